Background: an optimization exercise with open tools, aiming at small area and a short achievable clock period. Do not read the settings as production practice.
The RTL was checked by simulation tests, not by an equivalence proof against the original design.
Order is by start time. A run may have started before the one above it ended, and the first run may already hold edits.
Not every run is shown, and edits may drop behaviour that the tests do not exercise.

<file path="flow/run.sh">
#!/bin/bash
# synth_recipe.tcl (not shown) runs the flow's synth.tcl, then flattens the netlist and writes it again
# the make line also repeats each setting of config.mk as NAME=value (left out here)
make -C /OpenROAD-flow-scripts/flow DESIGN_CONFIG=/design/flow/config.mk WORK_HOME=/design/flow/orfs CLKGATE_MAP_FILE= SYNTH_SCRIPT=/design/flow/synth_recipe.tcl finish
</file>
<file path="flow/config.mk">
export PLATFORM = sky130hd
export DESIGN_NAME = reg_check_monitor
export DESIGN_NICKNAME = reg_check_monitor
export VERILOG_FILES = /design/flow/design.v
export SDC_FILE = /design/flow/constraint.sdc
export NUM_CORES = 4
export LEC_CHECK = 0
export CAP_MARGIN = 20
export CORE_MARGIN = 2
export CORE_UTILIZATION = 40
export SLEW_MARGIN = 20
</file>
<file path="flow/constraint.sdc">
create_clock -name core_clock -period 7.0 [get_ports {clk}]
set_input_delay 1.4000 -clock core_clock [delete_from_list [all_inputs] [get_ports {clk}]]
set_output_delay 1.4000 -clock core_clock [all_outputs]
set_load 0.01 [all_outputs]
</file>
<file path="flow/design.v">
package reg_check_monitor_pkg;
  typedef enum logic [1:0] {IDLE, RUN, CHECK, DONE} state_t;
  localparam int DEF_DATA_W = 32;
  localparam int DEF_NUM_REGS = 32;
  localparam int DEF_NUM_CHECKS = 8;
  localparam int DEF_CYC_W = 32;
endpackage
module reg_check_table
#(
  parameter int DATA_W = reg_check_monitor_pkg::DEF_DATA_W,
  parameter int NUM_REGS = reg_check_monitor_pkg::DEF_NUM_REGS,
  parameter int NUM_CHECKS = reg_check_monitor_pkg::DEF_NUM_CHECKS,
  localparam int AW = $clog2(NUM_REGS),
  localparam int IW = $clog2(NUM_CHECKS)
) (
  input  logic clk,
  input  logic rst_n,
  input  logic we_i,
  input  logic [IW-1:0] w_idx_i,
  input  logic [AW-1:0] w_reg_i,
  input  logic [DATA_W-1:0] w_exp_i,
  input  logic w_en_i,
  input  logic [IW-1:0] r_idx_i,
  output logic [AW-1:0] r_reg_o,
  output logic [DATA_W-1:0] r_exp_o,
  output logic r_en_o
);
  logic [NUM_CHECKS-1:0] en_q;
  logic [AW-1:0] reg_q [NUM_CHECKS];
  logic [DATA_W-1:0] exp_q [NUM_CHECKS];
  always_ff @(posedge clk or negedge rst_n) begin
    if (!rst_n) begin
      en_q <= '0;
      for (int i = 0; i < NUM_CHECKS; i++) begin
        reg_q[i] <= '0;
        exp_q[i] <= '0;
      end
    end else if (we_i) begin
      en_q[w_idx_i] <= w_en_i;
      reg_q[w_idx_i] <= w_reg_i;
      exp_q[w_idx_i] <= w_exp_i;
    end
  end
  assign r_reg_o = reg_q[r_idx_i];
  assign r_exp_o = exp_q[r_idx_i];
  assign r_en_o = en_q[r_idx_i];
endmodule
module reg_check_monitor
#(
  parameter int DATA_W = reg_check_monitor_pkg::DEF_DATA_W,
  parameter int NUM_REGS = reg_check_monitor_pkg::DEF_NUM_REGS,
  parameter int NUM_CHECKS = reg_check_monitor_pkg::DEF_NUM_CHECKS,
  parameter int CYC_W = reg_check_monitor_pkg::DEF_CYC_W,
  localparam int AW = $clog2(NUM_REGS),
  localparam int IW = $clog2(NUM_CHECKS)
) (
  input  logic clk,
  input  logic rst_n,
  input  logic wr_en,
  input  logic [AW-1:0] wr_addr,
  input  logic [DATA_W-1:0] wr_data,
  input  logic cfg_valid,
  output logic cfg_ready,
  input  logic [IW-1:0] cfg_idx,
  input  logic [AW-1:0] cfg_reg,
  input  logic [DATA_W-1:0] cfg_exp,
  input  logic cfg_en,
  input  logic start,
  input  logic [CYC_W-1:0] target_cycle,
  output logic busy,
  output logic done,
  output logic pass,
  output logic [IW:0] fail_count,
  output logic [IW-1:0] first_fail_idx,
  output logic [CYC_W-1:0] cycle_cnt
);
  localparam logic [IW-1:0] LAST = IW'(NUM_CHECKS - 1);
  reg_check_monitor_pkg::state_t state_q, state_d;
  logic [CYC_W-1:0] cnt_q, cnt_d, tgt_q, tgt_d;
  logic [IW-1:0] idx_q, idx_d, first_q, first_d;
  logic [IW:0] fails_q, fails_d;
  logic pass_q, pass_d;
  logic [DATA_W-1:0] shadow_q [NUM_REGS];
  logic [AW-1:0] t_reg;
  logic [DATA_W-1:0] t_exp;
  logic t_en, hit;
  assign cfg_ready = state_q == reg_check_monitor_pkg::IDLE;
  reg_check_table #(.DATA_W(DATA_W), .NUM_REGS(NUM_REGS), .NUM_CHECKS(NUM_CHECKS)) u_table (
    .clk(clk),
    .rst_n(rst_n),
    .we_i(cfg_valid && cfg_ready),
    .w_idx_i(cfg_idx),
    .w_reg_i(cfg_reg),
    .w_exp_i(cfg_exp),
    .w_en_i(cfg_en),
    .r_idx_i(idx_q),
    .r_reg_o(t_reg),
    .r_exp_o(t_exp),
    .r_en_o(t_en)
  );
  assign hit = t_en && shadow_q[t_reg] != t_exp;
  always_ff @(posedge clk or negedge rst_n) begin
    if (!rst_n) begin
      for (int i = 0; i < NUM_REGS; i++) shadow_q[i] <= '0;
    end else if (wr_en) begin
      shadow_q[wr_addr] <= wr_data;
    end
  end
  always_ff @(posedge clk or negedge rst_n) begin
    if (!rst_n) begin
      state_q <= reg_check_monitor_pkg::IDLE;
      cnt_q <= '0;
      tgt_q <= '0;
      idx_q <= '0;
      first_q <= '0;
      fails_q <= '0;
      pass_q <= 1'b0;
    end else begin
      state_q <= state_d;
      cnt_q <= cnt_d;
      tgt_q <= tgt_d;
      idx_q <= idx_d;
      first_q <= first_d;
      fails_q <= fails_d;
      pass_q <= pass_d;
    end
  end
  always_comb begin
    state_d = state_q;
    cnt_d = cnt_q;
    tgt_d = tgt_q;
    idx_d = idx_q;
    first_d = first_q;
    fails_d = fails_q;
    pass_d = pass_q;
    case (state_q)
      reg_check_monitor_pkg::IDLE, reg_check_monitor_pkg::DONE: if (start) begin
        state_d = reg_check_monitor_pkg::RUN;
        cnt_d = CYC_W'(1);
        tgt_d = target_cycle;
        idx_d = '0;
        first_d = '0;
        fails_d = '0;
        pass_d = 1'b0;
      end
      reg_check_monitor_pkg::RUN: begin
        cnt_d = &cnt_q ? cnt_q : cnt_q + CYC_W'(1);
        state_d = cnt_q >= tgt_q ? reg_check_monitor_pkg::CHECK : reg_check_monitor_pkg::RUN;
      end
      reg_check_monitor_pkg::CHECK: begin
        fails_d = hit ? fails_q + (IW+1)'(1) : fails_q;
        first_d = hit && fails_q == '0 ? idx_q : first_q;
        idx_d = idx_q == LAST ? idx_q : idx_q + IW'(1);
        state_d = idx_q == LAST ? reg_check_monitor_pkg::DONE : reg_check_monitor_pkg::CHECK;
        pass_d = idx_q == LAST ? fails_d == '0 : pass_q;
      end
      default: state_d = reg_check_monitor_pkg::IDLE;
    endcase
  end
  assign busy = state_q == reg_check_monitor_pkg::RUN || state_q == reg_check_monitor_pkg::CHECK;
  assign done = state_q == reg_check_monitor_pkg::DONE;
  assign pass = pass_q;
  assign fail_count = fails_q;
  assign first_fail_idx = first_q;
  assign cycle_cnt = cnt_q;
endmodule
</file>
==> results of run 1 <==
through the flow:
step / instances / hold WS [ns] / util (%) / instance area [µm²]
after CTS: 7309 / 0.4973 / 46.74 / 74200
after global routing: 7312 / 0.5045 / 46.76 / 74220
final: 7318 / 0.4972 / 46.76 / 74240
after floorplan: 4992 / 0.4652 / - / 64110
after global placement: 7019 / 0.4792 / 43.44 / 68950
after detailed placement: 7024 / 0.4843 / 43.50 / 69050
cells in the final DEF, fill, tap and decap left out, types with 11 or more instances in the layout:
cell                n
a2111oi_0          85
a211oi_1           13
a21o_1             16
a21oi_1            40
a221oi_1           60
a222oi_1           36
a22o_1             37
a22oi_1           156
and3_1            294
and4_1             11
buf_12             21
buf_2              16
buf_4             189
clkbuf_1           47
clkbuf_16         157
clkbuf_8           35
clkdlybuf4s50_1   140
clkinv_2           24
dfrtp_1          1404
ha_1               47
inv_1              50
mux2_2           1375
mux2i_1            28
nand2_1           193
nand2_2            11
nand3_1           106
nand4_1            93
nor2_1             76
nor2_4             19
nor3_1             37
nor3_2             16
nor3_4             13
nor4_1             19
o21ai_0            86
o22ai_1            12
or3_1              16
xnor2_1            11
xor2_1             22
logic make-up after synthesis:
family	after synthesis	synth area share [%]
XOR/XNOR	33	0.4508
multiplexers	1405	24.66
buffers and inverters	460	2.861
AND/OR/NAND/NOR	987	8.372
flip-flops	1405	54.84
AO/OA/AOI/OAI	651	7.824
adder cells (fa/ha/maj)	51	0.9953
worst max-delay path, delay by kind of cell (launching register included):
family	cells	cell delay, ns
compound gates	7	2.58
fa+ha+maj	1	0.38
buf+inv	4	0.80
flops	1	0.51
mux	1	0.21
simple gates	7	2.13
worst paths after layout:
kind	depth (start not counted)	start	slack, ns	end
min in group asynchronous	1	rst_n	0.57	tgt_q[0]
max in group asynchronous	2	rst_n	4.70	shadow_q[6][24]
hold / removal	1	u_table.exp_q[0][29]	0.50	u_table.exp_q[0][29]
hold reg to reg	1	u_table.exp_q[0][29]	0.50	u_table.exp_q[0][29]
setup reg to reg	20	idx_q[0]	0.22	fails_q[0]
setup / recovery	20	idx_q[0]	0.22	fails_q[0]
flip-flops by register name, summed over array words and instances (netlist names):
signal / cells
state_q: 2
cnt_q: 32
pass_q: 1
first_q: 3
u_table.en_q: 8
idx_q: 3
fails_q: 4
shadow_q: 1024
u_table.exp_q: 256
u_table.reg_q: 40
tgt_q: 32
layer usage:
layer  routed length [µm]  up-vias  track usage [%]
met5                   87        -                0
met3                21640      542            6.544
met1                96910    24369            39.04
met4                 9878       10            11.59
li1                     -    18849                -
met2               102100     2365            41.74
cell type report:
type                       count  area share (%)
sequential                  1405           47.37
clock buffer                 239           6.179
timing repair buffer         372           4.640
clock inverter                46          0.7669
antenna                        7         0.02360
tap                         2072           3.492
multi-input combinational   3127           37.28
inverter                      50          0.2528
repair_timing:
action / in CTS / in global routing
setup endpoints to repair: 0 / 8
hold buffers: 0 / 0
gates resized for setup: 0 / 4
setup buffers: 0 / 2
==> results.txt, run 1 <==
outcome = no timing/DRC/antenna violations
all-layer global routing usage = 27.96%
Hold Vio Cnt, Final = 0
die span in y = 404.4 µm
fin crit share = 96.90%
type of origin of the critical path = register
Least-Margin Pin Slew = 1.263 ns
gr ovfl total = 0
top_reg_cell synth = dfrtp_1
hpwl dp = 141.5 mm
hold crit path type = reg2reg
Yosys top cell area share = 54.84%
final setup violation count = 0
Pre-antenna DRT Iters = 9
Layout area overhead = 15.79%
share of layout cells above drive strength 1 = 37.51%
Final TNS setup = 0 ns
Die X = 404.4 µm
Syn Nets = 5158
first-pass GRT wire length = 333.5 mm
Yosys cell types = 83
vias in the first global route = 45.70k
CTS tree = done
CTS root buffer = clkbuf_16
synth top area cells = dfrtp_1 55%, mux2_2 24%, and3_1 2.9%
fin. max-slew vios = 0
crit-path max cell delay = 0.67 ns
Ports = 158
Slew HR = 15.62%
pre-CTS setup slack = 0.09313 ns
RD Place Congestion = 0.9291
core area = 158700 µm²
unrepaired setup endpoints after global routing = false
crit path max fanout = 29
Commonest cells post-synth = 1405 x dfrtp_1, 1375 x mux2_2, 319 x clkbuf_1
Iter 0 DRT Violations = 5102
WL per Instance = 31.51 µm
register area share after synthesis = 54.84%
row count = 146
Num CTS Buffers = 156
vias post-DR = 46.14k
initial antenna violation count = 11
antenna-violating nets left = 0
WS Path Type = reg2reg
max cap viols = 0
Final Skew = 0.03973 ns
Worst EP arrival = 7.43 ns
sequential cell area = 35160 µm²
Final WS setup = 0.2172 ns
Critical Path RT = 7.65 ns
H-tree depth = 4
CTS Sinks = 1405
Cell Area, Synth = 64110 µm²
EDFF count, synth = 0
IO Port Bufs = 157
count leader, synth = dfrtp_1
highest-delay cell along the critical path = a221oi_1
Max clock buf depth = 3
drt drc = 0
cell taking the most area after synthesis = dfrtp_1
async set-or-reset flop fraction in the synthesized netlist = 100.0%
fill count = 14.11k
via/cell ratio = 6.304
CTS clock-pin slew for the worst setup and hold paths = 0.05 ns
starting density of the core = 40.39%
Clock Latency Late Sink = 0.83 ns
crit path time final = 6.783 ns
achievable clock frequency = 147.4 MHz
#FFs+latches synth = 1405
Synth Warn # = 5
CP most frequent cell = buf_4
largest net degree at the start of global routing = 144
crit end category = register
die area = 163500 µm²
DRT Wirelength = 230.6 mm
Synth Area per Inst = 12.84 µm²
worst-path cell chain = inv_1 > ha_1 > buf_4 > a22oi_1 > a31oi_1 > o22ai_1 > a21oi_4 > and2_1 > buf_4 > a221oi_1 > nand4_1 > or4_1 > nand3_1 > o311ai_0 > nor4_1 > buf_4 > nand4_4 > nand2_2 > mux2i_1 > o22ai_1
Nets = 5278
area occupied by multi-input gates = 27680 µm²
Post-Syn Instances = 4992
Power of run 1 is not shown: the default activity estimate is doubtful for this run.
==> inputs of run 2 (changes only) <==
==> flow/design.v (replaced) <==
package reg_check_monitor_pkg;
  typedef enum logic [1:0] {IDLE, RUN, CHECK, DONE} state_t;
  localparam int DEF_DATA_W = 32;
  localparam int DEF_NUM_REGS = 32;
  localparam int DEF_NUM_CHECKS = 8;
  localparam int DEF_CYC_W = 32;
endpackage
module reg_check_table
#(
  parameter int DATA_W = reg_check_monitor_pkg::DEF_DATA_W,
  parameter int NUM_REGS = reg_check_monitor_pkg::DEF_NUM_REGS,
  parameter int NUM_CHECKS = reg_check_monitor_pkg::DEF_NUM_CHECKS,
  localparam int AW = $clog2(NUM_REGS),
  localparam int IW = $clog2(NUM_CHECKS)
) (
  input  logic clk,
  input  logic rst_n,
  input  logic we_i,
  input  logic [IW-1:0] w_idx_i,
  input  logic [AW-1:0] w_reg_i,
  input  logic [DATA_W-1:0] w_exp_i,
  input  logic w_en_i,
  input  logic [IW-1:0] r_idx_i,
  input  logic [IW-1:0] rr_idx_i,
  output logic [AW-1:0] r_reg_o,
  output logic [DATA_W-1:0] r_exp_o,
  output logic r_en_o
);
  logic [NUM_CHECKS-1:0] en_q;
  logic [AW-1:0] reg_q [NUM_CHECKS];
  logic [DATA_W-1:0] exp_q [NUM_CHECKS];
  always_ff @(posedge clk or negedge rst_n) begin
    if (!rst_n) begin
      en_q <= '0;
    end else if (we_i) begin
      en_q[w_idx_i] <= w_en_i;
    end
  end
  always_ff @(posedge clk) begin
    if (we_i) begin
      reg_q[w_idx_i] <= w_reg_i;
      exp_q[w_idx_i] <= w_exp_i;
    end
  end
  assign r_reg_o = reg_q[rr_idx_i];
  assign r_exp_o = exp_q[r_idx_i];
  assign r_en_o = en_q[r_idx_i];
endmodule
module reg_check_monitor
#(
  parameter int DATA_W = reg_check_monitor_pkg::DEF_DATA_W,
  parameter int NUM_REGS = reg_check_monitor_pkg::DEF_NUM_REGS,
  parameter int NUM_CHECKS = reg_check_monitor_pkg::DEF_NUM_CHECKS,
  parameter int CYC_W = reg_check_monitor_pkg::DEF_CYC_W,
  localparam int AW = $clog2(NUM_REGS),
  localparam int IW = $clog2(NUM_CHECKS)
) (
  input  logic clk,
  input  logic rst_n,
  input  logic wr_en,
  input  logic [AW-1:0] wr_addr,
  input  logic [DATA_W-1:0] wr_data,
  input  logic cfg_valid,
  output logic cfg_ready,
  input  logic [IW-1:0] cfg_idx,
  input  logic [AW-1:0] cfg_reg,
  input  logic [DATA_W-1:0] cfg_exp,
  input  logic cfg_en,
  input  logic start,
  input  logic [CYC_W-1:0] target_cycle,
  output logic busy,
  output logic done,
  output logic pass,
  output logic [IW:0] fail_count,
  output logic [IW-1:0] first_fail_idx,
  output logic [CYC_W-1:0] cycle_cnt
);
  localparam logic [IW-1:0] LAST = IW'(NUM_CHECKS - 1);
  logic idle_q, busy_q, chk_q, done_q;
  logic [CYC_W-1:0] cnt_q, tgt_q;
  logic [IW-1:0] idx_q, rp_q, rp_d, first_q;
  logic [IW:0] fails_q;
  logic pass_q;
  logic [DATA_W-1:0] shadow_q [NUM_REGS];
  logic [NUM_REGS-1:0] wrote_q;
  logic [AW-1:0] rd_reg_q, t_reg;
  logic [DATA_W-1:0] t_exp, sv, diff_q;
  logic t_en, en_q, t_we, run, go, leave, last, hit;
  assign t_we = cfg_valid && idle_q;
  reg_check_table #(.DATA_W(DATA_W), .NUM_REGS(NUM_REGS), .NUM_CHECKS(NUM_CHECKS)) u_table (
    .clk(clk),
    .rst_n(rst_n),
    .we_i(t_we),
    .w_idx_i(cfg_idx),
    .w_reg_i(cfg_reg),
    .w_exp_i(cfg_exp),
    .w_en_i(cfg_en),
    .r_idx_i(rp_q),
    .rr_idx_i(rp_d),
    .r_reg_o(t_reg),
    .r_exp_o(t_exp),
    .r_en_o(t_en)
  );
  always_ff @(posedge clk) begin
    if (wr_en) shadow_q[wr_addr] <= wr_data;
  end
  always_ff @(posedge clk or negedge rst_n) begin
    if (!rst_n) wrote_q <= '0;
    else if (wr_en) wrote_q[wr_addr] <= 1'b1;
  end
  assign go = start && (idle_q || done_q);
  assign run = busy_q && !chk_q;
  assign leave = run && cnt_q == tgt_q;
  assign last = chk_q && idx_q == LAST;
  assign rp_d = leave ? IW'(1) : (chk_q && !last) ? idx_q + IW'(2) : '0;
  always_comb begin
    if (wr_en && wr_addr == rd_reg_q) sv = wr_data;
    else if (wrote_q[rd_reg_q]) sv = shadow_q[rd_reg_q];
    else sv = '0;
  end
  assign hit = en_q && |diff_q;
  always_ff @(posedge clk) begin
    if (go) tgt_q <= target_cycle > CYC_W'(1) ? target_cycle : CYC_W'(1);
    idx_q <= chk_q ? idx_q + IW'(1) : '0;
    rp_q <= rp_d;
    rd_reg_q <= t_we && cfg_idx == rp_d ? cfg_reg : t_reg;
    diff_q <= sv ^ t_exp;
    en_q <= t_en;
  end
  always_ff @(posedge clk or negedge rst_n) begin
    if (!rst_n) begin
      idle_q <= 1'b1;
      busy_q <= 1'b0;
      chk_q <= 1'b0;
      done_q <= 1'b0;
      cnt_q <= '0;
      first_q <= '0;
      fails_q <= '0;
      pass_q <= 1'b0;
    end else begin
      idle_q <= idle_q && !start;
      busy_q <= go || (busy_q && !last);
      chk_q <= leave || (chk_q && !last);
      done_q <= last || (done_q && !start);
      if (go) cnt_q <= CYC_W'(1);
      else if (run && !(&cnt_q)) cnt_q <= cnt_q + CYC_W'(1);
      if (go) begin
        first_q <= '0;
        fails_q <= '0;
        pass_q <= 1'b0;
      end else if (chk_q) begin
        if (hit) fails_q <= fails_q + (IW+1)'(1);
        if (hit && fails_q == '0) first_q <= idx_q;
        if (last) pass_q <= fails_q == '0 && !hit;
      end
    end
  end
  assign cfg_ready = idle_q;
  assign busy = busy_q;
  assign done = done_q;
  assign pass = pass_q;
  assign fail_count = fails_q;
  assign first_fail_idx = first_q;
  assign cycle_cnt = cnt_q;
endmodule
==> results.txt, run 2 <==
placed cell area = 62870 µm² (-8.9%)
fin. max-slew vios = 0 (unchanged)
row count = 140 (-4.1%)
WS Path Type = reg2reg
final instance area = 67860 µm² (-8.6%)
Clock Latency Late Sink = 0.79 ns (-0.04 ns)
#FFs+latches synth = 1475 (+5.0%)
Pre-antenna DRT Iters = 6 (-3)
RR Endpoint = diff_q[1]
DRT Wirelength = 160.0 mm (-31%)
Die X = 386.9 µm (-4.3%)
highest-delay cell along the critical path = nand3_2
crit path max fanout = 40 (+38%)
Synth Area per Inst = 15.82 µm² (+23%)
CTS clock-pin slew for the worst setup and hold paths = 0.06 ns (about the same)
max layer used = met5
Final Skew = 0.02588 ns (-0.01385 ns)
achievable clock frequency = 211.4 MHz (+43%)
fill count = 12.51k (-11%)
Layout area overhead = 15.69% (about the same)
Critical Path RT = 7.63 ns (-0.02 ns)
cell taking the most area after synthesis = edfxtp_1
Reg with most FFs = shadow_q
Least-Margin Pin Slew = 1.168 ns (-0.09492 ns)
Final TNS setup = 0 ns (unchanged)
hpwl dp = 92.75 mm (-34%)
Iter 0 DRT Violations = 3413 (-33%)
share of layout cells above drive strength 1 = 13.24% (-24 points)
Syn Nets = 3835 (-26%)
starting density of the core = 40.29% (-0.092 points)
# hold bufs at CTS = 0 (unchanged)
async set-or-reset flop fraction in the synthesized netlist = 5.695% (-94 points)
area occupied by multi-input gates = 14460 µm² (-48%)
Post-Syn Instances = 3708 (-26%)
EDFF count, synth = 1352 (+1352)
unrepaired setup endpoints after global routing = false
all-layer global routing usage = 21.03% (-6.9 points)
type of origin of the critical path = register
crit path time final = 4.731 ns (-2.052 ns)
RD Place Congestion = 0.8297 (-11%)
die span in y = 386.9 µm (-4.3%)
Reg2Reg Depth = 8 (-60%)
drt drc = 0 (unchanged)
crit end category = register
placed cells = 5670 (-19%)
outcome = no timing/DRC/antenna violations
Cell Area, Synth = 58660 µm² (-8.5%)
reg2reg start = rp_q[1]
crit-path leading delay family = multiplexers
met3 WL = 12.60 mm (-42%)
Yosys top cell area share = 69.22% (+14 points)
Yosys cell types = 67 (-19%)
Nets = 4035 (-24%)
Worst EP arrival = 5.36 ns (-2.07 ns)
met2 routed WL = 74.95 mm (-27%)
max cap viols = 0 (unchanged)
Hold Vio Cnt, Final = 0 (unchanged)
CTS Sinks = 1475 (+5.0%)
register area share after synthesis = 74.13% (+19 points)
max reg flops = 1024 (unchanged)
FF-to-FF setup slack = 2.27 ns (+2.05 ns)
synth top area cells = edfxtp_1 69%, mux2i_1 6.1%, nand2_1 3.8%
final setup violation count = 0 (unchanged)
most frequent cells in the layout = 1352 x edfxtp_1, 587 x nand2_1, 353 x mux2i_1
largest net degree at the start of global routing = 124 (-14%)
IO Port Bufs = 157 (unchanged)
WL per Instance = 26.87 µm (-15%)
count leader, synth = edfxtp_1
worst-path cell chain = mux4_2 > mux2i_4 > nand3_2 > buf_4 > o22ai_1 > nor4_1 > a31oi_2 > xor2_1
# resized after CTS = 0 (unchanged)
crit-path max cell delay = 0.88 ns (+0.21 ns)
hold crit path type = in2async
fin crit share = 67.59% (-29 points)
top_reg_cell synth = edfxtp_1
first-pass GRT wire length = 230.1 mm (-31%)
gr ovfl total = 0 (unchanged)
Slew HR = 21.95% (+6.3 points)
Max clock buf depth = 3 (unchanged)
post-CTS setup buffers = 0 (unchanged)
die area = 149700 µm² (-8.4%)
Commonest cells post-synth = 1352 x edfxtp_1, 588 x nand2_1, 355 x mux2i_1
H-tree depth = 4 (unchanged)
initial antenna violation count = 7 (-4)
Num CTS Buffers = 153 (-1.9%)
M1 wire length = 67.54 mm (-30%)
Synth Warn # = 2 (-3)
Non-Filler Instances = 5954 (-19%)
antenna-violating nets left = 0 (unchanged)
most common cell after layout, fill and taps aside = edfxtp_1
CTS root buffer = clkbuf_16
Ports = 158 (unchanged)
core area = 145600 µm² (-8.3%)
vias in the first global route = 33.04k (-28%)
vias post-DR = 33.11k (-28%)
critical path buffer and inverter count = 1 (-3)
CTS tree = done
top flop regs = shadow_q (1024), u_table.exp_q (256), u_table.reg_q (40)
via/cell ratio = 5.560 (-12%)
sequential cell area = 43490 µm² (+24%)
run 2: per-layer routing:
layer	vias to the layer above	global-route usage (%)
met5	-	0
met4	6	7.073
met3	282	4.608
met2	1320	33.55
met1	16913	28.57
li1	14584	-
run 2: cell type report:
type	instances	share of cell area [%]
antenna	3	0.01106
inverter	17	0.09403
timing repair buffer	269	3.627
clock buffer	192	6.145
multi-input combinational	1992	21.31
clock inverter	89	1.193
sequential	1475	64.09
tap	1917	3.535
run 2: worst max-delay path by stage:
stage          startpoint                  end  slack [ns]  cells past startpoint
3_5_place_dp   wr_addr[0]      shadow_q[13][9]        2.00                      5
2_1_floorplan  cfg_idx[0]  u_table.exp_q[2][0]        1.25                      2
4_1_cts           rp_q[1]            diff_q[0]        2.25                      8
3_3_place_gp   wr_addr[1]      shadow_q[13][8]        2.03                      6
6_report          rp_q[1]            diff_q[1]        2.27                      8
5_1_grt           rp_q[1]           diff_q[15]        2.12                     10
run 2: worst reg2reg max path, stage by stage (launching register included):
cell	delay, ns
dfxtp_4	0.76
mux4_2	0.65
mux2i_4	0.85
nand3_2	0.88
buf_4	0.53
o22ai_1	0.48
nor4_1	0.14
a31oi_2	0.22
xor2_1	0.08
run 2: cell families after synthesis:
kind of cell | after synthesis | share of synthesized area (%)
AO/OA/AOI/OAI | 282 | 3.727
XOR/XNOR | 108 | 1.625
adder cells (fa/ha/maj) | 12 | 0.2560
buffers and inverters | 241 | 1.877
flip-flops | 1475 | 74.13
multiplexers | 445 | 9.320
AND/OR/NAND/NOR | 1145 | 9.062
run 2: stage by stage:
stage	worst slack, ns	hold WS (ns)	utilization (%)
global placement	2.030	0.4273	43.20
detailed placement	1.996	0.4415	43.19
CTS	2.250	0.3544	46.61
global route	2.124	0.3839	46.62
floorplan	1.248	0.4173	-
finish	2.269	0.4149	46.62
Power of run 2 is not shown: the default activity estimate is doubtful for this run.
==> inputs of run 3 (changes only) <==
--- a/flow/design.v
+++ b/flow/design.v
@@ -20,31 +20,31 @@
   input  logic [AW-1:0] w_reg_i,
   input  logic [DATA_W-1:0] w_exp_i,
   input  logic w_en_i,
-  input  logic [IW-1:0] r_idx_i,
-  input  logic [IW-1:0] rr_idx_i,
-  output logic [AW-1:0] r_reg_o,
-  output logic [DATA_W-1:0] r_exp_o,
-  output logic r_en_o
+  output logic [NUM_CHECKS-1:0] en_o,
+  output logic [NUM_CHECKS-1:0][AW-1:0] reg_o,
+  output logic [NUM_CHECKS-1:0][DATA_W-1:0] exp_o
 );
   logic [NUM_CHECKS-1:0] en_q;
-  logic [AW-1:0] reg_q [NUM_CHECKS];
-  logic [DATA_W-1:0] exp_q [NUM_CHECKS];
+  logic [NUM_CHECKS-1:0][AW-1:0] reg_q;
+  logic [NUM_CHECKS-1:0][DATA_W-1:0] exp_q;
   always_ff @(posedge clk or negedge rst_n) begin
     if (!rst_n) begin
       en_q <= '0;
-    end else if (we_i) begin
-      en_q[w_idx_i] <= w_en_i;
+    end else begin
+      for (int i = 0; i < NUM_CHECKS; i++) if (we_i && w_idx_i == IW'(i)) en_q[i] <= w_en_i;
     end
   end
   always_ff @(posedge clk) begin
-    if (we_i) begin
-      reg_q[w_idx_i] <= w_reg_i;
-      exp_q[w_idx_i] <= w_exp_i;
+    for (int i = 0; i < NUM_CHECKS; i++) begin
+      if (we_i && w_idx_i == IW'(i)) begin
+        reg_q[i] <= w_reg_i;
+        exp_q[i] <= w_exp_i;
+      end
     end
   end
-  assign r_reg_o = reg_q[rr_idx_i];
-  assign r_exp_o = exp_q[r_idx_i];
-  assign r_en_o = en_q[r_idx_i];
+  assign en_o = en_q;
+  assign reg_o = reg_q;
+  assign exp_o = exp_q;
 endmodule
 module reg_check_monitor
 #(
@@ -78,14 +78,21 @@
   localparam logic [IW-1:0] LAST = IW'(NUM_CHECKS - 1);
   logic idle_q, busy_q, chk_q, done_q;
   logic [CYC_W-1:0] cnt_q, tgt_q;
-  logic [IW-1:0] idx_q, rp_q, rp_d, first_q;
+  logic [IW-1:0] idx_q, first_q;
   logic [IW:0] fails_q;
   logic pass_q;
-  logic [DATA_W-1:0] shadow_q [NUM_REGS];
-  logic [NUM_REGS-1:0] wrote_q;
-  logic [AW-1:0] rd_reg_q, t_reg;
-  logic [DATA_W-1:0] t_exp, sv, diff_q;
-  logic t_en, en_q, t_we, run, go, leave, last, hit;
+  logic [NUM_REGS-1:0][DATA_W-1:0] shadow_q;
+  logic [NUM_REGS-1:0] wrote_q, wsel;
+  logic [NUM_CHECKS-1:0] rp_q, rp_d;
+  logic [NUM_REGS-1:0] rd_q;
+  logic [DATA_W-1:0] diff_q;
+  logic en_q;
+  logic [NUM_CHECKS-1:0] t_en;
+  logic [NUM_CHECKS-1:0][AW-1:0] t_reg;
+  logic [NUM_CHECKS-1:0][DATA_W-1:0] t_exp;
+  logic [AW-1:0] n_reg;
+  logic [DATA_W-1:0] sv, e_exp;
+  logic t_we, run, go, leave, last, hit;
   assign t_we = cfg_valid && idle_q;
   reg_check_table #(.DATA_W(DATA_W), .NUM_REGS(NUM_REGS), .NUM_CHECKS(NUM_CHECKS)) u_table (
     .clk(clk),
@@ -95,37 +102,43 @@
     .w_reg_i(cfg_reg),
     .w_exp_i(cfg_exp),
     .w_en_i(cfg_en),
-    .r_idx_i(rp_q),
-    .rr_idx_i(rp_d),
-    .r_reg_o(t_reg),
-    .r_exp_o(t_exp),
-    .r_en_o(t_en)
+    .en_o(t_en),
+    .reg_o(t_reg),
+    .exp_o(t_exp)
   );
+  always_comb begin
+    for (int r = 0; r < NUM_REGS; r++) wsel[r] = wr_en && wr_addr == AW'(r);
+  end
   always_ff @(posedge clk) begin
-    if (wr_en) shadow_q[wr_addr] <= wr_data;
+    for (int r = 0; r < NUM_REGS; r++) if (wsel[r]) shadow_q[r] <= wr_data;
   end
   always_ff @(posedge clk or negedge rst_n) begin
     if (!rst_n) wrote_q <= '0;
-    else if (wr_en) wrote_q[wr_addr] <= 1'b1;
+    else wrote_q <= wrote_q | wsel;
   end
   assign go = start && (idle_q || done_q);
   assign run = busy_q && !chk_q;
   assign leave = run && cnt_q == tgt_q;
   assign last = chk_q && idx_q == LAST;
-  assign rp_d = leave ? IW'(1) : (chk_q && !last) ? idx_q + IW'(2) : '0;
+  assign rp_d = leave ? NUM_CHECKS'(2) : chk_q ? {rp_q[NUM_CHECKS-2:0], rp_q[NUM_CHECKS-1]} : NUM_CHECKS'(1);
   always_comb begin
-    if (wr_en && wr_addr == rd_reg_q) sv = wr_data;
-    else if (wrote_q[rd_reg_q]) sv = shadow_q[rd_reg_q];
-    else sv = '0;
+    n_reg = '0;
+    for (int i = 0; i < NUM_CHECKS; i++) if (rp_d[i]) n_reg |= t_reg[i];
+    if (t_we && rp_d[cfg_idx]) n_reg = cfg_reg;
+    sv = '0;
+    for (int r = 0; r < NUM_REGS; r++) if (rd_q[r] && wrote_q[r]) sv |= shadow_q[r];
+    if (|(wsel & rd_q)) sv = wr_data;
+    e_exp = '0;
+    for (int i = 0; i < NUM_CHECKS; i++) if (rp_q[i]) e_exp |= t_exp[i];
   end
   assign hit = en_q && |diff_q;
   always_ff @(posedge clk) begin
     if (go) tgt_q <= target_cycle > CYC_W'(1) ? target_cycle : CYC_W'(1);
     idx_q <= chk_q ? idx_q + IW'(1) : '0;
     rp_q <= rp_d;
-    rd_reg_q <= t_we && cfg_idx == rp_d ? cfg_reg : t_reg;
-    diff_q <= sv ^ t_exp;
-    en_q <= t_en;
+    for (int r = 0; r < NUM_REGS; r++) rd_q[r] <= n_reg == AW'(r);
+    diff_q <= sv ^ e_exp;
+    en_q <= |(rp_q & t_en);
   end
   always_ff @(posedge clk or negedge rst_n) begin
     if (!rst_n) begin
--- a/flow/config.mk
+++ b/flow/config.mk
@@ -8,4 +8,5 @@
 export CAP_MARGIN = 20
 export CORE_MARGIN = 2
 export CORE_UTILIZATION = 40
+export SETUP_SLACK_MARGIN = 4
 export SLEW_MARGIN = 20
==> results.txt, run 3 <==
Adder-Cell Fraction of Synth Area = 0.1124% (-0.14 points)
Final TNS setup = 0 ns (unchanged)
cell taking the most area after synthesis = edfxtp_1
antenna-violating nets left = 0 (unchanged)
fin. max-slew vios = 0 (unchanged)
pre-CTS setup slack = 1.938 ns (-0.05830 ns)
CTS Sinks = 1512 (+2.5%)
# hold bufs at CTS = 0 (unchanged)
vias in the first global route = 32.38k (-2.0%)
via/cell ratio = 6.284 (+13%)
H-tree depth = 4 (unchanged)
Max clock buf depth = 3 (unchanged)
#FFs+latches synth = 1512 (+2.5%)
core area = 137800 µm² (-5.3%)
largest family of logic cells by synthesized area = compound AO/OA/AOI/OAI gates
area occupied by multi-input gates = 11190 µm² (-23%)
Non-Filler Instances = 5354 (-10%)
Commonest cells post-synth = 1352 x edfxtp_1, 478 x a22oi_1, 195 x clkbuf_1
Reg with most FFs = shadow_q
outcome = no timing/DRC/antenna violations
Slew HR = 15.96% (-6.0 points)
register area share after synthesis = 79.47% (+5.3 points)
RD Place Congestion = 0.8611 (+3.8%)
final setup violation count = 0 (unchanged)
die area = 142100 µm² (-5.1%)
crit-path leading delay family = simple AND/OR/NAND/NOR gates
Clock Latency Late Sink = 0.78 ns (about the same)
Worst EP arrival = 3.46 ns (-1.90 ns)
hold crit path type = reg2reg
EDFF count, synth = 1352 (unchanged)
synth top area cells = edfxtp_1 73%, a22oi_1 6.4%, dfrtp_1 3.7%
max cap viols = 0 (unchanged)
fill count = 11.54k (-7.8%)
placed cell area = 59750 µm² (-5.0%)
Final Skew = 0.03956 ns (+0.01368 ns)
xor/xnor share of the synthesized area = 1.522% (-0.10 points)
Iter 0 DRT Violations = 5134 (+50%)
share of layout cells above drive strength 1 = 18.02% (+4.8 points)
Synth Area per Inst = 17.50 µm² (+11%)
Yosys cell types = 76 (+13%)
starting density of the core = 40.37% (+0.077 points)
top flop regs = shadow_q (1024), u_table.exp_q (256), u_table.reg_q (40)
crit path time final = 3.058 ns (-1.673 ns)
most frequent cells in the layout = 1352 x edfxtp_1, 478 x a22oi_1, 159 x clkbuf_16
WS Path Type = in2reg
Layout area overhead = 17.96%
Final WS setup = 3.942 ns (+1.673 ns)
highest-delay cell along the critical path = nor2_4
hpwl dp = 100.9 mm (+8.8%)
crit end category = register
placed cells = 5014 (-12%)
Least-Margin Pin Slew = 1.259 ns (+0.09127 ns)
final instance area = 65640 µm² (-3.3%)
CTS tree = done
all-layer global routing usage = 25.46% (+4.4 points)
achievable clock frequency = 327.0 MHz (+55%)
Num CTS Buffers = 154 (+0.65%)
initial antenna violation count = 11 (+4)
async set-or-reset flop fraction in the synthesized netlist = 5.556% (-0.14 points)
post-synthesis compound-gate area fraction = 10.66% (+6.9 points)
fin crit share = 43.69% (-24 points)
largest net degree at the start of global routing = 68 (-45%)
post-synthesis simple-gate area fraction = 5.624% (-3.4 points)
vias post-DR = 33.65k (+1.6%)
mux contribution to synthesized area = 0.8679% (-8.5 points)
Post-Syn Instances = 3179 (-14%)
DRT Wirelength = 184.4 mm (+15%)
worst-path cell chain = buf_2 > nor2b_1 > nand3_2 > nor2_4 > buf_4
Hold Vio Cnt, Final = 0 (unchanged)
Nets = 3554 (-12%)
Yosys top cell area share = 72.96% (+3.7 points)
Die X = 377.0 µm (-2.6%)
type of origin of the critical path = primary input
Synth Warn # = 2 (unchanged)
sequential cell area = 44270 µm² (+1.8%)
WL per Instance = 34.43 µm (+28%)
Cell Area, Synth = 55650 µm² (-5.1%)
crit path max fanout = 22 (-45%)
Syn Nets = 3299 (-14%)
Ports = 158 (unchanged)
die span in y = 377.0 µm (-2.6%)
first-pass GRT wire length = 253.9 mm (+10%)
IO Port Bufs = 157 (unchanged)
row count = 136 (-2.9%)
most common cell after layout, fill and taps aside = edfxtp_1
CTS root buffer = clkbuf_16
drt drc = 0 (unchanged)
top_reg_cell synth = edfxtp_1
CTS clock-pin slew for the worst setup and hold paths = 0.06 ns (about the same)
crit-path max cell delay = 0.64 ns (-0.24 ns)
Critical Path RT = 7.40 ns (-0.23 ns)
critical path buffer and inverter count = 2 (+1)
count leader, synth = edfxtp_1
max reg flops = 1024 (unchanged)
Pre-antenna DRT Iters = 7 (+1)
unrepaired setup endpoints after global routing = true
gr ovfl total = 0 (unchanged)
run 3: cell types whose count changed in the layout (fill, tap and decap cells not counted), moves of 54 or more:
cell / delta
a221oi_1: +87
nand2_1: -551
a22oi_1: +437
mux4_2: -75
clkdlybuf4s50_1: -54
a22o_1: +93
nand4_1: +93
mux2i_1: -324
xor2_1: -57
nand3_1: -186
run 3: cell type report:
class                   instances  area share, %
diodes                          3        0.01144
repair buffers                315          4.377
clock buffers                 205          6.437
clock inverters                74          1.188
well taps                    1794          3.420
multi-input cells            1437          17.04
flip-flops and latches       1512          67.44
inverters                      14        0.08006
run 3: path summary, 6_finish.rpt:
| kind | from | endpoint | slack [ns] | depth (start not counted) |
|---|---|---|---|---|
| max | wr_addr[3] | shadow_q[770] | 3.94 | 5 |
| min | idx_q[0] | idx_q[0] | 0.45 | 1 |
| max reg2reg | rd_q[1] | diff_q[4] | 4.01 | 8 |
| min reg2reg | idx_q[0] | idx_q[0] | 0.45 | 1 |
| max in group asynchronous | rst_n | fails_q[0] | 5.19 | 2 |
| min in group asynchronous | rst_n | cnt_q[1] | 0.51 | 1 |
run 3: per-stage QoR:
stage | util (%) | hold slack, ns
2_1_floorplan | - | 0.4176
3_3_place_gp | 43.33 | 0.4413
3_5_place_dp | 43.35 | 0.4444
4_1_cts | 47.44 | 0.4574
5_1_grt | 47.62 | 0.4738
6_report | 47.62 | 0.4519
run 3: what timing repair did:
item / in CTS / in global routing
gates resized for setup: 134 / 45
setup buffers: 42 / 6
pin swaps: 15 / 7
gates cloned: 8 / 1
endpoints found under the setup margin: 1082 / 164
run 3: worst reg2reg max path: cells and delay by family (launching register included):
kind	cells	cell delay, ns
AOI/OAI and AO/OA	2	0.77
muxes	1	0.24
xor gates and xnor gates	1	0.13
DFF	1	0.36
and+or+nand+nor	3	1.06
buffers and inverters	1	0.35
run 3: kinds of logic after synthesis:
kind of cell,count (synthesis)
DFF,1512
AOI/OAI and AO/OA,749
and+or+nand+nor,535
buffers and inverters,237
xor gates and xnor gates,95
muxes,46
adders and majority gates,5
run 3: layer usage:
| layer | track usage, % | part of all wire, % |
|---|---|---|
| met1 | 34.49 | 38 |
| met2 | 40.64 | 47 |
| met3 | 5.639 | 12 |
| met4 | 8.725 | 3.7 |
| met5 | 0 | 0.043 |
Power of run 3 is not shown: the default activity estimate is doubtful for this run.
==> inputs of run 4 (changes only) <==
--- a/flow/config.mk
+++ b/flow/config.mk
@@ -5,8 +5,9 @@
 export SDC_FILE = /design/flow/constraint.sdc
 export NUM_CORES = 4
 export LEC_CHECK = 0
+export ABC_CLOCK_PERIOD_IN_PS = 2800
 export CAP_MARGIN = 20
 export CORE_MARGIN = 2
-export CORE_UTILIZATION = 40
+export CORE_UTILIZATION = 60
 export SETUP_SLACK_MARGIN = 4
 export SLEW_MARGIN = 20
==> results.txt, run 4 <==
Iter 0 DRT Violations = 6165 (+20%)
Clock Latency Late Sink = 0.77 ns (about the same)
die area = 95190 µm² (-33%)
row count = 111 (-18%)
Hold Vio Cnt, Final = 0 (unchanged)
Final TNS setup = 0 ns (unchanged)
CTS clock-pin slew for the worst setup and hold paths = 0.06 ns (about the same)
Reg with most FFs = shadow_q
initial antenna violation count = 8 (-3)
vias post-DR = 33.69k (+0.14%)
Final Skew = 0.02687 ns (-0.01270 ns)
Util after Layout = 70.48% (+23 points)
Least-Margin Pin Slew = 1.149 ns (-0.1107 ns)
hold crit path type = reg2reg
async set-or-reset flop fraction in the synthesized netlist = 5.556% (unchanged)
Pre-antenna DRT Iters = 7 (unchanged)
crit end category = register
Worst EP arrival = 3.44 ns (-0.02 ns)
core area = 91800 µm² (-33%)
RD Place Congestion = 0.8964 (+4.1%)
gr ovfl total = 0 (unchanged)
#FFs+latches synth = 1512 (unchanged)
Hold Path Origin = wrote_q[9]
EDFF count, synth = 1352 (unchanged)
hpwl dp = 92.96 mm (-7.9%)
DRT Wirelength = 175.5 mm (-4.8%)
die span in y = 308.5 µm (-18%)
area occupied by multi-input gates = 11070 µm² (-1.0%)
first-pass GRT wire length = 243.0 mm (-4.3%)
type of origin of the critical path = primary input
Reg2Reg Depth = 8 (unchanged)
hold depth = 1 (unchanged)
max reg flops = 1024 (unchanged)
Syn Nets = 3299 (unchanged)
outcome = no timing/DRC/antenna violations
top_reg_cell synth = edfxtp_1
share of layout cells above drive strength 1 = 17.27% (-0.75 points)
Critical Path RT = 7.44 ns (+0.04 ns)
fin crit share = 42.85% (-0.84 points)
fin. max-slew vios = 0 (unchanged)
antenna-violating nets left = 0 (unchanged)
Commonest cells post-synth = 1352 x edfxtp_1, 478 x a22oi_1, 195 x clkbuf_1
unrepaired setup endpoints after global routing = true
crit path time final = 2.999 ns (-0.05900 ns)
all-layer global routing usage = 36.96% (+11 points)
Nets = 3550 (-0.11%)
via/cell ratio = 7.016 (+12%)
most frequent cells in the layout = 1352 x edfxtp_1, 478 x a22oi_1, 156 x clkbuf_16
vias in the first global route = 32.42k (+0.13%)
hold endpoint = wrote_q[9]
starting density of the core = 60.62% (+20 points)
CTS Sinks = 1512 (unchanged)
most common cell after layout, fill and taps aside = edfxtp_1
Yosys cell types = 76 (unchanged)
max cap viols = 0 (unchanged)
FF-to-FF setup slack = 4.04 ns (+0.03 ns)
sequential cell area = 44260 µm² (about the same)
achievable clock frequency = 333.4 MHz (+2.0%)
Layout area overhead = 16.27%
Post-Syn Instances = 3179 (unchanged)
drt drc = 0 (unchanged)
H-tree depth = 4 (unchanged)
CTS tree = done
Slew HR = 23.34% (+7.4 points)
crit path max fanout = 21 (-4.5%)
Ports = 158 (unchanged)
RR Endpoint = diff_q[25]
Num CTS Buffers = 149 (-3.2%)
Synth Area per Inst = 17.50 µm² (unchanged)
count leader, synth = edfxtp_1
register area share after synthesis = 79.47% (unchanged)
final setup violation count = 0 (unchanged)
fill count = 5871 (-49%)
cell taking the most area after synthesis = edfxtp_1
CTS root buffer = clkbuf_16
largest net degree at the start of global routing = 77 (+13%)
WL per Instance = 36.55 µm (+6.2%)
# hold bufs at CTS = 0 (unchanged)
Synth Warn # = 2 (unchanged)
reg2reg start = wrote_q[16]
top flop regs = shadow_q (1024), u_table.exp_q (256), u_table.reg_q (40)
Yosys top cell area share = 72.96% (unchanged)
WS Path Type = in2reg
Max clock buf depth = 3 (unchanged)
Cell Area, Synth = 55650 µm² (unchanged)
Die X = 308.5 µm (-18%)
IO Port Bufs = 157 (unchanged)
synth top area cells = edfxtp_1 73%, a22oi_1 6.4%, dfrtp_1 3.7%
run 4: cell counts after synthesis:
Identical to the previous run, type by type.
run 4: final cells by class:
| type | instances | area share (%) |
|---|---|---|
| tap | 1243 | 2.404 |
| clock inverter | 63 | 0.8664 |
| timing repair buffer | 321 | 4.531 |
| clock buffer | 213 | 6.585 |
| antenna | 4 | 0.01547 |
| multi-input combinational | 1432 | 17.12 |
| inverter | 14 | 0.08122 |
| sequential | 1512 | 68.40 |
run 4: cells by family (layout without fill, tap and decap cells):
| kind of cell | after synthesis | after routing | share of synthesized area, % |
|---|---|---|---|
| multiplexers | 46 | 46 | 0.8679 |
| XOR/XNOR | 95 | 95 | 1.522 |
| buffers and inverters | 237 | 611 | 1.743 |
| flip-flops | 1512 | 1512 | 79.47 |
| AO/OA/AOI/OAI | 749 | 749 | 10.66 |
| adder cells (fa/ha/maj) | 5 | 5 | 0.1124 |
| other | 0 | 4 | 0 |
| AND/OR/NAND/NOR | 535 | 537 | 5.623 |
run 4: routing by layer:
metal	up-vias	track usage (%)	share of wire, %
met4	8	16.11	4.8
met2	2462	58.21	47
met3	487	7.488	11
met5	-	0	0.027
li1	13561	-	-
met1	17175	50.75	37
run 4: worst max-delay path by stage:
stage	end	from
floorplan	diff_q[10]	wr_en
detailed placement	diff_q[3]	wr_addr[4]
global route	diff_q[12]	wr_en
global placement	diff_q[29]	wr_addr[0]
CTS	cfg_ready	idle_q
finish	shadow_q[959]	wr_addr[2]
run 4: worst max-delay path: stages:
cell,delay [ns]
buf_2,0.19
nand4_1,0.11
buf_4,0.17
buf_8,0.12
buf_4,0.13
nor2_4,0.83
buf_4,0.44
run 4: what timing repair did:
action / 4_1_cts / 5_1_grt
setup endpoints to repair: 1129 / 82
setup buffers: 52 / 4
cloned: 5 / 1
resized for setup: 132 / 28
pin swaps: 20 / 4
run 4: through the flow:
stage,std cells,area (µm²),hold slack [ns],setup WS (ns)
after floorplan,3179,55940,0.4176,3.539
after global placement,4458,59020,0.4335,1.856
after detailed placement,4460,59080,0.4448,1.820
after CTS,4793,64570,0.4585,4.004
after global routing,4801,64700,0.4652,3.979
final,4802,64700,0.4553,4.001
Power of run 4 is not shown: the default activity estimate is doubtful for this run.
==> inputs of run 5 (changes only) <==
--- a/flow/design.v
+++ b/flow/design.v
@@ -77,14 +77,15 @@
 );
   localparam logic [IW-1:0] LAST = IW'(NUM_CHECKS - 1);
   logic idle_q, busy_q, chk_q, done_q;
-  logic [CYC_W-1:0] cnt_q, tgt_q;
+  logic [CYC_W-1:0] cnt_q, tm_q;
   logic [IW-1:0] idx_q, first_q;
   logic [IW:0] fails_q;
   logic pass_q;
   logic [NUM_REGS-1:0][DATA_W-1:0] shadow_q;
   logic [NUM_REGS-1:0] wrote_q, wsel;
   logic [NUM_CHECKS-1:0] rp_q, rp_d;
-  logic [NUM_REGS-1:0] rd_q;
+  logic [AW-1:0] rd_q;
+  logic [NUM_REGS-1:0] sel_q;
   logic [DATA_W-1:0] diff_q;
   logic en_q;
   logic [NUM_CHECKS-1:0] t_en;
@@ -92,7 +93,7 @@
   logic [NUM_CHECKS-1:0][DATA_W-1:0] t_exp;
   logic [AW-1:0] n_reg;
   logic [DATA_W-1:0] sv, e_exp;
-  logic t_we, run, go, leave, last, hit;
+  logic t_we, run, go, leave_q, last, hit;
   assign t_we = cfg_valid && idle_q;
   reg_check_table #(.DATA_W(DATA_W), .NUM_REGS(NUM_REGS), .NUM_CHECKS(NUM_CHECKS)) u_table (
     .clk(clk),
@@ -118,25 +119,25 @@
   end
   assign go = start && (idle_q || done_q);
   assign run = busy_q && !chk_q;
-  assign leave = run && cnt_q == tgt_q;
   assign last = chk_q && idx_q == LAST;
-  assign rp_d = leave ? NUM_CHECKS'(2) : chk_q ? {rp_q[NUM_CHECKS-2:0], rp_q[NUM_CHECKS-1]} : NUM_CHECKS'(1);
+  assign rp_d = leave_q ? NUM_CHECKS'(2) : chk_q ? {rp_q[NUM_CHECKS-2:0], rp_q[NUM_CHECKS-1]} : NUM_CHECKS'(1);
   always_comb begin
     n_reg = '0;
     for (int i = 0; i < NUM_CHECKS; i++) if (rp_d[i]) n_reg |= t_reg[i];
     if (t_we && rp_d[cfg_idx]) n_reg = cfg_reg;
     sv = '0;
-    for (int r = 0; r < NUM_REGS; r++) if (rd_q[r] && wrote_q[r]) sv |= shadow_q[r];
-    if (|(wsel & rd_q)) sv = wr_data;
+    for (int r = 0; r < NUM_REGS; r++) if (sel_q[r]) sv |= shadow_q[r];
+    if (wr_en && wr_addr == rd_q) sv = wr_data;
     e_exp = '0;
     for (int i = 0; i < NUM_CHECKS; i++) if (rp_q[i]) e_exp |= t_exp[i];
   end
   assign hit = en_q && |diff_q;
   always_ff @(posedge clk) begin
-    if (go) tgt_q <= target_cycle > CYC_W'(1) ? target_cycle : CYC_W'(1);
+    if (go) tm_q <= target_cycle > CYC_W'(1) ? target_cycle - CYC_W'(1) : '0;
     idx_q <= chk_q ? idx_q + IW'(1) : '0;
     rp_q <= rp_d;
-    for (int r = 0; r < NUM_REGS; r++) rd_q[r] <= n_reg == AW'(r);
+    rd_q <= n_reg;
+    for (int r = 0; r < NUM_REGS; r++) sel_q[r] <= n_reg == AW'(r) && (wrote_q[r] || wsel[r]);
     diff_q <= sv ^ e_exp;
     en_q <= |(rp_q & t_en);
   end
@@ -146,6 +147,7 @@
       busy_q <= 1'b0;
       chk_q <= 1'b0;
       done_q <= 1'b0;
+      leave_q <= 1'b0;
       cnt_q <= '0;
       first_q <= '0;
       fails_q <= '0;
@@ -153,7 +155,8 @@
     end else begin
       idle_q <= idle_q && !start;
       busy_q <= go || (busy_q && !last);
-      chk_q <= leave || (chk_q && !last);
+      chk_q <= leave_q || (chk_q && !last);
+      leave_q <= go ? target_cycle <= CYC_W'(1) : run && !leave_q && cnt_q == tm_q;
       done_q <= last || (done_q && !start);
       if (go) cnt_q <= CYC_W'(1);
       else if (run && !(&cnt_q)) cnt_q <= cnt_q + CYC_W'(1);
--- a/flow/config.mk
+++ b/flow/config.mk
@@ -9,5 +9,7 @@
 export CAP_MARGIN = 20
 export CORE_MARGIN = 2
 export CORE_UTILIZATION = 60
-export SETUP_SLACK_MARGIN = 4
+export CTS_CLUSTER_DIAMETER = 100
+export CTS_CLUSTER_SIZE = 30
+export SETUP_SLACK_MARGIN = 4.5
 export SLEW_MARGIN = 20
==> results.txt, run 5 <==
outcome = no timing/DRC/antenna violations
register area share after synthesis = 79.95% (+0.48 points)
area occupied by multi-input gates = 11760 µm² (+6.2%)
cell taking the most area after synthesis = edfxtp_1
WL per Instance = 37.72 µm (+3.2%)
die area = 94900 µm² (-0.31%)
Post-Syn Instances = 3247 (+2.1%)
Ports = 158 (unchanged)
top flop regs = shadow_q (1024), u_table.exp_q (256), u_table.reg_q (40)
initial antenna violation count = 4 (-4)
via/cell ratio = 7.177 (+2.3%)
type of origin of the critical path = primary input
IO Port Bufs = 157 (unchanged)
crit end category = register
drt drc = 0 (unchanged)
max reg flops = 1024 (unchanged)
antenna-violating nets left = 0 (unchanged)
#FFs+latches synth = 1518 (+0.40%)
Commonest cells post-synth = 1352 x edfxtp_1, 658 x a22oi_1, 188 x nand4_1
highest-delay cell along the critical path = or3_4
placed cells = 4529 (+1.5%)
Yosys cell types = 67 (-12%)
Syn Nets = 3369 (+2.1%)
Yosys top cell area share = 73.19% (+0.23 points)
Num CTS Buffers = 56 (-62%)
final setup violation count = 0 (unchanged)
worst-path cell chain = buf_8 > or3_4 > or3_4 > nor4_4 > nand2_2 > buf_4 > nor3b_2 > mux2_4
CP most frequent cell = or3_4
top_reg_cell synth = edfxtp_1
Reg with most FFs = shadow_q
WS Path Type = in2reg
Final TNS setup = 0 ns (unchanged)
core area = 91660 µm² (-0.15%)
crit-path max cell delay = 0.40 ns (-0.43 ns)
Worst EP arrival = 3.23 ns (-0.21 ns)
share of layout cells above drive strength 1 = 19.81% (+2.5 points)
Slew HR = 20.72% (-2.6 points)
EDFF count, synth = 1352 (unchanged)
unrepaired setup endpoints after global routing = true
Critical Path RT = 7.46 ns (+0.02 ns)
most frequent cells in the layout = 1352 x edfxtp_1, 658 x a22oi_1, 198 x buf_4
CTS root buffer = clkbuf_16
CTS tree = done
crit path max fanout = 2 (-90%)
CTS Sinks = 1518 (+0.40%)
Die X = 308.1 µm (-0.16%)
Clock Latency Late Sink = 0.71 ns (-0.06 ns)
all-layer global routing usage = 38.03% (+1.1 points)
Hold Vio Cnt, Final = 0 (unchanged)
count leader, synth = edfxtp_1
hpwl dp = 93.36 mm (+0.42%)
max cap viols = 0 (unchanged)
Synth Area per Inst = 17.08 µm² (-2.4%)
starting density of the core = 60.51% (-0.10 points)
Final Skew = 0.02630 ns (-0.0005624 ns)
fill count = 5999 (+2.2%)
Cell Area, Synth = 55470 µm² (-0.32%)
Least-Margin Pin Slew = 1.185 ns (+0.03683 ns)
crit path time final = 2.770 ns (-0.2294 ns)
async set-or-reset flop fraction in the synthesized netlist = 5.599% (+0.044 points)
# hold bufs at CTS = 0 (unchanged)
achievable clock frequency = 361.0 MHz (+8.3%)
CTS clock-pin slew for the worst setup and hold paths = 0.12 ns (+0.06 ns)
most common cell after layout, fill and taps aside = edfxtp_1
sequential cell area = 44440 µm² (+0.41%)
Synth Warn # = 2 (unchanged)
crit-path leading delay family = simple AND/OR/NAND/NOR gates
vias post-DR = 34.65k (+2.8%)
Max clock buf depth = 3 (unchanged)
vias in the first global route = 33.16k (+2.3%)
first-pass GRT wire length = 250.6 mm (+3.1%)
row count = 111 (unchanged)
die span in y = 308.1 µm (-0.16%)
fin. max-slew vios = 0 (unchanged)
largest net degree at the start of global routing = 76 (-1.3%)
RD Place Congestion = 0.8581 (-4.3%)
Iter 0 DRT Violations = 5853 (-5.1%)
Layout area overhead = 15.09%
DRT Wirelength = 182.1 mm (+3.8%)
Non-Filler Instances = 4828 (+0.54%)
synth top area cells = edfxtp_1 73%, a22oi_1 8.9%, dfrtp_1 3.8%
hold crit path type = reg2reg
H-tree depth = 2 (-2)
gr ovfl total = 0 (unchanged)
fin crit share = 39.57% (-3.3 points)
Nets = 3714 (+4.6%)
critical path buffer and inverter count = 2 (-3)
Pre-antenna DRT Iters = 6 (-1)
## run 5: cell types whose count changed in the layout (fill, tap and decap cells not counted), moves of 49 or more
cell	before	now
a221oi_1	91	0
a22o_1	93	1
a22oi_1	478	658
buf_4	146	198
buf_6	3	76
clkbuf_16	156	58
nand4_1	139	188
## run 5: cell type report
type	count	share of cell area, %
Inverter	42	0.2568
Tap cell	1186	2.324
Sequential cell	1518	69.61
Multi-Input combinational cell	1536	18.42
Clock inverter	3	0.05684
Clock buffer	102	2.499
Timing Repair Buffer	438	6.819
Antenna cell	3	0.01176
## run 5: final timing paths
path | from | endpoint | slack [ns] | cells after the start
max in group asynchronous | rst_n | cnt_q[22] | 5.42 | 2
hold reg to reg | wrote_q[5] | wrote_q[5] | 0.46 | 2
min in group asynchronous | rst_n | cnt_q[31] | 0.53 | 1
setup reg to reg | sel_q[15] | diff_q[21] | 4.46 | 7
setup / recovery | target_cycle[3] | tm_q[31] | 4.23 | 8
hold / removal | wrote_q[5] | wrote_q[5] | 0.46 | 2
## run 5: logic make-up (layout without fill, tap and decap cells)
logic type / Yosys count / after routing / synth area share (%)
xor gates and xnor gates: 124 / 124 / 1.958
adders and majority gates: 7 / 7 / 0.1579
and+or+nand+nor: 619 / 627 / 5.973
AOI/OAI and AO/OA: 760 / 761 / 10.19
buffers and inverters: 202 / 585 / 1.412
muxes: 17 / 17 / 0.3541
DFF: 1518 / 1518 / 79.95
other: 0 / 3 / 0
## run 5: repair_timing
action	in CTS	in global routing
resized for setup	480	127
setup buffers	155	24
setup endpoints to repair	1538	283
gates cloned	10	2
pin swaps	72	54
## run 5: through the flow
| step | hold slack, ns | area (µm²) | util, % | setup slack (ns) |
|---|---|---|---|---|
| 2_1_floorplan | 0.4013 | 56280 | - | 3.670 |
| 4_1_cts | 0.4622 | 63230 | 68.98 | 4.145 |
| 6_report | 0.4623 | 63840 | 69.65 | 4.230 |
| 3_3_place_gp | 0.4312 | 59370 | 64.77 | 2.517 |
| 3_5_place_dp | 0.4350 | 59360 | 64.76 | 2.406 |
| 5_1_grt | 0.4783 | 63830 | 69.64 | 4.196 |
## run 5: metal layers
layer / vias up / GRT usage [%] / wire length (µm)
met1: 17596 / 51.04 / 64170
met5: - / 0 / 41
met2: 2684 / 60.72 / 85510
li1: 13860 / - / -
met4: 6 / 17.08 / 10500
met3: 505 / 7.923 / 21900
## run 5: worst reg2reg max path: stages, from the launching register on
cell     delay (ns)
dfxtp_2        0.58
buf_4          0.40
a22oi_1        0.23
nand4_1        0.20
nor4_1         0.70
nand2_1        0.10
o21ai_1        0.12
xnor2_1        0.14
Power of run 5 is not shown: the default activity estimate is doubtful for this run.
==> inputs of run 6 (changes only) <==
--- a/flow/design.v
+++ b/flow/design.v
@@ -77,7 +77,7 @@
 );
   localparam logic [IW-1:0] LAST = IW'(NUM_CHECKS - 1);
   logic idle_q, busy_q, chk_q, done_q;
-  logic [CYC_W-1:0] cnt_q, tm_q;
+  logic [CYC_W-1:0] cnt_q, tgt_q;
   logic [IW-1:0] idx_q, first_q;
   logic [IW:0] fails_q;
   logic pass_q;
@@ -133,7 +133,7 @@
   end
   assign hit = en_q && |diff_q;
   always_ff @(posedge clk) begin
-    if (go) tm_q <= target_cycle > CYC_W'(1) ? target_cycle - CYC_W'(1) : '0;
+    if (go) tgt_q <= target_cycle;
     idx_q <= chk_q ? idx_q + IW'(1) : '0;
     rp_q <= rp_d;
     rd_q <= n_reg;
@@ -156,7 +156,7 @@
       idle_q <= idle_q && !start;
       busy_q <= go || (busy_q && !last);
       chk_q <= leave_q || (chk_q && !last);
-      leave_q <= go ? target_cycle <= CYC_W'(1) : run && !leave_q && cnt_q == tm_q;
+      leave_q <= go ? target_cycle <= CYC_W'(1) : run && !leave_q && cnt_q + CYC_W'(1) == tgt_q;
       done_q <= last || (done_q && !start);
       if (go) cnt_q <= CYC_W'(1);
       else if (run && !(&cnt_q)) cnt_q <= cnt_q + CYC_W'(1);
--- a/flow/config.mk
+++ b/flow/config.mk
@@ -8,8 +8,8 @@
 export ABC_CLOCK_PERIOD_IN_PS = 2800
 export CAP_MARGIN = 20
 export CORE_MARGIN = 2
-export CORE_UTILIZATION = 60
-export CTS_CLUSTER_DIAMETER = 100
-export CTS_CLUSTER_SIZE = 30
+export CORE_UTILIZATION = 65
+export CTS_CLUSTER_DIAMETER = 80
+export CTS_CLUSTER_SIZE = 24
 export SETUP_SLACK_MARGIN = 4.5
 export SLEW_MARGIN = 20
==> results.txt, run 6 <==
outcome = no timing/DRC/antenna violations
CTS clock-pin slew for the worst setup and hold paths = 0.09 ns (-0.03 ns)
Pre-antenna DRT Iters = 6 (unchanged)
DRT Wirelength = 175.9 mm (-3.4%)
WL per Instance = 37.49 µm (-0.61%)
unrepaired setup endpoints after global routing = true
Slew HR = 25.59% (+4.9 points)
Critical path origin = idle_q
mux contribution to synthesized area = 0.4863% (+0.13 points)
fin crit share = 38.72% (-0.85 points)
initial antenna violation count = 10 (+6)
H-tree depth = 3 (+1)
cell taking the most area after synthesis = edfxtp_1
# hold bufs at CTS = 0 (unchanged)
highest-delay cell along the critical path = dfstp_2
antenna-violating nets left = 0 (unchanged)
max reg flops = 1024 (unchanged)
register area share after synthesis = 80.17% (+0.22 points)
WS Path Type = reg2out
starting density of the core = 65.89% (+5.4 points)
hpwl dp = 93.66 mm (+0.32%)
row count = 106 (-4.5%)
Post-Syn Instances = 3165 (-2.5%)
Adder-Cell Fraction of Synth Area = 0.1131% (-0.045 points)
vias post-DR = 34.35k (-0.87%)
crit-path max cell delay = 0.56 ns (+0.16 ns)
crit end category = output pin
worst-path cell chain = buf_6
Iter 0 DRT Violations = 5797 (-0.96%)
IO Port Bufs = 157 (unchanged)
largest net degree at the start of global routing = 72 (-5.3%)
CP Capture Point = cfg_ready
most frequent cells in the layout = 1352 x edfxtp_1, 519 x a22oi_1, 192 x buf_4
async set-or-reset flop fraction in the synthesized netlist = 5.599% (unchanged)
final setup violation count = 0 (unchanged)
Yosys top cell area share = 73.40% (+0.20 points)
Reg with most FFs = shadow_q
core area = 83950 µm² (-8.4%)
number of cells on the critical path = 1 (-7)
Nets = 3634 (-2.2%)
drt drc = 0 (unchanged)
crit path time final = 2.710 ns (-0.05936 ns)
achievable clock frequency = 368.9 MHz (+2.2%)
vias in the first global route = 33.02k (-0.42%)
critical path buffer and inverter count = 1 (-1)
Num CTS Buffers = 73 (+30%)
Cell Area, Synth = 55320 µm² (-0.28%)
fill count = 4741 (-21%)
all-layer global routing usage = 40.12% (+2.1 points)
die span in y = 295.7 µm (-4.0%)
FF-to-FF setup slack = 4.43 ns (-0.03 ns)
Yosys cell types = 64 (-4.5%)
top_reg_cell synth = edfxtp_1
Hold Vio Cnt, Final = 0 (unchanged)
Ports = 158 (unchanged)
Worst EP arrival = 1.31 ns (-1.92 ns)
Least-Margin Pin Slew = 1.114 ns (-0.07113 ns)
count leader, synth = edfxtp_1
placed cells = 4418 (-2.5%)
first-pass GRT wire length = 241.9 mm (-3.4%)
CTS root buffer = clkbuf_16
type of origin of the critical path = register
Final TNS setup = 0 ns (unchanged)
top flop regs = shadow_q (1024), u_table.exp_q (256), u_table.reg_q (40)
gr ovfl total = 0 (unchanged)
via/cell ratio = 7.321 (+2.0%)
Die X = 295.7 µm (-4.0%)
Final Skew = 0.02539 ns (-0.0009156 ns)
Clock Latency Late Sink = 0.67 ns (-0.04 ns)
post-synthesis compound-gate area fraction = 10.17% (-0.019 points)
RD Place Congestion = 0.9017 (+5.1%)
hold crit path type = reg2reg
max cap viols = 0 (unchanged)
Synth Warn # = 2 (unchanged)
xor/xnor share of the synthesized area = 1.884% (-0.074 points)
Max clock buf depth = 3 (unchanged)
crit-path leading delay family = flip-flops
fin. max-slew vios = 0 (unchanged)
Synth Area per Inst = 17.48 µm² (+2.3%)
Reg2Reg Depth = 11 (+4)
Commonest cells post-synth = 1352 x edfxtp_1, 520 x a22oi_1, 128 x clkbuf_1
synth top area cells = edfxtp_1 73%, a22oi_1 7.1%, dfrtp_1 3.8%
reg2reg start = cnt_q[1]
Non-Filler Instances = 4692 (-2.8%)
Syn Nets = 3285 (-2.5%)
RR Endpoint = leave_q
most common cell after layout, fill and taps aside = edfxtp_1
share of layout cells above drive strength 1 = 19.80% (about the same)
Critical Path RT = 5.60 ns (-1.86 ns)
die area = 87450 µm² (-7.8%)
post-synthesis simple-gate area fraction = 5.922% (-0.051 points)
EDFF count, synth = 1352 (unchanged)
#FFs+latches synth = 1518 (unchanged)
crit path max fanout = 2 (unchanged)
largest family of logic cells by synthesized area = compound AO/OA/AOI/OAI gates
Layout area overhead = 16.08%
CTS tree = done
CTS Sinks = 1518 (unchanged)
-- run 6: repair_timing --
action | CTS | global route
gates cloned | 7 | 3
setup buffers | 116 | 28
gates resized for setup | 454 | 91
pin swaps | 57 | 29
endpoints found under the hold margin | 0 | 0
endpoints found under the setup margin | 1508 | 356
-- run 6: cells by family after synthesis --
logic type,count (synthesis)
compound gates,745
xor+xnor,119
fa+ha+maj,5
buf+inv,172
flops,1518
mux,24
simple gates,582
-- run 6: metrics by stage --
| step | cell area (µm²) | util [%] | setup WS [ns] | hold slack, ns |
|---|---|---|---|---|
| global route | 64200 | 76.47 | 4.259 | 0.4690 |
| floorplan | 56130 | - | 3.645 | 0.4167 |
| global placement | 59320 | 70.66 | 2.348 | 0.4335 |
| finish | 64210 | 76.48 | 4.290 | 0.4565 |
| CTS | 63450 | 75.58 | 4.259 | 0.4545 |
| detailed placement | 59350 | 70.70 | 2.235 | 0.4333 |
-- run 6: how the worst min path moves through the flow --
| stage | startpoint | end | cells past startpoint |
|---|---|---|---|
| after floorplan | idx_q[0] | idx_q[0] | 1 |
| after global placement | idx_q[0] | idx_q[0] | 1 |
| after detailed placement | wrote_q[6] | wrote_q[6] | 1 |
| after CTS | wrote_q[2] | wrote_q[2] | 1 |
| after global routing | wrote_q[4] | wrote_q[4] | 1 |
| final | wrote_q[2] | wrote_q[2] | 1 |
-- run 6: final cells by class --
class                           instances  area (µm²)  area share (%)
Timing Repair Buffer                  436        4506           7.017
Clock inverter                          7       78.83          0.1228
Clock buffer                          105        2031           3.163
Multi-Input combinational cell       1476       11690           18.20
Tap cell                             1134        1419           2.210
Inverter                                9       33.78         0.05261
Antenna cell                            7       17.52         0.02728
Sequential cell                      1518       44440           69.21
-- run 6: per-layer routing --
layer | global-route usage [%] | vias up | part of all wire [%]
met1 | 54.19 | 17412 | 35
met2 | 61.75 | 2817 | 46
met5 | 0 | - | 0.018
li1 | - | 13568 | -
met4 | 19.20 | 4 | 6.2
met3 | 10.58 | 548 | 13
Power of run 6 is not shown: the default activity estimate is doubtful for this run.
==> inputs of run 7 (changes only) <==
--- a/flow/config.mk
+++ b/flow/config.mk
@@ -11,5 +11,5 @@
 export CORE_UTILIZATION = 65
 export CTS_CLUSTER_DIAMETER = 80
 export CTS_CLUSTER_SIZE = 24
-export SETUP_SLACK_MARGIN = 4.5
+export SETUP_SLACK_MARGIN = 4.3
 export SLEW_MARGIN = 20
==> results.txt, run 7 <==
outcome = no timing/DRC/antenna violations
crit-path max cell delay = 0.56 ns (about the same)
die span in y = 295.7 µm (unchanged)
placed cells = 4415 (-0.068%)
Critical path origin = idle_q
H-tree depth = 3 (unchanged)
area occupied by multi-input gates = 11330 µm² (-3.0%)
Synth Warn # = 2 (unchanged)
Hold Vio Cnt, Final = 0 (unchanged)
register area share after synthesis = 80.17% (unchanged)
Commonest cells post-synth = 1352 x edfxtp_1, 520 x a22oi_1, 128 x clkbuf_1
Slew HR = 16.27% (-9.3 points)
EDFF count, synth = 1352 (unchanged)
reg2reg start = sel_q[18]
Iter 0 DRT Violations = 6030 (+4.0%)
FF-to-FF setup slack = 4.30 ns (-0.13 ns)
Max clock buf depth = 3 (unchanged)
Yosys top cell area share = 73.40% (unchanged)
crit end category = output pin
WS Path Type = reg2out
largest net degree at the start of global routing = 73 (+1.4%)
Final TNS setup = 0 ns (unchanged)
Worst EP arrival = 1.32 ns (about the same)
Nets = 3596 (-1.0%)
RD Place Congestion = 0.8847 (-1.9%)
CTS clock-pin slew for the worst setup and hold paths = 0.09 ns (about the same)
Reg2Reg Depth = 7 (-4)
sequential cell area = 44420 µm² (about the same)
Min Hold Slack = 0.4563 ns (-0.0001950 ns)
fin. max-slew vios = 0 (unchanged)
DRT Wirelength = 171.8 mm (-2.3%)
synth top area cells = edfxtp_1 73%, a22oi_1 7.1%, dfrtp_1 3.8%
most frequent cells in the layout = 1352 x edfxtp_1, 519 x a22oi_1, 187 x buf_4
Num CTS Buffers = 74 (+1.4%)
hold crit path type = reg2reg
initial antenna violation count = 5 (-5)
CP Capture Point = cfg_ready
via/cell ratio = 7.339 (+0.25%)
starting density of the core = 65.89% (unchanged)
top flop regs = shadow_q (1024), u_table.exp_q (256), u_table.reg_q (40)
antenna-violating nets left = 0 (unchanged)
share of layout cells above drive strength 1 = 17.83% (-2.0 points)
top_reg_cell synth = edfxtp_1
# hold bufs at CTS = 0 (unchanged)
fill count = 4911 (+3.6%)
row count = 106 (unchanged)
Util after Layout = 74.87% (-1.6 points)
Least-Margin Pin Slew = 1.256 ns (+0.1417 ns)
Cell Area, Synth = 55320 µm² (unchanged)
unrepaired setup endpoints after global routing = true
fin crit share = 38.85% (+0.12 points)
Non-Filler Instances = 4643 (-1.0%)
core area = 83950 µm² (unchanged)
CTS Sinks = 1518 (unchanged)
Reg with most FFs = shadow_q
Post-Syn Instances = 3165 (unchanged)
Syn Nets = 3285 (unchanged)
WL per Instance = 37.00 µm (-1.3%)
Die X = 295.7 µm (unchanged)
first-pass GRT wire length = 238.2 mm (-1.5%)
critical path buffer and inverter count = 1 (unchanged)
CTS tree = done
Critical Path RT = 5.60 ns (about the same)
gr ovfl total = 0 (unchanged)
max reg flops = 1024 (unchanged)
achievable clock frequency = 367.8 MHz (-0.32%)
max cap viols = 0 (unchanged)
async set-or-reset flop fraction in the synthesized netlist = 5.599% (unchanged)
IO Port Bufs = 157 (unchanged)
#FFs+latches synth = 1518 (unchanged)
count leader, synth = edfxtp_1
Layout area overhead = 13.63%
crit path max fanout = 2 (unchanged)
Yosys cell types = 64 (unchanged)
Pre-antenna DRT Iters = 7 (+1)
type of origin of the critical path = register
RR Endpoint = diff_q[25]
Synth Area per Inst = 17.48 µm² (unchanged)
crit-path leading delay family = flip-flops
hpwl dp = 92.13 mm (-1.6%)
drt drc = 0 (unchanged)
number of cells on the critical path = 1 (unchanged)
Final Skew = 0.02978 ns (+0.004389 ns)
highest-delay cell along the critical path = dfstp_2
final setup violation count = 0 (unchanged)
die area = 87450 µm² (unchanged)
CTS root buffer = clkbuf_16
vias in the first global route = 32.44k (-1.7%)
crit path time final = 2.719 ns (+0.008730 ns)
vias post-DR = 34.07k (-0.80%)
Ports = 158 (unchanged)
worst-path cell chain = buf_6
all-layer global routing usage = 39.31% (-0.81 points)
cell taking the most area after synthesis = edfxtp_1
Clock Latency Late Sink = 0.68 ns (about the same)
most common cell after layout, fill and taps aside = edfxtp_1
[run 7: cell counts after synthesis]
Identical to the previous run, type by type.
[run 7: how the worst min path moves through the flow]
stage                           start           to  cells after the start
after floorplan              idx_q[0]     idx_q[0]                      1
after global placement    wrote_q[31]  wrote_q[31]                      1
after detailed placement  wrote_q[30]  wrote_q[30]                      1
after CTS                 wrote_q[30]  wrote_q[30]                      1
after global routing      wrote_q[25]  wrote_q[25]                      1
final                     wrote_q[25]  wrote_q[25]                      1
[run 7: kinds of logic (layout without fill, tap and decap cells)]
kind of cell             count (synthesis)  count (layout)  synth area share, %
flip-flops                            1518            1518                80.17
multiplexers                            24              24               0.4863
adder cells (fa/ha/maj)                  5               5               0.1131
AO/OA/AOI/OAI                          745             745                10.17
other                                    0               3                    0
AND/OR/NAND/NOR                        582             584                5.922
buffers and inverters                  172             511                1.246
XOR/XNOR                               119             119                1.884
[run 7: per-layer routing]
metal,global-route usage [%],part of all wire (%),vias to the layer above
met1,55.81,35,17080
li1,-,-,13464
met3,8.776,15,496
met4,15.50,5.0,6
met2,60.42,45,3028
met5,0,0.025,-
[run 7: layout make-up]
| class | count | share of cell area, % |
|---|---|---|
| Multi-Input combinational cell | 1477 | 18.03 |
| Antenna cell | 3 | 0.01194 |
| Sequential cell | 1518 | 70.68 |
| Inverter | 9 | 0.05375 |
| Timing Repair Buffer | 396 | 5.669 |
| Tap cell | 1134 | 2.257 |
| Clock inverter | 12 | 0.2329 |
| Clock buffer | 94 | 3.066 |
[run 7: through the flow]
step | cell area [µm²] | setup slack, ns
2_1_floorplan | 56110 | 3.645
3_3_place_gp | 59270 | 2.253
3_5_place_dp | 59290 | 2.156
4_1_cts | 62550 | 4.255
5_1_grt | 62850 | 4.239
6_report | 62860 | 4.281
[run 7: repair_timing]
item / 4_1_cts / 5_1_grt
gates resized for setup: 312 / 44
endpoints found under the setup margin: 1454 / 333
pin swaps: 33 / 13
gates cloned: 4 / 1
setup buffers: 96 / 18
Power of run 7 is not shown: the default activity estimate is doubtful for this run.
==> inputs of run 8 (changes only) <==
--- a/flow/design.v
+++ b/flow/design.v
@@ -76,8 +76,8 @@
   output logic [CYC_W-1:0] cycle_cnt
 );
   localparam logic [IW-1:0] LAST = IW'(NUM_CHECKS - 1);
-  logic idle_q, busy_q, chk_q, done_q;
-  logic [CYC_W-1:0] cnt_q, tgt_q;
+  logic left_q, busy_q, chk_q, done_q;
+  logic [CYC_W-1:0] cnt_q, cnt_i, cnt_inc, tgt_q;
   logic [IW-1:0] idx_q, first_q;
   logic [IW:0] fails_q;
   logic pass_q;
@@ -94,7 +94,7 @@
   logic [AW-1:0] n_reg;
   logic [DATA_W-1:0] sv, e_exp;
   logic t_we, run, go, leave_q, last, hit;
-  assign t_we = cfg_valid && idle_q;
+  assign t_we = cfg_valid && !left_q;
   reg_check_table #(.DATA_W(DATA_W), .NUM_REGS(NUM_REGS), .NUM_CHECKS(NUM_CHECKS)) u_table (
     .clk(clk),
     .rst_n(rst_n),
@@ -117,7 +117,8 @@
     if (!rst_n) wrote_q <= '0;
     else wrote_q <= wrote_q | wsel;
   end
-  assign go = start && (idle_q || done_q);
+  assign go = start && (!left_q || done_q);
+  assign cnt_inc = &cnt_i ? cnt_i : cnt_i + CYC_W'(1);
   assign run = busy_q && !chk_q;
   assign last = chk_q && idx_q == LAST;
   assign rp_d = leave_q ? NUM_CHECKS'(2) : chk_q ? {rp_q[NUM_CHECKS-2:0], rp_q[NUM_CHECKS-1]} : NUM_CHECKS'(1);
@@ -134,6 +135,7 @@
   assign hit = en_q && |diff_q;
   always_ff @(posedge clk) begin
     if (go) tgt_q <= target_cycle;
+    cnt_i <= go ? CYC_W'(1) : cnt_inc;
     idx_q <= chk_q ? idx_q + IW'(1) : '0;
     rp_q <= rp_d;
     rd_q <= n_reg;
@@ -143,7 +145,7 @@
   end
   always_ff @(posedge clk or negedge rst_n) begin
     if (!rst_n) begin
-      idle_q <= 1'b1;
+      left_q <= 1'b0;
       busy_q <= 1'b0;
       chk_q <= 1'b0;
       done_q <= 1'b0;
@@ -153,13 +155,13 @@
       fails_q <= '0;
       pass_q <= 1'b0;
     end else begin
-      idle_q <= idle_q && !start;
+      left_q <= left_q || start;
       busy_q <= go || (busy_q && !last);
       chk_q <= leave_q || (chk_q && !last);
-      leave_q <= go ? target_cycle <= CYC_W'(1) : run && !leave_q && cnt_q + CYC_W'(1) == tgt_q;
+      leave_q <= go ? target_cycle <= CYC_W'(1) : run && !leave_q && cnt_i + CYC_W'(1) == tgt_q;
       done_q <= last || (done_q && !start);
       if (go) cnt_q <= CYC_W'(1);
-      else if (run && !(&cnt_q)) cnt_q <= cnt_q + CYC_W'(1);
+      else if (run) cnt_q <= cnt_inc;
       if (go) begin
         first_q <= '0;
         fails_q <= '0;
@@ -171,7 +173,7 @@
       end
     end
   end
-  assign cfg_ready = idle_q;
+  assign cfg_ready = !left_q;
   assign busy = busy_q;
   assign done = done_q;
   assign pass = pass_q;
--- a/flow/config.mk
+++ b/flow/config.mk
@@ -11,5 +11,5 @@
 export CORE_UTILIZATION = 65
 export CTS_CLUSTER_DIAMETER = 80
 export CTS_CLUSTER_SIZE = 24
-export SETUP_SLACK_MARGIN = 4.3
+export SETUP_SLACK_MARGIN = 4.5
 export SLEW_MARGIN = 20
==> results.txt, run 8 <==
outcome = no timing/DRC/antenna violations
initial antenna violation count = 5 (unchanged)
WL per Instance = 37.31 µm (+0.83%)
all-layer global routing usage = 39.17% (-0.14 points)
WS Path Type = reg2out
die span in y = 297.7 µm (+0.67%)
row count = 107 (+0.94%)
unrepaired setup endpoints after global routing = true
hpwl dp = 94.63 mm (+2.7%)
Iter 0 DRT Violations = 5701 (-5.5%)
via/cell ratio = 7.319 (-0.27%)
worst-path cell chain = buf_2
Final WS setup = 4.339 ns (+0.05787 ns)
#FFs+latches synth = 1550 (+2.1%)
Cell Area, Synth = 56070 µm² (+1.4%)
type of origin of the critical path = register
Ports = 158 (unchanged)
drt drc = 0 (unchanged)
share of layout cells above drive strength 1 = 19.28% (+1.5 points)
Synth Warn # = 2 (unchanged)
final setup violation count = 0 (unchanged)
achievable clock frequency = 375.8 MHz (+2.2%)
crit-path max cell delay = 0.44 ns (-0.12 ns)
Clock Latency Late Sink = 0.66 ns (-0.02 ns)
hold crit path type = reg2reg
Synth Area per Inst = 17.49 µm² (about the same)
Post-Syn Instances = 3206 (+1.3%)
Critical path origin = fails_q[2]
Commonest cells post-synth = 1352 x edfxtp_1, 533 x a22oi_1, 140 x clkbuf_1
top_reg_cell synth = edfxtp_1
top flop regs = shadow_q (1024), u_table.exp_q (256), u_table.reg_q (40)
critical path buffer and inverter count = 1 (unchanged)
final instance area = 64140 µm² (+2.0%)
H-tree depth = 3 (unchanged)
vias post-DR = 34.34k (+0.78%)
Max clock buf depth = 3 (unchanged)
largest net degree at the start of global routing = 78 (+6.8%)
Least-Margin Pin Slew = 0.9675 ns (-0.2884 ns)
first-pass GRT wire length = 243.8 mm (+2.4%)
most common cell after layout, fill and taps aside = edfxtp_1
Critical Path RT = 5.60 ns (about the same)
Num CTS Buffers = 74 (unchanged)
count leader, synth = edfxtp_1
Hold Vio Cnt, Final = 0 (unchanged)
CTS root buffer = clkbuf_16
pre-CTS setup slack = 2.162 ns (+0.005480 ns)
cell taking the most area after synthesis = edfxtp_1
Reg with most FFs = shadow_q
RD Place Congestion = 0.8939 (+1.0%)
crit path time final = 2.661 ns (-0.05787 ns)
Layout area overhead = 14.40%
fin. max-slew vios = 0 (unchanged)
EDFF count, synth = 1352 (unchanged)
Worst EP arrival = 1.26 ns (-0.06 ns)
IO Port Bufs = 157 (unchanged)
crit end category = output pin
vias in the first global route = 32.96k (+1.6%)
Yosys cell types = 64 (unchanged)
synth top area cells = edfxtp_1 72%, a22oi_1 7.1%, dfxtp_1 4.0%
max reg flops = 1024 (unchanged)
Pre-antenna DRT Iters = 7 (unchanged)
most frequent cells in the layout = 1352 x edfxtp_1, 532 x a22oi_1, 172 x buf_4
gr ovfl total = 0 (unchanged)
highest-delay cell along the critical path = dfrtp_1
starting density of the core = 65.74% (-0.14 points)
max cap viols = 0 (unchanged)
reg2reg start = sel_q[21]
Slew HR = 35.37% (+19 points)
CTS tree = done
crit path max fanout = 4 (+2)
crit-path leading delay family = flip-flops
Nets = 3630 (+0.95%)
register area share after synthesis = 80.24% (about the same)
Die X = 297.7 µm (+0.67%)
placed cell area = 60110 µm² (+1.4%)
Final Skew = 0.02528 ns (-0.004500 ns)
CTS clock-pin slew for the worst setup and hold paths = 0.10 ns (about the same)
fin crit share = 38.02% (-0.83 points)
Syn Nets = 3326 (+1.2%)
Hold Path Origin = wrote_q[3]
Final TNS setup = 0 ns (unchanged)
CTS Sinks = 1550 (+2.1%)
async set-or-reset flop fraction in the synthesized netlist = 5.484% (-0.12 points)
antenna-violating nets left = 0 (unchanged)
Yosys top cell area share = 72.41% (-0.98 points)
die area = 88620 µm² (+1.3%)
core area = 85280 µm² (+1.6%)
DRT Wirelength = 175.0 mm (+1.9%)
run 8: cell types whose count changed in the layout (fill, tap and decap cells not counted), moves of 18 or more:
cell	before	now
a21oi_1	38	56
dfrtp_1	56	81
nor2_1	83	60
mux2_2	3	24
dfrtp_2	28	4
run 8: per-layer routing:
metal,part of all wire [%],global-route usage (%),vias to the layer above
met4,5.2,16.56,6
met2,46,60.24,2786
met5,0.025,0,-
met3,14,9.371,500
met1,35,54.63,17373
li1,-,-,13674
run 8: cell families (layout without fill, tap and decap cells):
family / count (synthesis) / count (layout) / share of synthesized area, %
flops: 1550 / 1550 / 80.24
fa+ha+maj: 5 / 5 / 0.1116
xor+xnor: 104 / 104 / 1.674
simple gates: 548 / 552 / 5.490
buf+inv: 179 / 516 / 1.256
compound gates: 777 / 777 / 10.37
mux: 43 / 43 / 0.8569
other cells: 0 / 1 / 0
run 8: worst paths after layout:
| kind | slack, ns | to | depth (start not counted) |
|---|---|---|---|
| setup / recovery | 4.34 | fail_count[2] | 1 |
| hold / removal | 0.46 | wrote_q[3] | 1 |
| setup reg to reg | 4.44 | diff_q[6] | 6 |
| hold reg to reg | 0.46 | wrote_q[3] | 1 |
| max in group asynchronous | 5.44 | cnt_q[10] | 2 |
| min in group asynchronous | 0.56 | done_q | 1 |
run 8: cell type report:
type / instances / area, µm²
sequential: 1550 / 45070
fill: 5022 / 21140
multi-input combinational: 1481 / 11790
timing repair buffer: 393 / 3707
clock buffer: 107 / 1997
tap: 1144 / 1431
clock inverter: 6 / 83.83
inverter: 10 / 60.06
antenna: 1 / 2.502
run 8: repair_timing:
item | in CTS | in global routing
gates resized for setup | 415 | 70
setup buffers | 89 | 22
endpoints found under the setup margin | 1558 | 135
hold buffers | 0 | 0
gates cloned | 5 | 1
pin swaps | 52 | 25
run 8: metrics by stage:
step	utilization, %	instances	hold WS, ns
floorplan	-	3206	0.4167
global placement	70.49	4461	0.4306
detailed placement	70.48	4461	0.4321
CTS	74.62	4668	0.4538
global route	75.21	4692	0.4704
finish	75.21	4692	0.4554
Power of run 8 is not shown: the default activity estimate is doubtful for this run.
==> inputs of run 9 (changes only) <==
--- a/flow/design.v
+++ b/flow/design.v
@@ -76,10 +76,10 @@
   output logic [CYC_W-1:0] cycle_cnt
 );
   localparam logic [IW-1:0] LAST = IW'(NUM_CHECKS - 1);
-  logic left_q, busy_q, chk_q, done_q;
+  logic left_q, busy_q, run_q, chk_q, done_q;
   logic [CYC_W-1:0] cnt_q, cnt_i, cnt_inc, tgt_q;
   logic [IW-1:0] idx_q, first_q;
-  logic [IW:0] fails_q;
+  logic [IW:0] fails_q, fails_i, fails_inc;
   logic pass_q;
   logic [NUM_REGS-1:0][DATA_W-1:0] shadow_q;
   logic [NUM_REGS-1:0] wrote_q, wsel;
@@ -93,7 +93,8 @@
   logic [NUM_CHECKS-1:0][DATA_W-1:0] t_exp;
   logic [AW-1:0] n_reg;
   logic [DATA_W-1:0] sv, e_exp;
-  logic t_we, run, go, leave_q, last, hit;
+  logic [CYC_W-1:0] next_eq;
+  logic t_we, go, leave_q, last, hit;
   assign t_we = cfg_valid && !left_q;
   reg_check_table #(.DATA_W(DATA_W), .NUM_REGS(NUM_REGS), .NUM_CHECKS(NUM_CHECKS)) u_table (
     .clk(clk),
@@ -119,7 +120,6 @@
   end
   assign go = start && (!left_q || done_q);
   assign cnt_inc = &cnt_i ? cnt_i : cnt_i + CYC_W'(1);
-  assign run = busy_q && !chk_q;
   assign last = chk_q && idx_q == LAST;
   assign rp_d = leave_q ? NUM_CHECKS'(2) : chk_q ? {rp_q[NUM_CHECKS-2:0], rp_q[NUM_CHECKS-1]} : NUM_CHECKS'(1);
   always_comb begin
@@ -133,9 +133,16 @@
     for (int i = 0; i < NUM_CHECKS; i++) if (rp_q[i]) e_exp |= t_exp[i];
   end
   assign hit = en_q && |diff_q;
+  assign fails_inc = fails_i + (IW+1)'(1);
+  always_comb begin
+    next_eq[0] = cnt_i[0] ^ tgt_q[0];
+    for (int k = 1; k < CYC_W; k++) next_eq[k] = (cnt_i[k] ^ tgt_q[k]) == (cnt_i[k-1] && !tgt_q[k-1]);
+  end
   always_ff @(posedge clk) begin
     if (go) tgt_q <= target_cycle;
     cnt_i <= go ? CYC_W'(1) : cnt_inc;
+    if (go) fails_i <= '0;
+    else if (chk_q && hit) fails_i <= fails_inc;
     idx_q <= chk_q ? idx_q + IW'(1) : '0;
     rp_q <= rp_d;
     rd_q <= n_reg;
@@ -147,6 +154,7 @@
     if (!rst_n) begin
       left_q <= 1'b0;
       busy_q <= 1'b0;
+      run_q <= 1'b0;
       chk_q <= 1'b0;
       done_q <= 1'b0;
       leave_q <= 1'b0;
@@ -157,19 +165,20 @@
     end else begin
       left_q <= left_q || start;
       busy_q <= go || (busy_q && !last);
+      run_q <= go || (run_q && !leave_q);
       chk_q <= leave_q || (chk_q && !last);
-      leave_q <= go ? target_cycle <= CYC_W'(1) : run && !leave_q && cnt_i + CYC_W'(1) == tgt_q;
+      leave_q <= go ? target_cycle <= CYC_W'(1) : run_q && !leave_q && &next_eq;
       done_q <= last || (done_q && !start);
       if (go) cnt_q <= CYC_W'(1);
-      else if (run) cnt_q <= cnt_inc;
+      else if (run_q) cnt_q <= cnt_inc;
       if (go) begin
         first_q <= '0;
         fails_q <= '0;
         pass_q <= 1'b0;
       end else if (chk_q) begin
-        if (hit) fails_q <= fails_q + (IW+1)'(1);
-        if (hit && fails_q == '0) first_q <= idx_q;
-        if (last) pass_q <= fails_q == '0 && !hit;
+        if (hit) fails_q <= fails_inc;
+        if (hit && fails_i == '0) first_q <= idx_q;
+        if (last) pass_q <= fails_i == '0 && !hit;
       end
     end
   end
==> results.txt, run 9 <==
outcome = no timing/DRC/antenna violations
Nets = 3813 (+5.0%)
fin. max-slew vios = 0 (unchanged)
Reg with most FFs = shadow_q
register area share after synthesis = 79.41% (-0.83 points)
Pre-antenna DRT Iters = 7 (unchanged)
core area = 86620 µm² (+1.6%)
EDFF count, synth = 1352 (unchanged)
Yosys cell types = 73 (+14%)
IO Port Bufs = 157 (unchanged)
# hold bufs at CTS = 0 (unchanged)
worst-path cell chain = buf_12 > mux4_2 > and4_4 > or3_4 > buf_6 > and3_4 > a31oi_4 > buf_12 > nor3b_2
Slew HR = 27.19% (-8.2 points)
Commonest cells post-synth = 1352 x edfxtp_1, 653 x a22oi_1, 179 x nand4_1
hold crit path type = reg2reg
Syn Nets = 3504 (+5.4%)
Iter 0 DRT Violations = 5937 (+4.1%)
WL per Instance = 36.28 µm (-2.7%)
Final WS setup = 4.240 ns (-0.09829 ns)
max reg flops = 1024 (unchanged)
top_reg_cell synth = edfxtp_1
die area = 89740 µm² (+1.3%)
row count = 108 (+0.93%)
H-tree depth = 3 (unchanged)
all-layer global routing usage = 38.81% (-0.36 points)
top flop regs = shadow_q (1024), u_table.exp_q (256), u_table.reg_q (40)
most common cell after layout, fill and taps aside = edfxtp_1
WS Path Type = in2reg
crit path max fanout = 6 (+2)
Final Skew = 0.02686 ns (+0.001584 ns)
crit-path max cell delay = 0.49 ns (+0.05 ns)
fin crit share = 39.42% (+1.4 points)
Cell Area, Synth = 56780 µm² (+1.3%)
most frequent cells in the layout = 1352 x edfxtp_1, 653 x a22oi_1, 179 x nand4_1
pre-CTS setup slack = 2.317 ns (+0.1553 ns)
Layout area overhead = 13.87%
Worst EP arrival = 3.29 ns (+2.03 ns)
async set-or-reset flop fraction in the synthesized netlist = 5.531% (+0.047 points)
CTS clock-pin slew for the worst setup and hold paths = 0.09 ns (about the same)
Final TNS setup = 0 ns (unchanged)
max cap viols = 0 (unchanged)
Hold Vio Cnt, Final = 0 (unchanged)
CP most frequent cell = buf_12
vias in the first global route = 33.94k (+3.0%)
hpwl dp = 92.53 mm (-2.2%)
cell taking the most area after synthesis = edfxtp_1
share of layout cells above drive strength 1 = 16.59% (-2.7 points)
initial antenna violation count = 5 (unchanged)
achievable clock frequency = 362.4 MHz (-3.6%)
gr ovfl total = 0 (unchanged)
Critical Path RT = 7.53 ns (+1.93 ns)
via/cell ratio = 7.213 (-1.4%)
count leader, synth = edfxtp_1
synth top area cells = edfxtp_1 71%, a22oi_1 8.6%, dfxtp_1 4.1%
CTS tree = done
crit end category = register
CTS root buffer = clkbuf_16
crit-path leading delay family = simple AND/OR/NAND/NOR gates
Ports = 158 (unchanged)
highest-delay cell along the critical path = mux4_2
drt drc = 0 (unchanged)
die span in y = 299.6 µm (+0.63%)
antenna-violating nets left = 0 (unchanged)
unrepaired setup endpoints after global routing = true
Least-Margin Pin Slew = 1.089 ns (+0.1212 ns)
Max clock buf depth = 3 (unchanged)
final setup violation count = 0 (unchanged)
first-pass GRT wire length = 244.9 mm (+0.42%)
Synth Area per Inst = 16.94 µm² (-3.2%)
largest net degree at the start of global routing = 82 (+5.1%)
critical path buffer and inverter count = 3 (+2)
CTS Sinks = 1555 (+0.32%)
vias post-DR = 34.97k (+1.8%)
DRT Wirelength = 175.9 mm (+0.49%)
Num CTS Buffers = 75 (+1.4%)
Die X = 299.6 µm (+0.63%)
starting density of the core = 65.56% (-0.19 points)
crit path time final = 2.760 ns (+0.09829 ns)
Post-Syn Instances = 3353 (+4.6%)
Clock Latency Late Sink = 0.66 ns (about the same)
Yosys top cell area share = 71.50% (-0.91 points)
#FFs+latches synth = 1555 (+0.32%)
RD Place Congestion = 0.8556 (-4.3%)
Synth Warn # = 2 (unchanged)
type of origin of the critical path = primary input
[run 9: cell count changes after synthesis, moves of 58 or more]
cell	before	now
a22oi_1	533	653
nand3_1	99	27
inv_1	10	81
a22o_1	69	2
a221oi_1	66	0
nand4_1	121	179
o21ai_0	14	72
[run 9: area by class of cell]
type / instances / area, µm²
inverter: 82 / 311.5
clock inverter: 7 / 63.81
tap: 1155 / 1445
multi-input combinational: 1560 / 11920
sequential: 1555 / 45140
antenna: 3 / 7.507
clock buffer: 98 / 1984
fill: 5206 / 21960
timing repair buffer: 388 / 3791
[run 9: path summary, 6_finish.rpt]
kind / startpoint / slack (ns) / cells past startpoint / to
max: cfg_idx[0] / 4.24 / 9 / sel_q[31]
min in group asynchronous: rst_n / 0.55 / 1 / u_table.en_q[3]
max in group asynchronous: rst_n / 5.43 / 2 / chk_q
min: wrote_q[16] / 0.45 / 2 / wrote_q[16]
min reg2reg: wrote_q[16] / 0.45 / 2 / wrote_q[16]
max reg2reg: rp_q[5] / 4.35 / 9 / sel_q[31]
[run 9: routing by layer]
metal	track usage [%]	wire length (µm)	vias up
met2	61.69	83520	2796
met1	53.22	61100	17588
met3	8.103	22780	466
met5	0.1587	62	-
li1	-	-	14111
met4	16.08	8431	6
[run 9: timing repair]
action,CTS,global route
pin swaps,42,16
endpoints found under the hold margin,0,0
gates cloned,6,5
setup buffers,71,38
setup endpoints to repair,1563,289
resized for setup,355,58
[run 9: through the flow]
| step | std cells | hold slack [ns] | cell area [µm²] | utilization (%) |
|---|---|---|---|---|
| after global placement | 4619 | 0.4244 | 60730 | 70.11 |
| final | 4848 | 0.4499 | 64660 | 74.65 |
| after global routing | 4846 | 0.4728 | 64660 | 74.64 |
| after CTS | 4802 | 0.4506 | 63910 | 73.79 |
| after detailed placement | 4620 | 0.4258 | 60750 | 70.13 |
| after floorplan | 3353 | 0.4102 | 57570 | - |
[run 9: worst min-delay path, stage by stage (launching register included)]
cell,delay (ns)
dfrtp_1,0.33
nor2_1,0.05
inv_1,0.04
[run 9: kinds of logic (layout without fill, tap and decap cells)]
group | count (synthesis) | count (layout) | synth area share, %
DFF | 1555 | 1555 | 79.41
AOI/OAI and AO/OA | 816 | 816 | 10.57
and+or+nand+nor | 591 | 597 | 5.747
buffers and inverters | 244 | 575 | 1.692
xor gates and xnor gates | 97 | 97 | 1.496
adders and majority gates | 36 | 36 | 0.7932
muxes | 14 | 14 | 0.2909
other | 0 | 3 | 0
Power of run 9 is not shown: the default activity estimate is doubtful for this run.
==> inputs of run 10 (changes only) <==
--- a/flow/config.mk
+++ b/flow/config.mk
@@ -8,7 +8,7 @@
 export ABC_CLOCK_PERIOD_IN_PS = 2800
 export CAP_MARGIN = 20
 export CORE_MARGIN = 2
-export CORE_UTILIZATION = 65
+export CORE_UTILIZATION = 75
 export CTS_CLUSTER_DIAMETER = 80
 export CTS_CLUSTER_SIZE = 24
 export SETUP_SLACK_MARGIN = 4.5
==> results.txt, run 10 <==
crit path time final = 2.801 ns (+0.04145 ns)
Layout area overhead = 13.44%
CTS root buffer = clkbuf_16
top flop regs = shadow_q (1024), u_table.exp_q (256), u_table.reg_q (40)
Syn Nets = 3504 (unchanged)
max reg flops = 1024 (unchanged)
crit end category = register
Critical path origin = sel_q[0]
Final WS setup = 4.199 ns (-0.04145 ns)
CTS Sinks = 1555 (unchanged)
Reg with most FFs = shadow_q
cell taking the most area after synthesis = edfxtp_1
Nets = 3790 (-0.60%)
Die X = 279.2 µm (-6.8%)
IO Port Bufs = 157 (unchanged)
vias post-DR = 37.20k (+6.4%)
crit-path leading delay family = simple AND/OR/NAND/NOR gates
Least-Margin Pin Slew = 1.119 ns (+0.02999 ns)
Min Hold Slack = 0.4778 ns (+0.02790 ns)
async set-or-reset flop fraction in the synthesized netlist = 5.531% (unchanged)
Ports = 158 (unchanged)
FF-to-FF setup slack = 4.20 ns (-0.15 ns)
unrepaired setup endpoints after global routing = true
initial antenna violation count = 9 (+4)
crit-path max cell delay = 0.85 ns (+0.36 ns)
drt drc = 0 (unchanged)
max cap viols = 0 (unchanged)
Yosys top cell area share = 71.50% (unchanged)
Iter 0 DRT Violations = 7158 (+21%)
Reg2Reg Depth = 7 (-2)
Max clock buf depth = 3 (unchanged)
CP Capture Point = diff_q[8]
WS Path Type = reg2reg
core area = 74700 µm² (-14%)
pre-CTS setup slack = 2.212 ns (-0.1049 ns)
Synth Warn # = 2 (unchanged)
Post-Syn Instances = 3353 (unchanged)
CTS clock-pin slew for the worst setup and hold paths = 0.10 ns (about the same)
most frequent cells in the layout = 1352 x edfxtp_1, 649 x a22oi_1, 179 x nand4_1
RR Endpoint = diff_q[8]
Num CTS Buffers = 74 (-1.3%)
largest net degree at the start of global routing = 86 (+4.9%)
WL per Instance = 38.88 µm (+7.2%)
# hold bufs at CTS = 0 (unchanged)
Hold Vio Cnt, Final = 0 (unchanged)
gr ovfl total = 0 (unchanged)
Synth Area per Inst = 16.94 µm² (unchanged)
antenna-violating nets left = 0 (unchanged)
#FFs+latches synth = 1555 (unchanged)
hold crit path type = reg2reg
final setup violation count = 0 (unchanged)
fin crit share = 40.02% (+0.59 points)
Slew HR = 25.30% (-1.9 points)
number of cells on the critical path = 7 (-2)
hpwl dp = 92.01 mm (-0.56%)
fin. max-slew vios = 0 (unchanged)
RD Place Congestion = 0.8921 (+4.3%)
die area = 77930 µm² (-13%)
share of layout cells above drive strength 1 = 16.27% (-0.32 points)
highest-delay cell along the critical path = nor4_2
Commonest cells post-synth = 1352 x edfxtp_1, 653 x a22oi_1, 179 x nand4_1
first-pass GRT wire length = 252.9 mm (+3.3%)
Cell Area, Synth = 56780 µm² (unchanged)
H-tree depth = 3 (unchanged)
via/cell ratio = 7.958 (+10%)
most common cell after layout, fill and taps aside = edfxtp_1
vias in the first global route = 35.91k (+5.8%)
reg2reg start = sel_q[0]
Worst EP arrival = 3.40 ns (+0.11 ns)
top_reg_cell synth = edfxtp_1
synth top area cells = edfxtp_1 71%, a22oi_1 8.6%, dfxtp_1 4.1%
crit path max fanout = 32 (+26)
EDFF count, synth = 1352 (unchanged)
achievable clock frequency = 357.0 MHz (-1.5%)
Final Skew = 0.02076 ns (-0.006098 ns)
Final TNS setup = 0 ns (unchanged)
critical path buffer and inverter count = 1 (-2)
count leader, synth = edfxtp_1
CTS tree = done
all-layer global routing usage = 46.67% (+7.9 points)
outcome = no timing/DRC/antenna violations
worst-path cell chain = buf_4 > a22oi_1 > nand4_1 > nor4_2 > nand2_1 > o21ai_1 > xnor2_1
Critical Path RT = 7.60 ns (+0.07 ns)
die span in y = 279.2 µm (-6.8%)
starting density of the core = 76.02% (+10 points)
register area share after synthesis = 79.41% (unchanged)
Yosys cell types = 73 (unchanged)
row count = 100 (-7.4%)
DRT Wirelength = 181.8 mm (+3.3%)
Clock Latency Late Sink = 0.67 ns (about the same)
Pre-antenna DRT Iters = 7 (unchanged)
type of origin of the critical path = register
run 10: cell counts after synthesis:
No cell type changed its count.
run 10: metal layers:
metal  vias to the layer above  track usage (%)  share of wire [%]
li1                      14103                -                  -
met1                     17946            59.41                 30
met2                      4132            69.96                 44
met3                      1009            16.58                 17
met4                        14            28.33                8.4
met5                         -                0              0.057
run 10: through the flow:
step                      instances  utilization [%]  instance area [µm²]
after global placement         4407            80.67                60260
after detailed placement       4410            80.71                60280
after global routing           4671            86.22                64410
after CTS                      4647            85.60                63940
after floorplan                3353                -                57570
final                          4675            86.24                64420
run 10: worst min-delay path, delay by kind of cell, from the launching register on:
family	cells	cell delay (ns)
buf+inv	1	0.05
simple gates	1	0.06
flops	1	0.34
run 10: logic make-up after synthesis:
group	after synthesis	share of synthesized area, %
flip-flops	1555	79.41
adder cells (fa/ha/maj)	36	0.7932
AO/OA/AOI/OAI	816	10.57
multiplexers	14	0.2909
XOR/XNOR	97	1.496
AND/OR/NAND/NOR	591	5.747
buffers and inverters	244	1.692
run 10: final cells by class:
class	instances	area [µm²]
inverters	82	319.1
repair buffers	362	3546
diodes	5	12.51
multi-input cells	1564	11970
fillers	3133	10280
clock buffers	132	2132
flip-flops and latches	1555	45140
clock inverters	6	80.08
well taps	969	1212
run 10: what timing repair did:
action,CTS,global route
gates resized for setup,361,59
setup buffers,87,21
endpoints found under the setup margin,1535,656
gates cloned,12,2
pin swaps,56,28
run 10: worst min path at each step:
stage                      startpoint               to  slack [ns]  cells after the start
after detailed placement  wrote_q[17]      wrote_q[17]        0.43                      2
after global placement     wrote_q[8]       wrote_q[8]        0.42                      2
after floorplan           wrote_q[12]      wrote_q[12]        0.41                      2
after CTS                  wrote_q[0]       wrote_q[0]        0.46                      2
final                     wrote_q[17]      wrote_q[17]        0.48                      2
after global routing            rst_n  u_table.en_q[5]        0.48                      1
Power of run 10 is not shown: the default activity estimate is doubtful for this run.
==> inputs of run 11 (changes only) <==
--- a/flow/design.v
+++ b/flow/design.v
@@ -125,7 +125,7 @@
   always_comb begin
     n_reg = '0;
     for (int i = 0; i < NUM_CHECKS; i++) if (rp_d[i]) n_reg |= t_reg[i];
-    if (t_we && rp_d[cfg_idx]) n_reg = cfg_reg;
+    if (t_we && cfg_idx == '0) n_reg = cfg_reg;
     sv = '0;
     for (int r = 0; r < NUM_REGS; r++) if (sel_q[r]) sv |= shadow_q[r];
     if (wr_en && wr_addr == rd_q) sv = wr_data;
--- a/flow/config.mk
+++ b/flow/config.mk
@@ -8,7 +8,7 @@
 export ABC_CLOCK_PERIOD_IN_PS = 2800
 export CAP_MARGIN = 20
 export CORE_MARGIN = 2
-export CORE_UTILIZATION = 75
+export CORE_UTILIZATION = 65
 export CTS_CLUSTER_DIAMETER = 80
 export CTS_CLUSTER_SIZE = 24
 export SETUP_SLACK_MARGIN = 4.5
==> results.txt, run 11 <==
Cell Area, Synth = 56190 µm² (-1.0%)
Ports = 158 (unchanged)
fill count = 5163 (+65%)
synth top area cells = edfxtp_1 72%, a22oi_1 8.7%, dfxtp_1 4.2%
register area share after synthesis = 80.25% (+0.84 points)
first-pass GRT wire length = 245.4 mm (-3.0%)
Slew HR = 36.22% (+11 points)
Final Skew = 0.02474 ns (+0.003973 ns)
CTS tree = done
crit end category = register
final setup violation count = 0 (unchanged)
CTS root buffer = clkbuf_16
gr ovfl total = 0 (unchanged)
initial antenna violation count = 9 (unchanged)
outcome = no timing/DRC/antenna violations
Die X = 298.0 µm (+6.8%)
Pre-antenna DRT Iters = 6 (-1)
vias post-DR = 34.48k (-7.3%)
achievable clock frequency = 359.1 MHz (+0.57%)
area occupied by multi-input gates = 11550 µm² (-3.5%)
core area = 85410 µm² (+14%)
Reg with most FFs = shadow_q
IO Port Bufs = 157 (unchanged)
Clock Latency Late Sink = 0.67 ns (about the same)
H-tree depth = 3 (unchanged)
hold crit path type = reg2reg
Final TNS setup = 0 ns (unchanged)
Max clock buf depth = 3 (unchanged)
max cap viols = 0 (unchanged)
row count = 107 (+7.0%)
DRT Wirelength = 176.8 mm (-2.7%)
antenna-violating nets left = 0 (unchanged)
count leader, synth = edfxtp_1
EDFF count, synth = 1352 (unchanged)
unrepaired setup endpoints after global routing = true
starting density of the core = 65.79% (-10 points)
Syn Nets = 3414 (-2.6%)
crit path max fanout = 5 (-84%)
vias in the first global route = 33.21k (-7.5%)
Worst EP arrival = 3.36 ns (-0.04 ns)
#FFs+latches synth = 1555 (unchanged)
sequential cell area = 45140 µm² (about the same)
most common cell after layout, fill and taps aside = edfxtp_1
WL per Instance = 37.29 µm (-4.1%)
Yosys cell types = 59 (-19%)
CTS clock-pin slew for the worst setup and hold paths = 0.10 ns (about the same)
die span in y = 298.0 µm (+6.8%)
max reg flops = 1024 (unchanged)
CTS Sinks = 1555 (unchanged)
WS Path Type = in2reg
type of origin of the critical path = primary input
via/cell ratio = 7.271 (-8.6%)
Least-Margin Pin Slew = 0.9567 ns (-0.1620 ns)
share of layout cells above drive strength 1 = 16.43% (+0.17 points)
Iter 0 DRT Violations = 6414 (-10%)
all-layer global routing usage = 39.38% (-7.3 points)
Num CTS Buffers = 75 (+1.4%)
die area = 88820 µm² (+14%)
crit path time final = 2.785 ns (-0.01600 ns)
cell taking the most area after synthesis = edfxtp_1
hpwl dp = 95.18 mm (+3.4%)
Synth Area per Inst = 17.22 µm² (+1.7%)
Layout area overhead = 13.76%
Commonest cells post-synth = 1352 x edfxtp_1, 648 x a22oi_1, 179 x nand4_1
Synth Warn # = 2 (unchanged)
top flop regs = shadow_q (1024), u_table.exp_q (256), u_table.reg_q (40)
Nets = 3701 (-2.3%)
top_reg_cell synth = edfxtp_1
fin. max-slew vios = 0 (unchanged)
async set-or-reset flop fraction in the synthesized netlist = 5.531% (unchanged)
Critical Path RT = 7.58 ns (-0.02 ns)
Yosys top cell area share = 72.25% (+0.75 points)
drt drc = 0 (unchanged)
Post-Syn Instances = 3263 (-2.7%)
fin crit share = 39.79% (-0.23 points)
most frequent cells in the layout = 1352 x edfxtp_1, 645 x a22oi_1, 179 x nand4_1
# hold bufs at CTS = 0 (unchanged)
Hold Vio Cnt, Final = 0 (unchanged)
largest net degree at the start of global routing = 63 (-27%)
RD Place Congestion = 0.9072 (+1.7%)
-- run 11: cell types whose count changed in the layout (fill, tap and decap cells not counted), moves of 17 or more --
cell / previous run / this run
inv_1: 79 / 42
or2_2: 2 / 27
clkbuf_1: 54 / 30
nor2_2: 20 / 1
nor3_4: 25 / 8
nor3b_2: 2 / 24
-- run 11: worst max-delay path, stage by stage --
cell,delay (ns)
buf_8,0.09
or3b_4,0.37
or2_1,0.23
buf_6,0.14
buf_12,0.13
mux2i_4,0.21
buf_6,0.16
or3_4,0.42
nor3b_2,0.20
-- run 11: cell type report --
class / count / area share, %
tap: 1144 / 2.239
clock inverter: 10 / 0.1507
antenna: 8 / 0.03132
multi-input combinational: 1507 / 18.07
timing repair buffer: 363 / 5.373
clock buffer: 107 / 3.190
timing repair inverter: 2 / 0.02740
inverter: 46 / 0.3112
sequential: 1555 / 70.61
-- run 11: stage by stage --
step | area, µm² | util (%) | instances | setup slack (ns) | hold slack [ns]
after floorplan | 56970 | - | 3263 | 3.622 | 0.4201
after global placement | 60090 | 70.35 | 4514 | 2.329 | 0.4314
after detailed placement | 60140 | 70.41 | 4516 | 2.229 | 0.4325
after CTS | 63560 | 74.41 | 4718 | 4.245 | 0.4544
after global routing | 63910 | 74.83 | 4737 | 4.172 | 0.4608
final | 63930 | 74.84 | 4742 | 4.215 | 0.4539
-- run 11: cells by family (layout without fill, tap and decap cells) --
group                      count (synthesis)  count (layout)  synth area share, %
buffers and inverters                    208             528                1.409
adders and majority gates                 36              36               0.8016
other                                      0               8                    0
muxes                                     11              11               0.2338
AOI/OAI and AO/OA                        793             793                10.12
and+or+nand+nor                          557             564                5.576
xor gates and xnor gates                 103             103                1.605
DFF                                     1555            1555                80.25
-- run 11: worst paths after layout --
kind	from	to	slack, ns	depth (start not counted)
min in group asynchronous	rst_n	cnt_q[17]	0.69	1
max reg2reg	leave_q	sel_q[4]	4.42	6
min reg2reg	wrote_q[15]	wrote_q[15]	0.45	1
min	wrote_q[15]	wrote_q[15]	0.45	1
max in group asynchronous	rst_n	chk_q	5.08	2
max	cfg_idx[2]	sel_q[13]	4.21	9
-- run 11: routing by layer --
layer / global-route usage (%) / vias to the layer above / wire (µm)
li1: - / 13777 / -
met1: 53.34 / 17144 / 59460
met2: 61.84 / 3092 / 82820
met3: 10.25 / 462 / 25800
met4: 15.97 / 2 / 8749
met5: 0 / - / 16
-- run 11: repair_timing --
action	in CTS	in global routing
pin swaps	51	31
setup buffers	78	13
endpoints found under the setup margin	1467	579
gates resized for setup	372	45
cloned	7	3
Power of run 11 is not shown: the default activity estimate is doubtful for this run.
==> inputs of run 12 (changes only) <==
--- a/flow/design.v
+++ b/flow/design.v
@@ -76,10 +76,10 @@
   output logic [CYC_W-1:0] cycle_cnt
 );
   localparam logic [IW-1:0] LAST = IW'(NUM_CHECKS - 1);
-  logic left_q, busy_q, run_q, chk_q, done_q;
+  logic left_q, busy_q, chk_q, done_q;
   logic [CYC_W-1:0] cnt_q, cnt_i, cnt_inc, tgt_q;
   logic [IW-1:0] idx_q, first_q;
-  logic [IW:0] fails_q, fails_i, fails_inc;
+  logic [IW:0] fails_q;
   logic pass_q;
   logic [NUM_REGS-1:0][DATA_W-1:0] shadow_q;
   logic [NUM_REGS-1:0] wrote_q, wsel;
@@ -93,8 +93,7 @@
   logic [NUM_CHECKS-1:0][DATA_W-1:0] t_exp;
   logic [AW-1:0] n_reg;
   logic [DATA_W-1:0] sv, e_exp;
-  logic [CYC_W-1:0] next_eq;
-  logic t_we, go, leave_q, last, hit;
+  logic t_we, run, go, leave_q, last, hit;
   assign t_we = cfg_valid && !left_q;
   reg_check_table #(.DATA_W(DATA_W), .NUM_REGS(NUM_REGS), .NUM_CHECKS(NUM_CHECKS)) u_table (
     .clk(clk),
@@ -120,6 +119,7 @@
   end
   assign go = start && (!left_q || done_q);
   assign cnt_inc = &cnt_i ? cnt_i : cnt_i + CYC_W'(1);
+  assign run = busy_q && !chk_q;
   assign last = chk_q && idx_q == LAST;
   assign rp_d = leave_q ? NUM_CHECKS'(2) : chk_q ? {rp_q[NUM_CHECKS-2:0], rp_q[NUM_CHECKS-1]} : NUM_CHECKS'(1);
   always_comb begin
@@ -133,16 +133,9 @@
     for (int i = 0; i < NUM_CHECKS; i++) if (rp_q[i]) e_exp |= t_exp[i];
   end
   assign hit = en_q && |diff_q;
-  assign fails_inc = fails_i + (IW+1)'(1);
-  always_comb begin
-    next_eq[0] = cnt_i[0] ^ tgt_q[0];
-    for (int k = 1; k < CYC_W; k++) next_eq[k] = (cnt_i[k] ^ tgt_q[k]) == (cnt_i[k-1] && !tgt_q[k-1]);
-  end
   always_ff @(posedge clk) begin
     if (go) tgt_q <= target_cycle;
     cnt_i <= go ? CYC_W'(1) : cnt_inc;
-    if (go) fails_i <= '0;
-    else if (chk_q && hit) fails_i <= fails_inc;
     idx_q <= chk_q ? idx_q + IW'(1) : '0;
     rp_q <= rp_d;
     rd_q <= n_reg;
@@ -154,7 +147,6 @@
     if (!rst_n) begin
       left_q <= 1'b0;
       busy_q <= 1'b0;
-      run_q <= 1'b0;
       chk_q <= 1'b0;
       done_q <= 1'b0;
       leave_q <= 1'b0;
@@ -165,20 +157,19 @@
     end else begin
       left_q <= left_q || start;
       busy_q <= go || (busy_q && !last);
-      run_q <= go || (run_q && !leave_q);
       chk_q <= leave_q || (chk_q && !last);
-      leave_q <= go ? target_cycle <= CYC_W'(1) : run_q && !leave_q && &next_eq;
+      leave_q <= go ? target_cycle <= CYC_W'(1) : run && !leave_q && cnt_i + CYC_W'(1) == tgt_q;
       done_q <= last || (done_q && !start);
       if (go) cnt_q <= CYC_W'(1);
-      else if (run_q) cnt_q <= cnt_inc;
+      else if (run) cnt_q <= cnt_inc;
       if (go) begin
         first_q <= '0;
         fails_q <= '0;
         pass_q <= 1'b0;
       end else if (chk_q) begin
-        if (hit) fails_q <= fails_inc;
-        if (hit && fails_i == '0) first_q <= idx_q;
-        if (last) pass_q <= fails_i == '0 && !hit;
+        if (hit) fails_q <= fails_q + (IW+1)'(1);
+        if (hit && fails_q == '0) first_q <= idx_q;
+        if (last) pass_q <= fails_q == '0 && !hit;
       end
     end
   end
==> results.txt, run 12 <==
xor/xnor share of the synthesized area = 1.539% (-0.066 points)
Synth Area per Inst = 17.53 µm² (+1.8%)
Syn Nets = 3329 (-2.5%)
Worst EP arrival = 1.27 ns (-2.09 ns)
antenna-violating nets left = 0 (unchanged)
fin. max-slew vios = 0 (unchanged)
Clock Latency Late Sink = 0.68 ns (about the same)
hpwl dp = 91.01 mm (-4.4%)
crit end category = output pin
Yosys cell types = 75 (+27%)
register area share after synthesis = 79.99% (-0.26 points)
Reg with most FFs = shadow_q
Post-Syn Instances = 3209 (-1.7%)
Final Skew = 0.02678 ns (+0.002045 ns)
Critical Path RT = 5.60 ns (-1.98 ns)
WL per Instance = 36.81 µm (-1.3%)
CTS Sinks = 1550 (-0.32%)
Cell Area, Synth = 56250 µm² (about the same)
Commonest cells post-synth = 1352 x edfxtp_1, 516 x a22oi_1, 133 x clkbuf_1
Hold Path Origin = wrote_q[6]
CTS clock-pin slew for the worst setup and hold paths = 0.09 ns (about the same)
reg2reg start = cnt_i[12]
die span in y = 298.2 µm (about the same)
most frequent cells in the layout = 1352 x edfxtp_1, 516 x a22oi_1, 170 x buf_4
highest-delay cell along the critical path = dfrtp_1
worst-path cell chain = buf_6
crit path max fanout = 2 (-3)
critical path buffer and inverter count = 1 (-3)
type of origin of the critical path = register
via/cell ratio = 7.302 (+0.43%)
first-pass GRT wire length = 239.5 mm (-2.4%)
Die X = 298.2 µm (about the same)
die area = 88900 µm² (about the same)
largest net degree at the start of global routing = 65 (+3.2%)
Yosys top cell area share = 72.18% (about the same)
Nets = 3626 (-2.0%)
CP Capture Point = cycle_cnt[5]
most common cell after layout, fill and taps aside = edfxtp_1
hold crit path type = reg2reg
count leader, synth = edfxtp_1
async set-or-reset flop fraction in the synthesized netlist = 5.484% (-0.047 points)
max cap viols = 0 (unchanged)
gr ovfl total = 0 (unchanged)
core area = 85410 µm² (unchanged)
RR Endpoint = leave_q
all-layer global routing usage = 38.18% (-1.2 points)
achievable clock frequency = 374.7 MHz (+4.3%)
Num CTS Buffers = 74 (-1.3%)
Slew HR = 20.41% (-16 points)
DRT Wirelength = 173.0 mm (-2.2%)
H-tree depth = 3 (unchanged)
WS Path Type = reg2out
max reg flops = 1024 (unchanged)
post-synthesis simple-gate area fraction = 5.541% (-0.034 points)
largest family of logic cells by synthesized area = compound AO/OA/AOI/OAI gates
crit path time final = 2.669 ns (-0.1160 ns)
vias in the first global route = 32.67k (-1.6%)
Iter 0 DRT Violations = 6345 (-1.1%)
CTS tree = done
CTS root buffer = clkbuf_16
mux contribution to synthesized area = 0.7853% (+0.55 points)
Least-Margin Pin Slew = 1.194 ns (+0.2370 ns)
initial antenna violation count = 7 (-2)
Ports = 158 (unchanged)
drt drc = 0 (unchanged)
unrepaired setup endpoints after global routing = true
Critical path origin = cnt_q[5]
#FFs+latches synth = 1550 (-0.32%)
post-synthesis compound-gate area fraction = 10.68% (+0.56 points)
Hold Vio Cnt, Final = 0 (unchanged)
Reg2Reg Depth = 8 (+2)
vias post-DR = 34.31k (-0.48%)
fin crit share = 38.13% (-1.7 points)
Layout area overhead = 13.88%
Pre-antenna DRT Iters = 9 (+3)
cell taking the most area after synthesis = edfxtp_1
Final TNS setup = 0 ns (unchanged)
IO Port Bufs = 157 (unchanged)
starting density of the core = 65.85% (about the same)
synth top area cells = edfxtp_1 72%, a22oi_1 6.9%, dfxtp_1 4.0%
outcome = no timing/DRC/antenna violations
top_reg_cell synth = edfxtp_1
crit-path max cell delay = 0.45 ns (+0.03 ns)
share of layout cells above drive strength 1 = 19.25% (+2.8 points)
FF-to-FF setup slack = 4.46 ns (+0.04 ns)
Adder-Cell Fraction of Synth Area = 0.1112% (-0.69 points)
crit-path leading delay family = flip-flops
RD Place Congestion = 0.8627 (-4.9%)
number of cells on the critical path = 1 (-8)
Max clock buf depth = 3 (unchanged)
EDFF count, synth = 1352 (unchanged)
final setup violation count = 0 (unchanged)
top flop regs = shadow_q (1024), u_table.exp_q (256), u_table.reg_q (40)
row count = 107 (unchanged)
Synth Warn # = 2 (unchanged)
run 12: what timing repair did:
action | 4_1_cts | 5_1_grt
pin swaps | 38 | 16
hold buffers | 0 | 0
resized for setup | 376 | 65
setup endpoints to repair | 1541 | 239
setup buffers | 89 | 23
gates cloned | 10 | 3
run 12: worst min path at each step:
| stage | slack (ns) | endpoint | cells after the start |
|---|---|---|---|
| 5_1_grt | 0.47 | wrote_q[6] | 1 |
| 4_1_cts | 0.45 | idx_q[0] | 1 |
| 2_1_floorplan | 0.42 | idx_q[0] | 1 |
| 3_3_place_gp | 0.43 | idx_q[0] | 1 |
| 3_5_place_dp | 0.43 | wrote_q[29] | 1 |
| 6_report | 0.45 | wrote_q[6] | 1 |
run 12: logic make-up after synthesis:
logic type | after synthesis
flip-flops | 1550
AO/OA/AOI/OAI | 783
AND/OR/NAND/NOR | 544
buffers and inverters | 189
XOR/XNOR | 98
multiplexers | 40
adder cells (fa/ha/maj) | 5
run 12: area by class of cell:
cell class	count	area [µm²]
flip-flops and latches	1550	45040
fillers	5124	21360
multi-input cells	1475	11690
repair buffers	381	3620
clock buffers	112	2037
well taps	1144	1431
inverters	21	115.1
clock inverters	6	75.07
repair inverters	3	25.02
diodes	7	17.52
run 12: stage by stage:
| step | worst slack [ns] | std cells | hold slack [ns] | cell area, µm² | utilization [%] |
|---|---|---|---|---|---|
| final | 4.331 | 4699 | 0.4523 | 64050 | 74.99 |
| after global routing | 4.313 | 4696 | 0.4652 | 64040 | 74.98 |
| after CTS | 4.318 | 4666 | 0.4536 | 63540 | 74.39 |
| after detailed placement | 1.970 | 4449 | 0.4333 | 60060 | 70.32 |
| after global placement | 2.095 | 4448 | 0.4321 | 60050 | 70.30 |
| after floorplan | 3.669 | 3209 | 0.4167 | 57040 | - |
run 12: layer usage:
metal / track usage [%] / share of wire [%]
met4: 16.57 / 4.9
met3: 8.576 / 14
met2: 57.91 / 46
met1: 54.16 / 35
met5: 0 / 0.0075
Power of run 12 is not shown: the default activity estimate is doubtful for this run.
==> inputs of run 13 (changes only) <==
--- a/flow/design.v
+++ b/flow/design.v
@@ -92,6 +92,8 @@
   logic [NUM_CHECKS-1:0][AW-1:0] t_reg;
   logic [NUM_CHECKS-1:0][DATA_W-1:0] t_exp;
   logic [AW-1:0] n_reg;
+  logic [NUM_REGS-1:0] n_sel;
+  logic byp;
   logic [DATA_W-1:0] sv, e_exp;
   logic t_we, run, go, leave_q, last, hit;
   assign t_we = cfg_valid && !left_q;
@@ -125,7 +127,8 @@
   always_comb begin
     n_reg = '0;
     for (int i = 0; i < NUM_CHECKS; i++) if (rp_d[i]) n_reg |= t_reg[i];
-    if (t_we && cfg_idx == '0) n_reg = cfg_reg;
+    byp = t_we && cfg_idx == '0;
+    for (int r = 0; r < NUM_REGS; r++) n_sel[r] = byp ? cfg_reg == AW'(r) : n_reg == AW'(r);
     sv = '0;
     for (int r = 0; r < NUM_REGS; r++) if (sel_q[r]) sv |= shadow_q[r];
     if (wr_en && wr_addr == rd_q) sv = wr_data;
@@ -138,8 +141,8 @@
     cnt_i <= go ? CYC_W'(1) : cnt_inc;
     idx_q <= chk_q ? idx_q + IW'(1) : '0;
     rp_q <= rp_d;
-    rd_q <= n_reg;
-    for (int r = 0; r < NUM_REGS; r++) sel_q[r] <= n_reg == AW'(r) && (wrote_q[r] || wsel[r]);
+    rd_q <= byp ? cfg_reg : n_reg;
+    sel_q <= n_sel & (wrote_q | wsel);
     diff_q <= sv ^ e_exp;
     en_q <= |(rp_q & t_en);
   end
==> results.txt, run 13 <==
outcome = no timing/DRC/antenna violations
type of origin of the critical path = register
via/cell ratio = 7.386 (+1.2%)
Max clock buf depth = 3 (unchanged)
die area = 88800 µm² (-0.11%)
Yosys cell types = 68 (-9.3%)
Critical path origin = cnt_q[2]
# hold bufs at CTS = 0 (unchanged)
die span in y = 298.0 µm (about the same)
area occupied by multi-input gates = 11950 µm² (+2.2%)
initial antenna violation count = 10 (+3)
vias post-DR = 35.00k (+2.0%)
Layout area overhead = 14.79%
met2 routed WL = 81.59 mm (+3.6%)
Hold Vio Cnt, Final = 0 (unchanged)
count leader, synth = edfxtp_1
CTS clock-pin slew for the worst setup and hold paths = 0.09 ns (about the same)
Final TNS setup = 0 ns (unchanged)
H-tree depth = 3 (unchanged)
Cell Area, Synth = 56180 µm² (-0.12%)
Post-Syn Instances = 3242 (+1.0%)
hold crit path type = reg2reg
crit path time final = 2.660 ns (-0.008980 ns)
#FFs+latches synth = 1550 (unchanged)
unrepaired setup endpoints after global routing = true
first-pass GRT wire length = 247.4 mm (+3.3%)
CP Capture Point = cycle_cnt[2]
max reg flops = 1024 (unchanged)
WS Path Type = reg2out
Ports = 158 (unchanged)
most frequent cells in the layout = 1352 x edfxtp_1, 523 x a22oi_1, 153 x buf_4
Synth Area per Inst = 17.33 µm² (-1.1%)
Hold Path Origin = wrote_q[22]
RD Place Congestion = 0.9029 (+4.7%)
Final WS setup = 4.340 ns (+0.008980 ns)
max cap viols = 0 (unchanged)
largest net degree at the start of global routing = 65 (unchanged)
cell taking the most area after synthesis = edfxtp_1
core area = 85410 µm² (unchanged)
Iter 0 DRT Violations = 6020 (-5.1%)
Nets = 3659 (+0.91%)
most common cell after layout, fill and taps aside = edfxtp_1
RR Endpoint = leave_q
Syn Nets = 3362 (+0.99%)
Worst EP arrival = 1.26 ns (about the same)
Pre-antenna DRT Iters = 9 (unchanged)
crit-path leading delay family = flip-flops
DRT Wirelength = 177.7 mm (+2.7%)
Reg with most FFs = shadow_q
gr ovfl total = 0 (unchanged)
async set-or-reset flop fraction in the synthesized netlist = 5.484% (unchanged)
met3 WL = 25.25 mm (+2.0%)
CTS Sinks = 1550 (unchanged)
Synth Warn # = 2 (unchanged)
highest-delay cell along the critical path = dfrtp_1
share of layout cells above drive strength 1 = 19.33% (+0.076 points)
Die X = 298.0 µm (about the same)
Yosys top cell area share = 72.27% (+0.084 points)
max layer used = met5
fill count = 5057 (-1.3%)
FF-to-FF setup slack = 4.38 ns (-0.08 ns)
synth top area cells = edfxtp_1 72%, a22oi_1 7.0%, dfxtp_1 4.0%
vias in the first global route = 33.58k (+2.8%)
antenna-violating nets left = 0 (unchanged)
number of cells on the critical path = 1 (unchanged)
Least-Margin Pin Slew = 1.150 ns (-0.04344 ns)
reg2reg start = cnt_i[23]
worst-path cell chain = buf_2
CTS root buffer = clkbuf_16
crit-path max cell delay = 0.44 ns (about the same)
critical path buffer and inverter count = 1 (unchanged)
all-layer global routing usage = 39.49% (+1.3 points)
Final Skew = 0.02556 ns (-0.001223 ns)
top flop regs = shadow_q (1024), u_table.exp_q (256), u_table.reg_q (40)
fin. max-slew vios = 0 (unchanged)
M1 wire length = 60.45 mm (-0.83%)
final setup violation count = 0 (unchanged)
Num CTS Buffers = 75 (+1.4%)
hpwl dp = 95.51 mm (+5.0%)
Critical Path RT = 5.60 ns (about the same)
Slew HR = 23.18% (+2.8 points)
pre-CTS setup slack = 2.469 ns (+0.4985 ns)
crit end category = output pin
WL per Instance = 37.50 µm (+1.9%)
fin crit share = 38.00% (-0.13 points)
starting density of the core = 65.77% (-0.076 points)
CTS tree = done
drt drc = 0 (unchanged)
Reg2Reg Depth = 8 (unchanged)
register area share after synthesis = 80.08% (+0.093 points)
achievable clock frequency = 375.9 MHz (+0.34%)
top_reg_cell synth = edfxtp_1
IO Port Bufs = 157 (unchanged)
Commonest cells post-synth = 1352 x edfxtp_1, 524 x a22oi_1, 126 x clkbuf_1
sequential cell area = 45110 µm² (+0.15%)
Clock Latency Late Sink = 0.67 ns (about the same)
crit path max fanout = 2 (unchanged)
row count = 107 (unchanged)
EDFF count, synth = 1352 (unchanged)
## run 13: cell count changes in the layout (fill, tap and decap cells not counted), moves of 11 or more
cell	change
nor2_1	+14
dfxtp_1	-22
a21oi_1	+22
dfxtp_4	+18
a21oi_2	-19
buf_4	-17
and3_1	-12
nor2_4	+13
nand2_1	+16
clkbuf_1	+11
## run 13: logic make-up (layout without fill, tap and decap cells)
logic type                 count (synthesis)  in the layout  synth area share [%]
muxes                                     37             37                0.7216
xor gates and xnor gates                 101            101                 1.601
and+or+nand+nor                          579            586                 5.715
other                                      0              3                     0
DFF                                     1550           1550                 80.08
adders and majority gates                  5              5                0.1114
buffers and inverters                    184            526                 1.278
AOI/OAI and AO/OA                        786            786                 10.49
## run 13: area by class of cell
type,count,area share [%]
Clock buffer,125,3.300
Timing Repair Buffer,378,5.751
Clock inverter,4,0.08343
Multi-Input combinational cell,1515,18.53
Tap cell,1144,2.220
Antenna cell,3,0.01164
Inverter,19,0.1513
Sequential cell,1550,69.95
## run 13: stage by stage
stage | util [%] | hold WS, ns | area, µm² | cells
after floorplan | - | 0.4167 | 56860 | 3242
after global placement | 70.26 | 0.4265 | 60020 | 4492
after detailed placement | 70.30 | 0.4331 | 60050 | 4493
after CTS | 74.78 | 0.4521 | 63870 | 4711
after global routing | 75.49 | 0.4692 | 64480 | 4736
final | 75.50 | 0.4528 | 64490 | 4738
## run 13: worst min-delay path by stage
stage	endpoint	depth (start not counted)	slack [ns]
after floorplan	idx_q[0]	1	0.42
after global placement	idx_q[0]	1	0.43
after detailed placement	wrote_q[10]	1	0.43
after CTS	wrote_q[10]	1	0.45
after global routing	wrote_q[22]	1	0.47
final	wrote_q[22]	1	0.45
## run 13: timing repair
item                                    in CTS  in global routing
setup buffers                               80                 19
resized for setup                          445                101
endpoints found under the setup margin    1564                361
pin swaps                                   58                 47
cloned                                       9                  5
## run 13: layer usage
layer,track usage [%],vias up
met2,60.68,3020
met3,8.875,554
met1,54.67,17591
met5,0,-
met4,18.52,18
li1,-,13812
Power of run 13 is not shown: the default activity estimate is doubtful for this run.
==> inputs of run 14 (changes only) <==
--- a/flow/design.v
+++ b/flow/design.v
@@ -92,8 +92,6 @@
   logic [NUM_CHECKS-1:0][AW-1:0] t_reg;
   logic [NUM_CHECKS-1:0][DATA_W-1:0] t_exp;
   logic [AW-1:0] n_reg;
-  logic [NUM_REGS-1:0] n_sel;
-  logic byp;
   logic [DATA_W-1:0] sv, e_exp;
   logic t_we, run, go, leave_q, last, hit;
   assign t_we = cfg_valid && !left_q;
@@ -127,8 +125,7 @@
   always_comb begin
     n_reg = '0;
     for (int i = 0; i < NUM_CHECKS; i++) if (rp_d[i]) n_reg |= t_reg[i];
-    byp = t_we && cfg_idx == '0;
-    for (int r = 0; r < NUM_REGS; r++) n_sel[r] = byp ? cfg_reg == AW'(r) : n_reg == AW'(r);
+    if (t_we && cfg_idx == '0) n_reg = cfg_reg;
     sv = '0;
     for (int r = 0; r < NUM_REGS; r++) if (sel_q[r]) sv |= shadow_q[r];
     if (wr_en && wr_addr == rd_q) sv = wr_data;
@@ -141,8 +138,8 @@
     cnt_i <= go ? CYC_W'(1) : cnt_inc;
     idx_q <= chk_q ? idx_q + IW'(1) : '0;
     rp_q <= rp_d;
-    rd_q <= byp ? cfg_reg : n_reg;
-    sel_q <= n_sel & (wrote_q | wsel);
+    rd_q <= n_reg;
+    for (int r = 0; r < NUM_REGS; r++) sel_q[r] <= n_reg == AW'(r) && (wrote_q[r] || wsel[r]);
     diff_q <= sv ^ e_exp;
     en_q <= |(rp_q & t_en);
   end
--- a/flow/config.mk
+++ b/flow/config.mk
@@ -6,10 +6,10 @@
 export NUM_CORES = 4
 export LEC_CHECK = 0
 export ABC_CLOCK_PERIOD_IN_PS = 2800
-export CAP_MARGIN = 20
+export CAP_MARGIN = 10
 export CORE_MARGIN = 2
 export CORE_UTILIZATION = 65
 export CTS_CLUSTER_DIAMETER = 80
 export CTS_CLUSTER_SIZE = 24
-export SETUP_SLACK_MARGIN = 4.5
-export SLEW_MARGIN = 20
+export SETUP_SLACK_MARGIN = 4.4
+export SLEW_MARGIN = 10
==> results.txt, run 14 <==
top flop regs = shadow_q (1024), u_table.exp_q (256), u_table.reg_q (40)
unrepaired setup endpoints after global routing = true
outcome = no timing/DRC/antenna violations
Slew HR = 22.26% (-0.93 points)
crit path time final = 2.651 ns (-0.009050 ns)
Least-Margin Pin Slew = 1.166 ns (+0.01580 ns)
Cell Area, Synth = 56250 µm² (+0.12%)
die area = 88900 µm² (+0.11%)
Clock Latency Late Sink = 0.68 ns (about the same)
worst-path cell chain = buf_6
largest net degree at the start of global routing = 79 (+22%)
max reg flops = 1024 (unchanged)
drt drc = 0 (unchanged)
Yosys top cell area share = 72.18% (-0.084 points)
Ports = 158 (unchanged)
Final Skew = 0.03868 ns (+0.01312 ns)
synth top area cells = edfxtp_1 72%, a22oi_1 6.9%, dfxtp_1 4.0%
Synth Warn # = 2 (unchanged)
Syn Nets = 3329 (-0.98%)
Commonest cells post-synth = 1352 x edfxtp_1, 516 x a22oi_1, 133 x clkbuf_1
Yosys cell types = 75 (+10%)
critical path buffer and inverter count = 1 (unchanged)
achievable clock frequency = 377.2 MHz (+0.34%)
Critical Path RT = 5.60 ns (about the same)
EDFF count, synth = 1352 (unchanged)
all-layer global routing usage = 39.63% (+0.14 points)
crit path max fanout = 2 (unchanged)
vias post-DR = 34.84k (-0.43%)
core area = 85410 µm² (unchanged)
RD Place Congestion = 0.9020 (about the same)
count leader, synth = edfxtp_1
die span in y = 298.2 µm (about the same)
type of origin of the critical path = register
Num CTS Buffers = 75 (unchanged)
fin crit share = 37.87% (-0.13 points)
crit-path leading delay family = flip-flops
final setup violation count = 0 (unchanged)
vias in the first global route = 32.90k (-2.0%)
crit end category = output pin
antenna-violating nets left = 0 (unchanged)
WS Path Type = reg2out
register area share after synthesis = 79.99% (-0.093 points)
WL per Instance = 37.79 µm (+0.77%)
share of layout cells above drive strength 1 = 19.24% (-0.081 points)
starting density of the core = 65.85% (+0.076 points)
cell taking the most area after synthesis = edfxtp_1
# hold bufs at CTS = 0 (unchanged)
Pre-antenna DRT Iters = 6 (-3)
#FFs+latches synth = 1550 (unchanged)
CTS Sinks = 1550 (unchanged)
Iter 0 DRT Violations = 6295 (+4.6%)
Final TNS setup = 0 ns (unchanged)
Die X = 298.2 µm (about the same)
highest-delay cell along the critical path = dfrtp_1
most frequent cells in the layout = 1352 x edfxtp_1, 516 x a22oi_1, 175 x buf_4
gr ovfl total = 0 (unchanged)
Synth Area per Inst = 17.53 µm² (+1.1%)
initial antenna violation count = 12 (+2)
row count = 107 (unchanged)
Nets = 3627 (-0.87%)
crit-path max cell delay = 0.44 ns (about the same)
Max clock buf depth = 3 (unchanged)
hold crit path type = reg2reg
via/cell ratio = 7.414 (+0.37%)
Layout area overhead = 13.81%
DRT Wirelength = 177.6 mm (about the same)
CTS root buffer = clkbuf_16
fin. max-slew vios = 0 (unchanged)
hpwl dp = 95.11 mm (-0.42%)
top_reg_cell synth = edfxtp_1
first-pass GRT wire length = 246.6 mm (-0.36%)
max cap viols = 0 (unchanged)
Hold Vio Cnt, Final = 0 (unchanged)
Reg with most FFs = shadow_q
fill count = 5089 (+0.63%)
H-tree depth = 3 (unchanged)
IO Port Bufs = 157 (unchanged)
most common cell after layout, fill and taps aside = edfxtp_1
async set-or-reset flop fraction in the synthesized netlist = 5.484% (unchanged)
CTS tree = done
Worst EP arrival = 1.25 ns (about the same)
CTS clock-pin slew for the worst setup and hold paths = 0.09 ns (about the same)
Post-Syn Instances = 3209 (-1.0%)
run 14: timing repair:
action,4_1_cts,5_1_grt
setup buffers,81,20
gates resized for setup,355,64
gates cloned,15,0
pin swaps,39,17
setup endpoints to repair,1512,374
run 14: stage by stage:
stage               utilization, %  area (µm²)  setup slack (ns)  std cells  hold slack, ns
CTS                          74.53       63660             4.306       4673          0.4557
global placement             70.38       60120             2.183       4458          0.4313
finish                       74.94       64010             4.349       4700          0.4569
detailed placement           70.37       60110             2.053       4458          0.4334
global route                 74.93       64000             4.320       4695          0.4624
floorplan                        -       57020             3.669       3209          0.4167
run 14: layer usage:
| metal | GRT usage (%) | share of wire (%) |
|---|---|---|
| met5 | 0.8117 | 0.092 |
| met4 | 19.00 | 5.7 |
| met3 | 9.356 | 14 |
| met2 | 59.99 | 46 |
| met1 | 55.11 | 35 |
run 14: final cells by class:
type / instances / area, µm² / share of cell area (%)
flip-flops and latches: 1550 / 45060 / 70.39
diodes: 7 / 17.52 / 0.02737
inverters: 21 / 115.1 / 0.1798
clock inverters: 9 / 96.34 / 0.1505
clock buffers: 110 / 2103 / 3.286
repair buffers: 375 / 3420 / 5.342
multi-input cells: 1481 / 11750 / 18.35
well taps: 1144 / 1431 / 2.236
repair inverters: 3 / 25.02 / 0.03909
run 14: kinds of logic (layout without fill, tap and decap cells):
| family | after synthesis | in the layout | synth area share, % |
|---|---|---|---|
| buffers and inverters | 189 | 518 | 1.355 |
| DFF | 1550 | 1550 | 79.99 |
| adders and majority gates | 5 | 5 | 0.1112 |
| other | 0 | 7 | 0 |
| AOI/OAI and AO/OA | 783 | 784 | 10.68 |
| xor gates and xnor gates | 98 | 98 | 1.539 |
| muxes | 40 | 40 | 0.7853 |
| and+or+nand+nor | 544 | 554 | 5.541 |
run 14: worst paths after layout:
check	from	endpoint	slack, ns	depth (start not counted)
setup / recovery	cnt_q[5]	cycle_cnt[5]	4.35	1
max in group asynchronous	rst_n	leave_q	4.99	2
hold reg to reg	wrote_q[21]	wrote_q[21]	0.46	1
min in group asynchronous	rst_n	cnt_q[19]	0.54	1
hold / removal	wrote_q[21]	wrote_q[21]	0.46	1
setup reg to reg	sel_q[10]	diff_q[3]	4.36	7
Power of run 14 is not shown: the default activity estimate is doubtful for this run.
==> inputs of run 15 (changes only) <==
--- a/flow/config.mk
+++ b/flow/config.mk
@@ -6,10 +6,11 @@
 export NUM_CORES = 4
 export LEC_CHECK = 0
 export ABC_CLOCK_PERIOD_IN_PS = 2800
-export CAP_MARGIN = 10
+export CAP_MARGIN = 20
 export CORE_MARGIN = 2
 export CORE_UTILIZATION = 65
 export CTS_CLUSTER_DIAMETER = 80
 export CTS_CLUSTER_SIZE = 24
-export SETUP_SLACK_MARGIN = 4.4
-export SLEW_MARGIN = 10
+export SETUP_SLACK_MARGIN = 4.5
+export SLEW_MARGIN = 20
+export TNS_END_PERCENT = 20
==> results.txt, run 15 <==
outcome = no timing/DRC/antenna violations
via/cell ratio = 7.358 (-0.75%)
unrepaired setup endpoints after global routing = true
H-tree depth = 3 (unchanged)
Critical Path RT = 5.60 ns (about the same)
IO Port Bufs = 157 (unchanged)
Ports = 158 (unchanged)
Cell Area, Synth = 56250 µm² (unchanged)
drt drc = 0 (unchanged)
Final Skew = 0.03062 ns (-0.008063 ns)
Pre-antenna DRT Iters = 10 (+4)
#FFs+latches synth = 1550 (unchanged)
crit path time final = 2.646 ns (-0.004920 ns)
largest family of logic cells by synthesized area = compound AO/OA/AOI/OAI gates
type of origin of the critical path = register
largest net degree at the start of global routing = 68 (-14%)
antenna-violating nets left = 0 (unchanged)
Util after Layout = 75.18% (+0.23 points)
core area = 85410 µm² (unchanged)
count leader, synth = edfxtp_1
synth top area cells = edfxtp_1 72%, a22oi_1 6.9%, dfxtp_1 4.0%
placed cell area = 59840 µm² (-0.44%)
top flop regs = shadow_q (1024), u_table.exp_q (256), u_table.reg_q (40)
Slew HR = 22.83% (+0.57 points)
Die X = 298.2 µm (unchanged)
Least-Margin Pin Slew = 1.156 ns (-0.01052 ns)
reg2reg start = sel_q[23]
Max clock buf depth = 3 (unchanged)
critical path buffer and inverter count = 1 (unchanged)
crit-path leading delay family = flip-flops
Post-Syn Instances = 3209 (unchanged)
Commonest cells post-synth = 1352 x edfxtp_1, 516 x a22oi_1, 133 x clkbuf_1
initial antenna violation count = 8 (-4)
register area share after synthesis = 79.99% (unchanged)
fin crit share = 37.80% (-0.070 points)
Adder-Cell Fraction of Synth Area = 0.1112% (unchanged)
Worst EP arrival = 1.25 ns (about the same)
xor/xnor share of the synthesized area = 1.539% (unchanged)
Clock Latency Late Sink = 0.69 ns (about the same)
crit path max fanout = 2 (unchanged)
# hold bufs at CTS = 0 (unchanged)
max cap viols = 0 (unchanged)
vias in the first global route = 32.76k (-0.42%)
Reg with most FFs = shadow_q
starting density of the core = 65.85% (unchanged)
CTS Sinks = 1550 (unchanged)
gr ovfl total = 0 (unchanged)
CTS tree = done
Yosys top cell area share = 72.18% (unchanged)
Synth Area per Inst = 17.53 µm² (unchanged)
FF-to-FF setup slack = 4.40 ns (+0.04 ns)
WS Path Type = reg2out
post-synthesis compound-gate area fraction = 10.68% (unchanged)
Iter 0 DRT Violations = 6015 (-4.4%)
Num CTS Buffers = 75 (unchanged)
final setup violation count = 0 (unchanged)
Synth Warn # = 2 (unchanged)
RR Endpoint = diff_q[22]
WL per Instance = 37.23 µm (-1.5%)
DRT Wirelength = 175.2 mm (-1.4%)
top_reg_cell synth = edfxtp_1
Final TNS setup = 0 ns (unchanged)
hold endpoint = wrote_q[12]
cell taking the most area after synthesis = edfxtp_1
Layout area overhead = 14.16%
achievable clock frequency = 377.9 MHz (+0.19%)
hold crit path type = reg2reg
worst-path cell chain = buf_2
row count = 107 (unchanged)
most frequent cells in the layout = 1352 x edfxtp_1, 516 x a22oi_1, 150 x buf_4
die area = 88900 µm² (unchanged)
share of layout cells above drive strength 1 = 19.88% (+0.63 points)
first-pass GRT wire length = 241.7 mm (-2.0%)
die span in y = 298.2 µm (unchanged)
CTS clock-pin slew for the worst setup and hold paths = 0.10 ns (about the same)
crit end category = output pin
Hold Vio Cnt, Final = 0 (unchanged)
Min Hold Slack = 0.4545 ns (-0.002337 ns)
Reg2Reg Depth = 7 (unchanged)
Syn Nets = 3329 (unchanged)
Yosys cell types = 75 (unchanged)
all-layer global routing usage = 38.84% (-0.79 points)
final instance area = 64210 µm² (+0.31%)
mux contribution to synthesized area = 0.7853% (unchanged)
Nets = 3621 (-0.17%)
hpwl dp = 92.67 mm (-2.6%)
highest-delay cell along the critical path = dfrtp_1
CTS root buffer = clkbuf_16
vias post-DR = 34.62k (-0.65%)
most common cell after layout, fill and taps aside = edfxtp_1
hold depth = 1 (unchanged)
EDFF count, synth = 1352 (unchanged)
async set-or-reset flop fraction in the synthesized netlist = 5.484% (unchanged)
crit-path max cell delay = 0.43 ns (about the same)
max reg flops = 1024 (unchanged)
Hold Path Origin = wrote_q[12]
post-synthesis simple-gate area fraction = 5.541% (unchanged)
fin. max-slew vios = 0 (unchanged)
RD Place Congestion = 0.9253 (+2.6%)
run 15: cell counts after synthesis:
No cell type changed its count.
run 15: cell type report:
type	instances	area (µm²)
Multi-Input combinational cell	1475	11770
Clock buffer	123	2121
Sequential cell	1550	45070
Timing Repair Buffer	377	3596
Antenna cell	4	10.01
Clock inverter	10	98.84
Timing Repair inverter	1	8.758
Tap cell	1144	1431
Inverter	21	102.6
Fill cell	5081	21200
run 15: worst max-delay path by stage:
| stage | from | endpoint | slack (ns) | depth (start not counted) |
|---|---|---|---|---|
| floorplan | wr_addr[3] | sel_q[28] | 3.66 | 5 |
| global placement | wr_addr[3] | sel_q[27] | 2.26 | 6 |
| detailed placement | wr_addr[3] | shadow_q[796] | 2.26 | 4 |
| CTS | done_q | done | 4.29 | 1 |
| global route | cnt_q[19] | cycle_cnt[19] | 4.32 | 1 |
| finish | cnt_q[19] | cycle_cnt[19] | 4.35 | 1 |
run 15: metrics by stage:
stage                     instances  setup slack, ns
after detailed placement       4447            2.257
after global routing           4703            4.317
final                          4705            4.354
after floorplan                3209            3.661
after global placement         4445            2.262
after CTS                      4652            4.289
run 15: kinds of logic (layout without fill, tap and decap cells):
family | Yosys count | count (layout)
mux | 40 | 40
other cells | 0 | 4
flops | 1550 | 1550
xor+xnor | 98 | 98
compound gates | 783 | 783
fa+ha+maj | 5 | 5
buf+inv | 189 | 532
simple gates | 544 | 549
run 15: routing by layer:
| metal | routed length, µm | GRT usage, % | vias up |
|---|---|---|---|
| met5 | 11 | 0 | - |
| met4 | 8086 | 15.00 | 2 |
| met3 | 26490 | 10.81 | 469 |
| met2 | 79560 | 58.34 | 3105 |
| met1 | 61030 | 54.92 | 17306 |
| li1 | - | - | 13736 |
run 15: repair_timing:
item / CTS / global route
setup endpoints to repair: 1572 / 838
setup buffers: 65 / 46
gates resized for setup: 328 / 172
pin swaps: 29 / 44
cloned: 7 / 3
run 15: worst reg2reg max path, cell delays in order (launching register included):
cell and delay (ns):
dfxtp_2 0.50, buf_4 0.38, a22o_1 0.29, a221oi_1 0.26
nand3_1 0.18, nor4_4 0.54, a21oi_1 0.19, xor2_1 0.17
Power of run 15 is not shown: the default activity estimate is doubtful for this run.
==> inputs of run 16 (changes only) <==
==> flow/flow/run.sh (new file) <==
#!/bin/bash
# The standard layout (standard.sh: standard synthesis, ORFS flow to finish) with one
# change: the buffers that buffer_ports puts on every input and output port are buf_2 cells
# instead of the default clkdlybuf4s50_1, which are larger; timing repair still resizes them.
set -euo pipefail
bash standard.sh "BUFFER_PORTS_ARGS=-buffer_cell sky130_fd_sc_hd__buf_2" finish > orfs_make.log 2>&1
test -f out/final.def
==> flow/standard.sh (new file) <==
#!/bin/bash
# synth_recipe.tcl (not shown) runs the flow's synth.tcl, then flattens the netlist and writes it again
# the make line also repeats each setting of config.mk as NAME=value (left out here)
make -C /OpenROAD-flow-scripts/flow DESIGN_CONFIG=/design/flow/config.mk WORK_HOME=/design/flow/orfs CLKGATE_MAP_FILE= SYNTH_SCRIPT=/design/flow/synth_recipe.tcl "${@:-finish}"
removed: flow/run.sh
==> results.txt, run 16 <==
outcome = no timing/DRC/antenna violations
WS Path Type = reg2out
vias post-DR = 33.97k (-1.9%)
most frequent cells in the layout = 1352 x edfxtp_1, 516 x a22oi_1, 150 x buf_2
die span in y = 298.2 µm (unchanged)
#FFs+latches synth = 1550 (unchanged)
hold endpoint = wrote_q[11]
WL per Instance = 37.01 µm (-0.60%)
final setup violation count = 0 (unchanged)
first-pass GRT wire length = 238.4 mm (-1.4%)
Ports = 158 (unchanged)
crit path time final = 2.728 ns (+0.08136 ns)
CTS clock-pin slew for the worst setup and hold paths = 0.09 ns (about the same)
fin crit share = 38.96% (+1.2 points)
achievable clock frequency = 366.6 MHz (-3.0%)
# hold bufs at CTS = 0 (unchanged)
Worst EP arrival = 1.33 ns (+0.08 ns)
Iter 0 DRT Violations = 5562 (-7.5%)
Clock Latency Late Sink = 0.67 ns (-0.02 ns)
top_reg_cell synth = edfxtp_1
Nets = 3545 (-2.1%)
all-layer global routing usage = 38.17% (-0.66 points)
type of origin of the critical path = register
RD Place Congestion = 0.8730 (-5.7%)
crit end category = output pin
hold depth = 1 (unchanged)
reg2reg start = sel_q[23]
core area = 85410 µm² (unchanged)
hpwl dp = 89.54 mm (-3.4%)
DRT Wirelength = 171.2 mm (-2.3%)
Num CTS Buffers = 75 (unchanged)
Max clock buf depth = 3 (unchanged)
IO Port Bufs = 157 (unchanged)
Util after Layout = 73.44% (-1.7 points)
max cap viols = 0 (unchanged)
CTS root buffer = clkbuf_16
starting density of the core = 65.85% (unchanged)
Reg with most FFs = shadow_q
initial antenna violation count = 13 (+5)
Final Skew = 0.02333 ns (-0.007288 ns)
max reg flops = 1024 (unchanged)
FF-to-FF setup slack = 4.38 ns (-0.02 ns)
Pre-antenna DRT Iters = 7 (-3)
CTS tree = done
Layout area overhead = 11.53%
die area = 88900 µm² (unchanged)
Final TNS setup = 0 ns (unchanged)
Cell Area, Synth = 56250 µm² (unchanged)
register area share after synthesis = 79.99% (unchanged)
Hold Vio Cnt, Final = 0 (unchanged)
gr ovfl total = 0 (unchanged)
RR Endpoint = diff_q[3]
hold crit path type = reg2reg
most common cell after layout, fill and taps aside = edfxtp_1
H-tree depth = 3 (unchanged)
EDFF count, synth = 1352 (unchanged)
Hold Path Origin = wrote_q[11]
Synth Warn # = 2 (unchanged)
cell taking the most area after synthesis = edfxtp_1
vias in the first global route = 32.45k (-0.96%)
top flop regs = shadow_q (1024), u_table.exp_q (256), u_table.reg_q (40)
Post-Syn Instances = 3209 (unchanged)
Syn Nets = 3329 (unchanged)
drt drc = 0 (unchanged)
Critical Path RT = 5.60 ns (about the same)
Yosys top cell area share = 72.18% (unchanged)
count leader, synth = edfxtp_1
CTS Sinks = 1550 (unchanged)
unrepaired setup endpoints after global routing = true
Yosys cell types = 75 (unchanged)
largest net degree at the start of global routing = 69 (+1.5%)
Least-Margin Pin Slew = 0.9738 ns (-0.1818 ns)
antenna-violating nets left = 0 (unchanged)
async set-or-reset flop fraction in the synthesized netlist = 5.484% (unchanged)
Slew HR = 35.08% (+12 points)
Commonest cells post-synth = 1352 x edfxtp_1, 516 x a22oi_1, 133 x clkbuf_1
crit path max fanout = 3 (+1)
row count = 107 (unchanged)
Synth Area per Inst = 17.53 µm² (unchanged)
synth top area cells = edfxtp_1 72%, a22oi_1 6.9%, dfxtp_1 4.0%
fin. max-slew vios = 0 (unchanged)
via/cell ratio = 7.343 (-0.20%)
Die X = 298.2 µm (unchanged)
Reg2Reg Depth = 7 (unchanged)
share of layout cells above drive strength 1 = 20.67% (+0.80 points)
-- run 16: cell counts after synthesis --
Identical to the previous run, type by type.
-- run 16: kinds of logic (layout without fill, tap and decap cells) --
group | after synthesis | in the layout | synth area share (%)
DFF | 1550 | 1550 | 79.99
AOI/OAI and AO/OA | 783 | 783 | 10.68
and+or+nand+nor | 544 | 546 | 5.541
buffers and inverters | 189 | 456 | 1.355
xor gates and xnor gates | 98 | 98 | 1.539
muxes | 40 | 40 | 0.7853
adders and majority gates | 5 | 5 | 0.1112
other | 0 | 4 | 0
-- run 16: routing by layer --
layer / global-route usage, % / vias to the layer above / wire, µm
li1: - / 13539 / -
met1: 54.30 / 17230 / 61410
met2: 59.65 / 2764 / 79790
met3: 8.496 / 424 / 23480
met4: 12.60 / 10 / 6445
met5: 0 / - / 76
-- run 16: repair_timing --
| action | in CTS | in global routing |
|---|---|---|
| gates cloned | 3 | 0 |
| setup buffers | 36 | 23 |
| pin swaps | 24 | 19 |
| resized for setup | 158 | 97 |
| hold endpoints to repair | 0 | 0 |
| setup endpoints to repair | 1258 | 448 |
-- run 16: final cells by class --
type                            count  area (µm²)
Antenna cell                        4       10.01
Clock buffer                      124        2107
Clock inverter                      6       57.56
Fill cell                        5228       22680
Inverter                           21       92.59
Multi-Input combinational cell   1472       11710
Sequential cell                  1550       45070
Tap cell                         1144        1431
Timing Repair Buffer              305        2245
-- run 16: through the flow --
step	setup slack (ns)	instance area, µm²	cells	hold WS (ns)
2_1_floorplan	3.661	56690	3209	0.4167
3_3_place_gp	3.135	58940	4430	0.4299
3_5_place_dp	3.047	58940	4430	0.4333
4_1_cts	4.062	62130	4599	0.4543
5_1_grt	4.220	62730	4626	0.4668
6_report	4.272	62730	4626	0.4543
-- run 16: how the worst max path moves through the flow --
stage               depth (start not counted)        end  slack (ns)        from
global route                                2  cfg_ready        4.22      left_q
CTS                                         2  cfg_ready        4.06      left_q
floorplan                                   5  sel_q[28]        3.66  wr_addr[3]
finish                                      2  cfg_ready        4.27      left_q
detailed placement                          6  sel_q[29]        3.05  wr_addr[3]
global placement                            6  sel_q[29]        3.13  wr_addr[3]
-- run 16: worst max-delay path: stages (launching register included) --
cell and delay [ns]:
dfrtp_1 0.41, clkinvlp_4 0.12, buf_2 0.15
Power of run 16 is not shown: the default activity estimate is doubtful for this run.
==> inputs of run 17 (changes only) <==
--- a/flow/design.v
+++ b/flow/design.v
@@ -77,6 +77,7 @@
 );
   localparam logic [IW-1:0] LAST = IW'(NUM_CHECKS - 1);
   logic left_q, busy_q, chk_q, done_q;
+  logic left_o_q;
   logic [CYC_W-1:0] cnt_q, cnt_i, cnt_inc, tgt_q;
   logic [IW-1:0] idx_q, first_q;
   logic [IW:0] fails_q;
@@ -146,6 +147,7 @@
   always_ff @(posedge clk or negedge rst_n) begin
     if (!rst_n) begin
       left_q <= 1'b0;
+      left_o_q <= 1'b0;
       busy_q <= 1'b0;
       chk_q <= 1'b0;
       done_q <= 1'b0;
@@ -156,6 +158,7 @@
       pass_q <= 1'b0;
     end else begin
       left_q <= left_q || start;
+      left_o_q <= left_o_q || start;
       busy_q <= go || (busy_q && !last);
       chk_q <= leave_q || (chk_q && !last);
       leave_q <= go ? target_cycle <= CYC_W'(1) : run && !leave_q && cnt_i + CYC_W'(1) == tgt_q;
@@ -173,7 +176,7 @@
       end
     end
   end
-  assign cfg_ready = !left_q;
+  assign cfg_ready = !left_o_q;
   assign busy = busy_q;
   assign done = done_q;
   assign pass = pass_q;
==> results.txt, run 17 <==
outcome = no timing/DRC/antenna violations
#FFs+latches synth = 1551 (+0.065%)
gr ovfl total = 0 (unchanged)
crit path max fanout = 6 (+3)
Slew HR = 35.40% (+0.32 points)
register area share after synthesis = 80.36% (+0.37 points)
hold crit path type = reg2reg
crit end category = register
met3 WL = 21.13 mm (-10%)
# hold bufs at CTS = 0 (unchanged)
CTS root buffer = clkbuf_16
EDFF count, synth = 1352 (unchanged)
M1 wire length = 60.13 mm (-2.1%)
CTS tree = done
async set-or-reset flop fraction in the synthesized netlist = 5.545% (+0.061 points)
share of layout cells above drive strength 1 = 20.22% (-0.45 points)
final instance area = 62780 µm² (about the same)
reg2reg start = cnt_i[16]
Worst EP arrival = 3.30 ns (+1.97 ns)
Critical path origin = cfg_idx[2]
H-tree depth = 3 (unchanged)
Nets = 3544 (-0.028%)
Pre-antenna DRT Iters = 6 (-1)
Synth Area per Inst = 17.62 µm² (+0.54%)
Reg with most FFs = shadow_q
initial antenna violation count = 12 (-1)
all-layer global routing usage = 38.26% (+0.085 points)
Final Skew = 0.02386 ns (+0.0005278 ns)
max reg flops = 1024 (unchanged)
WS Path Type = in2reg
core area = 85280 µm² (-0.16%)
CTS Sinks = 1551 (+0.065%)
largest net degree at the start of global routing = 55 (-20%)
starting density of the core = 65.69% (-0.16 points)
Synth Warn # = 2 (unchanged)
Least-Margin Pin Slew = 0.9634 ns (-0.01041 ns)
top_reg_cell synth = edfxtp_1
Ports = 158 (unchanged)
placed cell area = 58750 µm² (-0.32%)
Hold Vio Cnt, Final = 0 (unchanged)
WL per Instance = 37.04 µm (about the same)
CTS clock-pin slew for the worst setup and hold paths = 0.10 ns (about the same)
drt drc = 0 (unchanged)
max cap viols = 0 (unchanged)
row count = 107 (unchanged)
via/cell ratio = 7.312 (-0.42%)
fin crit share = 38.92% (-0.041 points)
met2 routed WL = 80.56 mm (+0.96%)
die area = 88540 µm² (-0.40%)
unrepaired setup endpoints after global routing = true
type of origin of the critical path = primary input
FF-to-FF setup slack = 4.33 ns (-0.05 ns)
RD Place Congestion = 0.8877 (+1.7%)
fill count = 5177 (-0.98%)
DRT Wirelength = 171.3 mm (about the same)
vias in the first global route = 32.70k (+0.78%)
final setup violation count = 0 (unchanged)
Max clock buf depth = 3 (unchanged)
Syn Nets = 3299 (-0.90%)
Final TNS setup = 0 ns (unchanged)
fin. max-slew vios = 0 (unchanged)
Clock Latency Late Sink = 0.67 ns (about the same)
Yosys cell types = 71 (-5.3%)
count leader, synth = edfxtp_1
first-pass GRT wire length = 238.2 mm (about the same)
Commonest cells post-synth = 1352 x edfxtp_1, 516 x a22oi_1, 141 x clkbuf_1
Iter 0 DRT Violations = 5563 (+0.018%)
most common cell after layout, fill and taps aside = edfxtp_1
Num CTS Buffers = 75 (unchanged)
cell taking the most area after synthesis = edfxtp_1
Die X = 297.6 µm (-0.20%)
antenna-violating nets left = 0 (unchanged)
hpwl dp = 86.69 mm (-3.2%)
die span in y = 297.6 µm (-0.20%)
crit path time final = 2.725 ns (-0.002850 ns)
Cell Area, Synth = 56020 µm² (-0.40%)
Post-Syn Instances = 3179 (-0.93%)
Hold Path Origin = wrote_q[8]
most frequent cells in the layout = 1352 x edfxtp_1, 516 x a22oi_1, 143 x buf_2
vias post-DR = 33.82k (-0.42%)
Yosys top cell area share = 72.48% (+0.29 points)
top flop regs = shadow_q (1024), u_table.exp_q (256), u_table.reg_q (40)
achievable clock frequency = 367.0 MHz (+0.10%)
synth top area cells = edfxtp_1 72%, a22oi_1 6.9%, dfxtp_1 4.0%
max layer used = met5
IO Port Bufs = 157 (unchanged)
Layout area overhead = 12.07%
Critical Path RT = 7.57 ns (+1.97 ns)
run 17: stage by stage:
| step | hold WS (ns) | utilization [%] | setup WS (ns) | cells |
|---|---|---|---|---|
| after floorplan | 0.4167 | - | 3.661 | 3179 |
| after global placement | 0.4309 | 68.89 | 3.154 | 4398 |
| after detailed placement | 0.4333 | 68.89 | 3.145 | 4398 |
| after CTS | 0.4512 | 72.98 | 4.290 | 4581 |
| after global routing | 0.4642 | 73.59 | 4.214 | 4619 |
| final | 0.4536 | 73.61 | 4.275 | 4626 |
run 17: worst max-delay path, cell delays in order:
cell and delay, ns:
buf_6 0.09, or3b_4 0.40, or3_4 0.44, a41oi_4 0.39
nor2b_4 0.29, nand2b_4 0.10, nor3b_2 0.18
run 17: path summary, 6_finish.rpt:
check,cells past startpoint,to
setup / recovery,7,sel_q[19]
hold / removal,1,wrote_q[8]
setup reg to reg,8,leave_q
hold reg to reg,1,wrote_q[8]
max in group asynchronous,2,wrote_q[11]
min in group asynchronous,1,cnt_q[13]
run 17: area by class of cell:
| type | instances | area (µm²) | share of cell area [%] |
|---|---|---|---|
| Multi-Input combinational cell | 1457 | 11520 | 18.35 |
| Timing Repair inverter | 1 | 7.507 | 0.01196 |
| Tap cell | 1144 | 1431 | 2.280 |
| Clock buffer | 115 | 2069 | 3.296 |
| Sequential cell | 1551 | 45090 | 71.82 |
| Clock inverter | 9 | 102.6 | 0.1634 |
| Timing Repair Buffer | 324 | 2475 | 3.942 |
| Inverter | 14 | 58.81 | 0.09367 |
| Antenna cell | 11 | 27.53 | 0.04385 |
run 17: metal layers:
metal,GRT usage (%),vias up
met3,7.939,540
li1,-,13470
met1,52.19,17145
met5,0,-
met4,17.05,6
met2,60.51,2662
run 17: logic make-up (layout without fill, tap and decap cells):
logic type      Yosys count  in the layout  share of synthesized area, %
buf+inv                 178            463                         1.231
xor+xnor                102            102                         1.633
fa+ha+maj                 5              5                        0.1117
flops                  1551           1551                         80.36
compound gates          771            772                         10.43
other cells               0             11                             0
mux                      37             37                        0.7304
simple gates            535            541                         5.513
run 17: what timing repair did:
action / in CTS / in global routing
resized for setup: 151 / 59
cloned: 7 / 1
setup buffers: 52 / 33
pin swaps: 39 / 26
setup endpoints to repair: 1202 / 776
Power of run 17 is not shown: the default activity estimate is doubtful for this run.
==> inputs of run 18 (changes only) <==
--- a/flow/design.v
+++ b/flow/design.v
@@ -77,7 +77,6 @@
 );
   localparam logic [IW-1:0] LAST = IW'(NUM_CHECKS - 1);
   logic left_q, busy_q, chk_q, done_q;
-  logic left_o_q;
   logic [CYC_W-1:0] cnt_q, cnt_i, cnt_inc, tgt_q;
   logic [IW-1:0] idx_q, first_q;
   logic [IW:0] fails_q;
@@ -147,7 +146,6 @@
   always_ff @(posedge clk or negedge rst_n) begin
     if (!rst_n) begin
       left_q <= 1'b0;
-      left_o_q <= 1'b0;
       busy_q <= 1'b0;
       chk_q <= 1'b0;
       done_q <= 1'b0;
@@ -158,7 +156,6 @@
       pass_q <= 1'b0;
     end else begin
       left_q <= left_q || start;
-      left_o_q <= left_o_q || start;
       busy_q <= go || (busy_q && !last);
       chk_q <= leave_q || (chk_q && !last);
       leave_q <= go ? target_cycle <= CYC_W'(1) : run && !leave_q && cnt_i + CYC_W'(1) == tgt_q;
@@ -176,7 +173,7 @@
       end
     end
   end
-  assign cfg_ready = !left_o_q;
+  assign cfg_ready = !left_q;
   assign busy = busy_q;
   assign done = done_q;
   assign pass = pass_q;
--- a/flow/config.mk
+++ b/flow/config.mk
@@ -13,4 +13,3 @@
 export CTS_CLUSTER_SIZE = 24
 export SETUP_SLACK_MARGIN = 4.5
 export SLEW_MARGIN = 20
-export TNS_END_PERCENT = 20
==> results.txt, run 18 <==
drt drc = 0 (unchanged)
RR Endpoint = diff_q[13]
CP Capture Point = cycle_cnt[5]
all-layer global routing usage = 37.62% (-0.64 points)
WL per Instance = 36.42 µm (-1.7%)
die span in y = 298.2 µm (+0.20%)
Util after Layout = 73.60% (about the same)
Worst EP arrival = 1.27 ns (-2.03 ns)
register area share after synthesis = 79.99% (-0.37 points)
Yosys top cell area share = 72.18% (-0.29 points)
Num CTS Buffers = 75 (unchanged)
max cap viols = 0 (unchanged)
CTS root buffer = clkbuf_16
synth top area cells = edfxtp_1 72%, a22oi_1 6.9%, dfxtp_1 4.0%
CTS clock-pin slew for the worst setup and hold paths = 0.09 ns (about the same)
CTS Sinks = 1550 (-0.064%)
RD Place Congestion = 0.8807 (-0.79%)
final instance area = 62870 µm² (+0.14%)
CTS tree = done
via/cell ratio = 7.313 (about the same)
Max clock buf depth = 3 (unchanged)
Syn Nets = 3329 (+0.91%)
crit path max fanout = 2 (-4)
Final TNS setup = 0 ns (unchanged)
number of cells on the critical path = 1 (-6)
pre-CTS setup slack = 2.984 ns (-0.1612 ns)
initial antenna violation count = 12 (unchanged)
cell taking the most area after synthesis = edfxtp_1
Synth Warn # = 2 (unchanged)
Reg2Reg Depth = 7 (-1)
Layout area overhead = 11.78%
xor/xnor share of the synthesized area = 1.539% (-0.093 points)
WS Path Type = reg2out
Iter 0 DRT Violations = 5838 (+4.9%)
most common cell after layout, fill and taps aside = edfxtp_1
reg2reg start = sel_q[16]
H-tree depth = 3 (unchanged)
crit-path max cell delay = 0.45 ns (about the same)
most frequent cells in the layout = 1352 x edfxtp_1, 516 x a22oi_1, 142 x buf_2
top flop regs = shadow_q (1024), u_table.exp_q (256), u_table.reg_q (40)
DRT Wirelength = 169.3 mm (-1.2%)
Nets = 3558 (+0.40%)
core area = 85410 µm² (+0.16%)
gr ovfl total = 0 (unchanged)
largest net degree at the start of global routing = 81 (+47%)
row count = 107 (unchanged)
crit end category = output pin
Adder-Cell Fraction of Synth Area = 0.1112% (-0.00045 points)
outcome = no timing/DRC/antenna violations
largest family of logic cells by synthesized area = compound AO/OA/AOI/OAI gates
share of layout cells above drive strength 1 = 20.29% (+0.067 points)
Hold Vio Cnt, Final = 0 (unchanged)
Reg with most FFs = shadow_q
Least-Margin Pin Slew = 0.9504 ns (-0.01302 ns)
antenna-violating nets left = 0 (unchanged)
starting density of the core = 65.85% (+0.16 points)
Final WS setup = 4.330 ns (+0.05431 ns)
hold crit path type = reg2reg
Critical Path RT = 5.60 ns (-1.97 ns)
Cell Area, Synth = 56250 µm² (+0.41%)
count leader, synth = edfxtp_1
Die X = 298.2 µm (+0.20%)
first-pass GRT wire length = 235.4 mm (-1.2%)
Pre-antenna DRT Iters = 8 (+2)
post-synthesis simple-gate area fraction = 5.541% (+0.029 points)
Clock Latency Late Sink = 0.68 ns (about the same)
EDFF count, synth = 1352 (unchanged)
highest-delay cell along the critical path = dfrtp_1
Commonest cells post-synth = 1352 x edfxtp_1, 516 x a22oi_1, 133 x clkbuf_1
vias post-DR = 34.00k (+0.52%)
achievable clock frequency = 374.5 MHz (+2.0%)
mux contribution to synthesized area = 0.7853% (+0.055 points)
async set-or-reset flop fraction in the synthesized netlist = 5.484% (-0.061 points)
die area = 88900 µm² (+0.40%)
hpwl dp = 86.49 mm (-0.23%)
# hold bufs at CTS = 0 (unchanged)
#FFs+latches synth = 1550 (-0.064%)
fin. max-slew vios = 0 (unchanged)
crit path time final = 2.670 ns (-0.05431 ns)
placed cell area = 59110 µm² (+0.61%)
Ports = 158 (unchanged)
Post-Syn Instances = 3209 (+0.94%)
FF-to-FF setup slack = 4.45 ns (+0.12 ns)
final setup violation count = 0 (unchanged)
Final Skew = 0.03048 ns (+0.006624 ns)
worst-path cell chain = buf_2
fin crit share = 38.15% (-0.78 points)
unrepaired setup endpoints after global routing = true
critical path buffer and inverter count = 1 (unchanged)
Critical path origin = cnt_q[5]
Synth Area per Inst = 17.53 µm² (-0.53%)
Yosys cell types = 75 (+5.6%)
post-synthesis compound-gate area fraction = 10.68% (+0.26 points)
type of origin of the critical path = register
Slew HR = 36.06% (+0.66 points)
crit-path leading delay family = flip-flops
top_reg_cell synth = edfxtp_1
IO Port Bufs = 157 (unchanged)
max reg flops = 1024 (unchanged)
vias in the first global route = 32.04k (-2.0%)
-- run 18: logic make-up (layout without fill, tap and decap cells) --
| group | after synthesis | after routing |
|---|---|---|
| flip-flops | 1550 | 1550 |
| AO/OA/AOI/OAI | 783 | 784 |
| AND/OR/NAND/NOR | 544 | 545 |
| multiplexers | 40 | 40 |
| buffers and inverters | 189 | 477 |
| XOR/XNOR | 98 | 98 |
| other | 0 | 6 |
| adder cells (fa/ha/maj) | 5 | 5 |
-- run 18: layout make-up --
class                           count  area [µm²]
Tap cell                         1144        1431
Antenna cell                        6       15.01
Timing Repair Buffer              316        2432
Sequential cell                  1550       45040
Fill cell                        5221       22550
Multi-Input combinational cell   1472       11570
Inverter                           21       115.1
Clock buffer                      131        2151
Clock inverter                      7       96.34
Timing Repair inverter              2       16.27
-- run 18: worst min-delay path by stage --
stage	cells past startpoint	start	endpoint	slack (ns)
CTS	1	wrote_q[5]	wrote_q[5]	0.45
floorplan	1	idx_q[0]	idx_q[0]	0.42
detailed placement	1	wrote_q[6]	wrote_q[6]	0.43
global placement	1	idx_q[0]	idx_q[0]	0.43
finish	1	wrote_q[5]	wrote_q[5]	0.45
global route	1	wrote_q[10]	wrote_q[10]	0.47
-- run 18: layer usage --
metal	share of wire, %	up-vias	track usage [%]
li1	-	13581	-
met1	36	17228	53.40
met2	46	2741	57.74
met3	13	440	8.095
met4	5.0	8	15.36
met5	0.025	-	0
-- run 18: timing repair --
action,in CTS,in global routing
endpoints found under the setup margin,1207,194
pin swaps,24,8
setup buffers,48,25
gates cloned,6,1
resized for setup,133,63
-- run 18: per-stage QoR --
stage / hold slack, ns / std cells
after floorplan: 0.4167 / 3209
after global placement: 0.4301 / 4424
after detailed placement: 0.4325 / 4425
after CTS: 0.4538 / 4617
after global routing: 0.4673 / 4649
final: 0.4550 / 4649
Power of run 18 is not shown: the default activity estimate is doubtful for this run.

## static timing again, ports no longer ideal
No port has a modelled driver above. Below, the same layouts with a new extraction and two added sets of constraints.
Step 1: set_driving_cell puts a clkbuf_16 on clk and a buf_2 on each other input, an assumption about the parent block.
Step 2 times the ports against the registers' clock, not the clock port: input delays grow and output delays shrink by t, the midpoint of the rising clock arrivals with the driver on.
Slacks: ideal / step 1 / step 2; pairs: ideal / step 1.
run | t (ns) | slack for setup (ns) | worst setup path after step 2 | latest minus earliest clock arrival (ns) | slew at the worst register clock pin (ns)
run 1 | 0.892 | 0.217 / 0.217 / 0.217 | register to register | 0.042 / 0.042 | 0.07 / 0.07
run 2 | 0.847 | 2.269 / 2.269 / 1.945 | input to register | 0.028 / 0.029 | 0.07 / 0.07
run 3 | 0.837 | 3.942 / 3.928 / 3.091 | input to register | 0.041 / 0.042 | 0.07 / 0.07
run 4 | 0.834 | 4.001 / 3.998 / 3.215 | input to register | 0.031 / 0.030 | 0.07 / 0.07
run 5 | 0.760 | 4.230 / 4.191 / 3.496 | input to register | 0.027 / 0.026 | 0.12 / 0.12
run 6 | 0.724 | 4.290 / 4.218 / 3.652 | input to register | 0.033 / 0.032 | 0.10 / 0.10
run 7 | 0.735 | 4.281 / 4.212 / 3.558 | input to register | 0.034 / 0.034 | 0.10 / 0.10
run 8 | 0.726 | 4.339 / 4.265 / 3.682 | input to register | 0.033 / 0.033 | 0.10 / 0.10
run 9 | 0.720 | 4.240 / 4.254 / 3.534 | input to register | 0.038 / 0.038 | 0.10 / 0.10
run 10 | 0.734 | 4.199 / 4.199 / 3.511 | input to register | 0.026 / 0.027 | 0.10 / 0.10
run 11 | 0.724 | 4.215 / 4.243 / 3.520 | input to register | 0.027 / 0.027 | 0.10 / 0.10
run 12 | 0.730 | 4.331 / 4.263 / 3.728 | input to register | 0.033 / 0.034 | 0.10 / 0.10
run 13 | 0.726 | 4.340 / 4.273 / 3.661 | input to register | 0.029 / 0.029 | 0.10 / 0.10
run 14 | 0.728 | 4.349 / 4.280 / 3.611 | input to register | 0.039 / 0.039 | 0.10 / 0.10
run 15 | 0.746 | 4.354 / 4.281 / 3.754 | input to register | 0.035 / 0.035 | 0.10 / 0.10
run 16 | 0.730 | 4.272 / 4.201 / 3.705 | input to register | 0.025 / 0.025 | 0.10 / 0.10
run 17 | 0.725 | 4.275 / 4.239 / 3.588 | input to register | 0.030 / 0.030 | 0.10 / 0.10
run 18 | 0.728 | 4.330 / 4.263 / 3.687 | input to register | 0.034 / 0.034 | 0.10 / 0.10
After both steps setup and hold are still met in every run listed. The setup slack of run 3, which loses most, moves by -0.014 ns with the drivers and by -0.851 ns with both steps.
